From an optimization exercise on the open Yosys and OpenROAD flow, aimed at small area, a short achievable clock period and few clock cycles per item; shortcuts taken in it are not production practice.
Function was checked by simulation only, so behaviour that the tests miss may differ from the original.
Runs are listed by start time; runs that overlapped did not see each other's results, and the first one shown may already differ from the original design.
Some runs may be left out. An edit can pass the tests and still lose a function that they never use.
No activity file was given, so power comes from the tool's default toggle rates.

### flow/config.mk
export PLATFORM = sky130hd
export DESIGN_NAME = sat_top
export DESIGN_NICKNAME = sat_top
export VERILOG_FILES = /design/flow/design.v
export SDC_FILE = /design/flow/constraint.sdc
export NUM_CORES = 4
export LEC_CHECK = 0
export CAP_MARGIN = 20
export CORE_MARGIN = 2
export CORE_UTILIZATION = 40
export SLEW_MARGIN = 20
### flow/constraint.sdc
create_clock -name core_clock -period 5.0 [get_ports {clk}]
set_input_delay 1.0000 -clock core_clock [delete_from_list [all_inputs] [get_ports {clk}]]
set_output_delay 1.0000 -clock core_clock [all_outputs]
set_load 0.01 [all_outputs]
### flow/design.v
`default_nettype none
package sat_pkg;
    typedef logic [2:0] op_t;
    typedef logic [2:0] rc_t;
    localparam op_t OP_CLEAR  = 3'd0;
    localparam op_t OP_ADD    = 3'd1;
    localparam op_t OP_BEGIN  = 3'd2;
    localparam op_t OP_REPORT = 3'd3;
    localparam op_t OP_TICK   = 3'd4;
    localparam op_t OP_CANCEL = 3'd5;
    localparam op_t OP_REMOVE = 3'd6;
    localparam rc_t RC_OK      = 3'd0;
    localparam rc_t RC_WINDOW  = 3'd1;
    localparam rc_t RC_UNKNOWN = 3'd2;
    localparam rc_t RC_DUP     = 3'd3;
    localparam rc_t RC_FULL    = 3'd4;
    localparam rc_t RC_BADIDX  = 3'd5;
    localparam int CFG_IDX_W = 8;
    localparam int CFG_DATA_W = 16;
    localparam logic [CFG_IDX_W-1:0] CFG_TIMEOUT     = 8'd0;
    localparam logic [CFG_IDX_W-1:0] CFG_ACCEPT_CODE = 8'd1;
    localparam logic [15:0] TIMEOUT_RESET = 16'd8;
    localparam logic [7:0]  ACCEPT_RESET  = 8'd0;
    typedef struct packed {
        op_t         op;
        logic [63:0] node_iid;
        logic [7:0]  report_status;
        logic [5:0]  entry_index;
    } sat_req_t;
    typedef struct packed {
        rc_t        result_code;
        logic [6:0] member_count;
        logic       window_open;
        logic       admission_done;
        logic [6:0] accepted_total;
        logic [6:0] rejected_total;
        logic [6:0] silent_total;
        logic       table_empty;
        logic [5:0] match_index;
    } sat_rsp_t;
    typedef enum logic [2:0] {
        ST_IDLE,
        ST_EXEC,
        ST_FIND,
        ST_SHIFT,
        ST_COMPACT,
        ST_FINISH
    } state_t;
endpackage
`default_nettype wire
`default_nettype none
module sat_id_ram #(
    parameter int DEPTH = 16,
    parameter int AW = 4
) (
    input  wire logic          clk,
    input  wire logic          we,
    input  wire logic [AW-1:0] waddr,
    input  wire logic [63:0]   wdata,
    input  wire logic [AW-1:0] raddr,
    output logic      [63:0]   rdata
);
    logic [63:0] mem [DEPTH];
    logic [63:0] rdata_reg;
    always_ff @(posedge clk)
    begin
        if (we)
        begin
            mem[waddr] <= wdata;
        end
        rdata_reg <= mem[raddr];
    end
    assign rdata = rdata_reg;
endmodule
`default_nettype wire
`default_nettype none
module sat_ctrl #(
    parameter int MAX_ENTRIES = 16
) (
    input  wire logic             clk,
    input  wire logic             rst_n,
    input  wire logic             start,
    input  wire sat_pkg::sat_req_t item,
    input  wire logic             out_free,
    input  wire logic [15:0]      timeout_ticks,
    input  wire logic [7:0]       accepted_code,
    output logic                  idle,
    output logic                  res_valid,
    output sat_pkg::sat_rsp_t     res
);
    localparam int AW = (MAX_ENTRIES > 1) ? $clog2(MAX_ENTRIES) : 1;
    localparam int CW = $clog2(MAX_ENTRIES + 1);
    localparam logic [CW-1:0] FULL_COUNT = CW'(MAX_ENTRIES);
    sat_pkg::state_t state_reg, state_next;
    sat_pkg::op_t     op_reg, op_next;
    logic [63:0]      iid_reg, iid_next;
    logic [7:0]       status_reg, status_next;
    logic [5:0]       idx_reg, idx_next;
    logic [CW-1:0]          count_reg, count_next;
    logic                   window_reg, window_next;
    logic [15:0]            countdown_reg, countdown_next;
    logic [MAX_ENTRIES-1:0] replied_reg, replied_next;
    logic [MAX_ENTRIES-1:0] accepted_reg, accepted_next;
    logic [CW-1:0]    ptr_reg, ptr_next;
    logic [CW-1:0]    wptr_reg, wptr_next;
    logic             pend_reg, pend_next;
    logic [AW-1:0]    proc_reg, proc_next;
    logic [CW-1:0]    acc_reg, acc_next;
    logic [CW-1:0]    rej_reg, rej_next;
    logic [CW-1:0]    sil_reg, sil_next;
    sat_pkg::rc_t     rc_reg, rc_next;
    logic [AW-1:0]    match_reg, match_next;
    logic             done_reg, done_next;
    logic             empty_reg, empty_next;
    logic             ram_we;
    logic [AW-1:0]    ram_waddr;
    logic [63:0]      ram_wdata;
    logic [AW-1:0]    ram_raddr;
    logic [63:0]      ram_rdata;
    logic [MAX_ENTRIES-1:0] valid_mask;
    logic [MAX_ENTRIES-1:0] keep_mask;
    logic [MAX_ENTRIES-1:0] hit_bit;
    logic [MAX_ENTRIES-1:0] rep_shift;
    logic [MAX_ENTRIES-1:0] acc_shift;
    logic [15:0]            cd_dec;
    logic [CW-1:0]          idx_cw;
    logic                   bad_idx;
    logic                   issue;
    logic                   walk_end;
    logic                   hit;
    logic                   all_answered;
    sat_id_ram #(
        .DEPTH (MAX_ENTRIES),
        .AW    (AW)
    ) u_ram (
        .clk   (clk),
        .we    (ram_we),
        .waddr (ram_waddr),
        .wdata (ram_wdata),
        .raddr (ram_raddr),
        .rdata (ram_rdata)
    );
    always_comb
    begin
        for (int j = 0; j < MAX_ENTRIES; j++)
        begin
            valid_mask[j] = CW'(j) < count_reg;
            keep_mask[j]  = CW'(j) < wptr_reg;
            hit_bit[j]    = AW'(j) == proc_reg;
        end
    end
    assign cd_dec       = (countdown_reg == '0) ? '0 : countdown_reg - 16'd1;
    assign idx_cw       = CW'(idx_reg);
    assign bad_idx      = {1'b0, idx_reg} >= 7'(count_reg);
    assign issue        = ptr_reg < count_reg;
    assign walk_end     = (ptr_reg == count_reg) && !pend_reg;
    assign hit          = pend_reg && (ram_rdata == iid_reg);
    assign all_answered = &(replied_reg | hit_bit | ~valid_mask);
    assign rep_shift    = replied_reg >> 1;
    assign acc_shift    = accepted_reg >> 1;
    always_comb
    begin
        state_next = state_reg;
        case (state_reg)
            sat_pkg::ST_IDLE:
            begin
                if (start)
                begin
                    state_next = sat_pkg::ST_EXEC;
                end
            end
            sat_pkg::ST_EXEC:
            begin
                case (op_reg)
                    sat_pkg::OP_REPORT:
                    begin
                        state_next = (window_reg && count_reg != '0) ?
                                     sat_pkg::ST_FIND : sat_pkg::ST_FINISH;
                    end
                    sat_pkg::OP_TICK:
                    begin
                        state_next = (window_reg && cd_dec == '0) ?
                                     sat_pkg::ST_COMPACT : sat_pkg::ST_FINISH;
                    end
                    sat_pkg::OP_REMOVE:
                    begin
                        state_next = bad_idx ? sat_pkg::ST_FINISH : sat_pkg::ST_SHIFT;
                    end
                    default:
                    begin
                        state_next = sat_pkg::ST_FINISH;
                    end
                endcase
            end
            sat_pkg::ST_FIND:
            begin
                if (hit)
                begin
                    state_next = (!replied_reg[proc_reg] && all_answered) ?
                                 sat_pkg::ST_COMPACT : sat_pkg::ST_FINISH;
                end
                else if (ptr_reg == count_reg)
                begin
                    state_next = sat_pkg::ST_FINISH;
                end
            end
            sat_pkg::ST_SHIFT,
            sat_pkg::ST_COMPACT:
            begin
                if (walk_end)
                begin
                    state_next = sat_pkg::ST_FINISH;
                end
            end
            sat_pkg::ST_FINISH:
            begin
                if (out_free)
                begin
                    state_next = sat_pkg::ST_IDLE;
                end
            end
            default:
            begin
                state_next = sat_pkg::ST_IDLE;
            end
        endcase
    end
    always_comb
    begin
        op_next        = op_reg;
        iid_next       = iid_reg;
        status_next    = status_reg;
        idx_next       = idx_reg;
        count_next     = count_reg;
        window_next    = window_reg;
        countdown_next = countdown_reg;
        replied_next   = replied_reg;
        accepted_next  = accepted_reg;
        ptr_next       = ptr_reg;
        wptr_next      = wptr_reg;
        pend_next      = pend_reg;
        proc_next      = proc_reg;
        acc_next       = acc_reg;
        rej_next       = rej_reg;
        sil_next       = sil_reg;
        rc_next        = rc_reg;
        match_next     = match_reg;
        done_next      = done_reg;
        empty_next     = empty_reg;
        ram_we         = 1'b0;
        ram_waddr      = '0;
        ram_wdata      = iid_reg;
        ram_raddr      = ptr_reg[AW-1:0];
        case (state_reg)
            sat_pkg::ST_IDLE:
            begin
                if (start)
                begin
                    op_next     = item.op;
                    iid_next    = item.node_iid;
                    status_next = item.report_status;
                    idx_next    = item.entry_index;
                    ptr_next    = '0;
                    wptr_next   = '0;
                    pend_next   = 1'b0;
                    acc_next    = '0;
                    rej_next    = '0;
                    sil_next    = '0;
                    rc_next     = sat_pkg::RC_OK;
                    match_next  = '0;
                    done_next   = 1'b0;
                    empty_next  = 1'b0;
                end
            end
            sat_pkg::ST_EXEC:
            begin
                case (op_reg)
                    sat_pkg::OP_CLEAR:
                    begin
                        count_next     = '0;
                        window_next    = 1'b0;
                        countdown_next = '0;
                        replied_next   = '0;
                        accepted_next  = '0;
                    end
                    sat_pkg::OP_ADD:
                    begin
                        if (count_reg == FULL_COUNT)
                        begin
                            rc_next = sat_pkg::RC_FULL;
                        end
                        else
                        begin
                            ram_we     = 1'b1;
                            ram_waddr  = count_reg[AW-1:0];
                            count_next = count_reg + 1'b1;
                        end
                    end
                    sat_pkg::OP_BEGIN:
                    begin
                        replied_next   = '0;
                        accepted_next  = '0;
                        window_next    = 1'b1;
                        countdown_next = (timeout_ticks == '0) ? 16'd1 : timeout_ticks;
                    end
                    sat_pkg::OP_REPORT:
                    begin
                        if (!window_reg)
                        begin
                            rc_next = sat_pkg::RC_WINDOW;
                        end
                        else if (count_reg == '0)
                        begin
                            rc_next = sat_pkg::RC_UNKNOWN;
                        end
                    end
                    sat_pkg::OP_TICK:
                    begin
                        if (window_reg)
                        begin
                            countdown_next = cd_dec;
                        end
                    end
                    sat_pkg::OP_CANCEL:
                    begin
                        window_next    = 1'b0;
                        countdown_next = '0;
                    end
                    sat_pkg::OP_REMOVE:
                    begin
                        if (bad_idx)
                        begin
                            rc_next = sat_pkg::RC_BADIDX;
                        end
                        else
                        begin
                            for (int j = 0; j < MAX_ENTRIES; j++)
                            begin
                                if (CW'(j) >= idx_cw)
                                begin
                                    replied_next[j]  = rep_shift[j];
                                    accepted_next[j] = acc_shift[j];
                                end
                            end
                            ptr_next = idx_cw + 1'b1;
                        end
                    end
                    default:
                    begin
                    end
                endcase
            end
            sat_pkg::ST_FIND:
            begin
                ptr_next  = issue ? ptr_reg + 1'b1 : ptr_reg;
                pend_next = issue;
                proc_next = ptr_reg[AW-1:0];
                if (hit)
                begin
                    match_next = proc_reg;
                    if (replied_reg[proc_reg])
                    begin
                        rc_next = sat_pkg::RC_DUP;
                    end
                    else
                    begin
                        replied_next[proc_reg]  = 1'b1;
                        accepted_next[proc_reg] = status_reg == accepted_code;
                        if (all_answered)
                        begin
                            ptr_next  = '0;
                            pend_next = 1'b0;
                        end
                    end
                end
                else if (ptr_reg == count_reg)
                begin
                    rc_next = sat_pkg::RC_UNKNOWN;
                end
            end
            sat_pkg::ST_SHIFT:
            begin
                ptr_next  = issue ? ptr_reg + 1'b1 : ptr_reg;
                pend_next = issue;
                proc_next = ptr_reg[AW-1:0];
                if (pend_reg)
                begin
                    ram_we    = 1'b1;
                    ram_waddr = AW'(proc_reg - 1'b1);
                    ram_wdata = ram_rdata;
                end
                if (walk_end)
                begin
                    count_next = count_reg - 1'b1;
                    empty_next = count_reg == CW'(1);
                end
            end
            sat_pkg::ST_COMPACT:
            begin
                ptr_next  = issue ? ptr_reg + 1'b1 : ptr_reg;
                pend_next = issue;
                proc_next = ptr_reg[AW-1:0];
                if (pend_reg)
                begin
                    if (replied_reg[proc_reg] && accepted_reg[proc_reg])
                    begin
                        ram_we    = 1'b1;
                        ram_waddr = wptr_reg[AW-1:0];
                        ram_wdata = ram_rdata;
                        wptr_next = wptr_reg + 1'b1;
                        acc_next  = acc_reg + 1'b1;
                    end
                    else if (replied_reg[proc_reg])
                    begin
                        rej_next = rej_reg + 1'b1;
                    end
                    else
                    begin
                        sil_next = sil_reg + 1'b1;
                    end
                end
                if (walk_end)
                begin
                    count_next     = wptr_reg;
                    replied_next   = keep_mask;
                    accepted_next  = keep_mask;
                    window_next    = 1'b0;
                    countdown_next = '0;
                    done_next      = 1'b1;
                    empty_next     = wptr_reg == '0;
                end
            end
            default:
            begin
            end
        endcase
    end
    always_comb
    begin
        idle               = state_reg == sat_pkg::ST_IDLE;
        res_valid          = (state_reg == sat_pkg::ST_FINISH) && out_free;
        res.result_code    = rc_reg;
        res.member_count   = 7'(count_reg);
        res.window_open    = window_reg;
        res.admission_done = done_reg;
        res.accepted_total = 7'(acc_reg);
        res.rejected_total = 7'(rej_reg);
        res.silent_total   = 7'(sil_reg);
        res.table_empty    = empty_reg;
        res.match_index    = 6'(match_reg);
    end
    always_ff @(posedge clk or negedge rst_n)
    begin
        if (!rst_n)
        begin
            state_reg     <= sat_pkg::ST_IDLE;
            count_reg     <= '0;
            window_reg    <= 1'b0;
            countdown_reg <= '0;
            replied_reg   <= '0;
            accepted_reg  <= '0;
            pend_reg      <= 1'b0;
        end
        else
        begin
            state_reg     <= state_next;
            count_reg     <= count_next;
            window_reg    <= window_next;
            countdown_reg <= countdown_next;
            replied_reg   <= replied_next;
            accepted_reg  <= accepted_next;
            pend_reg      <= pend_next;
        end
    end
    always_ff @(posedge clk)
    begin
        op_reg     <= op_next;
        iid_reg    <= iid_next;
        status_reg <= status_next;
        idx_reg    <= idx_next;
        ptr_reg    <= ptr_next;
        wptr_reg   <= wptr_next;
        proc_reg   <= proc_next;
        acc_reg    <= acc_next;
        rej_reg    <= rej_next;
        sil_reg    <= sil_next;
        rc_reg     <= rc_next;
        match_reg  <= match_next;
        done_reg   <= done_next;
        empty_reg  <= empty_next;
    end
endmodule
`default_nettype wire
`default_nettype none
module session_admission_table_core #(
    parameter int MAX_ENTRIES = 16
) (
    input  wire logic                              clk,
    input  wire logic                              rst_n,
    input  wire logic                              req_valid,
    output logic                                   req_ready,
    input  wire sat_pkg::sat_req_t                 req,
    output logic                                   rsp_valid,
    input  wire logic                              rsp_ready,
    output sat_pkg::sat_rsp_t                      rsp,
    input  wire logic                              cfg_valid,
    output logic                                   cfg_ready,
    input  wire logic [sat_pkg::CFG_IDX_W-1:0]     cfg_index,
    input  wire logic [sat_pkg::CFG_DATA_W-1:0]    cfg_data
);
    logic [15:0]       timeout_reg;
    logic [7:0]        accept_code_reg;
    logic              rsp_valid_reg;
    sat_pkg::sat_rsp_t rsp_reg;
    logic              idle;
    logic              out_free;
    logic              res_valid;
    sat_pkg::sat_rsp_t res;
    assign cfg_ready = 1'b1;
    assign req_ready = idle;
    assign out_free  = !rsp_valid_reg || rsp_ready;
    assign rsp_valid = rsp_valid_reg;
    assign rsp       = rsp_reg;
    sat_ctrl #(
        .MAX_ENTRIES (MAX_ENTRIES)
    ) u_ctrl (
        .clk           (clk),
        .rst_n         (rst_n),
        .start         (req_valid && idle),
        .item          (req),
        .out_free      (out_free),
        .timeout_ticks (timeout_reg),
        .accepted_code (accept_code_reg),
        .idle          (idle),
        .res_valid     (res_valid),
        .res           (res)
    );
    always_ff @(posedge clk or negedge rst_n)
    begin
        if (!rst_n)
        begin
            timeout_reg     <= sat_pkg::TIMEOUT_RESET;
            accept_code_reg <= sat_pkg::ACCEPT_RESET;
            rsp_valid_reg   <= 1'b0;
        end
        else
        begin
            if (cfg_valid && cfg_ready)
            begin
                if (cfg_index == sat_pkg::CFG_TIMEOUT)
                begin
                    timeout_reg <= cfg_data;
                end
                else if (cfg_index == sat_pkg::CFG_ACCEPT_CODE)
                begin
                    accept_code_reg <= cfg_data[7:0];
                end
            end
            if (res_valid)
            begin
                rsp_valid_reg <= 1'b1;
            end
            else if (rsp_ready)
            begin
                rsp_valid_reg <= 1'b0;
            end
        end
    end
    always_ff @(posedge clk)
    begin
        if (res_valid)
        begin
            rsp_reg <= res;
        end
    end
endmodule
`default_nettype wire
`default_nettype none
module sat_top (
    input  wire logic        clk,
    input  wire logic        rst_n,
    input  wire logic        req_valid,
    output logic             req_ready,
    input  wire logic [2:0]  req_op,
    input  wire logic [63:0] req_node_iid,
    input  wire logic [7:0]  req_report_status,
    input  wire logic [5:0]  req_entry_index,
    output logic             rsp_valid,
    input  wire logic        rsp_ready,
    output logic [2:0]       rsp_result_code,
    output logic [6:0]       rsp_member_count,
    output logic             rsp_window_open,
    output logic             rsp_admission_done,
    output logic [6:0]       rsp_accepted_total,
    output logic [6:0]       rsp_rejected_total,
    output logic [6:0]       rsp_silent_total,
    output logic             rsp_table_empty,
    output logic [5:0]       rsp_match_index,
    input  wire logic        cfg_valid,
    output logic             cfg_ready,
    input  wire logic [7:0]  cfg_index,
    input  wire logic [15:0] cfg_data
);
    sat_pkg::sat_req_t req;
    sat_pkg::sat_rsp_t rsp;
    assign req.op            = req_op;
    assign req.node_iid      = req_node_iid;
    assign req.report_status = req_report_status;
    assign req.entry_index   = req_entry_index;
    assign rsp_result_code    = rsp.result_code;
    assign rsp_member_count   = rsp.member_count;
    assign rsp_window_open    = rsp.window_open;
    assign rsp_admission_done = rsp.admission_done;
    assign rsp_accepted_total = rsp.accepted_total;
    assign rsp_rejected_total = rsp.rejected_total;
    assign rsp_silent_total   = rsp.silent_total;
    assign rsp_table_empty    = rsp.table_empty;
    assign rsp_match_index    = rsp.match_index;
    session_admission_table_core #(
        .MAX_ENTRIES (16)
    ) u_core (
        .clk       (clk),
        .rst_n     (rst_n),
        .req_valid (req_valid),
        .req_ready (req_ready),
        .req       (req),
        .rsp_valid (rsp_valid),
        .rsp_ready (rsp_ready),
        .rsp       (rsp),
        .cfg_valid (cfg_valid),
        .cfg_ready (cfg_ready),
        .cfg_index (cfg_index),
        .cfg_data  (cfg_data)
    );
endmodule
`default_nettype wire
### flow/run.sh
#!/bin/bash
# synth_recipe.tcl (not shown) runs the flow's synth.tcl, then flattens the netlist and writes it again
# the make line also repeats each setting of config.mk as NAME=value (left out here)
make -C /OpenROAD-flow-scripts/flow DESIGN_CONFIG=/design/flow/config.mk WORK_HOME=/design/flow/orfs CLKGATE_MAP_FILE= SYNTH_SCRIPT=/design/flow/synth_recipe.tcl finish
==> flow_metrics.py, run 1 <==
metrics = {
    "timing": {
        "setup_violations": 0,
        "finalMaxSlewViolations": 0,
        "fin_skew_ps": 42.9,
        "rsz0062_at_grt": "no",
        "final.min_clock_period_ps": 4340,
        "worstMarginPinSlew_ps": 1080,
        "period_share": 0.868,
        "final_hold_viol_count": 0,
        "max_slew_margin": 0.277,
        "fmax_mhz": 231,
        "tns_ps": 0,
    },
    "logic_synthesis": {
        "synth_area_leaders": "edfxtp_1 (66%), mux4_2 (14%), dfrtp_1 (3.9%)",
        "synth_area_per_cell_um2": 19.2,
        "synth.most_common_cell": "edfxtp_1",
        "ys_ff_latch": 1320,
        "synthesis.area_um2": 53100,
        "ys_seq_area_frac": 0.727,
        "synth_edf_count": 1173,
        "synth_top_area_cell": "edfxtp_1",
        "synth_commonest_cells": "edfxtp_1 (1173), mux4_2 (329), nor2_1 (101)",
        "ys_warn_count": 3,
        "synth_cells": 2771,
        "async_flop_share": 0.0629,
        "synth.distinct_cells": 82,
        "synth_top_cell_area_share": 0.663,
        "ys.flop_type": "edfxtp_1",
    },
    "job": {
        "cap_viol_max_count": 0,
    },
    "die": {
        "core_area_um2": 132000,
        "die_w_um": 368,
        "die_y_um": 368,
        "num_io_pins": 153,
        "die_area_um2": 136000,
        "rows": 133,
        "floorplan.initialDensity": 0.403,
    },
    "route": {
        "postRouteAntennaNets": 0,
        "firstDrtPassIters": 6,
        "post_drt_via_cell_ratio": 5.68,
        "dr_total_vias": 27663,
        "wl_per_cell_um": 27.8,
        "drt_iter0_markers": 2824,
        "routed_wl_um": 135000,
        "drc": 0,
    },
    "power": {
        "power_mw": 34.4,
        "vdd_drop_max_mv": 0.427,
        "powerDensity_nw_per_um2": 555,
        "leakagePower_nw": 20.0,
    },
    "placement": {
        "placed_area_um2": 57200,
        "place.gp.congestion": 0.873,
        "dp_hpwl_um": 79400,
        "port_buffers": 141,
        "placed_cells": 4605,
    },
    "worst_setup_path": {
        "max_stage_delay_ps": 880,
        "worstSetupStartpoint": "u_core.u_ctrl.state_reg[1]$_DFFE_PN0P_",
        "cp-end-kind": "flip-flop",
        "setup.worst_path.class": "flip-flop to flip-flop",
        "crit_chain": "buf_4 > or3b_2 > nor4_1 > nand2_1 > o21ai_0 > a21oi_1 > nand2b_1 > nor2_4 > buf_4",
        "startpoint_type": "flip-flop",
        "worstPathArrival_ps": 4780,
        "r2r-start": "u_core.u_ctrl.state_reg[1]$_DFFE_PN0P_",
        "worst_path_most_repeated_cell": "buf_4",
        "cp_data_required_time_ps": 5440,
        "cp_slowest_cell": "nor4_1",
        "crit_fanout": 25,
    },
    "clock_tree": {
        "cts-htree-levels": 4,
        "cts.root.buffer_cell": "clkbuf_16",
        "cts_setup_buffers": 0,
        "post_cts_resized": 0,
        "ctsHoldBuffers": 0,
        "cts_tree": "built",
        "clk_path_buf_depth": 3,
        "cts_buffers": 140,
        "cts_sinks": 1320,
        "clk_latency_ps": 770,
        "cts.reportedPaths.clkPinSlew_ps": 60,
    },
    "grt": {
        "grt_pass1_vias": 28667,
        "antenna_found_initial": 0,
        "grt_pass1_wl_um": 198000,
        "overflow": 0,
        "track_usage": 0.200,
        "grt_max_degree": 150,
    },
    "status": {
        "outcome": "no timing/DRC/antenna violations",
    },
    "min_path": {
        "hold_path.class": "input pin to async pin",
    },
    "cells_and_area": {
        "n_antenna_cell": 0,
        "layout-drive-gt1-share": 0.247,
        "layoutNonFillerInstCount": 4868,
        "syn2layout_area_growth_pct": 16.7,
        "largest_register_ffs": 1024,
        "final_cell_area_um2": 62000,
        "nets": 3136,
    },
}
metrics by stage:
stage | worst slack, ps | utilization | hold slack, ps
after floorplan | -444 | - | 400
after global placement | 718 | 0.434 | 414
after detailed placement | 730 | 0.434 | 407
after CTS | 752 | 0.470 | 233
after global routing | 419 | 0.471 | 262
final | 662 | 0.471 | 258
critical path: cells and delay by family (launching register included):
| kind | cells | cell delay [ps] |
|---|---|---|
| buffers and inverters | 2 | 600 |
| AOI/OAI and AO/OA | 2 | 450 |
| DFF | 1 | 370 |
| and+or+nand+nor | 5 | 2580 |
layout by cell type, fill, tap and decap left out, types with 8 or more instances in the layout:
master and count:
a211oi_1 9, a21o_1 9, a21oi_1 82, a221oi_1 8, a31oi_1 19, and2_1 11
buf_12 24, buf_4 57, bufinv_16 14, clkbuf_1 31, clkbuf_16 142, clkbuf_8 12
clkdlybuf4s50_1 140, clkinv_1 10, clkinv_2 32, conb_1 11, dfrtp_1 82, dfxtp_1 64
edfxtp_1 1173, ha_1 31, inv_1 36, mux2_2 96, mux2i_1 8, mux4_2 329
nand2_1 97, nand2b_1 14, nand3_1 32, nand4_1 20, nor2_1 84, nor2_4 17
nor2b_1 17, nor3_1 23, nor4_1 16, o21a_1 12, o21ai_0 83, o22ai_1 14
o31ai_1 9, xnor2_1 68, xor2_1 23
kinds of logic after synthesis:
family | after synthesis | share of synthesized area
adder cells (fa/ha/maj) | 31 | 0.00730
AND/OR/NAND/NOR | 387 | 0.0363
buffers and inverters | 188 | 0.0149
other | 2 | 0.000141
multiplexers | 434 | 0.162
XOR/XNOR | 91 | 0.0150
flip-flops | 1320 | 0.727
AO/OA/AOI/OAI | 318 | 0.0382
worst paths after layout:
check,to,slack [ps],cells after the start
max,u_core.u_ctrl.u_ram.mem[10][32]$_DFFE_PP_,660,9
min reg2reg,u_core.rsp_reg[0]$_DFFE_PP_,420,0
min,u_core.u_ctrl.accepted_reg[6]$_DFFE_PN0P_,260,1
min in group core_clock,u_core.rsp_reg[0]$_DFFE_PP_,420,0
max reg2reg,u_core.u_ctrl.u_ram.mem[10][32]$_DFFE_PP_,660,9
max in group asynchronous,u_core.accept_code_reg[2]$_DFFE_PN0P_,3670,2
area by class of cell:
type / count / area [um2]
inverter: 38 / 145
sequential: 1320 / 38600
multi-input combinational: 1272 / 13900
clock inverter: 75 / 935
timing repair buffer: 223 / 2340
tap: 1755 / 2200
clock buffer: 185 / 3830
fill: 10877 / 69700
routing by layer:
layer | up-vias | global-route usage | share of wire
met1 | 14641 | 0.274 | 0.42
met5 | - | 0 | 0
met2 | 1064 | 0.330 | 0.49
li1 | 11756 | - | -
met4 | 0 | 0.0547 | 0.024
met3 | 202 | 0.0341 | 0.060
power by group:
part	switching (mW)	internal, mW	leakage (nW)	total [mW]
clock	4.38	6.20	2.33	10.6
sequential	0.896	13.4	12.3	14.3
combinational	5.13	4.34	5.41	9.47
Testbench counts, summed over its fixed seeds: cycles 31,020, items 4,723.
==> run 2: changes to the inputs <==
==> flow/design.v (replaced) <==
`default_nettype none
package sat_pkg;
    typedef logic [2:0] op_t;
    typedef logic [2:0] rc_t;
    localparam op_t OP_CLEAR  = 3'd0;
    localparam op_t OP_ADD    = 3'd1;
    localparam op_t OP_BEGIN  = 3'd2;
    localparam op_t OP_REPORT = 3'd3;
    localparam op_t OP_TICK   = 3'd4;
    localparam op_t OP_CANCEL = 3'd5;
    localparam op_t OP_REMOVE = 3'd6;
    localparam rc_t RC_OK      = 3'd0;
    localparam rc_t RC_WINDOW  = 3'd1;
    localparam rc_t RC_UNKNOWN = 3'd2;
    localparam rc_t RC_DUP     = 3'd3;
    localparam rc_t RC_FULL    = 3'd4;
    localparam rc_t RC_BADIDX  = 3'd5;
    localparam int CFG_IDX_W = 8;
    localparam int CFG_DATA_W = 16;
    localparam logic [CFG_IDX_W-1:0] CFG_TIMEOUT     = 8'd0;
    localparam logic [CFG_IDX_W-1:0] CFG_ACCEPT_CODE = 8'd1;
    localparam logic [15:0] TIMEOUT_RESET = 16'd8;
    localparam logic [7:0]  ACCEPT_RESET  = 8'd0;
    typedef struct packed {
        op_t         op;
        logic [63:0] node_iid;
        logic [7:0]  report_status;
        logic [5:0]  entry_index;
    } sat_req_t;
    typedef struct packed {
        rc_t        result_code;
        logic [6:0] member_count;
        logic       window_open;
        logic       admission_done;
        logic [6:0] accepted_total;
        logic [6:0] rejected_total;
        logic [6:0] silent_total;
        logic       table_empty;
        logic [5:0] match_index;
    } sat_rsp_t;
    typedef enum logic [2:0] {
        ST_IDLE,
        ST_EXEC,
        ST_FIND,
        ST_SHIFT,
        ST_COMPACT,
        ST_FINISH
    } state_t;
endpackage
`default_nettype wire
`default_nettype none
module sat_id_ram #(
    parameter int DEPTH = 16
) (
    input  wire logic             clk,
    input  wire logic [DEPTH-1:0] we,
    input  wire logic [63:0]      wdata,
    input  wire logic [63:0]      key,
    output logic      [DEPTH-1:0] match
);
    logic [63:0] mem [DEPTH];
    always_ff @(posedge clk)
    begin
        for (int i = 0; i < DEPTH; i++)
        begin
            if (we[i])
            begin
                mem[i] <= wdata;
            end
        end
    end
    always_comb
    begin
        for (int i = 0; i < DEPTH; i++)
        begin
            match[i] = mem[i] == key;
        end
    end
endmodule
`default_nettype wire
`default_nettype none
module sat_ctrl #(
    parameter int MAX_ENTRIES = 16
) (
    input  wire logic              clk,
    input  wire logic              rst_n,
    input  wire logic              req_valid,
    output logic                   req_ready,
    input  wire sat_pkg::sat_req_t req,
    output logic                   rsp_valid,
    input  wire logic              rsp_ready,
    output sat_pkg::sat_rsp_t      rsp,
    input  wire logic [15:0]       timeout_ticks,
    input  wire logic [7:0]        accepted_code
);
    localparam int N  = MAX_ENTRIES;
    localparam int AW = (N > 1) ? $clog2(N) : 1;
    localparam int CW = $clog2(N + 1);
    localparam int NP = N * (N - 1) / 2;
    localparam logic [CW-1:0] FULL_COUNT = CW'(N);
    function automatic int pidx(input int p, input int q);
        pidx = p * N - (p * (p + 1)) / 2 + (q - p - 1);
    endfunction
    logic [N-1:0]  occ_reg, rep_reg, acc_reg;
    logic [NP-1:0] ord_reg;
    logic [CW-1:0] count_reg, nacc_reg, nrej_reg;
    logic          window_reg;
    logic [15:0]   countdown_reg;
    logic          walking_reg;
    logic [N-1:0]  wv_reg;
    logic [AW-1:0] wk_reg;
    logic          r_valid;
    sat_pkg::op_t  r_op;
    logic [N-1:0]  r_match;
    logic [N-1:0]  r_slot;
    logic          r_eq;
    logic [5:0]    r_idx;
    logic              rsp_valid_reg;
    sat_pkg::sat_rsp_t rsp_reg;
    logic          r_add, r_may_free;
    logic [N-1:0]  occ_c, free_c, slot_in;
    logic          cons_full, stall_add;
    logic          rsp_free, go, adv, fire;
    logic [N-1:0]  we, match_in;
    logic          walk_more;
    assign r_add      = r_valid && r_op == sat_pkg::OP_ADD;
    assign r_may_free = r_valid && (r_op == sat_pkg::OP_CLEAR || r_op == sat_pkg::OP_REPORT ||
                                    r_op == sat_pkg::OP_TICK || r_op == sat_pkg::OP_REMOVE);
    assign occ_c      = occ_reg | (r_add ? r_slot : '0);
    assign free_c     = ~occ_c;
    assign cons_full  = ~|free_c;
    always_comb
    begin
        for (int i = 0; i < N; i++)
        begin
            slot_in[i] = free_c[i];
            for (int j = 0; j < i; j++)
            begin
                slot_in[i] = slot_in[i] & ~free_c[j];
            end
        end
    end
    assign stall_add = (req.op == sat_pkg::OP_ADD) && cons_full && r_may_free;
    assign rsp_free  = !rsp_valid_reg || rsp_ready;
    assign go        = r_valid && rsp_free;
    assign adv       = go && !walk_more;
    assign req_ready = (!r_valid || adv) && !stall_add;
    assign fire      = req_valid && req_ready;
    assign we        = (fire && req.op == sat_pkg::OP_ADD) ? slot_in : '0;
    sat_id_ram #(
        .DEPTH (N)
    ) u_ids (
        .clk   (clk),
        .we    (we),
        .wdata (req.node_iid),
        .key   (req.node_iid),
        .match (match_in)
    );
    always_ff @(posedge clk or negedge rst_n)
    begin
        if (!rst_n)
        begin
            r_valid <= 1'b0;
        end
        else if (fire)
        begin
            r_valid <= 1'b1;
        end
        else if (adv)
        begin
            r_valid <= 1'b0;
        end
    end
    always_ff @(posedge clk)
    begin
        if (fire)
        begin
            r_op    <= req.op;
            r_match <= match_in;
            r_slot  <= slot_in;
            r_eq    <= req.report_status == accepted_code;
            r_idx   <= req.entry_index;
        end
    end
    logic          is_clear, is_add, is_begin, is_report, is_tick, is_cancel, is_remove;
    logic [N-1:0]  sel, win, before_win;
    logic          any, rep_w, acc_w;
    logic          rep_ok, dup, one_left, close_rep, close_tick, close;
    logic [CW-1:0] nacc_u, nrej_u, sil_u;
    logic [N-1:0]  acc_u;
    logic          bad_idx, full, add_ok, rm_now;
    logic [AW-1:0] rr;
    logic [AW-1:0] rank;
    assign is_clear  = r_op == sat_pkg::OP_CLEAR;
    assign is_add    = r_op == sat_pkg::OP_ADD;
    assign is_begin  = r_op == sat_pkg::OP_BEGIN;
    assign is_report = r_op == sat_pkg::OP_REPORT;
    assign is_tick   = r_op == sat_pkg::OP_TICK;
    assign is_cancel = r_op == sat_pkg::OP_CANCEL;
    assign is_remove = r_op == sat_pkg::OP_REMOVE;
    assign sel = occ_reg & (is_remove ? ~wv_reg : r_match);
    always_comb
    begin
        for (int p = 0; p < N; p++)
        begin
            win[p] = sel[p];
            for (int q = 0; q < N; q++)
            begin
                if (q < p)
                begin
                    win[p] = win[p] & (~sel[q] | ~ord_reg[pidx(q, p)]);
                end
                else if (q > p)
                begin
                    win[p] = win[p] & (~sel[q] | ord_reg[pidx(p, q)]);
                end
            end
        end
        for (int q = 0; q < N; q++)
        begin
            before_win[q] = 1'b0;
            for (int p = 0; p < N; p++)
            begin
                if (q < p)
                begin
                    before_win[q] = before_win[q] | (win[p] & ord_reg[pidx(q, p)]);
                end
                else if (q > p)
                begin
                    before_win[q] = before_win[q] | (win[p] & ~ord_reg[pidx(p, q)]);
                end
            end
            before_win[q] = before_win[q] & occ_reg[q];
        end
        rank = '0;
        for (int q = 0; q < N; q++)
        begin
            rank = rank + AW'(before_win[q]);
        end
    end
    assign any        = |sel;
    assign rep_w      = |(win & rep_reg);
    assign acc_w      = |(win & acc_reg);
    assign rep_ok     = is_report && window_reg && any && !rep_w;
    assign dup        = is_report && window_reg && any && rep_w;
    assign one_left   = {1'b0, nacc_reg} + {1'b0, nrej_reg} + 1'b1 == {1'b0, count_reg};
    assign close_rep  = rep_ok && one_left;
    assign close_tick = is_tick && window_reg && countdown_reg <= 16'd1;
    assign close      = close_rep || close_tick;
    assign nacc_u     = nacc_reg + CW'(rep_ok && r_eq);
    assign nrej_u     = nrej_reg + CW'(rep_ok && !r_eq);
    assign sil_u      = count_reg - nacc_u - nrej_u;
    assign acc_u      = acc_reg | ((rep_ok && r_eq) ? win : '0);
    assign bad_idx   = r_idx >= 6'(count_reg);
    assign full      = count_reg == FULL_COUNT;
    assign add_ok    = is_add && !full;
    assign rr        = walking_reg ? wk_reg : r_idx[AW-1:0];
    assign rm_now    = is_remove && !bad_idx && rr == '0;
    assign walk_more = is_remove && !bad_idx && rr != '0;
    logic [N-1:0]  occ_next, rep_next, acc_next;
    logic [NP-1:0] ord_next;
    logic [CW-1:0] count_next, nacc_next, nrej_next;
    logic          window_next;
    logic [15:0]   countdown_next;
    sat_pkg::rc_t  rc;
    always_comb
    begin
        occ_next       = occ_reg;
        rep_next       = rep_reg;
        acc_next       = acc_reg;
        ord_next       = ord_reg;
        count_next     = count_reg;
        nacc_next      = nacc_reg;
        nrej_next      = nrej_reg;
        window_next    = window_reg;
        countdown_next = countdown_reg;
        rc             = sat_pkg::RC_OK;
        if (is_clear)
        begin
            occ_next    = '0;
            count_next  = '0;
            nacc_next   = '0;
            nrej_next   = '0;
            window_next = 1'b0;
        end
        if (is_add)
        begin
            if (full)
            begin
                rc = sat_pkg::RC_FULL;
            end
            else
            begin
                occ_next   = occ_reg | r_slot;
                rep_next   = rep_reg & ~r_slot;
                acc_next   = acc_reg & ~r_slot;
                count_next = count_reg + 1'b1;
                for (int p = 0; p < N; p++)
                begin
                    for (int q = p + 1; q < N; q++)
                    begin
                        if (r_slot[q])
                        begin
                            ord_next[pidx(p, q)] = 1'b1;
                        end
                        else if (r_slot[p])
                        begin
                            ord_next[pidx(p, q)] = 1'b0;
                        end
                    end
                end
            end
        end
        if (is_begin)
        begin
            rep_next       = '0;
            acc_next       = '0;
            nacc_next      = '0;
            nrej_next      = '0;
            window_next    = 1'b1;
            countdown_next = (timeout_ticks == '0) ? 16'd1 : timeout_ticks;
        end
        if (is_report)
        begin
            if (!window_reg)
            begin
                rc = sat_pkg::RC_WINDOW;
            end
            else if (!any)
            begin
                rc = sat_pkg::RC_UNKNOWN;
            end
            else if (rep_w)
            begin
                rc = sat_pkg::RC_DUP;
            end
            else
            begin
                rep_next  = rep_reg | win;
                acc_next  = acc_u;
                nacc_next = nacc_u;
                nrej_next = nrej_u;
            end
        end
        if (is_tick && window_reg)
        begin
            countdown_next = countdown_reg - 16'd1;
        end
        if (close)
        begin
            occ_next    = occ_reg & acc_u;
            count_next  = nacc_u;
            nacc_next   = nacc_u;
            nrej_next   = '0;
            window_next = 1'b0;
        end
        if (is_cancel)
        begin
            window_next = 1'b0;
        end
        if (is_remove)
        begin
            if (bad_idx)
            begin
                rc = sat_pkg::RC_BADIDX;
            end
            else if (rm_now)
            begin
                occ_next   = occ_reg & ~win;
                count_next = count_reg - 1'b1;
                nacc_next  = nacc_reg - CW'(acc_w);
                nrej_next  = nrej_reg - CW'(rep_w && !acc_w);
            end
        end
    end
    always_ff @(posedge clk or negedge rst_n)
    begin
        if (!rst_n)
        begin
            occ_reg     <= '0;
            count_reg   <= '0;
            nacc_reg    <= '0;
            nrej_reg    <= '0;
            window_reg  <= 1'b0;
            walking_reg <= 1'b0;
            wv_reg      <= '0;
        end
        else if (go)
        begin
            if (adv)
            begin
                occ_reg    <= occ_next;
                count_reg  <= count_next;
                nacc_reg   <= nacc_next;
                nrej_reg   <= nrej_next;
                window_reg <= window_next;
            end
            walking_reg <= walk_more;
            wv_reg      <= walk_more ? (wv_reg | win) : '0;
        end
    end
    always_ff @(posedge clk)
    begin
        if (adv)
        begin
            rep_reg       <= rep_next;
            acc_reg       <= acc_next;
            ord_reg       <= ord_next;
            countdown_reg <= countdown_next;
        end
        if (go && walk_more)
        begin
            wk_reg <= rr - 1'b1;
        end
    end
    always_ff @(posedge clk or negedge rst_n)
    begin
        if (!rst_n)
        begin
            rsp_valid_reg <= 1'b0;
        end
        else if (adv)
        begin
            rsp_valid_reg <= 1'b1;
        end
        else if (rsp_ready)
        begin
            rsp_valid_reg <= 1'b0;
        end
    end
    always_ff @(posedge clk)
    begin
        if (adv)
        begin
            rsp_reg.result_code    <= rc;
            rsp_reg.member_count   <= 7'(count_next);
            rsp_reg.window_open    <= window_next;
            rsp_reg.admission_done <= close;
            rsp_reg.accepted_total <= close ? 7'(nacc_u) : '0;
            rsp_reg.rejected_total <= close ? 7'(nrej_u) : '0;
            rsp_reg.silent_total   <= close ? 7'(sil_u) : '0;
            rsp_reg.table_empty    <= (close && nacc_u == '0) ||
                                      (rm_now && count_reg == CW'(1));
            rsp_reg.match_index    <= (rep_ok || dup) ? 6'(rank) : '0;
        end
    end
    assign rsp_valid = rsp_valid_reg;
    assign rsp       = rsp_reg;
endmodule
`default_nettype wire
`default_nettype none
module session_admission_table_core #(
    parameter int MAX_ENTRIES = 16
) (
    input  wire logic                              clk,
    input  wire logic                              rst_n,
    input  wire logic                              req_valid,
    output logic                                   req_ready,
    input  wire sat_pkg::sat_req_t                 req,
    output logic                                   rsp_valid,
    input  wire logic                              rsp_ready,
    output sat_pkg::sat_rsp_t                      rsp,
    input  wire logic                              cfg_valid,
    output logic                                   cfg_ready,
    input  wire logic [sat_pkg::CFG_IDX_W-1:0]     cfg_index,
    input  wire logic [sat_pkg::CFG_DATA_W-1:0]    cfg_data
);
    logic [15:0] timeout_reg;
    logic [7:0]  accept_code_reg;
    assign cfg_ready = 1'b1;
    sat_ctrl #(
        .MAX_ENTRIES (MAX_ENTRIES)
    ) u_ctrl (
        .clk           (clk),
        .rst_n         (rst_n),
        .req_valid     (req_valid),
        .req_ready     (req_ready),
        .req           (req),
        .rsp_valid     (rsp_valid),
        .rsp_ready     (rsp_ready),
        .rsp           (rsp),
        .timeout_ticks (timeout_reg),
        .accepted_code (accept_code_reg)
    );
    always_ff @(posedge clk or negedge rst_n)
    begin
        if (!rst_n)
        begin
            timeout_reg     <= sat_pkg::TIMEOUT_RESET;
            accept_code_reg <= sat_pkg::ACCEPT_RESET;
        end
        else if (cfg_valid && cfg_ready)
        begin
            if (cfg_index == sat_pkg::CFG_TIMEOUT)
            begin
                timeout_reg <= cfg_data;
            end
            else if (cfg_index == sat_pkg::CFG_ACCEPT_CODE)
            begin
                accept_code_reg <= cfg_data[7:0];
            end
        end
    end
endmodule
`default_nettype wire
`default_nettype none
module sat_top (
    input  wire logic        clk,
    input  wire logic        rst_n,
    input  wire logic        req_valid,
    output logic             req_ready,
    input  wire logic [2:0]  req_op,
    input  wire logic [63:0] req_node_iid,
    input  wire logic [7:0]  req_report_status,
    input  wire logic [5:0]  req_entry_index,
    output logic             rsp_valid,
    input  wire logic        rsp_ready,
    output logic [2:0]       rsp_result_code,
    output logic [6:0]       rsp_member_count,
    output logic             rsp_window_open,
    output logic             rsp_admission_done,
    output logic [6:0]       rsp_accepted_total,
    output logic [6:0]       rsp_rejected_total,
    output logic [6:0]       rsp_silent_total,
    output logic             rsp_table_empty,
    output logic [5:0]       rsp_match_index,
    input  wire logic        cfg_valid,
    output logic             cfg_ready,
    input  wire logic [7:0]  cfg_index,
    input  wire logic [15:0] cfg_data
);
    sat_pkg::sat_req_t req;
    sat_pkg::sat_rsp_t rsp;
    assign req.op            = req_op;
    assign req.node_iid      = req_node_iid;
    assign req.report_status = req_report_status;
    assign req.entry_index   = req_entry_index;
    assign rsp_result_code    = rsp.result_code;
    assign rsp_member_count   = rsp.member_count;
    assign rsp_window_open    = rsp.window_open;
    assign rsp_admission_done = rsp.admission_done;
    assign rsp_accepted_total = rsp.accepted_total;
    assign rsp_rejected_total = rsp.rejected_total;
    assign rsp_silent_total   = rsp.silent_total;
    assign rsp_table_empty    = rsp.table_empty;
    assign rsp_match_index    = rsp.match_index;
    session_admission_table_core #(
        .MAX_ENTRIES (16)
    ) u_core (
        .clk       (clk),
        .rst_n     (rst_n),
        .req_valid (req_valid),
        .req_ready (req_ready),
        .req       (req),
        .rsp_valid (rsp_valid),
        .rsp_ready (rsp_ready),
        .rsp       (rsp),
        .cfg_valid (cfg_valid),
        .cfg_ready (cfg_ready),
        .cfg_index (cfg_index),
        .cfg_data  (cfg_data)
    );
endmodule
`default_nettype wire
==> run 2 against run 1 <==
  * Non-clock buffer count increased by 643
  * Critical endpoint is now u_core.u_ctrl.rsp_reg[1]$_SDFFCE_PN0P_
  * Cell count is 52% higher
  * Register-to-register slack got worse by 1900 ps
  * Fmax is 31% lower
  * Critical path type unchanged
  * The layout now fails its checks (negative setup slack)
==> flow_metrics.py, run 2 <==
metrics = {
    "die": {
        "core_area_um2": 154000,
        "die_y_um": 397,
        "floorplan.initialDensity": 0.402,
        "rows": 144,
        "num_io_pins": 153,
        "die_area_um2": 157000,
        "die_w_um": 397,
    },
    "logic_synthesis": {
        "synth_area_leaders": "edfxtp_1 (62%), xor2_1 (15%), dfrtp_1 (3.0%)",
        "synthesis.area_um2": 61700,
        "synth_area_per_cell_um2": 13.6,
        "async_flop_share": 0.0558,
        "synth.most_common_cell": "edfxtp_1",
        "ys.flop_type": "edfxtp_1",
        "ys_ff_latch": 1343,
        "synth_commonest_cells": "edfxtp_1 (1268), xor2_1 (1038), nor2_1 (374)",
        "synth_edf_count": 1268,
        "ys_seq_area_frac": 0.647,
        "ys_warn_count": 4,
        "synth_cells": 4523,
        "synth.distinct_cells": 86,
        "synth_top_area_cell": "edfxtp_1",
        "synth_top_cell_area_share": 0.617,
    },
    "placement": {
        "place.gp.congestion": 1.05,
        "dp_hpwl_um": 164000,
        "place_ws_ps": -1500,
        "placed_cells": 7121,
        "port_buffers": 141,
        "placed_area_um2": 70500,
    },
    "clock_tree": {
        "clk_latency_ps": 820,
        "cts.root.buffer_cell": "clkbuf_16",
        "cts_tree": "built",
        "clk_path_buf_depth": 3,
        "cts_sinks": 1343,
        "cts-htree-levels": 4,
        "cts_buffers": 146,
        "cts.reportedPaths.clkPinSlew_ps": 60,
        "ctsHoldBuffers": 0,
    },
    "worst_setup_path": {
        "cp-end-kind": "flip-flop",
        "regToRegSetupSlack_ps": -1240,
        "r2r_end": "u_core.u_ctrl.rsp_reg[1]$_SDFFCE_PN0P_",
        "reg2reg_depth": 24,
        "startpoint_type": "flip-flop",
        "r2r-start": "u_core.u_ctrl.r_op[0]$_DFFE_PP_",
        "setup.worst_path.class": "flip-flop to flip-flop",
        "worstPathArrival_ps": 6770,
        "cp_data_required_time_ps": 5530,
        "crit_fanout": 16,
    },
    "timing": {
        "final_hold_viol_count": 0,
        "worstMarginPinSlew_ps": 1110,
        "final.min_clock_period_ps": 6240,
        "finalMaxSlewViolations": 0,
        "setup_violations": 7,
        "setup_slack_ps": -1240,
        "rsz0062_at_grt": "yes",
        "max_slew_margin": 0.253,
        "period_share": 1.25,
        "fmax_mhz": 160,
        "fin_skew_ps": 86.8,
    },
    "grt": {
        "track_usage": 0.282,
        "antenna_found_initial": 14,
        "grt_max_degree": 65,
        "grt_pass1_wl_um": 314000,
        "overflow": 0,
        "grt_pass1_vias": 40245,
    },
    "cells_and_area": {
        "multiInputGateArea_um2": 21200,
        "nets": 5412,
        "layout-drive-gt1-share": 0.215,
        "syn2layout_area_growth_pct": 23.1,
        "mostFrequentLayoutCells": "edfxtp_1 (1268), xor2_1 (1036), buf_4 (660)",
        "largest_register_ffs": 1024,
        "fin_util": 0.494,
        "layout_commonest_cell": "edfxtp_1",
        "seqCellArea_um2": 40000,
        "layoutNonFillerInstCount": 7415,
        "fillers": 13259,
        "final_cell_area_um2": 76000,
    },
    "status": {
        "so_faults": "negative setup slack",
        "outcome": "failed layout checks",
    },
    "route": {
        "drc": 0,
        "dr_total_vias": 41539,
        "routed_wl_um": 224000,
        "firstDrtPassIters": 8,
        "drt_iter0_markers": 4072,
        "postRouteAntennaNets": 0,
        "post_drt_via_cell_ratio": 5.60,
        "wl_per_cell_um": 30.2,
    },
    "min_path": {
        "hold_path.class": "input pin to async pin",
    },
    "job": {
        "cap_viol_max_count": 0,
    },
    "power": {
        "vdd_drop_max_mv": 0.304,
        "powerDensity_nw_per_um2": 371,
        "leakagePower_nw": 27.3,
    },
}
run 2: cell types whose count changed after synthesis, sizes merged, moves of 65 or more:
cell    delta
xor2    +1015
nor4     +278
mux4     -329
nor2     +273
clkbuf   +145
mux2      -65
edfxtp    +95
run 2: timing repair:
| item | 4_1_cts | 5_1_grt |
|---|---|---|
| pin swaps | 34 | 7 |
| resized for setup | 73 | 38 |
| setup buffers | 22 | 3 |
| hold endpoints to repair | 0 | 0 |
| gates cloned | 3 | 0 |
| setup endpoints to repair | 12 | 15 |
run 2: worst max-delay path by stage:
stage | from | endpoint | slack, ps
floorplan | u_core.u_ctrl.r_op[0]$_DFFE_PP_ | u_core.u_ctrl.rsp_reg[1]$_SDFFCE_PN0P_ | -720
global placement | u_core.u_ctrl.r_op[0]$_DFFE_PP_ | u_core.u_ctrl.rsp_reg[3]$_SDFFCE_PN0P_ | -1550
detailed placement | u_core.u_ctrl.r_op[0]$_DFFE_PP_ | u_core.u_ctrl.rsp_reg[3]$_SDFFCE_PN0P_ | -1500
CTS | u_core.u_ctrl.r_op[0]$_DFFE_PP_ | u_core.u_ctrl.rsp_reg[1]$_SDFFCE_PN0P_ | -1210
global route | u_core.u_ctrl.r_op[0]$_DFFE_PP_ | u_core.u_ctrl.rsp_reg[3]$_SDFFCE_PN0P_ | -1460
finish | u_core.u_ctrl.r_op[0]$_DFFE_PP_ | u_core.u_ctrl.rsp_reg[1]$_SDFFCE_PN0P_ | -1240
run 2: cell families after synthesis:
group                    after synthesis  share of synthesized area
adder cells (fa/ha/maj)               50                     0.0120
flip-flops                          1343                      0.647
AND/OR/NAND/NOR                     1048                     0.0882
XOR/XNOR                            1071                      0.152
multiplexers                          44                    0.00799
AO/OA/AOI/OAI                        582                     0.0678
buffers and inverters                383                     0.0247
other                                  2                   0.000122
run 2: per-stage QoR:
stage	power, mW	hold WS, ps	TNS (ps)
final	28.2	206	-5740
after global placement	17.7	481	-7460
after CTS	28.3	164	-5510
after floorplan	15.4	424	-2470
after detailed placement	17.7	484	-7250
after global routing	29.2	196	-7030
run 2: worst max-delay path, stage by stage, from the launching register on:
cell,delay (ps)
edfxtp_1,450
and3b_2,340
buf_12,180
o211ai_1,220
buf_4,230
buf_6,130
o22ai_1,140
nor4_1,70
buf_4,150
nand2_1,80
buf_6,170
buf_12,110
buf_4,100
o22ai_1,70
or3_4,380
o41ai_4,370
fa_1,460
fa_1,460
fa_1,490
inv_1,60
fa_1,560
ha_4,150
inv_2,30
fa_2,510
nor2_1,40
run 2: metal layers:
layer  GRT usage  wire length [um]  vias up
met5           0                34        -
met4       0.124             11300        6
met3      0.0401             11800      402
met2       0.466            108000     1555
met1       0.370             93300    21282
li1            -                 -    18294
run 2: final cells by class:
| type | instances | area share |
|---|---|---|
| repair buffers | 866 | 0.0956 |
| diodes | 2 | 0.0000659 |
| clock inverters | 77 | 0.0107 |
| inverters | 89 | 0.00443 |
| multi-input cells | 2806 | 0.278 |
| well taps | 2044 | 0.0337 |
| clock buffers | 188 | 0.0512 |
| flip-flops and latches | 1343 | 0.526 |
run 2: power by group:
part / leakage (nW) / switching, mW / internal [mW] / total (mW)
registers: 12.5 / 0.322 / 12.7 / 13.0
logic: 12.6 / 2.78 / 1.80 / 4.58
clock network: 2.27 / 4.69 / 5.91 / 10.6
total: 27.3 / 7.79 / 20.4 / 28.2
Testbench counts for the RTL of run 2, summed over its fixed seeds: cycles 5,053, items 4,723.
==> run 3: changes to the inputs <==
--- a/flow/design.v
+++ b/flow/design.v
@@ -110,23 +110,21 @@
     logic [N-1:0]  wv_reg;
     logic [AW-1:0] wk_reg;
     logic          r_valid;
-    sat_pkg::op_t  r_op;
+    logic          r_clear, r_add, r_begin, r_report, r_tick, r_cancel, r_remove;
     logic [N-1:0]  r_match;
     logic [N-1:0]  r_slot;
     logic          r_eq;
     logic [5:0]    r_idx;
     logic              rsp_valid_reg;
     sat_pkg::sat_rsp_t rsp_reg;
-    logic          r_add, r_may_free;
+    logic          r_may_free;
     logic [N-1:0]  occ_c, free_c, slot_in;
     logic          cons_full, stall_add;
     logic          rsp_free, go, adv, fire;
     logic [N-1:0]  we, match_in;
     logic          walk_more;
-    assign r_add      = r_valid && r_op == sat_pkg::OP_ADD;
-    assign r_may_free = r_valid && (r_op == sat_pkg::OP_CLEAR || r_op == sat_pkg::OP_REPORT ||
-                                    r_op == sat_pkg::OP_TICK || r_op == sat_pkg::OP_REMOVE);
-    assign occ_c      = occ_reg | (r_add ? r_slot : '0);
+    assign r_may_free = r_valid && (r_clear || r_report || r_tick || r_remove);
+    assign occ_c      = occ_reg | ((r_valid && r_add) ? r_slot : '0);
     assign free_c     = ~occ_c;
     assign cons_full  = ~|free_c;
     always_comb
@@ -175,90 +173,93 @@
     begin
         if (fire)
         begin
-            r_op    <= req.op;
-            r_match <= match_in;
-            r_slot  <= slot_in;
-            r_eq    <= req.report_status == accepted_code;
-            r_idx   <= req.entry_index;
+            r_clear  <= req.op == sat_pkg::OP_CLEAR;
+            r_add    <= req.op == sat_pkg::OP_ADD;
+            r_begin  <= req.op == sat_pkg::OP_BEGIN;
+            r_report <= req.op == sat_pkg::OP_REPORT;
+            r_tick   <= req.op == sat_pkg::OP_TICK;
+            r_cancel <= req.op == sat_pkg::OP_CANCEL;
+            r_remove <= req.op == sat_pkg::OP_REMOVE;
+            r_match  <= match_in;
+            r_slot   <= slot_in;
+            r_eq     <= req.report_status == accepted_code;
+            r_idx    <= req.entry_index;
         end
     end
-    logic          is_clear, is_add, is_begin, is_report, is_tick, is_cancel, is_remove;
-    logic [N-1:0]  sel, win, before_win;
+    logic [N-1:0]  sel, first, win, before_win;
+    logic [AW-1:0] rank;
     logic          any, rep_w, acc_w;
-    logic          rep_ok, dup, one_left, close_rep, close_tick, close;
-    logic [CW-1:0] nacc_u, nrej_u, sil_u;
+    logic          found, rep_ok, one_left, close_rep, cd_last, close_tick, close;
+    logic          eq_ok, rej_ok;
     logic [N-1:0]  acc_u;
+    logic [CW-1:0] acc_total, rej_total, sil_total;
     logic          bad_idx, full, add_ok, rm_now;
     logic [AW-1:0] rr;
-    logic [AW-1:0] rank;
-    assign is_clear  = r_op == sat_pkg::OP_CLEAR;
-    assign is_add    = r_op == sat_pkg::OP_ADD;
-    assign is_begin  = r_op == sat_pkg::OP_BEGIN;
-    assign is_report = r_op == sat_pkg::OP_REPORT;
-    assign is_tick   = r_op == sat_pkg::OP_TICK;
-    assign is_cancel = r_op == sat_pkg::OP_CANCEL;
-    assign is_remove = r_op == sat_pkg::OP_REMOVE;
-    assign sel = occ_reg & (is_remove ? ~wv_reg : r_match);
+    assign sel = occ_reg & (r_remove ? ~wv_reg : r_match);
     always_comb
     begin
-        for (int p = 0; p < N; p++)
-        begin
-            win[p] = sel[p];
-            for (int q = 0; q < N; q++)
-            begin
-                if (q < p)
-                begin
-                    win[p] = win[p] & (~sel[q] | ~ord_reg[pidx(q, p)]);
-                end
-                else if (q > p)
-                begin
-                    win[p] = win[p] & (~sel[q] | ord_reg[pidx(p, q)]);
-                end
-            end
-        end
         for (int q = 0; q < N; q++)
         begin
-            before_win[q] = 1'b0;
+            first[q] = 1'b1;
             for (int p = 0; p < N; p++)
             begin
-                if (q < p)
+                if (p < q)
                 begin
-                    before_win[q] = before_win[q] | (win[p] & ord_reg[pidx(q, p)]);
+                    first[q] = first[q] & (~sel[p] | ~ord_reg[pidx(p, q)]);
                 end
-                else if (q > p)
+                else if (p > q)
                 begin
-                    before_win[q] = before_win[q] | (win[p] & ~ord_reg[pidx(p, q)]);
+                    first[q] = first[q] & (~sel[p] | ord_reg[pidx(q, p)]);
                 end
             end
-            before_win[q] = before_win[q] & occ_reg[q];
         end
-        rank = '0;
-        for (int q = 0; q < N; q++)
+    end
+    assign win        = sel & first;
+    assign before_win = occ_reg & ~sel & first;
+    always_comb
+    begin
+        logic [1:0] s2 [8];
+        logic [2:0] s4 [4];
+        logic [3:0] s8 [2];
+        for (int i = 0; i < 8; i++)
+        begin
+            s2[i] = {1'b0, before_win[2 * i]} + {1'b0, before_win[2 * i + 1]};
+        end
+        for (int i = 0; i < 4; i++)
+        begin
+            s4[i] = {1'b0, s2[2 * i]} + {1'b0, s2[2 * i + 1]};
+        end
+        for (int i = 0; i < 2; i++)
         begin
-            rank = rank + AW'(before_win[q]);
+            s8[i] = {1'b0, s4[2 * i]} + {1'b0, s4[2 * i + 1]};
         end
+        rank = s8[0] + s8[1];
     end
     assign any        = |sel;
     assign rep_w      = |(win & rep_reg);
     assign acc_w      = |(win & acc_reg);
-    assign rep_ok     = is_report && window_reg && any && !rep_w;
-    assign dup        = is_report && window_reg && any && rep_w;
+    assign found      = r_report && window_reg && any;
+    assign rep_ok     = found && !rep_w;
+    assign eq_ok      = rep_ok && r_eq;
+    assign rej_ok     = rep_ok && !r_eq;
     assign one_left   = {1'b0, nacc_reg} + {1'b0, nrej_reg} + 1'b1 == {1'b0, count_reg};
     assign close_rep  = rep_ok && one_left;
-    assign close_tick = is_tick && window_reg && countdown_reg <= 16'd1;
+    assign cd_last    = countdown_reg[15:1] == '0;
+    assign close_tick = r_tick && window_reg && cd_last;
     assign close      = close_rep || close_tick;
-    assign nacc_u     = nacc_reg + CW'(rep_ok && r_eq);
-    assign nrej_u     = nrej_reg + CW'(rep_ok && !r_eq);
-    assign sil_u      = count_reg - nacc_u - nrej_u;
-    assign acc_u      = acc_reg | ((rep_ok && r_eq) ? win : '0);
+    assign acc_u      = acc_reg | (eq_ok ? win : '0);
+    assign acc_total = close_rep ? (r_eq ? nacc_reg + 1'b1 : nacc_reg) :
+                       close_tick ? nacc_reg : '0;
+    assign rej_total = close_rep ? (r_eq ? nrej_reg : nrej_reg + 1'b1) :
+                       close_tick ? nrej_reg : '0;
+    assign sil_total = close_tick ? count_reg - nacc_reg - nrej_reg : '0;
     assign bad_idx   = r_idx >= 6'(count_reg);
     assign full      = count_reg == FULL_COUNT;
-    assign add_ok    = is_add && !full;
+    assign add_ok    = r_add && !full;
     assign rr        = walking_reg ? wk_reg : r_idx[AW-1:0];
-    assign rm_now    = is_remove && !bad_idx && rr == '0;
-    assign walk_more = is_remove && !bad_idx && rr != '0;
+    assign rm_now    = r_remove && !bad_idx && rr == '0;
+    assign walk_more = r_remove && !bad_idx && rr != '0;
     logic [N-1:0]  occ_next, rep_next, acc_next;
-    logic [NP-1:0] ord_next;
     logic [CW-1:0] count_next, nacc_next, nrej_next;
     logic          window_next;
     logic [15:0]   countdown_next;
@@ -268,14 +269,13 @@
         occ_next       = occ_reg;
         rep_next       = rep_reg;
         acc_next       = acc_reg;
-        ord_next       = ord_reg;
         count_next     = count_reg;
         nacc_next      = nacc_reg;
         nrej_next      = nrej_reg;
         window_next    = window_reg;
         countdown_next = countdown_reg;
         rc             = sat_pkg::RC_OK;
-        if (is_clear)
+        if (r_clear)
         begin
             occ_next    = '0;
             count_next  = '0;
@@ -283,7 +283,7 @@
             nrej_next   = '0;
             window_next = 1'b0;
         end
-        if (is_add)
+        if (r_add)
         begin
             if (full)
             begin
@@ -295,23 +295,9 @@
                 rep_next   = rep_reg & ~r_slot;
                 acc_next   = acc_reg & ~r_slot;
                 count_next = count_reg + 1'b1;
-                for (int p = 0; p < N; p++)
-                begin
-                    for (int q = p + 1; q < N; q++)
-                    begin
-                        if (r_slot[q])
-                        begin
-                            ord_next[pidx(p, q)] = 1'b1;
-                        end
-                        else if (r_slot[p])
-                        begin
-                            ord_next[pidx(p, q)] = 1'b0;
-                        end
-                    end
-                end
             end
         end
-        if (is_begin)
+        if (r_begin)
         begin
             rep_next       = '0;
             acc_next       = '0;
@@ -320,7 +306,7 @@
             window_next    = 1'b1;
             countdown_next = (timeout_ticks == '0) ? 16'd1 : timeout_ticks;
         end
-        if (is_report)
+        if (r_report)
         begin
             if (!window_reg)
             begin
@@ -334,31 +320,37 @@
             begin
                 rc = sat_pkg::RC_DUP;
             end
-            else
-            begin
-                rep_next  = rep_reg | win;
-                acc_next  = acc_u;
-                nacc_next = nacc_u;
-                nrej_next = nrej_u;
-            end
         end
-        if (is_tick && window_reg)
+        if (rep_ok)
+        begin
+            rep_next = rep_reg | win;
+            acc_next = acc_u;
+        end
+        if (eq_ok)
+        begin
+            nacc_next = nacc_reg + 1'b1;
+        end
+        if (rej_ok)
+        begin
+            nrej_next = nrej_reg + 1'b1;
+        end
+        if (r_tick && window_reg)
         begin
             countdown_next = countdown_reg - 16'd1;
         end
         if (close)
         begin
             occ_next    = occ_reg & acc_u;
-            count_next  = nacc_u;
-            nacc_next   = nacc_u;
+            count_next  = acc_total;
+            nacc_next   = acc_total;
             nrej_next   = '0;
             window_next = 1'b0;
         end
-        if (is_cancel)
+        if (r_cancel)
         begin
             window_next = 1'b0;
         end
-        if (is_remove)
+        if (r_remove)
         begin
             if (bad_idx)
             begin
@@ -405,7 +397,6 @@
         begin
             rep_reg       <= rep_next;
             acc_reg       <= acc_next;
-            ord_reg       <= ord_next;
             countdown_reg <= countdown_next;
         end
         if (go && walk_more)
@@ -413,6 +404,18 @@
             wk_reg <= rr - 1'b1;
         end
     end
+    logic [N-1:0] ord_set;
+    assign ord_set = (adv && add_ok) ? r_slot : '0;
+    always_ff @(posedge clk)
+    begin
+        for (int p = 0; p < N; p++)
+        begin
+            for (int q = p + 1; q < N; q++)
+            begin
+                ord_reg[pidx(p, q)] <= (ord_reg[pidx(p, q)] & ~ord_set[p]) | ord_set[q];
+            end
+        end
+    end
     always_ff @(posedge clk or negedge rst_n)
     begin
         if (!rst_n)
@@ -436,12 +439,12 @@
             rsp_reg.member_count   <= 7'(count_next);
             rsp_reg.window_open    <= window_next;
             rsp_reg.admission_done <= close;
-            rsp_reg.accepted_total <= close ? 7'(nacc_u) : '0;
-            rsp_reg.rejected_total <= close ? 7'(nrej_u) : '0;
-            rsp_reg.silent_total   <= close ? 7'(sil_u) : '0;
-            rsp_reg.table_empty    <= (close && nacc_u == '0) ||
+            rsp_reg.accepted_total <= 7'(acc_total);
+            rsp_reg.rejected_total <= 7'(rej_total);
+            rsp_reg.silent_total   <= 7'(sil_total);
+            rsp_reg.table_empty    <= (close && acc_total == '0) ||
                                       (rm_now && count_reg == CW'(1));
-            rsp_reg.match_index    <= (rep_ok || dup) ? 6'(rank) : '0;
+            rsp_reg.match_index    <= found ? 6'(rank) : '0;
         end
     end
     assign rsp_valid = rsp_valid_reg;
==> run 3 against run 2 <==
  * The layout still fails its checks (negative setup slack)
  * Routed wire length fell by 9.8%
  * Global-route usage is 1.9 points lower
  * Fmax increased by 18%
  * Area after synthesis decreased by 3.3%
  * Register-to-register slack improved by 970 ps
  * Critical path depth decreased by 6
  * Synthesized cell count down 2.9%
  * First-iteration DRC count up 4.1%
  * Die area is 3.3% lower
  * Worst setup slack better by 970 ps
  * Sequential cell count increased by 4
  * Critical path type unchanged
  * Critical endpoint unchanged
==> flow_metrics.py, run 3 <==
metrics = {
    "route": {
        "dr_total_vias": 38973,
        "wl_per_cell_um": 28.9,
        "drt_iter0_markers": 4240,
        "post_drt_via_cell_ratio": 5.56,
        "drc": 0,
        "postRouteAntennaNets": 0,
        "firstDrtPassIters": 6,
        "routed_wl_um": 202000,
    },
    "cells_and_area": {
        "mostFrequentLayoutCells": "edfxtp_1 (1152), xor2_1 (1034), buf_4 (467)",
        "layout_commonest_cell": "edfxtp_1",
        "nets": 5111,
        "layout-drive-gt1-share": 0.189,
        "layoutNonFillerInstCount": 7006,
        "largest_register_ffs": 1024,
        "syn2layout_area_growth_pct": 20.4,
        "fillers": 12954,
    },
    "placement": {
        "port_buffers": 141,
        "place.gp.congestion": 0.992,
        "placed_cells": 6718,
        "dp_hpwl_um": 142000,
    },
    "clock_tree": {
        "cts_sinks": 1347,
        "cts-htree-levels": 4,
        "clk_path_buf_depth": 3,
        "cts_buffers": 148,
        "cts.reportedPaths.clkPinSlew_ps": 60,
        "cts_tree": "built",
        "clk_latency_ps": 790,
        "cts.root.buffer_cell": "clkbuf_16",
        "ctsHoldBuffers": 0,
    },
    "grt": {
        "antenna_found_initial": 9,
        "grt_pass1_wl_um": 284000,
        "grt_max_degree": 65,
        "overflow": 0,
        "track_usage": 0.263,
        "grt_pass1_vias": 37637,
    },
    "min_path": {
        "hold_path.class": "input pin to async pin",
    },
    "job": {
        "cap_viol_max_count": 0,
    },
    "die": {
        "rows": 141,
        "die_w_um": 390,
        "die_area_um2": 152000,
        "core_area_um2": 148000,
        "floorplan.initialDensity": 0.403,
        "num_io_pins": 153,
        "die_y_um": 390,
    },
    "logic_synthesis": {
        "ys_ff_latch": 1347,
        "synth.distinct_cells": 90,
        "ys_warn_count": 7,
        "synth_area_per_cell_um2": 13.6,
        "synth.most_common_cell": "edfxtp_1",
        "synthesis.area_um2": 59700,
        "synth_edf_count": 1152,
        "synth_commonest_cells": "edfxtp_1 (1152), xor2_1 (1034), nand2_1 (354)",
        "synth_area_leaders": "edfxtp_1 (58%), xor2_1 (15%), dfxtp_1 (4.0%)",
        "synth_top_cell_area_share": 0.580,
        "ys_seq_area_frac": 0.651,
        "ys.flop_type": "edfxtp_1",
        "async_flop_share": 0.0557,
        "synth_cells": 4390,
        "synth_top_area_cell": "edfxtp_1",
    },
    "timing": {
        "final.min_clock_period_ps": 5270,
        "fin_skew_ps": 47.0,
        "fmax_mhz": 190,
        "period_share": 1.05,
        "finalMaxSlewViolations": 0,
        "max_slew_margin": 0.241,
        "final_hold_viol_count": 0,
        "setup_slack_ps": -271,
        "setup_violations": 3,
        "rsz0062_at_grt": "yes",
        "worstMarginPinSlew_ps": 1140,
    },
    "worst_setup_path": {
        "cp-end-kind": "flip-flop",
        "crit_fanout": 5,
        "cp_data_required_time_ps": 5530,
        "setup.worst_path.class": "flip-flop to flip-flop",
        "startpoint_type": "flip-flop",
        "worstPathArrival_ps": 5800,
    },
    "status": {
        "so_faults": "negative setup slack",
        "outcome": "failed layout checks",
    },
    "power": {
        "leakagePower_nw": 26.4,
        "powerDensity_nw_per_um2": 477,
        "vdd_drop_max_mv": 0.336,
        "power_mw": 34.3,
    },
}
==> run 3: changes by cell type after synthesis, sizes merged, moves of 23 or more <==
| cell | delta |
|---|---|
| nand2 | +268 |
| nor2 | -263 |
| dfxtp | +120 |
| edfxtp | -116 |
| clkbuf | -48 |
| o2111ai | -45 |
| a21o | +42 |
| nand2b | +39 |
| a211oi | -30 |
| inv | -29 |
| o22ai | -23 |
==> run 3: metrics by stage <==
step / TNS (ps) / hold slack (ps) / setup slack, ps / util / instance area (um2)
after floorplan: -532370 / 428 / -730 / - / 59700
after global placement: -2510 / 439 / -773 / 0.448 / 66300
after detailed placement: -2340 / 457 / -712 / 0.448 / 66300
after CTS: -430 / 346 / -164 / 0.484 / 71700
after global routing: -1100 / 385 / -390 / 0.486 / 71900
final: -723 / 362 / -271 / 0.486 / 71900
==> run 3: power by group <==
| group | total (mW) | switching (mW) | internal, mW |
|---|---|---|---|
| sequential | 14.5 | 1.19 | 13.3 |
| combinational | 8.90 | 5.16 | 3.74 |
| clock | 10.9 | 4.65 | 6.21 |
| total | 34.3 | 11.0 | 23.3 |
==> run 3: worst paths after layout <==
kind	start	end	slack, ps	cells after the start
min in group core_clock	u_core.u_ctrl.ord_reg[30]$_DFF_P_	u_core.u_ctrl.ord_reg[30]$_DFF_P_	490	2
max in group asynchronous	rst_n	u_core.u_ctrl.occ_reg[4]$_DFFE_PN0P_	3630	2
max reg2reg	u_core.u_ctrl.r_remove$_DFFE_PP_	u_core.u_ctrl.rsp_reg[1]$_SDFFCE_PN0P_	-270	18
min	rst_n	u_core.timeout_reg[1]$_DFFE_PN0P_	360	1
min reg2reg	u_core.u_ctrl.ord_reg[30]$_DFF_P_	u_core.u_ctrl.ord_reg[30]$_DFF_P_	490	2
max	u_core.u_ctrl.r_remove$_DFFE_PP_	u_core.u_ctrl.rsp_reg[1]$_SDFFCE_PN0P_	-270	18
==> run 3: critical path, stage by stage, from the launching register on <==
cell      delay [ps]
edfxtp_1         510
buf_6            200
buf_16           150
nand2b_4          90
a21bo_4          150
o22ai_2           70
or4_4            540
nor4_2           280
buf_4            160
fa_1             460
inv_1             90
fa_1             450
fa_2             550
inv_2             40
fa_1             500
ha_2             200
inv_2             40
fa_2             510
nor2_1            40
==> run 3: routing by layer <==
metal	GRT usage	wire [um]	vias to the layer above
met5	0	26	-
met4	0.100	8570	4
met2	0.430	95900	1523
li1	-	-	17192
met1	0.357	85100	19876
met3	0.0354	12500	378
==> run 3: cell type report <==
type | instances | area [um2] | share of cell area
diodes | 5 | 12.5 | 0.000174
multi-input cells | 2752 | 20400 | 0.283
flip-flops and latches | 1347 | 38900 | 0.541
clock buffers | 184 | 3900 | 0.0543
well taps | 1930 | 2410 | 0.0336
inverters | 59 | 224 | 0.00312
repair buffers | 644 | 5200 | 0.0724
clock inverters | 85 | 885 | 0.0123
==> run 3: kinds of logic after synthesis <==
group / synth area share
DFF: 0.651
and+or+nand+nor: 0.0955
xor gates and xnor gates: 0.156
AOI/OAI and AO/OA: 0.0575
buffers and inverters: 0.0204
adders and majority gates: 0.0122
muxes: 0.00677
other: 0.000126
==> run 3: timing repair <==
| item | CTS | global route |
|---|---|---|
| pin swaps | 34 | 11 |
| cloned | 2 | 1 |
| setup endpoints to repair | 6 | 7 |
| resized for setup | 92 | 37 |
| setup buffers | 9 | 4 |
Testbench counts for the RTL of run 3, summed over its fixed seeds: cycles 5,053, items 4,723.
==> run 4: changes to the inputs <==
--- a/flow/design.v
+++ b/flow/design.v
@@ -103,12 +103,11 @@
     endfunction
     logic [N-1:0]  occ_reg, rep_reg, acc_reg;
     logic [NP-1:0] ord_reg;
-    logic [CW-1:0] count_reg, nacc_reg, nrej_reg;
+    logic [AW-1:0] rank_reg [N];
+    logic [N-1:0]  drop_reg;
+    logic [CW-1:0] count_reg, vcount_reg, nacc_reg, nrej_reg;
     logic          window_reg;
     logic [15:0]   countdown_reg;
-    logic          walking_reg;
-    logic [N-1:0]  wv_reg;
-    logic [AW-1:0] wk_reg;
     logic          r_valid;
     logic          r_clear, r_add, r_begin, r_report, r_tick, r_cancel, r_remove;
     logic [N-1:0]  r_match;
@@ -117,14 +116,16 @@
     logic [5:0]    r_idx;
     logic              rsp_valid_reg;
     sat_pkg::sat_rsp_t rsp_reg;
+    logic          dropping;
     logic          r_may_free;
     logic [N-1:0]  occ_c, free_c, slot_in;
     logic          cons_full, stall_add;
-    logic          rsp_free, go, adv, fire;
+    logic          rsp_free, hold, adv, fire;
     logic [N-1:0]  we, match_in;
-    logic          walk_more;
-    assign r_may_free = r_valid && (r_clear || r_report || r_tick || r_remove);
-    assign occ_c      = occ_reg | ((r_valid && r_add) ? r_slot : '0);
+    assign dropping = |drop_reg;
+    assign r_may_free = dropping ||
+                        (r_valid && (r_clear || r_report || r_tick || r_remove));
+    assign occ_c      = occ_reg | drop_reg | ((r_valid && r_add) ? r_slot : '0);
     assign free_c     = ~occ_c;
     assign cons_full  = ~|free_c;
     always_comb
@@ -140,8 +141,8 @@
     end
     assign stall_add = (req.op == sat_pkg::OP_ADD) && cons_full && r_may_free;
     assign rsp_free  = !rsp_valid_reg || rsp_ready;
-    assign go        = r_valid && rsp_free;
-    assign adv       = go && !walk_more;
+    assign hold      = dropping && (r_remove || (r_report && window_reg));
+    assign adv       = r_valid && rsp_free && !hold;
     assign req_ready = (!r_valid || adv) && !stall_add;
     assign fire      = req_valid && req_ready;
     assign we        = (fire && req.op == sat_pkg::OP_ADD) ? slot_in : '0;
@@ -186,16 +187,15 @@
             r_idx    <= req.entry_index;
         end
     end
-    logic [N-1:0]  sel, first, win, before_win;
-    logic [AW-1:0] rank;
-    logic          any, rep_w, acc_w;
+    logic [N-1:0]  sel, first, win, tgt;
+    logic [AW-1:0] win_rank;
+    logic          any, rep_w, tgt_rep, tgt_acc;
     logic          found, rep_ok, one_left, close_rep, cd_last, close_tick, close;
     logic          eq_ok, rej_ok;
     logic [N-1:0]  acc_u;
     logic [CW-1:0] acc_total, rej_total, sil_total;
     logic          bad_idx, full, add_ok, rm_now;
-    logic [AW-1:0] rr;
-    assign sel = occ_reg & (r_remove ? ~wv_reg : r_match);
+    assign sel = occ_reg & r_match;
     always_comb
     begin
         for (int q = 0; q < N; q++)
@@ -214,30 +214,20 @@
             end
         end
     end
-    assign win        = sel & first;
-    assign before_win = occ_reg & ~sel & first;
+    assign win = sel & first;
     always_comb
     begin
-        logic [1:0] s2 [8];
-        logic [2:0] s4 [4];
-        logic [3:0] s8 [2];
-        for (int i = 0; i < 8; i++)
-        begin
-            s2[i] = {1'b0, before_win[2 * i]} + {1'b0, before_win[2 * i + 1]};
-        end
-        for (int i = 0; i < 4; i++)
-        begin
-            s4[i] = {1'b0, s2[2 * i]} + {1'b0, s2[2 * i + 1]};
-        end
-        for (int i = 0; i < 2; i++)
+        win_rank = '0;
+        for (int p = 0; p < N; p++)
         begin
-            s8[i] = {1'b0, s4[2 * i]} + {1'b0, s4[2 * i + 1]};
+            win_rank = win_rank | (win[p] ? rank_reg[p] : '0);
+            tgt[p]   = occ_reg[p] && rank_reg[p] == r_idx[AW-1:0];
         end
-        rank = s8[0] + s8[1];
     end
     assign any        = |sel;
     assign rep_w      = |(win & rep_reg);
-    assign acc_w      = |(win & acc_reg);
+    assign tgt_rep    = |(tgt & rep_reg);
+    assign tgt_acc    = |(tgt & acc_reg);
     assign found      = r_report && window_reg && any;
     assign rep_ok     = found && !rep_w;
     assign eq_ok      = rep_ok && r_eq;
@@ -253,12 +243,10 @@
     assign rej_total = close_rep ? (r_eq ? nrej_reg : nrej_reg + 1'b1) :
                        close_tick ? nrej_reg : '0;
     assign sil_total = close_tick ? count_reg - nacc_reg - nrej_reg : '0;
-    assign bad_idx   = r_idx >= 6'(count_reg);
-    assign full      = count_reg == FULL_COUNT;
-    assign add_ok    = r_add && !full;
-    assign rr        = walking_reg ? wk_reg : r_idx[AW-1:0];
-    assign rm_now    = r_remove && !bad_idx && rr == '0;
-    assign walk_more = r_remove && !bad_idx && rr != '0;
+    assign bad_idx = r_idx >= 6'(count_reg);
+    assign full    = count_reg == FULL_COUNT;
+    assign add_ok  = r_add && !full;
+    assign rm_now  = r_remove && !bad_idx;
     logic [N-1:0]  occ_next, rep_next, acc_next;
     logic [CW-1:0] count_next, nacc_next, nrej_next;
     logic          window_next;
@@ -356,12 +344,12 @@
             begin
                 rc = sat_pkg::RC_BADIDX;
             end
-            else if (rm_now)
+            else
             begin
-                occ_next   = occ_reg & ~win;
+                occ_next   = occ_reg & ~tgt;
                 count_next = count_reg - 1'b1;
-                nacc_next  = nacc_reg - CW'(acc_w);
-                nrej_next  = nrej_reg - CW'(rep_w && !acc_w);
+                nacc_next  = nacc_reg - CW'(tgt_acc);
+                nrej_next  = nrej_reg - CW'(tgt_rep && !tgt_acc);
             end
         end
     end
@@ -369,26 +357,19 @@
     begin
         if (!rst_n)
         begin
-            occ_reg     <= '0;
-            count_reg   <= '0;
-            nacc_reg    <= '0;
-            nrej_reg    <= '0;
-            window_reg  <= 1'b0;
-            walking_reg <= 1'b0;
-            wv_reg      <= '0;
-        end
-        else if (go)
-        begin
-            if (adv)
-            begin
-                occ_reg    <= occ_next;
-                count_reg  <= count_next;
-                nacc_reg   <= nacc_next;
-                nrej_reg   <= nrej_next;
-                window_reg <= window_next;
-            end
-            walking_reg <= walk_more;
-            wv_reg      <= walk_more ? (wv_reg | win) : '0;
+            occ_reg    <= '0;
+            count_reg  <= '0;
+            nacc_reg   <= '0;
+            nrej_reg   <= '0;
+            window_reg <= 1'b0;
+        end
+        else if (adv)
+        begin
+            occ_reg    <= occ_next;
+            count_reg  <= count_next;
+            nacc_reg   <= nacc_next;
+            nrej_reg   <= nrej_next;
+            window_reg <= window_next;
         end
     end
     always_ff @(posedge clk)
@@ -399,10 +380,6 @@
             acc_reg       <= acc_next;
             countdown_reg <= countdown_next;
         end
-        if (go && walk_more)
-        begin
-            wk_reg <= rr - 1'b1;
-        end
     end
     logic [N-1:0] ord_set;
     assign ord_set = (adv && add_ok) ? r_slot : '0;
@@ -416,6 +393,59 @@
             end
         end
     end
+    logic [N-1:0]  dpick;
+    logic [AW-1:0] d_rank, dec_idx;
+    logic          dec_go, clear_go;
+    logic [CW-1:0] new_rank;
+    always_comb
+    begin
+        d_rank = '0;
+        for (int i = 0; i < N; i++)
+        begin
+            dpick[i] = drop_reg[i];
+            for (int j = 0; j < i; j++)
+            begin
+                dpick[i] = dpick[i] & ~drop_reg[j];
+            end
+            d_rank = d_rank | (dpick[i] ? rank_reg[i] : '0);
+        end
+    end
+    assign clear_go = adv && r_clear;
+    assign dec_go   = dropping || (adv && rm_now);
+    assign dec_idx  = dropping ? d_rank : r_idx[AW-1:0];
+    assign new_rank = vcount_reg - CW'(dropping);
+    always_ff @(posedge clk)
+    begin
+        for (int p = 0; p < N; p++)
+        begin
+            if (ord_set[p])
+            begin
+                rank_reg[p] <= new_rank[AW-1:0];
+            end
+            else if (dec_go && rank_reg[p] > dec_idx)
+            begin
+                rank_reg[p] <= rank_reg[p] - 1'b1;
+            end
+        end
+    end
+    always_ff @(posedge clk or negedge rst_n)
+    begin
+        if (!rst_n)
+        begin
+            drop_reg   <= '0;
+            vcount_reg <= '0;
+        end
+        else if (clear_go)
+        begin
+            drop_reg   <= '0;
+            vcount_reg <= '0;
+        end
+        else
+        begin
+            drop_reg   <= (drop_reg & ~dpick) | ((adv && close) ? occ_reg & ~acc_u : '0);
+            vcount_reg <= vcount_reg + CW'(adv && add_ok) - CW'(dec_go);
+        end
+    end
     always_ff @(posedge clk or negedge rst_n)
     begin
         if (!rst_n)
@@ -444,7 +474,7 @@
             rsp_reg.silent_total   <= 7'(sil_total);
             rsp_reg.table_empty    <= (close && acc_total == '0) ||
                                       (rm_now && count_reg == CW'(1));
-            rsp_reg.match_index    <= found ? 6'(rank) : '0;
+            rsp_reg.match_index    <= found ? 6'(win_rank) : '0;
         end
     end
     assign rsp_valid = rsp_valid_reg;
==> run 4 against run 3 <==
  * The run now finishes clean
  * Die area grew 10%
  * Worst hold slack lost 52 ps
  * Worst setup slack gained 390 ps
  * Synthesized cell count grew 15%
  * Register-to-register slack gained 570 ps
  * Routed wire length grew 6.7%
  * Largest cell class unchanged
==> flow_metrics.py, run 4 <==
metrics = {
    "cells_and_area": {
        "nets": 5553,
        "fillers": 14536,
        "layout_commonest_cell": "edfxtp_1",
        "mostFrequentLayoutCells": "edfxtp_1 (1212), xor2_1 (1075), nand2_1 (416)",
        "syn2layout_area_growth_pct": 15.7,
        "layout-drive-gt1-share": 0.124,
        "multiInputGateArea_um2": 23700,
        "seqCellArea_um2": 40800,
        "largest_register_ffs": 1024,
    },
    "clock_tree": {
        "clk_latency_ps": 820,
        "cts_tree": "built",
        "ctsHoldBuffers": 0,
        "cts.reportedPaths.clkPinSlew_ps": 60,
        "cts.root.buffer_cell": "clkbuf_16",
        "cts-htree-levels": 4,
        "clk_path_buf_depth": 3,
        "cts_buffers": 156,
        "cts_sinks": 1410,
    },
    "job": {
        "cap_viol_max_count": 0,
    },
    "timing": {
        "finalMaxSlewViolations": 0,
        "final.min_clock_period_ps": 4880,
        "fmax_mhz": 205,
        "holdWs_ps": 310,
        "setup_violations": 0,
        "worstMarginPinSlew_ps": 1160,
        "final_hold_viol_count": 0,
        "rsz0062_at_grt": "no",
        "period_share": 0.977,
        "max_slew_margin": 0.229,
        "fin_skew_ps": 71.7,
    },
    "logic_synthesis": {
        "ys_warn_count": 5,
        "synth_edf_count": 1212,
        "ys_ff_latch": 1410,
        "async_flop_share": 0.0553,
        "synth.most_common_cell": "edfxtp_1",
        "ys_seq_area_frac": 0.620,
        "synth_top_area_cell": "edfxtp_1",
        "synth_cells": 5050,
        "synth_area_per_cell_um2": 13.0,
        "synth.distinct_cells": 107,
        "synth_commonest_cells": "edfxtp_1 (1212), xor2_1 (1075), nand2_1 (416)",
        "synthesis.area_um2": 65700,
        "synth_top_cell_area_share": 0.554,
        "ys.flop_type": "edfxtp_1",
        "synth_area_leaders": "edfxtp_1 (55%), xor2_1 (14%), dfxtp_1 (3.7%)",
    },
    "placement": {
        "dp_hpwl_um": 143000,
        "place.gp.congestion": 0.983,
        "port_buffers": 141,
    },
    "route": {
        "firstDrtPassIters": 6,
        "wl_per_cell_um": 28.3,
        "drt_iter0_markers": 5001,
        "routed_wl_um": 216000,
        "postRouteAntennaNets": 0,
        "post_drt_via_cell_ratio": 5.71,
        "dr_total_vias": 43542,
        "drc": 0,
    },
    "worst_setup_path": {
        "crit_fanout": 8,
        "cp_data_required_time_ps": 4000,
        "max_stage_delay_ps": 560,
        "crit_family": "simple AND/OR/NAND/NOR gates",
        "path_buf_inv": 1,
        "cp_slowest_cell": "dfrtp_1",
        "crit_chain": "a311o_2 > nand4_2 > nor4_4 > nand3_2 > or3_4 > or3b_1 > nor2b_4 > a32oi_4 > dlygate4sd2_1",
        "worstPathArrival_ps": 3880,
        "cp-end-kind": "primary output",
        "startpoint_type": "flip-flop",
        "setup.worst_path.class": "flip-flop to primary output",
    },
    "die": {
        "die_area_um2": 167000,
        "die_y_um": 409,
        "num_io_pins": 153,
        "die_w_um": 409,
        "rows": 148,
        "floorplan.initialDensity": 0.403,
        "core_area_um2": 163000,
    },
    "grt": {
        "met1_usage": 0.346,
        "overflow": 0,
        "grt_most_used_layer": "met2",
        "grt_pass1_vias": 41996,
        "track_usage": 0.253,
        "met3_usage": 0.0395,
        "grt_use_met2": 0.406,
        "grt_max_degree": 65,
        "grt_pass1_wl_um": 307000,
        "antenna_found_initial": 10,
    },
    "min_path": {
        "hold_path.class": "input pin to async pin",
    },
    "power": {
        "power_mw": 34.7,
        "vdd_drop_max_mv": 0.403,
        "leakagePower_nw": 27.8,
        "powerDensity_nw_per_um2": 457,
    },
    "status": {
        "outcome": "no timing/DRC/antenna violations",
    },
}
run 4: worst paths after layout:
path	from	endpoint	slack [ps]	cells past startpoint
worst max-delay path	u_core.u_ctrl.drop_reg[2]$_DFF_PN0_	req_ready	120	9
worst min-delay path	rst_n	u_core.accept_code_reg[0]$_DFFE_PN0P_	310	1
worst max register to register	u_core.u_ctrl.drop_reg[2]$_DFF_PN0_	u_core.u_ctrl.rank_reg[11][2]$_DFFE_PP_	300	15
worst min register to register	u_core.u_ctrl.ord_reg[93]$_DFF_P_	u_core.u_ctrl.ord_reg[93]$_DFF_P_	460	2
max in group asynchronous	rst_n	u_core.u_ctrl.nrej_reg[3]$_DFFE_PN0P_	3630	2
min in group core_clock	u_core.u_ctrl.ord_reg[93]$_DFF_P_	u_core.u_ctrl.ord_reg[93]$_DFF_P_	460	2
run 4: layout make-up:
type,count,area share
inverters,76,0.00375
diodes,1,0.0000329
repair buffers,400,0.0445
clock inverters,89,0.0136
flip-flops and latches,1410,0.536
multi-input cells,3278,0.312
well taps,2175,0.0358
clock buffers,192,0.0542
run 4: layer usage:
| metal | wire [um] | part of all wire | vias to the layer above |
|---|---|---|---|
| met5 | 0 | 0 | - |
| met3 | 15100 | 0.070 | 407 |
| met1 | 91400 | 0.42 | 22214 |
| li1 | - | - | 19044 |
| met2 | 101000 | 0.47 | 1877 |
| met4 | 8600 | 0.040 | 0 |
run 4: what timing repair did:
item                                    in CTS  in global routing
endpoints found under the setup margin       1                 24
pin swaps                                    1                  0
setup buffers                                2                  1
resized for setup                            8                  6
run 4: kinds of logic after synthesis:
| kind of cell | count (synthesis) | share of synthesized area |
|---|---|---|
| XOR/XNOR | 1158 | 0.154 |
| buffers and inverters | 371 | 0.0240 |
| AO/OA/AOI/OAI | 542 | 0.0545 |
| flip-flops | 1410 | 0.620 |
| multiplexers | 63 | 0.0101 |
| other | 2 | 0.000114 |
| adder cells (fa/ha/maj) | 121 | 0.0237 |
| AND/OR/NAND/NOR | 1383 | 0.113 |
run 4: power by group:
group / internal, mW / switching [mW]
Combinational: 2.69 / 4.81
Clock: 6.65 / 4.98
Sequential: 14.1 / 1.49
run 4: per-stage QoR:
| step | instance area (um2) | instances | worst slack, ps | TNS (ps) | utilization |
|---|---|---|---|---|---|
| 2_1_floorplan | 65900 | 5059 | -537 | -120740 | - |
| 5_1_grt | 76000 | 7620 | 3.46 | 0 | 0.466 |
| 4_1_cts | 76000 | 7619 | 110 | 0 | 0.466 |
| 6_report | 76000 | 7621 | 116 | 0 | 0.466 |
| 3_5_place_dp | 70800 | 7336 | 322 | 0 | 0.434 |
| 3_3_place_gp | 70800 | 7336 | 402 | 0 | 0.434 |
Testbench counts for the RTL of run 4, summed over its fixed seeds: cycles 4,785, items 4,723.
==> run 5: changes to the inputs <==
--- a/flow/design.v
+++ b/flow/design.v
@@ -103,11 +103,12 @@
     endfunction
     logic [N-1:0]  occ_reg, rep_reg, acc_reg;
     logic [NP-1:0] ord_reg;
-    logic [AW-1:0] rank_reg [N];
-    logic [N-1:0]  drop_reg;
-    logic [CW-1:0] count_reg, vcount_reg, nacc_reg, nrej_reg;
+    logic [CW-1:0] count_reg, nacc_reg, nrej_reg;
     logic          window_reg;
     logic [15:0]   countdown_reg;
+    logic          walking_reg;
+    logic [N-1:0]  wv_reg;
+    logic [AW-1:0] wk_reg;
     logic          r_valid;
     logic          r_clear, r_add, r_begin, r_report, r_tick, r_cancel, r_remove;
     logic [N-1:0]  r_match;
@@ -116,16 +117,15 @@
     logic [5:0]    r_idx;
     logic              rsp_valid_reg;
     sat_pkg::sat_rsp_t rsp_reg;
-    logic          dropping;
     logic          r_may_free;
     logic [N-1:0]  occ_c, free_c, slot_in;
     logic          cons_full, stall_add;
-    logic          rsp_free, hold, adv, fire;
+    logic          rsp_free, s3_free, go, adv, fire;
+    logic          s3_valid;
     logic [N-1:0]  we, match_in;
-    assign dropping = |drop_reg;
-    assign r_may_free = dropping ||
-                        (r_valid && (r_clear || r_report || r_tick || r_remove));
-    assign occ_c      = occ_reg | drop_reg | ((r_valid && r_add) ? r_slot : '0);
+    logic          walk_more;
+    assign r_may_free = r_valid && (r_clear || r_report || r_tick || r_remove);
+    assign occ_c      = occ_reg | ((r_valid && r_add) ? r_slot : '0);
     assign free_c     = ~occ_c;
     assign cons_full  = ~|free_c;
     always_comb
@@ -141,8 +141,9 @@
     end
     assign stall_add = (req.op == sat_pkg::OP_ADD) && cons_full && r_may_free;
     assign rsp_free  = !rsp_valid_reg || rsp_ready;
-    assign hold      = dropping && (r_remove || (r_report && window_reg));
-    assign adv       = r_valid && rsp_free && !hold;
+    assign s3_free   = !s3_valid || rsp_free;
+    assign go        = r_valid && s3_free;
+    assign adv       = go && !walk_more;
     assign req_ready = (!r_valid || adv) && !stall_add;
     assign fire      = req_valid && req_ready;
     assign we        = (fire && req.op == sat_pkg::OP_ADD) ? slot_in : '0;
@@ -187,15 +188,15 @@
             r_idx    <= req.entry_index;
         end
     end
-    logic [N-1:0]  sel, first, win, tgt;
-    logic [AW-1:0] win_rank;
-    logic          any, rep_w, tgt_rep, tgt_acc;
+    logic [N-1:0]  sel, first, win, before_win;
+    logic          any, rep_w, acc_w;
     logic          found, rep_ok, one_left, close_rep, cd_last, close_tick, close;
     logic          eq_ok, rej_ok;
     logic [N-1:0]  acc_u;
     logic [CW-1:0] acc_total, rej_total, sil_total;
     logic          bad_idx, full, add_ok, rm_now;
-    assign sel = occ_reg & r_match;
+    logic [AW-1:0] rr;
+    assign sel = occ_reg & (r_remove ? ~wv_reg : r_match);
     always_comb
     begin
         for (int q = 0; q < N; q++)
@@ -214,20 +215,11 @@
             end
         end
     end
-    assign win = sel & first;
-    always_comb
-    begin
-        win_rank = '0;
-        for (int p = 0; p < N; p++)
-        begin
-            win_rank = win_rank | (win[p] ? rank_reg[p] : '0);
-            tgt[p]   = occ_reg[p] && rank_reg[p] == r_idx[AW-1:0];
-        end
-    end
+    assign win        = sel & first;
+    assign before_win = occ_reg & ~sel & first;
     assign any        = |sel;
     assign rep_w      = |(win & rep_reg);
-    assign tgt_rep    = |(tgt & rep_reg);
-    assign tgt_acc    = |(tgt & acc_reg);
+    assign acc_w      = |(win & acc_reg);
     assign found      = r_report && window_reg && any;
     assign rep_ok     = found && !rep_w;
     assign eq_ok      = rep_ok && r_eq;
@@ -243,10 +235,12 @@
     assign rej_total = close_rep ? (r_eq ? nrej_reg : nrej_reg + 1'b1) :
                        close_tick ? nrej_reg : '0;
     assign sil_total = close_tick ? count_reg - nacc_reg - nrej_reg : '0;
-    assign bad_idx = r_idx >= 6'(count_reg);
-    assign full    = count_reg == FULL_COUNT;
-    assign add_ok  = r_add && !full;
-    assign rm_now  = r_remove && !bad_idx;
+    assign bad_idx   = r_idx >= 6'(count_reg);
+    assign full      = count_reg == FULL_COUNT;
+    assign add_ok    = r_add && !full;
+    assign rr        = walking_reg ? wk_reg : r_idx[AW-1:0];
+    assign rm_now    = r_remove && !bad_idx && rr == '0;
+    assign walk_more = r_remove && !bad_idx && rr != '0;
     logic [N-1:0]  occ_next, rep_next, acc_next;
     logic [CW-1:0] count_next, nacc_next, nrej_next;
     logic          window_next;
@@ -344,12 +338,12 @@
             begin
                 rc = sat_pkg::RC_BADIDX;
             end
-            else
+            else if (rm_now)
             begin
-                occ_next   = occ_reg & ~tgt;
+                occ_next   = occ_reg & ~win;
                 count_next = count_reg - 1'b1;
-                nacc_next  = nacc_reg - CW'(tgt_acc);
-                nrej_next  = nrej_reg - CW'(tgt_rep && !tgt_acc);
+                nacc_next  = nacc_reg - CW'(acc_w);
+                nrej_next  = nrej_reg - CW'(rep_w && !acc_w);
             end
         end
     end
@@ -357,19 +351,26 @@
     begin
         if (!rst_n)
         begin
-            occ_reg    <= '0;
-            count_reg  <= '0;
-            nacc_reg   <= '0;
-            nrej_reg   <= '0;
-            window_reg <= 1'b0;
-        end
-        else if (adv)
-        begin
-            occ_reg    <= occ_next;
-            count_reg  <= count_next;
-            nacc_reg   <= nacc_next;
-            nrej_reg   <= nrej_next;
-            window_reg <= window_next;
+            occ_reg     <= '0;
+            count_reg   <= '0;
+            nacc_reg    <= '0;
+            nrej_reg    <= '0;
+            window_reg  <= 1'b0;
+            walking_reg <= 1'b0;
+            wv_reg      <= '0;
+        end
+        else if (go)
+        begin
+            if (adv)
+            begin
+                occ_reg    <= occ_next;
+                count_reg  <= count_next;
+                nacc_reg   <= nacc_next;
+                nrej_reg   <= nrej_next;
+                window_reg <= window_next;
+            end
+            walking_reg <= walk_more;
+            wv_reg      <= walk_more ? (wv_reg | win) : '0;
         end
     end
     always_ff @(posedge clk)
@@ -380,6 +381,10 @@
             acc_reg       <= acc_next;
             countdown_reg <= countdown_next;
         end
+        if (go && walk_more)
+        begin
+            wk_reg <= rr - 1'b1;
+        end
     end
     logic [N-1:0] ord_set;
     assign ord_set = (adv && add_ok) ? r_slot : '0;
@@ -393,58 +398,61 @@
             end
         end
     end
-    logic [N-1:0]  dpick;
-    logic [AW-1:0] d_rank, dec_idx;
-    logic          dec_go, clear_go;
-    logic [CW-1:0] new_rank;
-    always_comb
+    sat_pkg::sat_rsp_t s3_rsp;
+    logic              s3_found;
+    logic [N-1:0]      s3_before;
+    logic [AW-1:0]     rank;
+    always_ff @(posedge clk or negedge rst_n)
     begin
-        d_rank = '0;
-        for (int i = 0; i < N; i++)
+        if (!rst_n)
         begin
-            dpick[i] = drop_reg[i];
-            for (int j = 0; j < i; j++)
-            begin
-                dpick[i] = dpick[i] & ~drop_reg[j];
-            end
-            d_rank = d_rank | (dpick[i] ? rank_reg[i] : '0);
+            s3_valid <= 1'b0;
+        end
+        else if (adv)
+        begin
+            s3_valid <= 1'b1;
+        end
+        else if (rsp_free)
+        begin
+            s3_valid <= 1'b0;
         end
     end
-    assign clear_go = adv && r_clear;
-    assign dec_go   = dropping || (adv && rm_now);
-    assign dec_idx  = dropping ? d_rank : r_idx[AW-1:0];
-    assign new_rank = vcount_reg - CW'(dropping);
     always_ff @(posedge clk)
     begin
-        for (int p = 0; p < N; p++)
+        if (adv)
         begin
-            if (ord_set[p])
-            begin
-                rank_reg[p] <= new_rank[AW-1:0];
-            end
-            else if (dec_go && rank_reg[p] > dec_idx)
-            begin
-                rank_reg[p] <= rank_reg[p] - 1'b1;
-            end
+            s3_rsp.result_code    <= rc;
+            s3_rsp.member_count   <= 7'(count_next);
+            s3_rsp.window_open    <= window_next;
+            s3_rsp.admission_done <= close;
+            s3_rsp.accepted_total <= 7'(acc_total);
+            s3_rsp.rejected_total <= 7'(rej_total);
+            s3_rsp.silent_total   <= 7'(sil_total);
+            s3_rsp.table_empty    <= (close && acc_total == '0) ||
+                                     (rm_now && count_reg == CW'(1));
+            s3_rsp.match_index    <= '0;
+            s3_found              <= found;
+            s3_before             <= before_win;
         end
     end
-    always_ff @(posedge clk or negedge rst_n)
+    always_comb
     begin
-        if (!rst_n)
+        logic [1:0] s2 [8];
+        logic [2:0] s4 [4];
+        logic [3:0] s8 [2];
+        for (int i = 0; i < 8; i++)
         begin
-            drop_reg   <= '0;
-            vcount_reg <= '0;
+            s2[i] = {1'b0, s3_before[2 * i]} + {1'b0, s3_before[2 * i + 1]};
         end
-        else if (clear_go)
+        for (int i = 0; i < 4; i++)
         begin
-            drop_reg   <= '0;
-            vcount_reg <= '0;
+            s4[i] = {1'b0, s2[2 * i]} + {1'b0, s2[2 * i + 1]};
         end
-        else
+        for (int i = 0; i < 2; i++)
         begin
-            drop_reg   <= (drop_reg & ~dpick) | ((adv && close) ? occ_reg & ~acc_u : '0);
-            vcount_reg <= vcount_reg + CW'(adv && add_ok) - CW'(dec_go);
+            s8[i] = {1'b0, s4[2 * i]} + {1'b0, s4[2 * i + 1]};
         end
+        rank = s8[0] + s8[1];
     end
     always_ff @(posedge clk or negedge rst_n)
     begin
@@ -452,7 +460,7 @@
         begin
             rsp_valid_reg <= 1'b0;
         end
-        else if (adv)
+        else if (s3_valid && rsp_free)
         begin
             rsp_valid_reg <= 1'b1;
         end
@@ -463,18 +471,10 @@
     end
     always_ff @(posedge clk)
     begin
-        if (adv)
+        if (s3_valid && rsp_free)
         begin
-            rsp_reg.result_code    <= rc;
-            rsp_reg.member_count   <= 7'(count_next);
-            rsp_reg.window_open    <= window_next;
-            rsp_reg.admission_done <= close;
-            rsp_reg.accepted_total <= 7'(acc_total);
-            rsp_reg.rejected_total <= 7'(rej_total);
-            rsp_reg.silent_total   <= 7'(sil_total);
-            rsp_reg.table_empty    <= (close && acc_total == '0) ||
-                                      (rm_now && count_reg == CW'(1));
-            rsp_reg.match_index    <= found ? 6'(win_rank) : '0;
+            rsp_reg             <= s3_rsp;
+            rsp_reg.match_index <= s3_found ? 6'(rank) : '0;
         end
     end
     assign rsp_valid = rsp_valid_reg;
==> run 5 against run 4 <==
  * Register-to-register slack gained 150 ps
  * Die area shrank 6.2%
  * Critical endpoint is now u_core.u_ctrl.occ_reg[0]$_DFFE_PN0P_
  * Sequential power is essentially flat
==> flow_metrics.py, run 5 <==
metrics = {
    "min_path": {
        "hold_path.class": "input pin to async pin",
    },
    "timing": {
        "tns_ps": 0,
        "worstMarginPinSlew_ps": 1180,
        "period_share": 0.911,
        "rsz0062_at_grt": "no",
        "finalMaxSlewViolations": 0,
        "setup_slack_ps": 447,
        "max_slew_margin": 0.210,
        "fmax_mhz": 220,
        "fin_skew_ps": 70.4,
        "holdWs_ps": 215,
        "final_hold_viol_count": 0,
        "setup_violations": 0,
        "final.min_clock_period_ps": 4550,
    },
    "cells_and_area": {
        "nets": 4992,
        "fin_util": 0.467,
        "layoutNonFillerInstCount": 6985,
        "layout_commonest_cell": "edfxtp_1",
        "largest_register_ffs": 1024,
        "layout-drive-gt1-share": 0.130,
        "syn2layout_area_growth_pct": 15.6,
        "final_cell_area_um2": 71100,
        "fillers": 13471,
        "mostFrequentLayoutCells": "edfxtp_1 (1195), xor2_1 (1032), nand2_1 (341)",
    },
    "worst_setup_path": {
        "r2r_end": "u_core.u_ctrl.occ_reg[0]$_DFFE_PN0P_",
        "cp-end-kind": "flip-flop",
        "cp_data_required_time_ps": 5710,
        "worstPathArrival_ps": 5260,
        "r2r-start": "u_core.u_ctrl.r_remove$_DFFE_PP_",
        "cp_slowest_cell": "or4_1",
        "crit_fanout": 33,
        "worst_path_most_repeated_cell": "buf_4",
        "startpoint_type": "flip-flop",
        "reg2reg_depth": 15,
        "setup.worst_path.class": "flip-flop to flip-flop",
        "crit_chain": "buf_12 > buf_4 > nor2b_1 > o21ai_2 > o2bb2ai_1 > or4_1 > buf_4 > nor4b_1 > a2111oi_2 > and4_4 > a21boi_4 > inv_2 > nor2_4 > a21oi_2 > a21oi_1",
        "max_stage_delay_ps": 650,
        "regToRegSetupSlack_ps": 450,
    },
    "power": {
        "power.switching_mw": 10.9,
        "power_switching_share": 0.321,
        "power_mw": 33.9,
        "vdd_drop_max_mv": 0.345,
        "powerDensity_nw_per_um2": 476,
        "internal_power_mw": 23.0,
        "p_comb_frac": 0.234,
        "leakagePower_nw": 25.8,
        "power_frac_seq": 0.456,
        "clock_power_share": 0.311,
    },
    "route": {
        "dr_total_vias": 37750,
        "postRouteAntennaNets": 0,
        "post_drt_via_cell_ratio": 5.40,
        "wl_per_cell_um": 27.0,
        "drt_iter0_markers": 3753,
        "drc": 0,
        "firstDrtPassIters": 6,
        "routed_wl_um": 189000,
    },
    "logic_synthesis": {
        "async_flop_share": 0.0546,
        "synth_commonest_cells": "edfxtp_1 (1195), xor2_1 (1032), nand2_1 (341)",
        "synth_area_leaders": "edfxtp_1 (58%), xor2_1 (15%), dfxtp_1 (3.9%)",
        "synthesis.area_um2": 61500,
        "synth_area_per_cell_um2": 13.6,
        "synth_top_area_cell": "edfxtp_1",
        "synth_cells": 4510,
        "synth_edf_count": 1195,
        "ys_ff_latch": 1391,
        "ys.flop_type": "edfxtp_1",
        "synth.distinct_cells": 101,
        "ys_warn_count": 7,
        "synth.most_common_cell": "edfxtp_1",
        "ys_seq_area_frac": 0.653,
        "synth_top_cell_area_share": 0.583,
    },
    "placement": {
        "placed_cells": 6709,
        "port_buffers": 141,
        "dp_hpwl_um": 133000,
        "placed_area_um2": 66400,
        "place.gp.congestion": 0.941,
        "place_ws_ps": 382,
    },
    "grt": {
        "overflow": 0,
        "grt_pass1_vias": 36730,
        "grt_pass1_wl_um": 270000,
        "antenna_found_initial": 2,
        "grt_max_degree": 72,
        "track_usage": 0.238,
    },
    "clock_tree": {
        "clk_path_buf_depth": 3,
        "cts_buffers": 150,
        "cts.root.buffer_cell": "clkbuf_16",
        "cts-htree-levels": 4,
        "cts.reportedPaths.clkPinSlew_ps": 60,
        "clk_latency_ps": 810,
        "cts_tree": "built",
        "cts_sinks": 1391,
        "ctsHoldBuffers": 0,
    },
    "die": {
        "core_area_um2": 152000,
        "die_y_um": 396,
        "die_w_um": 396,
        "rows": 143,
        "die_area_um2": 157000,
        "num_io_pins": 153,
        "floorplan.initialDensity": 0.404,
    },
    "status": {
        "outcome": "no timing/DRC/antenna violations",
    },
    "job": {
        "cap_viol_max_count": 0,
    },
}
==> run 5: changes by cell type after synthesis, moves of 36 or more <==
| cell | delta |
|---|---|
| xor2_1 | -43 |
| xnor2_1 | -51 |
| nand2_1 | -75 |
| buf_2 | -36 |
| a31oi_1 | -50 |
| nand3b_1 | -43 |
| ha_1 | -81 |
| a21oi_1 | +50 |
| a21o_1 | +53 |
| nand3_1 | -108 |
==> run 5: worst max-delay path, delay by kind of cell, from the launching register on <==
kind                   cells  cell delay (ps)
and+or+nand+nor            5             1780
AOI/OAI and AO/OA          6             1490
buffers and inverters      4              770
DFF                        1              410
==> run 5: worst max-delay path by stage <==
stage / start / to / slack [ps] / cells after the start
after floorplan: u_core.u_ctrl.count_reg[1]$_DFFE_PN0P_ / u_core.u_ctrl.u_ids.mem[11][0]$_DFFE_PP_ / -490 / 14
after global placement: u_core.u_ctrl.r_remove$_DFFE_PP_ / u_core.u_ctrl.occ_reg[4]$_DFFE_PN0P_ / 470 / 14
after detailed placement: u_core.u_ctrl.r_remove$_DFFE_PP_ / u_core.u_ctrl.occ_reg[5]$_DFFE_PN0P_ / 380 / 14
after CTS: u_core.u_ctrl.occ_reg[2]$_DFFE_PN0P_ / req_ready / 20 / 9
after global routing: u_core.u_ctrl.nrej_reg[0]$_DFFE_PN0P_ / u_core.u_ctrl.occ_reg[11]$_DFFE_PN0P_ / 250 / 15
final: u_core.u_ctrl.r_remove$_DFFE_PP_ / u_core.u_ctrl.occ_reg[0]$_DFFE_PN0P_ / 450 / 15
==> run 5: power groups by stage <==
stage          Combinational [mW]  Sequential (mW)  Clock, mW
6_report                     7.91             15.4       10.5
5_1_grt                      8.69             15.5       11.2
4_1_cts                      7.95             15.4       10.7
3_5_place_dp                 7.91             15.6          0
3_3_place_gp                 7.84             15.6          0
2_1_floorplan                4.92             14.9          0
==> run 5: logic make-up (layout without fill, tap and decap cells) <==
family / count (synthesis) / count (layout) / synth area share
XOR/XNOR: 1064 / 1064 / 0.151
flip-flops: 1391 / 1391 / 0.653
AO/OA/AOI/OAI: 524 / 524 / 0.0566
other: 2 / 12 / 0.000122
buffers and inverters: 303 / 738 / 0.0208
AND/OR/NAND/NOR: 1142 / 1142 / 0.100
multiplexers: 35 / 35 / 0.00628
adder cells (fa/ha/maj): 49 / 49 / 0.0118
==> run 5: cell type report <==
cell class	instances	area, um2	area share
well taps	2030	2540	0.0357
clock inverters	72	639	0.00899
repair buffers	408	3260	0.0459
inverters	57	214	0.00301
multi-input cells	2825	20300	0.285
diodes	1	2.50	0.0000352
clock buffers	201	3990	0.0560
flip-flops and latches	1391	40200	0.565
==> run 5: routing by layer <==
layer | global-route usage | vias to the layer above | routed length (um)
met4 | 0.0773 | 0 | 6010
li1 | - | 17096 | -
met2 | 0.385 | 1300 | 89200
met1 | 0.331 | 19100 | 83400
met5 | 0 | - | 0
met3 | 0.0337 | 254 | 10100
==> run 5: repair_timing <==
| action | 4_1_cts | 5_1_grt |
|---|---|---|
| pin swaps | 0 | 0 |
| gates resized for setup | 4 | 7 |
| setup buffers | 2 | 0 |
| endpoints found under the setup margin | 1 | 1 |
Testbench counts for the RTL of run 5, summed over its fixed seeds: cycles 5,061, items 4,723.
==> run 6: changes to the inputs <==
--- a/flow/design.v
+++ b/flow/design.v
@@ -103,29 +103,38 @@
     endfunction
     logic [N-1:0]  occ_reg, rep_reg, acc_reg;
     logic [NP-1:0] ord_reg;
-    logic [CW-1:0] count_reg, nacc_reg, nrej_reg;
+    logic [AW-1:0] rank_reg [N];
+    logic [N-1:0]  drop_reg;
+    logic [CW-1:0] count_reg, vcount_reg, nacc_reg, nrej_reg;
     logic          window_reg;
     logic [15:0]   countdown_reg;
-    logic          walking_reg;
-    logic [N-1:0]  wv_reg;
-    logic [AW-1:0] wk_reg;
     logic          r_valid;
     logic          r_clear, r_add, r_begin, r_report, r_tick, r_cancel, r_remove;
     logic [N-1:0]  r_match;
     logic [N-1:0]  r_slot;
     logic          r_eq;
     logic [5:0]    r_idx;
+    logic          s_valid;
+    logic          s_clear, s_add, s_begin, s_report, s_tick, s_cancel, s_remove;
+    logic [N-1:0]  s_win;
+    logic          s_any;
+    logic [N-1:0]  s_slot;
+    logic          s_eq;
+    logic [5:0]    s_idx;
     logic              rsp_valid_reg;
     sat_pkg::sat_rsp_t rsp_reg;
+    logic          dropping;
     logic          r_may_free;
     logic [N-1:0]  occ_c, free_c, slot_in;
     logic          cons_full, stall_add;
-    logic          rsp_free, s3_free, go, adv, fire;
-    logic          s3_valid;
+    logic          rsp_free, hold, adv, s_free, bubble, adv2, fire;
     logic [N-1:0]  we, match_in;
-    logic          walk_more;
-    assign r_may_free = r_valid && (r_clear || r_report || r_tick || r_remove);
-    assign occ_c      = occ_reg | ((r_valid && r_add) ? r_slot : '0);
+    assign dropping = |drop_reg;
+    assign r_may_free = dropping ||
+                        (r_valid && (r_clear || r_report || r_tick || r_remove)) ||
+                        (s_valid && (s_clear || s_report || s_tick || s_remove));
+    assign occ_c      = occ_reg | drop_reg | ((r_valid && r_add) ? r_slot : '0) |
+                        ((s_valid && s_add) ? s_slot : '0);
     assign free_c     = ~occ_c;
     assign cons_full  = ~|free_c;
     always_comb
@@ -141,10 +150,12 @@
     end
     assign stall_add = (req.op == sat_pkg::OP_ADD) && cons_full && r_may_free;
     assign rsp_free  = !rsp_valid_reg || rsp_ready;
-    assign s3_free   = !s3_valid || rsp_free;
-    assign go        = r_valid && s3_free;
-    assign adv       = go && !walk_more;
-    assign req_ready = (!r_valid || adv) && !stall_add;
+    assign hold      = dropping && (s_remove || (s_report && window_reg));
+    assign adv       = s_valid && rsp_free && !hold;
+    assign s_free    = !s_valid || adv;
+    assign bubble    = s_valid && s_remove && r_report;
+    assign adv2      = r_valid && s_free && !bubble;
+    assign req_ready = (!r_valid || adv2) && !stall_add;
     assign fire      = req_valid && req_ready;
     assign we        = (fire && req.op == sat_pkg::OP_ADD) ? slot_in : '0;
     sat_id_ram #(
@@ -166,7 +177,7 @@
         begin
             r_valid <= 1'b1;
         end
-        else if (adv)
+        else if (adv2)
         begin
             r_valid <= 1'b0;
         end
@@ -188,15 +199,10 @@
             r_idx    <= req.entry_index;
         end
     end
-    logic [N-1:0]  sel, first, win, before_win;
-    logic          any, rep_w, acc_w;
-    logic          found, rep_ok, one_left, close_rep, cd_last, close_tick, close;
-    logic          eq_ok, rej_ok;
-    logic [N-1:0]  acc_u;
-    logic [CW-1:0] acc_total, rej_total, sil_total;
-    logic          bad_idx, full, add_ok, rm_now;
-    logic [AW-1:0] rr;
-    assign sel = occ_reg & (r_remove ? ~wv_reg : r_match);
+    logic [N-1:0]  sel, first, win_o, f_hit, win;
+    logic          any_o, any;
+    assign f_hit = r_match & ((s_valid && s_add) ? s_slot : '0);
+    assign sel   = occ_reg & r_match;
     always_comb
     begin
         for (int q = 0; q < N; q++)
@@ -215,32 +221,82 @@
             end
         end
     end
-    assign win        = sel & first;
-    assign before_win = occ_reg & ~sel & first;
-    assign any        = |sel;
-    assign rep_w      = |(win & rep_reg);
-    assign acc_w      = |(win & acc_reg);
-    assign found      = r_report && window_reg && any;
+    assign win_o = sel & first;
+    assign any_o = |sel;
+    assign win   = any_o ? win_o : f_hit;
+    assign any   = any_o || (|f_hit);
+    always_ff @(posedge clk or negedge rst_n)
+    begin
+        if (!rst_n)
+        begin
+            s_valid <= 1'b0;
+        end
+        else if (adv2)
+        begin
+            s_valid <= 1'b1;
+        end
+        else if (adv)
+        begin
+            s_valid <= 1'b0;
+        end
+    end
+    always_ff @(posedge clk)
+    begin
+        if (adv2)
+        begin
+            s_clear  <= r_clear;
+            s_add    <= r_add;
+            s_begin  <= r_begin;
+            s_report <= r_report;
+            s_tick   <= r_tick;
+            s_cancel <= r_cancel;
+            s_remove <= r_remove;
+            s_win    <= win;
+            s_any    <= any;
+            s_slot   <= r_slot;
+            s_eq     <= r_eq;
+            s_idx    <= r_idx;
+        end
+    end
+    logic [N-1:0]  tgt;
+    logic [AW-1:0] win_rank;
+    logic          rep_w, tgt_rep, tgt_acc;
+    logic          found, rep_ok, one_left, close_rep, cd_last, close_tick, close;
+    logic          eq_ok, rej_ok;
+    logic [N-1:0]  acc_u;
+    logic [CW-1:0] acc_total, rej_total, sil_total;
+    logic          bad_idx, full, add_ok, rm_now;
+    always_comb
+    begin
+        win_rank = '0;
+        for (int p = 0; p < N; p++)
+        begin
+            win_rank = win_rank | (s_win[p] ? rank_reg[p] : '0);
+            tgt[p]   = occ_reg[p] && rank_reg[p] == s_idx[AW-1:0];
+        end
+    end
+    assign rep_w      = |(s_win & rep_reg);
+    assign tgt_rep    = |(tgt & rep_reg);
+    assign tgt_acc    = |(tgt & acc_reg);
+    assign found      = s_report && window_reg && s_any;
     assign rep_ok     = found && !rep_w;
-    assign eq_ok      = rep_ok && r_eq;
-    assign rej_ok     = rep_ok && !r_eq;
+    assign eq_ok      = rep_ok && s_eq;
+    assign rej_ok     = rep_ok && !s_eq;
     assign one_left   = {1'b0, nacc_reg} + {1'b0, nrej_reg} + 1'b1 == {1'b0, count_reg};
     assign close_rep  = rep_ok && one_left;
     assign cd_last    = countdown_reg[15:1] == '0;
-    assign close_tick = r_tick && window_reg && cd_last;
+    assign close_tick = s_tick && window_reg && cd_last;
     assign close      = close_rep || close_tick;
-    assign acc_u      = acc_reg | (eq_ok ? win : '0);
-    assign acc_total = close_rep ? (r_eq ? nacc_reg + 1'b1 : nacc_reg) :
+    assign acc_u      = acc_reg | (eq_ok ? s_win : '0);
+    assign acc_total = close_rep ? (s_eq ? nacc_reg + 1'b1 : nacc_reg) :
                        close_tick ? nacc_reg : '0;
-    assign rej_total = close_rep ? (r_eq ? nrej_reg : nrej_reg + 1'b1) :
+    assign rej_total = close_rep ? (s_eq ? nrej_reg : nrej_reg + 1'b1) :
                        close_tick ? nrej_reg : '0;
     assign sil_total = close_tick ? count_reg - nacc_reg - nrej_reg : '0;
-    assign bad_idx   = r_idx >= 6'(count_reg);
-    assign full      = count_reg == FULL_COUNT;
-    assign add_ok    = r_add && !full;
-    assign rr        = walking_reg ? wk_reg : r_idx[AW-1:0];
-    assign rm_now    = r_remove && !bad_idx && rr == '0;
-    assign walk_more = r_remove && !bad_idx && rr != '0;
+    assign bad_idx = s_idx >= 6'(count_reg);
+    assign full    = count_reg == FULL_COUNT;
+    assign add_ok  = s_add && !full;
+    assign rm_now  = s_remove && !bad_idx;
     logic [N-1:0]  occ_next, rep_next, acc_next;
     logic [CW-1:0] count_next, nacc_next, nrej_next;
     logic          window_next;
@@ -257,7 +313,7 @@
         window_next    = window_reg;
         countdown_next = countdown_reg;
         rc             = sat_pkg::RC_OK;
-        if (r_clear)
+        if (s_clear)
         begin
             occ_next    = '0;
             count_next  = '0;
@@ -265,7 +321,7 @@
             nrej_next   = '0;
             window_next = 1'b0;
         end
-        if (r_add)
+        if (s_add)
         begin
             if (full)
             begin
@@ -273,13 +329,13 @@
             end
             else
             begin
-                occ_next   = occ_reg | r_slot;
-                rep_next   = rep_reg & ~r_slot;
-                acc_next   = acc_reg & ~r_slot;
+                occ_next   = occ_reg | s_slot;
+                rep_next   = rep_reg & ~s_slot;
+                acc_next   = acc_reg & ~s_slot;
                 count_next = count_reg + 1'b1;
             end
         end
-        if (r_begin)
+        if (s_begin)
         begin
             rep_next       = '0;
             acc_next       = '0;
@@ -288,13 +344,13 @@
             window_next    = 1'b1;
             countdown_next = (timeout_ticks == '0) ? 16'd1 : timeout_ticks;
         end
-        if (r_report)
+        if (s_report)
         begin
             if (!window_reg)
             begin
                 rc = sat_pkg::RC_WINDOW;
             end
-            else if (!any)
+            else if (!s_any)
             begin
                 rc = sat_pkg::RC_UNKNOWN;
             end
@@ -305,7 +361,7 @@
         end
         if (rep_ok)
         begin
-            rep_next = rep_reg | win;
+            rep_next = rep_reg | s_win;
             acc_next = acc_u;
         end
         if (eq_ok)
@@ -316,7 +372,7 @@
         begin
             nrej_next = nrej_reg + 1'b1;
         end
-        if (r_tick && window_reg)
+        if (s_tick && window_reg)
         begin
             countdown_next = countdown_reg - 16'd1;
         end
@@ -328,22 +384,22 @@
             nrej_next   = '0;
             window_next = 1'b0;
         end
-        if (r_cancel)
+        if (s_cancel)
         begin
             window_next = 1'b0;
         end
-        if (r_remove)
+        if (s_remove)
         begin
             if (bad_idx)
             begin
                 rc = sat_pkg::RC_BADIDX;
             end
-            else if (rm_now)
+            else
             begin
-                occ_next   = occ_reg & ~win;
+                occ_next   = occ_reg & ~tgt;
                 count_next = count_reg - 1'b1;
-                nacc_next  = nacc_reg - CW'(acc_w);
-                nrej_next  = nrej_reg - CW'(rep_w && !acc_w);
+                nacc_next  = nacc_reg - CW'(tgt_acc);
+                nrej_next  = nrej_reg - CW'(tgt_rep && !tgt_acc);
             end
         end
     end
@@ -351,26 +407,19 @@
     begin
         if (!rst_n)
         begin
-            occ_reg     <= '0;
-            count_reg   <= '0;
-            nacc_reg    <= '0;
-            nrej_reg    <= '0;
-            window_reg  <= 1'b0;
-            walking_reg <= 1'b0;
-            wv_reg      <= '0;
-        end
-        else if (go)
-        begin
-            if (adv)
-            begin
-                occ_reg    <= occ_next;
-                count_reg  <= count_next;
-                nacc_reg   <= nacc_next;
-                nrej_reg   <= nrej_next;
-                window_reg <= window_next;
-            end
-            walking_reg <= walk_more;
-            wv_reg      <= walk_more ? (wv_reg | win) : '0;
+            occ_reg    <= '0;
+            count_reg  <= '0;
+            nacc_reg   <= '0;
+            nrej_reg   <= '0;
+            window_reg <= 1'b0;
+        end
+        else if (adv)
+        begin
+            occ_reg    <= occ_next;
+            count_reg  <= count_next;
+            nacc_reg   <= nacc_next;
+            nrej_reg   <= nrej_next;
+            window_reg <= window_next;
         end
     end
     always_ff @(posedge clk)
@@ -381,13 +430,9 @@
             acc_reg       <= acc_next;
             countdown_reg <= countdown_next;
         end
-        if (go && walk_more)
-        begin
-            wk_reg <= rr - 1'b1;
-        end
     end
     logic [N-1:0] ord_set;
-    assign ord_set = (adv && add_ok) ? r_slot : '0;
+    assign ord_set = (adv && add_ok) ? s_slot : '0;
     always_ff @(posedge clk)
     begin
         for (int p = 0; p < N; p++)
@@ -398,61 +443,58 @@
             end
         end
     end
-    sat_pkg::sat_rsp_t s3_rsp;
-    logic              s3_found;
-    logic [N-1:0]      s3_before;
-    logic [AW-1:0]     rank;
-    always_ff @(posedge clk or negedge rst_n)
+    logic [N-1:0]  dpick;
+    logic [AW-1:0] d_rank, dec_idx;
+    logic          dec_go, clear_go;
+    logic [CW-1:0] new_rank;
+    always_comb
     begin
-        if (!rst_n)
-        begin
-            s3_valid <= 1'b0;
-        end
-        else if (adv)
-        begin
-            s3_valid <= 1'b1;
-        end
-        else if (rsp_free)
+        d_rank = '0;
+        for (int i = 0; i < N; i++)
         begin
-            s3_valid <= 1'b0;
+            dpick[i] = drop_reg[i];
+            for (int j = 0; j < i; j++)
+            begin
+                dpick[i] = dpick[i] & ~drop_reg[j];
+            end
+            d_rank = d_rank | (dpick[i] ? rank_reg[i] : '0);
         end
     end
+    assign clear_go = adv && s_clear;
+    assign dec_go   = dropping || (adv && rm_now);
+    assign dec_idx  = dropping ? d_rank : s_idx[AW-1:0];
+    assign new_rank = vcount_reg - CW'(dropping);
     always_ff @(posedge clk)
     begin
-        if (adv)
+        for (int p = 0; p < N; p++)
         begin
-            s3_rsp.result_code    <= rc;
-            s3_rsp.member_count   <= 7'(count_next);
-            s3_rsp.window_open    <= window_next;
-            s3_rsp.admission_done <= close;
-            s3_rsp.accepted_total <= 7'(acc_total);
-            s3_rsp.rejected_total <= 7'(rej_total);
-            s3_rsp.silent_total   <= 7'(sil_total);
-            s3_rsp.table_empty    <= (close && acc_total == '0) ||
-                                     (rm_now && count_reg == CW'(1));
-            s3_rsp.match_index    <= '0;
-            s3_found              <= found;
-            s3_before             <= before_win;
+            if (ord_set[p])
+            begin
+                rank_reg[p] <= new_rank[AW-1:0];
+            end
+            else if (dec_go && rank_reg[p] > dec_idx)
+            begin
+                rank_reg[p] <= rank_reg[p] - 1'b1;
+            end
         end
     end
-    always_comb
+    always_ff @(posedge clk or negedge rst_n)
     begin
-        logic [1:0] s2 [8];
-        logic [2:0] s4 [4];
-        logic [3:0] s8 [2];
-        for (int i = 0; i < 8; i++)
+        if (!rst_n)
         begin
-            s2[i] = {1'b0, s3_before[2 * i]} + {1'b0, s3_before[2 * i + 1]};
+            drop_reg   <= '0;
+            vcount_reg <= '0;
         end
-        for (int i = 0; i < 4; i++)
+        else if (clear_go)
         begin
-            s4[i] = {1'b0, s2[2 * i]} + {1'b0, s2[2 * i + 1]};
+            drop_reg   <= '0;
+            vcount_reg <= '0;
         end
-        for (int i = 0; i < 2; i++)
+        else
         begin
-            s8[i] = {1'b0, s4[2 * i]} + {1'b0, s4[2 * i + 1]};
+            drop_reg   <= (drop_reg & ~dpick) | ((adv && close) ? occ_reg & ~acc_u : '0);
+            vcount_reg <= vcount_reg + CW'(adv && add_ok) - CW'(dec_go);
         end
-        rank = s8[0] + s8[1];
     end
     always_ff @(posedge clk or negedge rst_n)
     begin
@@ -460,7 +502,7 @@
         begin
             rsp_valid_reg <= 1'b0;
         end
-        else if (s3_valid && rsp_free)
+        else if (adv)
         begin
             rsp_valid_reg <= 1'b1;
         end
@@ -471,10 +513,18 @@
     end
     always_ff @(posedge clk)
     begin
-        if (s3_valid && rsp_free)
+        if (adv)
         begin
-            rsp_reg             <= s3_rsp;
-            rsp_reg.match_index <= s3_found ? 6'(rank) : '0;
+            rsp_reg.result_code    <= rc;
+            rsp_reg.member_count   <= 7'(count_next);
+            rsp_reg.window_open    <= window_next;
+            rsp_reg.admission_done <= close;
+            rsp_reg.accepted_total <= 7'(acc_total);
+            rsp_reg.rejected_total <= 7'(rej_total);
+            rsp_reg.silent_total   <= 7'(sil_total);
+            rsp_reg.table_empty    <= (close && acc_total == '0) ||
+                                      (rm_now && count_reg == CW'(1));
+            rsp_reg.match_index    <= found ? 6'(win_rank) : '0;
         end
     end
     assign rsp_valid = rsp_valid_reg;
==> run 6 against run 5 <==
  * Sequential share of layout area decreased by 1.9 points
  * First-iteration DRC count increased by 39%
  * Cell area increased by 8.6%
  * Largest cell class unchanged
  * Still clean
==> flow_metrics.py, run 6 <==
metrics = {
    "status": {
        "outcome": "no timing/DRC/antenna violations",
    },
    "cells_and_area": {
        "largest_register_ffs": 1024,
        "layout-drive-gt1-share": 0.116,
        "n_antenna_cell": 0,
        "mostFrequentLayoutCells": "edfxtp_1 (1259), xor2_1 (1117), nand2_1 (433)",
        "nets": 5623,
        "syn2layout_area_growth_pct": 15.1,
        "layout_commonest_cell": "edfxtp_1",
    },
    "clock_tree": {
        "cts_sinks": 1458,
        "cts_setup_buffers": 0,
        "cts.reportedPaths.clkPinSlew_ps": 60,
        "ctsHoldBuffers": 0,
        "cts-htree-levels": 4,
        "cts_tree": "built",
        "clk_latency_ps": 800,
        "post_cts_resized": 0,
        "clk_path_buf_depth": 3,
        "cts.root.buffer_cell": "clkbuf_16",
        "cts_buffers": 155,
    },
    "route": {
        "drc": 0,
        "firstDrtPassIters": 6,
        "dr_total_vias": 43944,
        "wl_per_cell_um": 27.0,
        "post_drt_via_cell_ratio": 5.68,
        "routed_wl_um": 209000,
        "postRouteAntennaNets": 0,
        "drt_iter0_markers": 5213,
    },
    "worst_setup_path": {
        "setup.worst_path.class": "flip-flop to primary output",
        "cp_data_required_time_ps": 4000,
        "worstPathArrival_ps": 3810,
        "startpoint_type": "flip-flop",
        "cp-end-kind": "primary output",
        "crit_fanout": 8,
    },
    "timing": {
        "max_slew_margin": 0.222,
        "final.min_clock_period_ps": 4810,
        "setup_violations": 0,
        "period_share": 0.962,
        "holdWs_ps": 260,
        "fin_skew_ps": 37.8,
        "worstMarginPinSlew_ps": 1170,
        "finalMaxSlewViolations": 0,
        "rsz0062_at_grt": "no",
        "setup_slack_ps": 190,
        "final_hold_viol_count": 0,
        "fmax_mhz": 208,
    },
    "die": {
        "die_area_um2": 171000,
        "num_io_pins": 153,
        "die_w_um": 414,
        "core_area_um2": 167000,
        "rows": 150,
        "die_y_um": 414,
        "floorplan.initialDensity": 0.402,
    },
    "placement": {
        "dp_hpwl_um": 142000,
        "port_buffers": 141,
        "place.gp.congestion": 0.971,
        "place_ws_ps": 627,
    },
    "logic_synthesis": {
        "synth_top_area_cell": "edfxtp_1",
        "synthesis.area_um2": 67100,
        "synth_commonest_cells": "edfxtp_1 (1259), xor2_1 (1117), nand2_1 (433)",
        "synth_area_per_cell_um2": 13.1,
        "ys_ff_latch": 1458,
        "synth.distinct_cells": 92,
        "ys_warn_count": 5,
        "ys.flop_type": "edfxtp_1",
        "synth_top_cell_area_share": 0.564,
        "synth_cells": 5132,
        "async_flop_share": 0.0542,
        "synth_area_leaders": "edfxtp_1 (56%), xor2_1 (15%), dfxtp_1 (3.6%)",
        "synth_edf_count": 1259,
        "synth.most_common_cell": "edfxtp_1",
        "ys_seq_area_frac": 0.629,
    },
    "grt": {
        "overflow": 0,
        "track_usage": 0.241,
        "grt_max_degree": 65,
        "grt_pass1_vias": 42298,
        "grt_pass1_wl_um": 300000,
        "antenna_found_initial": 3,
    },
    "power": {
        "leakagePower_nw": 28.1,
        "vdd_drop_max_mv": 0.364,
        "powerDensity_nw_per_um2": 487,
    },
    "min_path": {
        "hold_path.class": "input pin to async pin",
    },
    "job": {
        "cap_viol_max_count": 0,
    },
}
run 6: cell count changes after synthesis, moves of 38 or more:
| cell | previous run | this run |
|---|---|---|
| clkbuf_1 | 175 | 213 |
| edfxtp_1 | 1195 | 1259 |
| ha_1 | 34 | 99 |
| mux2i_1 | 6 | 44 |
| nand2_1 | 341 | 433 |
| nand2b_1 | 50 | 11 |
| nor2_1 | 112 | 154 |
| xor2_1 | 1032 | 1117 |
run 6: power breakdown:
group	switching, mW	internal, mW
clock	4.92	6.49
combinational	5.62	3.32
sequential	2.20	15.1
run 6: area by class of cell:
class	instances	area [um2]
clock buffers	193	4110
clock inverters	87	851
fillers	14788	89600
inverters	84	315
multi-input cells	3292	23500
flip-flops and latches	1458	42200
well taps	2204	2760
repair buffers	417	3500
run 6: stage by stage:
| step | area, um2 | setup TNS (ps) | utilization | instances | total power, mW |
|---|---|---|---|---|---|
| floorplan | 67100 | -285560 | - | 5141 | 22.3 |
| global placement | 72200 | 0 | 0.433 | 7455 | 26.0 |
| detailed placement | 72200 | 0 | 0.433 | 7455 | 26.2 |
| CTS | 77200 | 0 | 0.463 | 7735 | 37.6 |
| global route | 77200 | 0 | 0.463 | 7735 | 39.2 |
| finish | 77200 | 0 | 0.463 | 7735 | 37.6 |
run 6: logic make-up after synthesis:
group,after synthesis,share of synthesized area
buffers and inverters,391,0.0239
XOR/XNOR,1175,0.153
other,2,0.000112
flip-flops,1458,0.629
AND/OR/NAND/NOR,1268,0.0959
AO/OA/AOI/OAI,662,0.0665
multiplexers,70,0.0109
adder cells (fa/ha/maj),106,0.0204
run 6: path summary, 6_finish.rpt:
path | startpoint | endpoint | slack, ps | cells after the start
setup / recovery | u_core.u_ctrl.s_valid$_DFFE_PN0P_ | req_ready | 190 | 8
hold / removal | rst_n | u_core.u_ctrl.nacc_reg[0]$_DFFE_PN0P_ | 260 | 1
setup reg to reg | u_core.u_ctrl.drop_reg[3]$_DFF_PN0_ | u_core.u_ctrl.rank_reg[4][2]$_DFFE_PP_ | 570 | 15
hold reg to reg | u_core.u_ctrl.r_begin$_DFFE_PP_ | u_core.u_ctrl.s_begin$_DFFE_PP_ | 410 | 0
max in group asynchronous | rst_n | u_core.u_ctrl.occ_reg[7]$_DFFE_PN0P_ | 3770 | 2
min in group core_clock | u_core.u_ctrl.r_begin$_DFFE_PP_ | u_core.u_ctrl.s_begin$_DFFE_PP_ | 410 | 0
run 6: worst max-delay path, cell delays in order (launching register included):
cell             delay (ps)
dfrtp_1                 340
and2_1                  460
a221o_1                 350
nor3b_1                 290
nand3_1                 270
nor4b_4                 370
nand3_1                 220
and2_1                  220
clkdlybuf4s50_1         520
run 6: routing by layer:
| metal | wire, um | share of wire | global-route usage |
|---|---|---|---|
| met2 | 98000 | 0.47 | 0.389 |
| met5 | 0 | 0 | 0 |
| met1 | 89600 | 0.43 | 0.334 |
| met4 | 7250 | 0.035 | 0.0798 |
| met3 | 13800 | 0.066 | 0.0329 |
Testbench counts for the RTL of run 6, summed over its fixed seeds: cycles 4,905, items 4,723.
==> run 7: changes to the inputs <==
--- a/flow/design.v
+++ b/flow/design.v
@@ -105,7 +105,7 @@
     logic [NP-1:0] ord_reg;
     logic [AW-1:0] rank_reg [N];
     logic [N-1:0]  drop_reg;
-    logic [CW-1:0] count_reg, vcount_reg, nacc_reg, nrej_reg;
+    logic [CW-1:0] count_reg, vcount_reg, nacc_reg, nrej_reg, nsil_reg;
     logic          window_reg;
     logic [15:0]   countdown_reg;
     logic          r_valid;
@@ -124,31 +124,46 @@
     logic              rsp_valid_reg;
     sat_pkg::sat_rsp_t rsp_reg;
     logic          dropping;
-    logic          r_may_free;
-    logic [N-1:0]  occ_c, free_c, slot_in;
-    logic          cons_full, stall_add;
+    logic [N-1:0]  used_c, used_n, free_n, slot_n, slot_q;
+    logic          full_q, pend_free, sure_full, stall_add;
+    logic          r_grow, s_grow, r_free_op, s_free_op;
     logic          rsp_free, hold, adv, s_free, bubble, adv2, fire;
     logic [N-1:0]  we, match_in;
     assign dropping = |drop_reg;
-    assign r_may_free = dropping ||
-                        (r_valid && (r_clear || r_report || r_tick || r_remove)) ||
-                        (s_valid && (s_clear || s_report || s_tick || s_remove));
-    assign occ_c      = occ_reg | drop_reg | ((r_valid && r_add) ? r_slot : '0) |
-                        ((s_valid && s_add) ? s_slot : '0);
-    assign free_c     = ~occ_c;
-    assign cons_full  = ~|free_c;
+    assign used_c = occ_reg | drop_reg | ((r_valid && r_add) ? r_slot : '0) |
+                    ((s_valid && s_add) ? s_slot : '0);
+    assign used_n = used_c | we;
+    assign free_n = ~used_n;
     always_comb
     begin
         for (int i = 0; i < N; i++)
         begin
-            slot_in[i] = free_c[i];
+            slot_n[i] = free_n[i];
             for (int j = 0; j < i; j++)
             begin
-                slot_in[i] = slot_in[i] & ~free_c[j];
+                slot_n[i] = slot_n[i] & ~free_n[j];
             end
         end
     end
-    assign stall_add = (req.op == sat_pkg::OP_ADD) && cons_full && r_may_free;
+    always_ff @(posedge clk or negedge rst_n)
+    begin
+        if (!rst_n)
+        begin
+            slot_q <= N'(1);
+            full_q <= 1'b0;
+        end
+        else
+        begin
+            slot_q <= slot_n;
+            full_q <= &used_n;
+        end
+    end
+    assign pend_free = dropping || (r_valid && r_free_op) || (s_valid && s_free_op);
+    assign sure_full = !pend_free &&
+                       ((count_reg == CW'(N)) ||
+                        (count_reg == CW'(N - 1) && ((r_valid && r_grow) != (s_valid && s_grow))) ||
+                        (count_reg == CW'(N - 2) && r_valid && r_grow && s_valid && s_grow));
+    assign stall_add = (req.op == sat_pkg::OP_ADD) && full_q && !sure_full;
     assign rsp_free  = !rsp_valid_reg || rsp_ready;
     assign hold      = dropping && (s_remove || (s_report && window_reg));
     assign adv       = s_valid && rsp_free && !hold;
@@ -157,7 +172,7 @@
     assign adv2      = r_valid && s_free && !bubble;
     assign req_ready = (!r_valid || adv2) && !stall_add;
     assign fire      = req_valid && req_ready;
-    assign we        = (fire && req.op == sat_pkg::OP_ADD) ? slot_in : '0;
+    assign we        = (fire && req.op == sat_pkg::OP_ADD) ? slot_q : '0;
     sat_id_ram #(
         .DEPTH (N)
     ) u_ids (
@@ -194,7 +209,10 @@
             r_cancel <= req.op == sat_pkg::OP_CANCEL;
             r_remove <= req.op == sat_pkg::OP_REMOVE;
             r_match  <= match_in;
-            r_slot   <= slot_in;
+            r_slot   <= slot_q;
+            r_grow    <= req.op == sat_pkg::OP_ADD && !full_q;
+            r_free_op <= req.op == sat_pkg::OP_CLEAR || req.op == sat_pkg::OP_REPORT ||
+                         req.op == sat_pkg::OP_TICK || req.op == sat_pkg::OP_REMOVE;
             r_eq     <= req.report_status == accepted_code;
             r_idx    <= req.entry_index;
         end
@@ -254,6 +272,8 @@
             s_win    <= win;
             s_any    <= any;
             s_slot   <= r_slot;
+            s_grow    <= r_grow;
+            s_free_op <= r_free_op;
             s_eq     <= r_eq;
             s_idx    <= r_idx;
         end
@@ -282,7 +302,7 @@
     assign rep_ok     = found && !rep_w;
     assign eq_ok      = rep_ok && s_eq;
     assign rej_ok     = rep_ok && !s_eq;
-    assign one_left   = {1'b0, nacc_reg} + {1'b0, nrej_reg} + 1'b1 == {1'b0, count_reg};
+    assign one_left   = nsil_reg == CW'(1);
     assign close_rep  = rep_ok && one_left;
     assign cd_last    = countdown_reg[15:1] == '0;
     assign close_tick = s_tick && window_reg && cd_last;
@@ -292,13 +312,13 @@
                        close_tick ? nacc_reg : '0;
     assign rej_total = close_rep ? (s_eq ? nrej_reg : nrej_reg + 1'b1) :
                        close_tick ? nrej_reg : '0;
-    assign sil_total = close_tick ? count_reg - nacc_reg - nrej_reg : '0;
+    assign sil_total = close_tick ? nsil_reg : '0;
     assign bad_idx = s_idx >= 6'(count_reg);
     assign full    = count_reg == FULL_COUNT;
     assign add_ok  = s_add && !full;
     assign rm_now  = s_remove && !bad_idx;
     logic [N-1:0]  occ_next, rep_next, acc_next;
-    logic [CW-1:0] count_next, nacc_next, nrej_next;
+    logic [CW-1:0] count_next, nacc_next, nrej_next, nsil_next;
     logic          window_next;
     logic [15:0]   countdown_next;
     sat_pkg::rc_t  rc;
@@ -310,6 +330,7 @@
         count_next     = count_reg;
         nacc_next      = nacc_reg;
         nrej_next      = nrej_reg;
+        nsil_next      = nsil_reg;
         window_next    = window_reg;
         countdown_next = countdown_reg;
         rc             = sat_pkg::RC_OK;
@@ -319,6 +340,7 @@
             count_next  = '0;
             nacc_next   = '0;
             nrej_next   = '0;
+            nsil_next   = '0;
             window_next = 1'b0;
         end
         if (s_add)
@@ -333,6 +355,7 @@
                 rep_next   = rep_reg & ~s_slot;
                 acc_next   = acc_reg & ~s_slot;
                 count_next = count_reg + 1'b1;
+                nsil_next  = nsil_reg + 1'b1;
             end
         end
         if (s_begin)
@@ -341,6 +364,7 @@
             acc_next       = '0;
             nacc_next      = '0;
             nrej_next      = '0;
+            nsil_next      = count_reg;
             window_next    = 1'b1;
             countdown_next = (timeout_ticks == '0) ? 16'd1 : timeout_ticks;
         end
@@ -361,8 +385,9 @@
         end
         if (rep_ok)
         begin
-            rep_next = rep_reg | s_win;
-            acc_next = acc_u;
+            rep_next  = rep_reg | s_win;
+            acc_next  = acc_u;
+            nsil_next = nsil_reg - 1'b1;
         end
         if (eq_ok)
         begin
@@ -382,6 +407,7 @@
             count_next  = acc_total;
             nacc_next   = acc_total;
             nrej_next   = '0;
+            nsil_next   = '0;
             window_next = 1'b0;
         end
         if (s_cancel)
@@ -400,6 +426,7 @@
                 count_next = count_reg - 1'b1;
                 nacc_next  = nacc_reg - CW'(tgt_acc);
                 nrej_next  = nrej_reg - CW'(tgt_rep && !tgt_acc);
+                nsil_next  = nsil_reg - CW'(!tgt_rep);
             end
         end
     end
@@ -411,6 +438,7 @@
             count_reg  <= '0;
             nacc_reg   <= '0;
             nrej_reg   <= '0;
+            nsil_reg   <= '0;
             window_reg <= 1'b0;
         end
         else if (adv)
@@ -419,6 +447,7 @@
             count_reg  <= count_next;
             nacc_reg   <= nacc_next;
             nrej_reg   <= nrej_next;
+            nsil_reg   <= nsil_next;
             window_reg <= window_next;
         end
     end
@@ -443,27 +472,44 @@
             end
         end
     end
-    logic [N-1:0]  dpick;
-    logic [AW-1:0] d_rank, dec_idx;
-    logic          dec_go, clear_go;
+    logic [N-1:0]  dcand, dnext, dpick_q;
+    logic [AW-1:0] dnext_rank, drank_q, dec_idx;
+    logic          dstep, dec_go, clear_go;
     logic [CW-1:0] new_rank;
+    assign dcand = drop_reg & ~dpick_q;
     always_comb
     begin
-        d_rank = '0;
+        dnext_rank = '0;
         for (int i = 0; i < N; i++)
         begin
-            dpick[i] = drop_reg[i];
+            dnext[i] = dcand[i];
             for (int j = 0; j < i; j++)
             begin
-                dpick[i] = dpick[i] & ~drop_reg[j];
+                dnext[i] = dnext[i] & ~dcand[j];
             end
-            d_rank = d_rank | (dpick[i] ? rank_reg[i] : '0);
+            dnext_rank = dnext_rank | (dnext[i] ? rank_reg[i] : '0);
         end
     end
+    assign dstep    = |dpick_q;
     assign clear_go = adv && s_clear;
-    assign dec_go   = dropping || (adv && rm_now);
-    assign dec_idx  = dropping ? d_rank : s_idx[AW-1:0];
-    assign new_rank = vcount_reg - CW'(dropping);
+    assign dec_go   = dstep || (adv && rm_now);
+    assign dec_idx  = dstep ? drank_q : s_idx[AW-1:0];
+    assign new_rank = vcount_reg - CW'(dstep);
+    always_ff @(posedge clk or negedge rst_n)
+    begin
+        if (!rst_n)
+        begin
+            dpick_q <= '0;
+        end
+        else
+        begin
+            dpick_q <= clear_go ? '0 : dnext;
+        end
+    end
+    always_ff @(posedge clk)
+    begin
+        drank_q <= dnext_rank - AW'(dstep && dnext_rank > drank_q);
+    end
     always_ff @(posedge clk)
     begin
         for (int p = 0; p < N; p++)
@@ -492,7 +538,7 @@
         end
         else
         begin
-            drop_reg   <= (drop_reg & ~dpick) | ((adv && close) ? occ_reg & ~acc_u : '0);
+            drop_reg   <= (drop_reg & ~dpick_q) | ((adv && close) ? occ_reg & ~acc_u : '0);
             vcount_reg <= vcount_reg + CW'(adv && add_ok) - CW'(dec_go);
         end
     end
--- a/flow/config.mk
+++ b/flow/config.mk
@@ -7,5 +7,6 @@
 export LEC_CHECK = 0
 export CAP_MARGIN = 20
 export CORE_MARGIN = 2
-export CORE_UTILIZATION = 40
+export CORE_UTILIZATION = 55
+export SETUP_SLACK_MARGIN = 1.5
 export SLEW_MARGIN = 20
==> run 7 against run 6 <==
  * Power up 2.5%
  * Critical path type unchanged
  * First-iteration DRC count down 1.5%
  * Worst setup slack better by 1200 ps
  * Critical path depth unchanged
  * Synthesized cell count up 0.33%
  * Register-to-register slack better by 970 ps
  * Fmax up 34%
  * Still clean
  * Combinational power up 3.4%
  * Sequential cell count up 46
==> flow_metrics.py, run 7 <==
metrics = {
    "job": {
        "cap_viol_max_count": 0,
    },
    "cells_and_area": {
        "mostFrequentLayoutCells": "edfxtp_1 (1263), xor2_1 (1118), nand2_1 (401)",
        "largest_register_ffs": 1024,
        "fillers": 9484,
        "syn2layout_area_growth_pct": 14.2,
        "nets": 5660,
        "layout-drive-gt1-share": 0.128,
        "layout_commonest_cell": "edfxtp_1",
    },
    "worst_setup_path": {
        "crit_fanout": 8,
        "crit_family": "flip-flops",
        "cp-end-kind": "primary output",
        "startpoint_type": "flip-flop",
        "cp_data_required_time_ps": 4000,
        "max_stage_delay_ps": 480,
        "cp_slowest_cell": "dfrtp_2",
        "path_buf_inv": 1,
        "setup.worst_path.class": "flip-flop to primary output",
        "crit_chain": "ha_4 > and3_1 > ha_2 > a211oi_2 > o21ai_1 > nor2_2 > nor2_4 > buf_6",
        "worstPathArrival_ps": 2590,
    },
    "route": {
        "postRouteAntennaNets": 0,
        "wl_per_cell_um": 28.8,
        "routed_wl_um": 207000,
        "drc": 0,
        "drt_iter0_markers": 5135,
        "dr_total_vias": 44214,
        "post_drt_via_cell_ratio": 6.14,
        "firstDrtPassIters": 6,
    },
    "min_path": {
        "hold_path.class": "input pin to async pin",
    },
    "timing": {
        "period_share": 0.717,
        "finalMaxSlewViolations": 0,
        "worstMarginPinSlew_ps": 1360,
        "max_slew_margin": 0.0708,
        "setup_violations": 0,
        "fin_skew_ps": 33.6,
        "rsz0062_at_grt": "yes",
        "fmax_mhz": 279,
        "tns_ps": 0,
        "final.min_clock_period_ps": 3590,
        "holdWs_ps": 388,
        "final_hold_viol_count": 0,
    },
    "placement": {
        "place.gp.congestion": 1.02,
        "dp_hpwl_um": 140000,
        "port_buffers": 141,
    },
    "clock_tree": {
        "clk_path_buf_depth": 3,
        "cts.root.buffer_cell": "clkbuf_16",
        "ctsHoldBuffers": 0,
        "cts_sinks": 1504,
        "cts.reportedPaths.clkPinSlew_ps": 60,
        "cts_tree": "built",
        "cts_buffers": 159,
        "clk_latency_ps": 800,
        "cts-htree-levels": 4,
    },
    "die": {
        "floorplan.initialDensity": 0.555,
        "die_w_um": 357,
        "core_area_um2": 124000,
        "die_area_um2": 128000,
        "rows": 129,
        "die_y_um": 357,
        "num_io_pins": 153,
    },
    "logic_synthesis": {
        "ys_warn_count": 5,
        "synth.most_common_cell": "edfxtp_1",
        "synth_area_leaders": "edfxtp_1 (55%), xor2_1 (14%), dfrtp_1 (4.2%)",
        "synth_cells": 5149,
        "synthesis.area_um2": 68700,
        "ys_ff_latch": 1504,
        "synth_area_per_cell_um2": 13.3,
        "async_flop_share": 0.0778,
        "ys.flop_type": "edfxtp_1",
        "synth_commonest_cells": "edfxtp_1 (1263), xor2_1 (1118), nand2_1 (402)",
        "synth_edf_count": 1263,
        "synth_top_area_cell": "edfxtp_1",
        "synth_top_cell_area_share": 0.552,
        "synth.distinct_cells": 107,
        "ys_seq_area_frac": 0.631,
    },
    "grt": {
        "overflow": 0,
        "track_usage": 0.324,
        "grt_pass1_wl_um": 298000,
        "grt_pass1_vias": 42380,
        "antenna_found_initial": 5,
        "grt_max_degree": 73,
    },
    "power": {
        "powerDensity_nw_per_um2": 492,
        "vdd_drop_max_mv": 0.378,
        "leakagePower_nw": 29.1,
    },
    "status": {
        "outcome": "no timing/DRC/antenna violations",
    },
}
-- run 7: cell types whose count changed in the layout (fill, tap and decap cells not counted), moves of 14 or more --
cell      previous run  this run
and2_4               0        16
buf_4              250       227
nand3_1             72        49
o21ai_0            133       114
a41o_1               0        18
dfrtp_2              1        16
nor2_1             150       129
ha_1                99       114
a21oi_1            157       100
xnor2_1             58        44
nand2_1            433       401
dfrtp_1             77        99
nand2b_1            11        31
a22oi_1             40        84
-- run 7: worst paths after layout --
path / slack, ps / depth (start not counted) / end / startpoint
hold reg to reg: 400 / 0 / u_core.u_ctrl.s_idx[2]$_DFFE_PP_ / u_core.u_ctrl.r_idx[2]$_DFFE_PP_
hold / removal: 390 / 1 / u_core.u_ctrl.nsil_reg[1]$_DFFE_PN0P_ / rst_n
setup / recovery: 1410 / 8 / req_ready / u_core.u_ctrl.count_reg[0]$_DFFE_PN0P_
setup reg to reg: 1540 / 13 / u_core.u_ctrl.rank_reg[2][0]$_DFFE_PP_ / u_core.u_ctrl.dpick_q[15]$_DFF_PN0_
min in group core_clock: 400 / 0 / u_core.u_ctrl.s_idx[2]$_DFFE_PP_ / u_core.u_ctrl.r_idx[2]$_DFFE_PP_
max in group asynchronous: 3540 / 2 / u_core.u_ctrl.drop_reg[9]$_DFF_PN0_ / rst_n
-- run 7: final cells by class --
| class | count | area (um2) | share of cell area |
|---|---|---|---|
| well taps | 1637 | 2050 | 0.0261 |
| clock inverters | 80 | 716 | 0.00912 |
| multi-input cells | 3297 | 24300 | 0.310 |
| flip-flops and latches | 1504 | 43400 | 0.553 |
| inverters | 77 | 289 | 0.00368 |
| repair buffers | 394 | 3360 | 0.0428 |
| diodes | 1 | 2.50 | 0.0000319 |
| clock buffers | 208 | 4350 | 0.0554 |
-- run 7: metrics by stage --
step,util,std cells,power (mW),setup WS (ps),cell area [um2]
2_1_floorplan,-,5158,22.6,1240,68800
3_3_place_gp,0.587,6872,26.5,1140,72700
3_5_place_dp,0.587,6872,26.7,1080,72700
4_1_cts,0.630,7173,38.3,1070,78000
5_1_grt,0.634,7198,40.1,1320,78500
6_report,0.634,7198,38.6,1410,78500
-- run 7: cells by family after synthesis --
logic type | Yosys count | synth area share
adders and majority gates | 117 | 0.0214
DFF | 1504 | 0.631
muxes | 74 | 0.0113
buffers and inverters | 357 | 0.0215
and+or+nand+nor | 1273 | 0.0968
AOI/OAI and AO/OA | 660 | 0.0697
xor gates and xnor gates | 1162 | 0.148
other | 2 | 0.000109
-- run 7: worst register-to-register path: stages, from the launching register on --
cell,delay (ps)
dfrtp_1,430
nor4_1,490
nand4_1,160
buf_4,260
nand2_1,170
o21ai_1,90
buf_4,240
ha_1,270
nor2b_1,100
o21ai_0,70
nand2b_1,70
a21oi_1,60
a41o_1,200
o21ai_0,470
-- run 7: report_power, final --
| part | switching (mW) | total, mW | internal, mW |
|---|---|---|---|
| clock | 4.96 | 11.6 | 6.61 |
| sequential | 2.24 | 17.8 | 15.5 |
| combinational | 5.71 | 9.24 | 3.53 |
| total | 12.9 | 38.6 | 25.7 |
-- run 7: layer usage --
metal  GRT usage  up-vias  part of all wire
li1            -    19639                 -
met1       0.431    22147              0.41
met2       0.524     1956              0.47
met3      0.0498      470             0.069
met4       0.155        2             0.053
met5           0        -          0.000053
-- run 7: what timing repair did --
| action | 4_1_cts | 5_1_grt |
|---|---|---|
| gates cloned | 0 | 0 |
| pin swaps | 1 | 10 |
| setup endpoints to repair | 96 | 101 |
| resized for setup | 27 | 74 |
| setup buffers | 13 | 24 |
Testbench counts for the RTL of run 7, summed over its fixed seeds: cycles 4,960, items 4,723.
==> run 8: changes to the inputs <==
--- a/flow/design.v
+++ b/flow/design.v
@@ -129,7 +129,10 @@
     logic          r_grow, s_grow, r_free_op, s_free_op;
     logic          rsp_free, hold, adv, s_free, bubble, adv2, fire;
     logic [N-1:0]  we, match_in;
-    assign dropping = |drop_reg;
+    logic [N-1:0]  drop_next;
+    logic          drop_any_reg;
+    logic [2:0]    count_top_reg;
+    assign dropping = drop_any_reg;
     assign used_c = occ_reg | drop_reg | ((r_valid && r_add) ? r_slot : '0) |
                     ((s_valid && s_add) ? s_slot : '0);
     assign used_n = used_c | we;
@@ -160,15 +163,18 @@
     end
     assign pend_free = dropping || (r_valid && r_free_op) || (s_valid && s_free_op);
     assign sure_full = !pend_free &&
-                       ((count_reg == CW'(N)) ||
-                        (count_reg == CW'(N - 1) && ((r_valid && r_grow) != (s_valid && s_grow))) ||
-                        (count_reg == CW'(N - 2) && r_valid && r_grow && s_valid && s_grow));
+                       (count_top_reg[2] ||
+                        (count_top_reg[1] && ((r_valid && r_grow) != (s_valid && s_grow))) ||
+                        (count_top_reg[0] && r_valid && r_grow && s_valid && s_grow));
     assign stall_add = (req.op == sat_pkg::OP_ADD) && full_q && !sure_full;
     assign rsp_free  = !rsp_valid_reg || rsp_ready;
-    assign hold      = dropping && (s_remove || (s_report && window_reg));
+    assign hold      = dropping && s_report && window_reg;
     assign adv       = s_valid && rsp_free && !hold;
     assign s_free    = !s_valid || adv;
-    assign bubble    = s_valid && s_remove && r_report;
+    assign bubble    = r_remove && (dropping ||
+                                    (s_valid && (s_remove ||
+                                                 (s_report && window_reg && nsil_reg == CW'(1)) ||
+                                                 (s_tick && window_reg && countdown_reg[15:1] == '0))));
     assign adv2      = r_valid && s_free && !bubble;
     assign req_ready = (!r_valid || adv2) && !stall_add;
     assign fire      = req_valid && req_ready;
@@ -220,7 +226,21 @@
     logic [N-1:0]  sel, first, win_o, f_hit, win;
     logic          any_o, any;
     assign f_hit = r_match & ((s_valid && s_add) ? s_slot : '0);
-    assign sel   = occ_reg & r_match;
+    assign sel   = occ_reg & r_match & ((s_valid && s_remove) ? ~s_win : '1);
+    logic [N-1:0]  r_tgt;
+    logic [CW-1:0] count_f;
+    logic          r_bad;
+    assign count_f = count_reg + CW'(s_valid && s_grow);
+    assign r_bad   = r_idx >= 6'(count_f);
+    always_comb
+    begin
+        for (int p = 0; p < N; p++)
+        begin
+            r_tgt[p] = !r_bad &&
+                       ((occ_reg[p] && rank_reg[p] == r_idx[AW-1:0]) ||
+                        (s_valid && s_grow && s_slot[p] && vcount_reg[AW-1:0] == r_idx[AW-1:0]));
+        end
+    end
     always_comb
     begin
         for (int q = 0; q < N; q++)
@@ -269,7 +289,7 @@
             s_tick   <= r_tick;
             s_cancel <= r_cancel;
             s_remove <= r_remove;
-            s_win    <= win;
+            s_win    <= r_remove ? r_tgt : win;
             s_any    <= any;
             s_slot   <= r_slot;
             s_grow    <= r_grow;
@@ -278,7 +298,6 @@
             s_idx    <= r_idx;
         end
     end
-    logic [N-1:0]  tgt;
     logic [AW-1:0] win_rank;
     logic          rep_w, tgt_rep, tgt_acc;
     logic          found, rep_ok, one_left, close_rep, cd_last, close_tick, close;
@@ -292,12 +311,11 @@
         for (int p = 0; p < N; p++)
         begin
             win_rank = win_rank | (s_win[p] ? rank_reg[p] : '0);
-            tgt[p]   = occ_reg[p] && rank_reg[p] == s_idx[AW-1:0];
         end
     end
     assign rep_w      = |(s_win & rep_reg);
-    assign tgt_rep    = |(tgt & rep_reg);
-    assign tgt_acc    = |(tgt & acc_reg);
+    assign tgt_rep    = |(s_win & rep_reg);
+    assign tgt_acc    = |(s_win & acc_reg);
     assign found      = s_report && window_reg && s_any;
     assign rep_ok     = found && !rep_w;
     assign eq_ok      = rep_ok && s_eq;
@@ -422,7 +440,7 @@
             end
             else
             begin
-                occ_next   = occ_reg & ~tgt;
+                occ_next   = occ_reg & ~s_win;
                 count_next = count_reg - 1'b1;
                 nacc_next  = nacc_reg - CW'(tgt_acc);
                 nrej_next  = nrej_reg - CW'(tgt_rep && !tgt_acc);
@@ -436,6 +454,7 @@
         begin
             occ_reg    <= '0;
             count_reg  <= '0;
+            count_top_reg <= '0;
             nacc_reg   <= '0;
             nrej_reg   <= '0;
             nsil_reg   <= '0;
@@ -445,6 +464,8 @@
         begin
             occ_reg    <= occ_next;
             count_reg  <= count_next;
+            count_top_reg <= {count_next == CW'(N), count_next == CW'(N - 1),
+                              count_next == CW'(N - 2)};
             nacc_reg   <= nacc_next;
             nrej_reg   <= nrej_next;
             nsil_reg   <= nsil_next;
@@ -524,22 +545,26 @@
             end
         end
     end
+    assign drop_next = (drop_reg & ~dpick_q) | ((adv && close) ? occ_reg & ~acc_u : '0);
     always_ff @(posedge clk or negedge rst_n)
     begin
         if (!rst_n)
         begin
-            drop_reg   <= '0;
-            vcount_reg <= '0;
+            drop_reg     <= '0;
+            drop_any_reg <= 1'b0;
+            vcount_reg   <= '0;
         end
         else if (clear_go)
         begin
-            drop_reg   <= '0;
-            vcount_reg <= '0;
+            drop_reg     <= '0;
+            drop_any_reg <= 1'b0;
+            vcount_reg   <= '0;
         end
         else
         begin
-            drop_reg   <= (drop_reg & ~dpick_q) | ((adv && close) ? occ_reg & ~acc_u : '0);
-            vcount_reg <= vcount_reg + CW'(adv && add_ok) - CW'(dec_go);
+            drop_reg     <= drop_next;
+            drop_any_reg <= |drop_next;
+            vcount_reg   <= vcount_reg + CW'(adv && add_ok) - CW'(dec_go);
         end
     end
     always_ff @(posedge clk or negedge rst_n)
@@ -568,7 +593,7 @@
             rsp_reg.accepted_total <= 7'(acc_total);
             rsp_reg.rejected_total <= 7'(rej_total);
             rsp_reg.silent_total   <= 7'(sil_total);
-            rsp_reg.table_empty    <= (close && acc_total == '0) ||
+            rsp_reg.table_empty    <= (((close_rep && !s_eq) || close_tick) && nacc_reg == '0) ||
                                       (rm_now && count_reg == CW'(1));
             rsp_reg.match_index    <= found ? 6'(win_rank) : '0;
         end
--- a/flow/config.mk
+++ b/flow/config.mk
@@ -8,5 +8,5 @@
 export CAP_MARGIN = 20
 export CORE_MARGIN = 2
 export CORE_UTILIZATION = 55
-export SETUP_SLACK_MARGIN = 1.5
+export SETUP_SLACK_MARGIN = 1.7
 export SLEW_MARGIN = 20
==> run 8 against run 7 <==
  * Global-route usage up 1.7 points
  * Cell count up 2.2%
  * First-iteration DRC count down 4.7%
  * Count of clock-buffer cells in the layout up 3
  * Sequential share of layout area down 0.45 points
  * Combinational power down 12%
  * Synthesized cell count up 2.2%
  * Worst hold slack worse by 77 ps
  * Area after synthesis up 0.63%
  * Sequential cell count up 4
  * Critical endpoint unchanged
==> flow_metrics.py, run 8 <==
metrics = {
    "status": {
        "outcome": "no timing/DRC/antenna violations",
    },
    "cells_and_area": {
        "syn2layout_area_growth_pct": 14.7,
        "nets": 5809,
        "mostFrequentLayoutCells": "edfxtp_1 (1263), xor2_1 (1104), nand2_1 (426)",
        "fillers": 9671,
        "n_antenna_cell": 0,
        "largest_register_ffs": 1024,
        "layout-drive-gt1-share": 0.133,
        "layout_commonest_cell": "edfxtp_1",
        "final_cell_area_um2": 79300,
    },
    "placement": {
        "port_buffers": 141,
        "placed_area_um2": 73400,
        "dp_hpwl_um": 152000,
        "place.gp.congestion": 0.990,
    },
    "clock_tree": {
        "cts.root.buffer_cell": "clkbuf_16",
        "cts_tree": "built",
        "clk_latency_ps": 790,
        "clk_path_buf_depth": 3,
        "cts_buffers": 159,
        "cts.reportedPaths.clkPinSlew_ps": 60,
        "cts_sinks": 1508,
        "cts-htree-levels": 4,
    },
    "worst_setup_path": {
        "cp_slowest_cell": "edfxtp_1",
        "r2r-start": "u_core.u_ctrl.dpick_q[0]$_DFF_PN0_",
        "crit_fanout": 12,
        "crit_cells": 5,
        "crit_family": "flip-flops",
        "reg2reg_depth": 13,
        "max_stage_delay_ps": 850,
        "crit_chain": "o21ai_0 > a21oi_1 > o21ai_4 > and2_4 > buf_6",
        "worstPathArrival_ps": 2540,
        "path_buf_inv": 1,
        "cp-endpoint": "req_ready",
        "worstSetupStartpoint": "u_core.u_ctrl.r_remove$_DFFE_PP_",
        "cp_data_required_time_ps": 4000,
        "regToRegSetupSlack_ps": 1770,
        "cp-end-kind": "primary output",
        "r2r_end": "u_core.u_ctrl.rank_reg[8][0]$_DFFE_PP_",
        "setup.worst_path.class": "flip-flop to primary output",
        "startpoint_type": "flip-flop",
    },
    "route": {
        "drt_iter0_markers": 4896,
        "firstDrtPassIters": 8,
        "wl_per_cell_um": 29.9,
        "post_drt_via_cell_ratio": 6.18,
        "postRouteAntennaNets": 0,
        "dr_total_vias": 45452,
        "drc": 0,
        "routed_wl_um": 220000,
    },
    "timing": {
        "rsz0062_at_grt": "yes",
        "fmax_mhz": 283,
        "final_hold_viol_count": 0,
        "fin_skew_ps": 24.7,
        "max_slew_margin": 0.254,
        "finalMaxSlewViolations": 0,
        "setup_violations": 0,
        "period_share": 0.708,
        "worstMarginPinSlew_ps": 1120,
        "final.min_clock_period_ps": 3540,
        "tns_ps": 0,
    },
    "die": {
        "floorplan.initialDensity": 0.553,
        "rows": 130,
        "num_io_pins": 153,
        "core_area_um2": 125000,
        "die_y_um": 358,
        "die_w_um": 358,
        "die_area_um2": 129000,
    },
    "power": {
        "power_switching_share": 0.322,
        "power.switching_mw": 11.9,
        "power_mw": 36.9,
        "powerDensity_nw_per_um2": 465,
        "internal_power_mw": 25.0,
        "clock_power_share": 0.318,
        "vdd_drop_max_mv": 0.395,
        "power_frac_seq": 0.462,
        "leakagePower_nw": 29.5,
        "p_comb_frac": 0.220,
    },
    "grt": {
        "overflow": 0,
        "grt_pass1_wl_um": 312000,
        "met3_usage": 0.0461,
        "grt_pass1_vias": 43414,
        "grt_use_met2": 0.561,
        "antenna_found_initial": 5,
        "grt_max_degree": 97,
        "grt_most_used_layer": "met2",
        "met1_usage": 0.449,
        "track_usage": 0.341,
    },
    "logic_synthesis": {
        "ys.flop_type": "edfxtp_1",
        "synth_area_per_cell_um2": 13.1,
        "ys_seq_area_frac": 0.629,
        "synth_top_area_cell": "edfxtp_1",
        "synthAdderAreaFrac": 0.0222,
        "synth_comb_area_leader": "XOR/XNOR gates",
        "synth_top_cell_area_share": 0.549,
        "synth_commonest_cells": "edfxtp_1 (1263), xor2_1 (1105), nand2_1 (427)",
        "synth_edf_count": 1263,
        "synth.most_common_cell": "edfxtp_1",
        "async_flop_share": 0.0802,
        "synth_mux_area_frac": 0.0110,
        "synth_area_leaders": "edfxtp_1 (55%), xor2_1 (14%), dfrtp_1 (4.3%)",
        "ys_ff_latch": 1508,
        "synth_cells": 5264,
        "synth_xor_area_frac": 0.148,
        "synthesis.area_um2": 69100,
        "synth.distinct_cells": 103,
        "ys_warn_count": 5,
        "synth_simple_gate_area_share": 0.0939,
        "synth_compound_area_frac": 0.0723,
    },
    "job": {
        "cap_viol_max_count": 0,
    },
    "min_path": {
        "hold_path.class": "input pin to async pin",
    },
}
run 8: changes by cell type after synthesis, moves of 12 or more:
cell,delta
o21ai_0,+60
a31oi_1,+22
o2bb2ai_1,-14
a22oi_1,-17
xor2_1,-13
nor3_1,+17
and3_1,+27
nor2b_1,+12
a32oi_1,+33
clkbuf_1,+41
xnor2_1,+16
nor4_1,-23
nand2_1,+25
and2_1,-46
run 8: area by class of cell:
| cell class | count | area [um2] | share of cell area |
|---|---|---|---|
| clock inverters | 77 | 697 | 0.00879 |
| inverters | 85 | 338 | 0.00426 |
| repair buffers | 455 | 3770 | 0.0476 |
| clock buffers | 211 | 4420 | 0.0557 |
| well taps | 1650 | 2060 | 0.0260 |
| multi-input cells | 3368 | 24500 | 0.310 |
| flip-flops and latches | 1508 | 43500 | 0.548 |
run 8: worst reg2reg max path: stages (launching register included):
cell      delay (ps)
dfrtp_1          440
nor4_2           390
nand4_1          140
buf_4            210
mux2i_4          210
buf_12           150
buf_4            170
ha_1             300
nor2b_1          130
o21ai_0           80
nand2b_1          70
a21oi_1           60
a41o_1           210
o21ai_1          320
run 8: kinds of logic (layout without fill, tap and decap cells):
family          count (synthesis)  after routing
flops                        1508           1508
simple gates                 1273           1273
xor+xnor                     1165           1165
compound gates                724            724
buf+inv                       397            828
fa+ha+maj                     122            122
mux                            73             73
other cells                     2             11
run 8: how the worst min path moves through the flow:
stage	cells after the start	from	endpoint	slack, ps
after floorplan	0	u_core.u_ctrl.r_begin$_DFFE_PP_	u_core.u_ctrl.s_begin$_DFFE_PP_	400
after global placement	0	u_core.u_ctrl.r_begin$_DFFE_PP_	u_core.u_ctrl.s_begin$_DFFE_PP_	400
after detailed placement	0	u_core.u_ctrl.r_begin$_DFFE_PP_	u_core.u_ctrl.s_begin$_DFFE_PP_	400
after CTS	1	rst_n	u_core.u_ctrl.nrej_reg[3]$_DFFE_PN0P_	350
after global routing	1	rst_n	u_core.u_ctrl.nrej_reg[3]$_DFFE_PN0P_	390
final	1	rst_n	u_core.u_ctrl.nrej_reg[3]$_DFFE_PN0P_	310
run 8: power by group through the flow:
stage | Clock (mW) | Combinational (mW) | Sequential, mW
final | 11.7 | 8.12 | 17.0
after global routing | 12.3 | 8.83 | 17.1
after CTS | 11.8 | 7.91 | 16.9
after detailed placement | 0 | 7.73 | 17.2
after global placement | 0 | 7.57 | 17.2
after floorplan | 0 | 5.03 | 16.3
run 8: per-stage QoR:
stage | setup slack, ps | util | cells | hold slack, ps
2_1_floorplan | 1270 | - | 5273 | 400
3_3_place_gp | 776 | 0.587 | 7020 | 401
3_5_place_dp | 706 | 0.587 | 7020 | 405
4_1_cts | 1410 | 0.631 | 7330 | 350
5_1_grt | 1320 | 0.634 | 7354 | 390
6_report | 1460 | 0.634 | 7354 | 311
run 8: timing repair:
action,4_1_cts,5_1_grt
hold buffers,0,0
resized for setup,68,41
pin swaps,7,16
setup buffers,22,24
endpoints found under the setup margin,276,412
endpoints found under the hold margin,0,0
run 8: layer usage:
| metal | wire (um) | vias to the layer above | part of all wire |
|---|---|---|---|
| li1 | - | 20064 | - |
| met1 | 87800 | 22835 | 0.40 |
| met2 | 105000 | 2030 | 0.48 |
| met3 | 14700 | 521 | 0.067 |
| met4 | 12000 | 2 | 0.055 |
| met5 | 12 | - | 0.000055 |
Testbench counts for the RTL of run 8, summed over its fixed seeds: cycles 4,903, items 4,723.
==> run 9: changes to the inputs <==
--- a/flow/config.mk
+++ b/flow/config.mk
@@ -8,5 +8,5 @@
 export CAP_MARGIN = 20
 export CORE_MARGIN = 2
 export CORE_UTILIZATION = 55
-export SETUP_SLACK_MARGIN = 1.7
+export SETUP_SLACK_MARGIN = 2.0
 export SLEW_MARGIN = 20
==> run 9 against run 8 <==
  * Still clean
  * Sequential cell count is the same
  * Via count rose by 1.4%
  * Routed wire length rose by 1.6%
  * Sequential share of layout area fell by 0.60 points
  * Power up 0.47%
  * Count of clock-buffer cells in the layout rose by 10
  * Core utilization up 0.70 points
  * Cell count rose by 0.60%
  * Critical endpoint unchanged
  * Largest power group unchanged
  * Highest routed layer is now met4
==> flow_metrics.py, run 9 <==
metrics = {
    "status": {
        "outcome": "no timing/DRC/antenna violations",
    },
    "worst_setup_path": {
        "regToRegSetupSlack_ps": 1690,
        "crit_fanout": 2,
        "crit_chain": "inv_2 > ha_1 > or4b_4 > o21bai_1 > o21bai_4 > o21ai_4 > and2_4 > buf_6",
        "startpoint_type": "flip-flop",
        "setup.worst_path.class": "flip-flop to primary output",
        "worstPathArrival_ps": 2550,
        "cp_data_required_time_ps": 4000,
        "r2r_end": "u_core.u_ctrl.drank_q[2]$_DFF_P_",
        "max_stage_delay_ps": 470,
        "r2r-start": "u_core.u_ctrl.drop_reg[3]$_DFF_PN0_",
        "cp_slowest_cell": "or4b_4",
        "cp-end-kind": "primary output",
        "reg2reg_depth": 14,
    },
    "logic_synthesis": {
        "synth_cells": 5264,
        "synth_commonest_cells": "edfxtp_1 (1263), xor2_1 (1105), nand2_1 (427)",
        "synth.distinct_cells": 103,
        "ys.flop_type": "edfxtp_1",
        "synthAdderAreaFrac": 0.0222,
        "synth_area_leaders": "edfxtp_1 (55%), xor2_1 (14%), dfrtp_1 (4.3%)",
        "synth_edf_count": 1263,
        "synth_top_area_cell": "edfxtp_1",
        "synth_simple_gate_area_share": 0.0939,
        "ys_ff_latch": 1508,
        "synth_mux_area_frac": 0.0110,
        "synth_xor_area_frac": 0.148,
        "async_flop_share": 0.0802,
        "synth.most_common_cell": "edfxtp_1",
        "synth_area_per_cell_um2": 13.1,
        "synthesis.area_um2": 69100,
        "synth_comb_area_leader": "XOR/XNOR gates",
        "ys_warn_count": 5,
        "synth_compound_area_frac": 0.0723,
        "synth_top_cell_area_share": 0.549,
        "ys_seq_area_frac": 0.629,
    },
    "cells_and_area": {
        "largest_register_ffs": 1024,
        "mostFrequentLayoutCells": "edfxtp_1 (1263), xor2_1 (1104), nand2_1 (421)",
        "nets": 5851,
        "layout_commonest_cell": "edfxtp_1",
        "layoutNonFillerInstCount": 7398,
        "syn2layout_area_growth_pct": 16.0,
        "layout-drive-gt1-share": 0.151,
        "fillers": 9559,
    },
    "clock_tree": {
        "cts.root.buffer_cell": "clkbuf_16",
        "cts_sinks": 1508,
        "cts_buffers": 160,
        "ctsHoldBuffers": 0,
        "clk_latency_ps": 790,
        "cts.reportedPaths.clkPinSlew_ps": 60,
        "cts-htree-levels": 4,
        "clk_path_buf_depth": 3,
        "cts_tree": "built",
    },
    "min_path": {
        "hold_path.class": "input pin to async pin",
    },
    "die": {
        "rows": 130,
        "die_w_um": 358,
        "num_io_pins": 153,
        "core_area_um2": 125000,
        "die_y_um": 358,
        "floorplan.initialDensity": 0.553,
        "die_area_um2": 129000,
    },
    "placement": {
        "port_buffers": 141,
        "placed_cells": 7025,
        "place.gp.congestion": 0.994,
        "dp_hpwl_um": 149000,
    },
    "grt": {
        "grt_pass1_wl_um": 313000,
        "antenna_found_initial": 9,
        "track_usage": 0.341,
        "grt_max_degree": 92,
        "grt_pass1_vias": 43718,
        "overflow": 0,
    },
    "timing": {
        "final_hold_viol_count": 0,
        "tns_ps": 0,
        "holdWs_ps": 356,
        "fmax_mhz": 281,
        "fin_skew_ps": 31.8,
        "finalMaxSlewViolations": 0,
        "rsz0062_at_grt": "yes",
        "worstMarginPinSlew_ps": 1110,
        "final.min_clock_period_ps": 3550,
        "setup_violations": 0,
        "period_share": 0.711,
        "max_slew_margin": 0.260,
    },
    "route": {
        "firstDrtPassIters": 6,
        "post_drt_via_cell_ratio": 6.23,
        "dr_total_vias": 46066,
        "drt_iter0_markers": 5718,
        "routed_wl_um": 223000,
        "drc": 0,
        "wl_per_cell_um": 30.2,
        "postRouteAntennaNets": 0,
    },
    "power": {
        "leakagePower_nw": 29.8,
        "powerDensity_nw_per_um2": 462,
        "vdd_drop_max_mv": 0.379,
    },
    "job": {
        "cap_viol_max_count": 0,
    },
}
## run 9: cell counts after synthesis
Identical to the previous run, type by type.
## run 9: worst max-delay path by stage
stage                                                     start                                  to  slack, ps  cells after the start
after floorplan                                       rsp_ready       u_core.u_ctrl.s_add$_DFFE_PP_       1760                      4
after global routing      u_core.u_ctrl.nsil_reg[1]$_DFFE_PN0P_                           req_ready       1390                      8
after CTS                 u_core.u_ctrl.nsil_reg[1]$_DFFE_PN0P_                           req_ready       1390                      8
after global placement                                req_op[0]  u_core.u_ctrl.slot_q[15]$_DFF_PN0_        820                      8
after detailed placement                              req_op[0]  u_core.u_ctrl.slot_q[15]$_DFF_PN0_        790                      8
final                     u_core.u_ctrl.nsil_reg[1]$_DFFE_PN0P_                           req_ready       1450                      8
## run 9: timing repair
item / in CTS / in global routing
setup endpoints to repair: 884 / 405
pin swaps: 23 / 34
resized for setup: 120 / 93
setup buffers: 31 / 39
cloned: 4 / 8
## run 9: per-layer routing
metal  global-route usage  vias to the layer above  routed length (um)
met2                0.557                     2254              106000
li1                     -                    20174                   -
met5                    0                        -                   0
met3               0.0491                      500               16800
met4                0.148                        0               10600
met1                0.459                    23138               90000
## run 9: through the flow
step / utilization / power (mW) / instance area [um2] / worst slack (ps)
floorplan: - / 21.4 / 69300 / 1760
global placement: 0.588 / 24.8 / 73600 / 820
detailed placement: 0.588 / 24.9 / 73600 / 789
CTS: 0.634 / 36.6 / 79300 / 1390
global route: 0.641 / 38.4 / 80200 / 1390
finish: 0.641 / 37.0 / 80200 / 1450
## run 9: kinds of logic after synthesis
kind of cell | count (synthesis)
DFF | 1508
and+or+nand+nor | 1273
xor gates and xnor gates | 1165
AOI/OAI and AO/OA | 724
buffers and inverters | 397
adders and majority gates | 122
muxes | 73
other | 2
## run 9: power by group
| part | switching [mW] | internal (mW) | leakage, nW |
|---|---|---|---|
| sequential | 1.76 | 15.3 | 14.2 |
| combinational | 5.37 | 3.22 | 13.2 |
| clock | 4.97 | 6.45 | 2.46 |
## run 9: critical path: cells and delay by family (launching register included)
kind | cells | cell delay, ps
buf+inv | 2 | 180
fa+ha+maj | 1 | 130
compound gates | 3 | 410
flops | 1 | 430
simple gates | 2 | 630
## run 9: area by class of cell
| cell class | count | area [um2] | share of cell area |
|---|---|---|---|
| Sequential cell | 1508 | 43500 | 0.542 |
| Multi-Input combinational cell | 3375 | 25100 | 0.313 |
| Clock buffer | 221 | 4520 | 0.0564 |
| Timing Repair Buffer | 486 | 4160 | 0.0519 |
| Tap cell | 1650 | 2060 | 0.0258 |
| Clock inverter | 69 | 492 | 0.00613 |
| Inverter | 85 | 348 | 0.00434 |
| Timing Repair inverter | 3 | 25.0 | 0.000312 |
| Antenna cell | 1 | 2.50 | 0.0000312 |
==> run 10: changes to the inputs <==
--- a/flow/design.v
+++ b/flow/design.v
@@ -108,6 +108,7 @@
     logic [CW-1:0] count_reg, vcount_reg, nacc_reg, nrej_reg, nsil_reg;
     logic          window_reg;
     logic [15:0]   countdown_reg;
+    logic          nsil_one_reg, cd_last_reg;
     logic          r_valid;
     logic          r_clear, r_add, r_begin, r_report, r_tick, r_cancel, r_remove;
     logic [N-1:0]  r_match;
@@ -173,8 +174,8 @@
     assign s_free    = !s_valid || adv;
     assign bubble    = r_remove && (dropping ||
                                     (s_valid && (s_remove ||
-                                                 (s_report && window_reg && nsil_reg == CW'(1)) ||
-                                                 (s_tick && window_reg && countdown_reg[15:1] == '0))));
+                                                 (s_report && window_reg && nsil_one_reg) ||
+                                                 (s_tick && window_reg && cd_last_reg))));
     assign adv2      = r_valid && s_free && !bubble;
     assign req_ready = (!r_valid || adv2) && !stall_add;
     assign fire      = req_valid && req_ready;
@@ -320,9 +321,9 @@
     assign rep_ok     = found && !rep_w;
     assign eq_ok      = rep_ok && s_eq;
     assign rej_ok     = rep_ok && !s_eq;
-    assign one_left   = nsil_reg == CW'(1);
+    assign one_left   = nsil_one_reg;
     assign close_rep  = rep_ok && one_left;
-    assign cd_last    = countdown_reg[15:1] == '0;
+    assign cd_last    = cd_last_reg;
     assign close_tick = s_tick && window_reg && cd_last;
     assign close      = close_rep || close_tick;
     assign acc_u      = acc_reg | (eq_ok ? s_win : '0);
@@ -458,6 +459,7 @@
             nacc_reg   <= '0;
             nrej_reg   <= '0;
             nsil_reg   <= '0;
+            nsil_one_reg <= 1'b0;
             window_reg <= 1'b0;
         end
         else if (adv)
@@ -469,6 +471,7 @@
             nacc_reg   <= nacc_next;
             nrej_reg   <= nrej_next;
             nsil_reg   <= nsil_next;
+            nsil_one_reg <= nsil_next == CW'(1);
             window_reg <= window_next;
         end
     end
@@ -479,6 +482,7 @@
             rep_reg       <= rep_next;
             acc_reg       <= acc_next;
             countdown_reg <= countdown_next;
+            cd_last_reg   <= countdown_next[15:1] == '0;
         end
     end
     logic [N-1:0] ord_set;
==> run 10 against run 9 <==
  * Register-to-register slack got worse by 90 ps
  * Critical path type is now flip-flop to flip-flop
  * Critical endpoint is now u_core.u_ctrl.drank_q[1]$_DFF_P_
  * Still clean
  * Clock skew increased by 4.1 ps
  * Worst hold slack got worse by 37 ps
==> flow_metrics.py, run 10 <==
metrics = {
    "logic_synthesis": {
        "synth.distinct_cells": 85,
        "synth_xor_area_frac": 0.147,
        "synth_area_leaders": "edfxtp_1 (55%), xor2_1 (14%), dfrtp_1 (4.4%)",
        "synth_top_cell_area_share": 0.550,
        "ys_warn_count": 5,
        "async_flop_share": 0.0808,
        "synth_comb_area_leader": "XOR/XNOR gates",
        "synth_top_area_cell": "edfxtp_1",
        "synth_mux_area_frac": 0.0122,
        "synth_cells": 5277,
        "ys.flop_type": "edfxtp_1",
        "synth_commonest_cells": "edfxtp_1 (1264), xor2_1 (1099), nand2_1 (467)",
        "ys_seq_area_frac": 0.630,
        "synthAdderAreaFrac": 0.0220,
        "synth_simple_gate_area_share": 0.0960,
        "synthesis.area_um2": 69000,
        "synth.most_common_cell": "edfxtp_1",
        "synth_area_per_cell_um2": 13.1,
        "synth_compound_area_frac": 0.0700,
        "ys_ff_latch": 1510,
        "synth_edf_count": 1264,
    },
    "timing": {
        "holdWs_ps": 319,
        "final_hold_viol_count": 0,
        "finalMaxSlewViolations": 0,
        "period_share": 0.680,
        "fmax_mhz": 294,
        "tns_ps": 0,
        "final.min_clock_period_ps": 3400,
        "worstMarginPinSlew_ps": 1060,
        "setup_slack_ps": 1600,
        "max_slew_margin": 0.296,
        "setup_violations": 0,
        "fin_skew_ps": 35.9,
        "rsz0062_at_grt": "yes",
    },
    "worst_setup_path": {
        "cp_data_required_time_ps": 5680,
        "r2r_end": "u_core.u_ctrl.drank_q[1]$_DFF_P_",
        "regToRegSetupSlack_ps": 1600,
        "startpoint_type": "flip-flop",
        "setup.worst_path.class": "flip-flop to flip-flop",
        "crit_fanout": 8,
        "worstPathArrival_ps": 4080,
        "reg2reg_depth": 16,
        "r2r-start": "u_core.u_ctrl.dpick_q[1]$_DFF_PN0_",
        "cp-end-kind": "flip-flop",
    },
    "grt": {
        "grt_pass1_wl_um": 318000,
        "antenna_found_initial": 7,
        "grt_max_degree": 75,
        "track_usage": 0.346,
        "overflow": 0,
        "grt_pass1_vias": 44537,
    },
    "clock_tree": {
        "cts.reportedPaths.clkPinSlew_ps": 60,
        "cts-htree-levels": 4,
        "cts_sinks": 1510,
        "clk_latency_ps": 790,
        "clk_path_buf_depth": 3,
        "cts_buffers": 160,
        "cts.root.buffer_cell": "clkbuf_16",
        "cts_tree": "built",
    },
    "power": {
        "vdd_drop_max_mv": 0.410,
        "powerDensity_nw_per_um2": 529,
        "leakagePower_nw": 30.0,
    },
    "job": {
        "cap_viol_max_count": 0,
    },
    "status": {
        "outcome": "no timing/DRC/antenna violations",
    },
    "placement": {
        "dp_hpwl_um": 147000,
        "placed_cells": 7023,
        "port_buffers": 141,
        "place.gp.congestion": 1.02,
        "place_ws_ps": 1010,
    },
    "cells_and_area": {
        "layoutNonFillerInstCount": 7422,
        "nets": 5884,
        "layout_commonest_cell": "edfxtp_1",
        "largest_register_ffs": 1024,
        "mostFrequentLayoutCells": "edfxtp_1 (1264), xor2_1 (1098), nand2_1 (461)",
        "syn2layout_area_growth_pct": 16.0,
        "layout-drive-gt1-share": 0.150,
    },
    "route": {
        "wl_per_cell_um": 29.9,
        "drc": 0,
        "postRouteAntennaNets": 0,
        "dr_total_vias": 46314,
        "drt_iter0_markers": 5606,
        "post_drt_via_cell_ratio": 6.24,
        "firstDrtPassIters": 6,
        "routed_wl_um": 222000,
    },
    "die": {
        "rows": 129,
        "die_w_um": 358,
        "die_area_um2": 128000,
        "num_io_pins": 153,
        "floorplan.initialDensity": 0.556,
        "core_area_um2": 124000,
        "die_y_um": 358,
    },
    "min_path": {
        "hold_path.class": "input pin to async pin",
    },
}
==> run 10: logic make-up (layout without fill, tap and decap cells) <==
kind of cell             after synthesis  count (layout)
buffers and inverters                388             864
AND/OR/NAND/NOR                     1315            1334
AO/OA/AOI/OAI                        701             701
XOR/XNOR                            1159            1159
other                                  2              15
adder cells (fa/ha/maj)              121             121
multiplexers                          81              81
flip-flops                          1510            1510
==> run 10: worst max-delay path by stage <==
stage / cells after the start / from / slack, ps / endpoint
after CTS: 7 / u_core.u_ctrl.nsil_one_reg$_DFFE_PN0P_ / 1570 / req_ready
final: 16 / u_core.u_ctrl.dpick_q[1]$_DFF_PN0_ / 1600 / u_core.u_ctrl.drank_q[1]$_DFF_P_
after detailed placement: 5 / req_op[0] / 1010 / req_ready
after floorplan: 19 / u_core.u_ctrl.drop_reg[0]$_DFF_PN0_ / 1450 / u_core.u_ctrl.drank_q[2]$_DFF_P_
after global routing: 16 / u_core.u_ctrl.dpick_q[1]$_DFF_PN0_ / 1470 / u_core.u_ctrl.drank_q[1]$_DFF_P_
after global placement: 15 / u_core.u_ctrl.dpick_q[4]$_DFF_PN0_ / 1080 / u_core.u_ctrl.drank_q[1]$_DFF_P_
==> run 10: worst max-delay path, cell delays in order, from the launching register on <==
cell and delay, ps:
dfrtp_1 390, nand2b_4 160, nand4_4 130, or4_4 460
or4_4 550, nor3_4 260, a2111oi_4 60, buf_4 180
inv_1 60, ha_1 250, o21ai_2 60, nand2b_1 80
a21oi_2 120, nor2_1 50, ha_2 190, ha_4 260
inv_2 20
==> run 10: metal layers <==
metal	vias to the layer above	GRT usage	wire length (um)
met1	23230	0.439	85900
met4	2	0.182	13900
met5	-	0	12
li1	20262	-	-
met3	644	0.0547	15100
met2	2176	0.574	107000
==> run 10: timing repair <==
item	4_1_cts	5_1_grt
pin swaps	30	33
gates resized for setup	128	74
setup endpoints to repair	1325	329
hold buffers	0	0
gates cloned	20	3
setup buffers	46	36
==> run 10: cell type report <==
class	instances	area [um2]
fill	9485	44000
sequential	1510	43500
multi-input combinational	3407	25100
clock buffer	218	4400
timing repair buffer	487	4030
tap	1637	2050
clock inverter	72	591
inverter	84	347
timing repair inverter	3	21.3
antenna	4	10.0
==> run 10: power breakdown <==
group | total [mW] | switching [mW] | internal (mW)
clock | 11.5 | 4.98 | 6.48
sequential | 18.2 | 2.32 | 15.8
combinational | 12.8 | 7.83 | 4.95
==> run 10: metrics by stage <==
stage | power (mW) | cell area, um2 | util
after floorplan | 24.8 | 69300 | -
after global placement | 29.6 | 73500 | 0.592
after detailed placement | 29.9 | 73500 | 0.592
after CTS | 41.8 | 79400 | 0.639
after global routing | 44.3 | 80100 | 0.645
final | 42.4 | 80100 | 0.645
Testbench counts for the RTL of run 10, summed over its fixed seeds: cycles 4,903, items 4,723.
==> run 11: changes to the inputs <==
--- a/flow/design.v
+++ b/flow/design.v
@@ -112,6 +112,7 @@
     logic          r_valid;
     logic          r_clear, r_add, r_begin, r_report, r_tick, r_cancel, r_remove;
     logic [N-1:0]  r_match;
+    logic [AW-1:0] r_slot_i;
     logic [N-1:0]  r_slot;
     logic          r_eq;
     logic [5:0]    r_idx;
@@ -119,6 +120,7 @@
     logic          s_clear, s_add, s_begin, s_report, s_tick, s_cancel, s_remove;
     logic [N-1:0]  s_win;
     logic          s_any;
+    logic [AW-1:0] s_slot_i;
     logic [N-1:0]  s_slot;
     logic          s_eq;
     logic [5:0]    s_idx;
@@ -128,15 +130,28 @@
     logic [N-1:0]  used_c, used_n, free_n, slot_n, slot_q;
     logic          full_q, pend_free, sure_full, stall_add;
     logic          r_grow, s_grow, r_free_op, s_free_op;
-    logic          rsp_free, hold, adv, s_free, bubble, adv2, fire;
+    logic          rsp_free, hold, adv, s_free, bubble, adv2, fire, r_load;
     logic [N-1:0]  we, match_in;
     logic [N-1:0]  drop_next;
     logic          drop_any_reg;
     logic [2:0]    count_top_reg;
     assign dropping = drop_any_reg;
-    assign used_c = occ_reg | drop_reg | ((r_valid && r_add) ? r_slot : '0) |
-                    ((s_valid && s_add) ? s_slot : '0);
-    assign used_n = used_c | we;
+    logic [AW-1:0] slot_q_i;
+    always_comb
+    begin
+        slot_q_i = '0;
+        for (int i = 0; i < N; i++)
+        begin
+            slot_q_i = slot_q_i | (slot_q[i] ? AW'(i) : '0);
+        end
+        for (int i = 0; i < N; i++)
+        begin
+            r_slot[i] = r_grow && r_slot_i == AW'(i);
+            s_slot[i] = s_grow && s_slot_i == AW'(i);
+        end
+    end
+    assign used_c = occ_reg | drop_reg | (r_valid ? r_slot : '0) | (s_valid ? s_slot : '0);
+    assign used_n = used_c | (fire ? we : '0);
     assign free_n = ~used_n;
     always_comb
     begin
@@ -179,7 +194,8 @@
     assign adv2      = r_valid && s_free && !bubble;
     assign req_ready = (!r_valid || adv2) && !stall_add;
     assign fire      = req_valid && req_ready;
-    assign we        = (fire && req.op == sat_pkg::OP_ADD) ? slot_q : '0;
+    assign we        = (req_valid && req.op == sat_pkg::OP_ADD) ? slot_q : '0;
+    assign r_load    = !r_valid || adv2;
     sat_id_ram #(
         .DEPTH (N)
     ) u_ids (
@@ -206,7 +222,7 @@
     end
     always_ff @(posedge clk)
     begin
-        if (fire)
+        if (r_load)
         begin
             r_clear  <= req.op == sat_pkg::OP_CLEAR;
             r_add    <= req.op == sat_pkg::OP_ADD;
@@ -216,7 +232,7 @@
             r_cancel <= req.op == sat_pkg::OP_CANCEL;
             r_remove <= req.op == sat_pkg::OP_REMOVE;
             r_match  <= match_in;
-            r_slot   <= slot_q;
+            r_slot_i <= slot_q_i;
             r_grow    <= req.op == sat_pkg::OP_ADD && !full_q;
             r_free_op <= req.op == sat_pkg::OP_CLEAR || req.op == sat_pkg::OP_REPORT ||
                          req.op == sat_pkg::OP_TICK || req.op == sat_pkg::OP_REMOVE;
@@ -292,7 +308,7 @@
             s_remove <= r_remove;
             s_win    <= r_remove ? r_tgt : win;
             s_any    <= any;
-            s_slot   <= r_slot;
+            s_slot_i <= r_slot_i;
             s_grow    <= r_grow;
             s_free_op <= r_free_op;
             s_eq     <= r_eq;
@@ -497,14 +513,12 @@
             end
         end
     end
-    logic [N-1:0]  dcand, dnext, dpick_q;
-    logic [AW-1:0] dnext_rank, drank_q, dec_idx;
+    logic [N-1:0]  dcand, dnext, dpick_q, dsel, dec;
     logic          dstep, dec_go, clear_go;
     logic [CW-1:0] new_rank;
     assign dcand = drop_reg & ~dpick_q;
     always_comb
     begin
-        dnext_rank = '0;
         for (int i = 0; i < N; i++)
         begin
             dnext[i] = dcand[i];
@@ -512,14 +526,31 @@
             begin
                 dnext[i] = dnext[i] & ~dcand[j];
             end
-            dnext_rank = dnext_rank | (dnext[i] ? rank_reg[i] : '0);
         end
     end
     assign dstep    = |dpick_q;
     assign clear_go = adv && s_clear;
     assign dec_go   = dstep || (adv && rm_now);
-    assign dec_idx  = dstep ? drank_q : s_idx[AW-1:0];
     assign new_rank = vcount_reg - CW'(dstep);
+    assign dsel     = dpick_q | ((adv && rm_now) ? s_win : '0);
+    always_comb
+    begin
+        for (int p = 0; p < N; p++)
+        begin
+            dec[p] = 1'b0;
+            for (int q = 0; q < N; q++)
+            begin
+                if (q < p)
+                begin
+                    dec[p] = dec[p] | (dsel[q] & ord_reg[pidx(q, p)]);
+                end
+                else if (q > p)
+                begin
+                    dec[p] = dec[p] | (dsel[q] & ~ord_reg[pidx(p, q)]);
+                end
+            end
+        end
+    end
     always_ff @(posedge clk or negedge rst_n)
     begin
         if (!rst_n)
@@ -533,17 +564,13 @@
     end
     always_ff @(posedge clk)
     begin
-        drank_q <= dnext_rank - AW'(dstep && dnext_rank > drank_q);
-    end
-    always_ff @(posedge clk)
-    begin
         for (int p = 0; p < N; p++)
         begin
             if (ord_set[p])
             begin
                 rank_reg[p] <= new_rank[AW-1:0];
             end
-            else if (dec_go && rank_reg[p] > dec_idx)
+            else if (dec[p])
             begin
                 rank_reg[p] <= rank_reg[p] - 1'b1;
             end
==> run 11 against run 10 <==
  * Still clean
  * Clock power is essentially flat
  * Combinational power shrank 47%
  * Sequential share of layout area shrank 0.84 points
  * Core utilization grew 1.0 points
  * Sequential cell count shrank 28
  * Sequential power shrank 7%
  * Power shrank 18%
  * Fmax shrank 0.70%
  * Critical endpoint is now req_ready
==> flow_metrics.py, run 11 <==
metrics = {
    "min_path": {
        "hold_path.class": "input pin to async pin",
    },
    "cells_and_area": {
        "fin_util": 0.655,
        "layout-drive-gt1-share": 0.170,
        "largest_register_ffs": 1024,
        "seqCellArea_um2": 42700,
        "syn2layout_area_growth_pct": 18.2,
        "fillers": 9052,
        "nets": 5831,
        "n_antenna_cell": 0,
        "multiInputGateArea_um2": 25100,
        "mostFrequentLayoutCells": "edfxtp_1 (1240), xor2_1 (1108), nand2_1 (399)",
        "layout_commonest_cell": "edfxtp_1",
    },
    "timing": {
        "setup_violations": 0,
        "max_slew_margin": 0.242,
        "period_share": 0.685,
        "worstMarginPinSlew_ps": 1140,
        "rsz0062_at_grt": "yes",
        "final.min_clock_period_ps": 3430,
        "final_hold_viol_count": 0,
        "finalMaxSlewViolations": 0,
        "fin_skew_ps": 44.2,
        "fmax_mhz": 292,
        "tns_ps": 0,
    },
    "grt": {
        "track_usage": 0.369,
        "overflow": 0,
        "grt_max_degree": 95,
        "grt_pass1_wl_um": 332000,
        "grt_pass1_vias": 45324,
        "antenna_found_initial": 4,
    },
    "worst_setup_path": {
        "r2r_end": "u_core.u_ctrl.cd_last_reg$_DFFE_PP_",
        "cp_data_required_time_ps": 4000,
        "r2r-start": "u_core.u_ctrl.s_tick$_DFFE_PP_",
        "startpoint_type": "flip-flop",
        "setup.worst_path.class": "flip-flop to primary output",
        "max_stage_delay_ps": 390,
        "worstPathArrival_ps": 2430,
        "crit_chain": "buf_4 > a22o_1 > a311o_1 > nand2_2 > a21bo_4 > and2_4 > buf_6",
        "cp-end-kind": "primary output",
        "regToRegSetupSlack_ps": 1600,
        "reg2reg_depth": 10,
        "crit_fanout": 2,
        "cp_slowest_cell": "edfxtp_1",
    },
    "power": {
        "powerDensity_nw_per_um2": 437,
        "vdd_drop_max_mv": 0.411,
        "leakagePower_nw": 29.8,
    },
    "placement": {
        "port_buffers": 141,
        "place.gp.congestion": 1.06,
        "dp_hpwl_um": 157000,
    },
    "clock_tree": {
        "cts.reportedPaths.clkPinSlew_ps": 60,
        "cts_sinks": 1482,
        "cts_tree": "built",
        "clk_path_buf_depth": 3,
        "cts_buffers": 156,
        "clk_latency_ps": 810,
        "cts-htree-levels": 4,
        "cts.root.buffer_cell": "clkbuf_16",
    },
    "logic_synthesis": {
        "synth_area_per_cell_um2": 12.9,
        "synth_top_area_cell": "edfxtp_1",
        "synth_area_leaders": "edfxtp_1 (55%), xor2_1 (14%), dfrtp_1 (4.4%)",
        "synthesis.area_um2": 67600,
        "ys.flop_type": "edfxtp_1",
        "ys_warn_count": 5,
        "synth.distinct_cells": 84,
        "synth.most_common_cell": "edfxtp_1",
        "ys_ff_latch": 1482,
        "async_flop_share": 0.0823,
        "synth_commonest_cells": "edfxtp_1 (1240), xor2_1 (1109), nand2_1 (406)",
        "synth_cells": 5246,
        "synth_edf_count": 1240,
        "synth_top_cell_area_share": 0.551,
        "ys_seq_area_frac": 0.632,
    },
    "die": {
        "rows": 128,
        "floorplan.initialDensity": 0.554,
        "die_w_um": 355,
        "die_y_um": 355,
        "core_area_um2": 122000,
        "num_io_pins": 153,
        "die_area_um2": 126000,
    },
    "status": {
        "outcome": "no timing/DRC/antenna violations",
    },
    "route": {
        "dr_total_vias": 47793,
        "drt_iter0_markers": 6386,
        "wl_per_cell_um": 31.7,
        "post_drt_via_cell_ratio": 6.44,
        "firstDrtPassIters": 9,
        "drc": 0,
        "routed_wl_um": 235000,
        "postRouteAntennaNets": 0,
    },
    "job": {
        "cap_viol_max_count": 0,
    },
}
run 11: worst max-delay path, delay by kind of cell, from the launching register on:
kind | cells | cell delay, ps
AO/OA/AOI/OAI | 3 | 680
buffers and inverters | 2 | 280
AND/OR/NAND/NOR | 2 | 280
flip-flops | 1 | 390
run 11: metrics by stage:
step	total power, mW	setup WS (ps)	hold slack (ps)	std cells	cell area (um2)
after floorplan	19.4	1400	400	5255	68000
after global placement	22.5	727	401	6980	72000
after detailed placement	22.5	732	406	6980	72000
after CTS	34.2	1570	312	7336	78300
after global routing	35.9	1480	363	7416	79800
final	34.9	1570	310	7416	79800
run 11: worst max-delay path by stage:
stage / endpoint / cells after the start / start / slack, ps
global route: req_ready / 7 / u_core.u_ctrl.s_tick$_DFFE_PP_ / 1480
global placement: u_core.u_ctrl.rank_reg[1][3]$_DFFE_PP_ / 12 / rsp_ready / 730
detailed placement: u_core.u_ctrl.rank_reg[0][2]$_DFFE_PP_ / 13 / rsp_ready / 730
CTS: req_ready / 6 / u_core.u_ctrl.cd_last_reg$_DFFE_PP_ / 1570
floorplan: u_core.u_ctrl.slot_q[12]$_DFF_PN0_ / 9 / req_op[0] / 1400
finish: req_ready / 7 / u_core.u_ctrl.s_tick$_DFFE_PP_ / 1570
run 11: logic make-up (layout without fill, tap and decap cells):
logic type | Yosys count | in the layout | share of synthesized area
flip-flops | 1482 | 1482 | 0.632
other | 2 | 11 | 0.000111
AO/OA/AOI/OAI | 774 | 775 | 0.0779
buffers and inverters | 385 | 918 | 0.0222
XOR/XNOR | 1152 | 1152 | 0.149
multiplexers | 70 | 70 | 0.0109
AND/OR/NAND/NOR | 1330 | 1332 | 0.0983
adder cells (fa/ha/maj) | 51 | 51 | 0.00955
run 11: layout make-up:
cell class	instances	area share
multi-input cells	3391	0.314
clock inverters	74	0.00895
flip-flops and latches	1482	0.535
repair buffers	555	0.0600
clock buffers	205	0.0525
repair inverters	1	0.000110
inverters	83	0.00431
well taps	1625	0.0255
run 11: repair_timing:
action | CTS | global route
setup buffers | 72 | 75
cloned | 5 | 4
pin swaps | 61 | 66
resized for setup | 168 | 162
setup endpoints to repair | 383 | 194
hold buffers | 0 | 0
run 11: where the power goes:
group,switching (mW),internal (mW)
logic,4.08,2.65
clock network,4.98,6.26
registers,2.20,14.7
total,11.3,23.7
run 11: metal layers:
metal | vias up | routed length, um | global-route usage
li1 | 20281 | - | -
met1 | 23852 | 90000 | 0.484
met2 | 2912 | 107000 | 0.576
met3 | 746 | 22800 | 0.0824
met4 | 2 | 15600 | 0.200
met5 | - | 8 | 0
Testbench counts for the RTL of run 11, summed over its fixed seeds: cycles 4,903, items 4,723.
==> run 12: changes to the inputs <==
--- a/flow/config.mk
+++ b/flow/config.mk
@@ -8,5 +8,6 @@
 export CAP_MARGIN = 20
 export CORE_MARGIN = 2
 export CORE_UTILIZATION = 55
+export CTS_BUF_LIST = sky130_fd_sc_hd__clkbuf_8
 export SETUP_SLACK_MARGIN = 2.0
 export SLEW_MARGIN = 20
==> run 12 against run 11 <==
  * Fmax is 2.6% lower
  * Still clean on timing, DRC and antenna
  * Largest power group unchanged
  * Cell count is 2.0% higher
  * Area after synthesis stayed put
  * Combinational power is 0.6% higher
  * Sequential power hardly changed
==> flow_metrics.py, run 12 <==
metrics = {
    "logic_synthesis": {
        "synth.most_common_cell": "edfxtp_1",
        "synth.distinct_cells": 84,
        "ys_ff_latch": 1482,
        "synth_mux_area_frac": 0.0109,
        "synth_top_cell_area_share": 0.551,
        "synth_commonest_cells": "edfxtp_1 (1240), xor2_1 (1109), nand2_1 (406)",
        "synth_comb_area_leader": "XOR/XNOR gates",
        "synth_area_per_cell_um2": 12.9,
        "synth_cells": 5246,
        "synth_area_leaders": "edfxtp_1 (55%), xor2_1 (14%), dfrtp_1 (4.4%)",
        "ys.flop_type": "edfxtp_1",
        "synth_xor_area_frac": 0.149,
        "synth_simple_gate_area_share": 0.0983,
        "synth_top_area_cell": "edfxtp_1",
        "ys_warn_count": 5,
        "synthesis.area_um2": 67600,
        "ys_seq_area_frac": 0.632,
        "async_flop_share": 0.0823,
        "synth_compound_area_frac": 0.0779,
        "synthAdderAreaFrac": 0.00955,
        "synth_edf_count": 1240,
    },
    "min_path": {
        "hold_path.class": "input pin to async pin",
    },
    "timing": {
        "max_slew_margin": 0.198,
        "tns_ps": 0,
        "final_hold_viol_count": 0,
        "period_share": 0.704,
        "worstMarginPinSlew_ps": 1200,
        "fmax_mhz": 284,
        "fin_skew_ps": 45.7,
        "holdWs_ps": 146,
        "setup_violations": 0,
        "finalMaxSlewViolations": 0,
        "final.min_clock_period_ps": 3520,
        "setup_slack_ps": 1480,
        "rsz0062_at_grt": "yes",
    },
    "cells_and_area": {
        "final_cell_area_um2": 79400,
        "nets": 5896,
        "syn2layout_area_growth_pct": 17.4,
        "largest_register_ffs": 1024,
        "layoutNonFillerInstCount": 7565,
        "layout-drive-gt1-share": 0.178,
        "mostFrequentLayoutCells": "edfxtp_1 (1240), xor2_1 (1108), nand2_1 (394)",
        "layout_commonest_cell": "edfxtp_1",
        "fin_util": 0.651,
    },
    "power": {
        "p_comb_frac": 0.201,
        "vdd_drop_max_mv": 0.320,
        "powerDensity_nw_per_um2": 425,
        "leakagePower_nw": 30.0,
        "internal_power_mw": 22.5,
        "clock_power_share": 0.297,
        "power_frac_seq": 0.502,
        "power.switching_mw": 11.3,
        "power_mw": 33.7,
        "power_switching_share": 0.334,
    },
    "worst_setup_path": {
        "regToRegSetupSlack_ps": 1680,
        "reg2reg_depth": 10,
        "cp-end-kind": "primary output",
        "setup.worst_path.class": "flip-flop to primary output",
        "crit_fanout": 3,
        "worstPathArrival_ps": 2520,
        "cp_data_required_time_ps": 4000,
        "startpoint_type": "flip-flop",
    },
    "clock_tree": {
        "cts-htree-levels": 4,
        "cts.reportedPaths.clkPinSlew_ps": 60,
        "cts.root.buffer_cell": "clkbuf_8",
        "cts_tree": "built",
        "cts_sinks": 1482,
        "ctsHoldBuffers": 0,
        "cts_buffers": 236,
        "clk_path_buf_depth": 3,
        "clk_latency_ps": 970,
    },
    "route": {
        "routed_wl_um": 236000,
        "dr_total_vias": 48092,
        "drt_iter0_markers": 6422,
        "drc": 0,
        "wl_per_cell_um": 31.2,
        "firstDrtPassIters": 7,
        "postRouteAntennaNets": 0,
        "post_drt_via_cell_ratio": 6.36,
    },
    "grt": {
        "grt_max_degree": 95,
        "antenna_found_initial": 7,
        "grt_pass1_vias": 45958,
        "overflow": 0,
        "track_usage": 0.371,
        "grt_pass1_wl_um": 333000,
    },
    "placement": {
        "dp_hpwl_um": 157000,
        "placed_area_um2": 72000,
        "place.gp.congestion": 1.06,
        "placed_cells": 6980,
        "place_ws_ps": 732,
        "port_buffers": 141,
    },
    "die": {
        "rows": 128,
        "floorplan.initialDensity": 0.554,
        "core_area_um2": 122000,
        "die_w_um": 355,
        "num_io_pins": 153,
        "die_y_um": 355,
        "die_area_um2": 126000,
    },
    "status": {
        "outcome": "no timing/DRC/antenna violations",
    },
    "job": {
        "cap_viol_max_count": 0,
    },
}
[run 12: cell counts after synthesis]
No cell type changed its count.
[run 12: critical path: stages (launching register included)]
cell and delay (ps):
edfxtp_1 460, a22o_1 250, a311o_1 320, nand2_1 80, a21bo_2 140, and2_4 190
buf_6 120
[run 12: timing repair]
item                                   4_1_cts  5_1_grt
endpoints found under the hold margin        0        0
setup endpoints to repair                  398      226
setup buffers                               80       54
pin swaps                                   59       69
gates resized for setup                    183      155
gates cloned                                 5        2
[run 12: power groups by stage]
stage | logic, mW | registers [mW] | clock network, mW
CTS | 6.19 | 16.7 | 10.2
global route | 7.20 | 16.9 | 10.7
floorplan | 3.57 | 15.8 | 0
finish | 6.77 | 16.9 | 10.0
detailed placement | 5.52 | 17.0 | 0
global placement | 5.46 | 17.0 | 0
[run 12: worst paths after layout]
check,endpoint,from
min in group core_clock,u_core.u_ctrl.u_ids.mem[8][38]$_DFFE_PP_,req_node_iid[38]
min,u_core.timeout_reg[12]$_DFFE_PN0P_,rst_n
max reg2reg,u_core.u_ctrl.cd_last_reg$_DFFE_PP_,u_core.u_ctrl.countdown_reg[0]$_DFFE_PP_
min reg2reg,u_core.u_ctrl.s_add$_DFFE_PP_,u_core.u_ctrl.r_add$_DFFE_PP_
max in group asynchronous,u_core.u_ctrl.vcount_reg[0]$_DFF_PN0_,rst_n
max,req_ready,u_core.u_ctrl.cd_last_reg$_DFFE_PP_
[run 12: kinds of logic after synthesis]
family / Yosys count
adders and majority gates: 51
DFF: 1482
AOI/OAI and AO/OA: 774
buffers and inverters: 385
and+or+nand+nor: 1330
muxes: 70
xor gates and xnor gates: 1152
other: 2
[run 12: final cells by class]
class | instances | area [um2]
timing repair buffer | 541 | 4780
timing repair inverter | 1 | 8.76
multi-input combinational | 3390 | 24900
inverter | 83 | 344
antenna | 4 | 10.0
clock buffer | 256 | 3520
tap | 1625 | 2030
sequential | 1482 | 42700
clock inverter | 183 | 1030
fill | 9179 | 42500
[run 12: metal layers]
layer	global-route usage	routed length, um	part of all wire
met3	0.0870	23300	0.099
met1	0.483	90200	0.38
met5	0	23	0.000097
met4	0.208	15200	0.064
met2	0.575	107000	0.45
==> run 13: changes to the inputs <==
--- a/flow/design.v
+++ b/flow/design.v
@@ -117,6 +117,7 @@
     logic          r_eq;
     logic [5:0]    r_idx;
     logic          s_valid;
+    logic          s_moves;      
     logic          s_clear, s_add, s_begin, s_report, s_tick, s_cancel, s_remove;
     logic [N-1:0]  s_win;
     logic          s_any;
@@ -187,10 +188,7 @@
     assign hold      = dropping && s_report && window_reg;
     assign adv       = s_valid && rsp_free && !hold;
     assign s_free    = !s_valid || adv;
-    assign bubble    = r_remove && (dropping ||
-                                    (s_valid && (s_remove ||
-                                                 (s_report && window_reg && nsil_one_reg) ||
-                                                 (s_tick && window_reg && cd_last_reg))));
+    assign bubble    = r_remove && (dropping || (s_valid && s_moves));
     assign adv2      = r_valid && s_free && !bubble;
     assign req_ready = (!r_valid || adv2) && !stall_add;
     assign fire      = req_valid && req_ready;
@@ -311,6 +309,7 @@
             s_slot_i <= r_slot_i;
             s_grow    <= r_grow;
             s_free_op <= r_free_op;
+            s_moves   <= r_remove || r_report || r_tick;
             s_eq     <= r_eq;
             s_idx    <= r_idx;
         end
@@ -355,7 +354,22 @@
     logic [N-1:0]  occ_next, rep_next, acc_next;
     logic [CW-1:0] count_next, nacc_next, nrej_next, nsil_next;
     logic          window_next;
-    logic [15:0]   countdown_next;
+    logic [15:0]   countdown_next, cd_dec;
+    logic          cd_last_next;
+    always_comb
+    begin
+        logic zero_below;
+        zero_below = 1'b1;
+        for (int i = 0; i < 16; i++)
+        begin
+            cd_dec[i]  = countdown_reg[i] ^ zero_below;
+            zero_below = zero_below & ~countdown_reg[i];
+        end
+    end
+    assign cd_last_next = s_begin ? timeout_ticks[15:1] == '0 :
+                          (s_tick && window_reg) ? (countdown_reg[15:2] == '0 &&
+                                                    !(countdown_reg[1] && countdown_reg[0])) :
+                          cd_last_reg;
     sat_pkg::rc_t  rc;
     always_comb
     begin
@@ -434,7 +448,7 @@
         end
         if (s_tick && window_reg)
         begin
-            countdown_next = countdown_reg - 16'd1;
+            countdown_next = cd_dec;
         end
         if (close)
         begin
@@ -498,7 +512,7 @@
             rep_reg       <= rep_next;
             acc_reg       <= acc_next;
             countdown_reg <= countdown_next;
-            cd_last_reg   <= countdown_next[15:1] == '0;
+            cd_last_reg   <= cd_last_next;
         end
     end
     logic [N-1:0] ord_set;
--- a/flow/config.mk
+++ b/flow/config.mk
@@ -8,6 +8,5 @@
 export CAP_MARGIN = 20
 export CORE_MARGIN = 2
 export CORE_UTILIZATION = 55
-export CTS_BUF_LIST = sky130_fd_sc_hd__clkbuf_8
-export SETUP_SLACK_MARGIN = 2.0
+export SETUP_SLACK_MARGIN = 2.2
 export SLEW_MARGIN = 20
==> run 13 against run 12 <==
  * Sequential share of layout area down 1.4 points
  * Combinational power up 18%
  * Worst hold slack better by 120 ps
  * Worst setup slack better by 380 ps
  * Area after synthesis up 0.14%
  * Core utilization up 1.8 points
  * Still clean
  * Largest power group unchanged
  * Count of clock-buffer cells in the layout down 49
==> flow_metrics.py, run 13 <==
metrics = {
    "die": {
        "core_area_um2": 122000,
        "die_area_um2": 126000,
        "die_y_um": 355,
        "floorplan.initialDensity": 0.555,
        "num_io_pins": 153,
        "rows": 128,
        "die_w_um": 355,
    },
    "timing": {
        "tns_ps": 0,
        "finalMaxSlewViolations": 0,
        "holdWs_ps": 264,
        "fin_skew_ps": 30.6,
        "period_share": 0.628,
        "rsz0062_at_grt": "yes",
        "final_hold_viol_count": 0,
        "worstMarginPinSlew_ps": 1180,
        "max_slew_margin": 0.210,
        "setup_violations": 0,
        "fmax_mhz": 319,
        "final.min_clock_period_ps": 3140,
    },
    "route": {
        "wl_per_cell_um": 31.8,
        "post_drt_via_cell_ratio": 6.41,
        "firstDrtPassIters": 8,
        "routed_wl_um": 236000,
        "drc": 0,
        "dr_total_vias": 47649,
        "postRouteAntennaNets": 0,
        "drt_iter0_markers": 6062,
    },
    "logic_synthesis": {
        "synth.distinct_cells": 96,
        "async_flop_share": 0.0823,
        "ys_warn_count": 5,
        "synth_area_per_cell_um2": 13.0,
        "synth_cells": 5203,
        "synth_edf_count": 1241,
        "synth_top_cell_area_share": 0.551,
        "ys_ff_latch": 1483,
        "ys_seq_area_frac": 0.631,
        "synth_commonest_cells": "edfxtp_1 (1241), xor2_1 (1107), nand2_1 (431)",
        "synth.most_common_cell": "edfxtp_1",
        "synthesis.area_um2": 67700,
        "synth_top_area_cell": "edfxtp_1",
        "synth_area_leaders": "edfxtp_1 (55%), xor2_1 (14%), dfrtp_1 (4.4%)",
        "ys.flop_type": "edfxtp_1",
    },
    "cells_and_area": {
        "fillers": 8880,
        "layout-drive-gt1-share": 0.193,
        "nets": 5849,
        "seqCellArea_um2": 42700,
        "largest_register_ffs": 1024,
        "mostFrequentLayoutCells": "edfxtp_1 (1241), xor2_1 (1106), nand2_1 (417)",
        "layout_commonest_cell": "edfxtp_1",
        "multiInputGateArea_um2": 26000,
        "syn2layout_area_growth_pct": 20.5,
    },
    "min_path": {
        "hold_path.class": "input pin to async pin",
    },
    "worst_setup_path": {
        "crit_fanout": 14,
        "startpoint_type": "flip-flop",
        "cp-end-kind": "primary output",
        "setup.worst_path.class": "flip-flop to primary output",
        "path_buf_inv": 2,
        "max_stage_delay_ps": 470,
        "crit_chain": "nand3_4 > a21boi_4 > nand2b_4 > nand2_8 > nand2_2 > inv_2 > buf_6",
        "cp_slowest_cell": "dfrtp_1",
        "worstPathArrival_ps": 2140,
        "crit_family": "simple AND/OR/NAND/NOR gates",
        "cp_data_required_time_ps": 4000,
    },
    "power": {
        "clock_power_share": 0.310,
        "powerDensity_nw_per_um2": 450,
        "power_switching_share": 0.331,
        "p_comb_frac": 0.219,
        "internal_power_mw": 24.5,
        "leakagePower_nw": 30.3,
        "power.switching_mw": 12.1,
        "power_frac_seq": 0.471,
        "vdd_drop_max_mv": 0.395,
    },
    "grt": {
        "overflow": 0,
        "antenna_found_initial": 4,
        "grt_max_degree": 90,
        "grt_pass1_vias": 45199,
        "grt_pass1_wl_um": 332000,
        "track_usage": 0.371,
    },
    "job": {
        "cap_viol_max_count": 0,
    },
    "clock_tree": {
        "cts_tree": "built",
        "cts.root.buffer_cell": "clkbuf_16",
        "clk_latency_ps": 810,
        "cts.reportedPaths.clkPinSlew_ps": 60,
        "clk_path_buf_depth": 3,
        "cts_sinks": 1483,
        "cts_buffers": 155,
        "cts-htree-levels": 4,
    },
    "placement": {
        "port_buffers": 141,
        "place.gp.congestion": 1.06,
        "dp_hpwl_um": 156000,
    },
    "status": {
        "outcome": "no timing/DRC/antenna violations",
    },
}
==> run 13: cell types whose count changed in the layout (fill, tap and decap cells not counted), sizes merged, moves of 19 or more <==
cell	change
clkbuf	-47
o21ai	+30
a32oi	+25
clkinv	-26
a31oi	-19
buf	+58
nand2	+27
inv	-72
a21oi	-24
nor2	-52
==> run 13: stage by stage <==
stage	power, mW	utilization	setup slack, ps	cell area [um2]	instances
global route	37.7	0.669	1790	81500	7428
floorplan	20.1	-	1830	68400	5212
CTS	35.7	0.654	1820	79700	7351
detailed placement	23.4	0.592	907	72200	6921
finish	36.7	0.669	1860	81500	7430
global placement	23.4	0.592	899	72200	6921
==> run 13: power by group through the flow <==
stage          Combinational, mW  Clock, mW  Sequential, mW
4_1_cts                     7.23       11.5            17.0
2_1_floorplan               4.10          0            16.0
6_report                    8.02       11.4            17.3
3_3_place_gp                6.10          0            17.3
3_5_place_dp                6.19          0            17.2
5_1_grt                     8.54       12.0            17.2
==> run 13: repair_timing <==
action,4_1_cts,5_1_grt
pin swaps,109,110
resized for setup,280,212
hold buffers,0,0
setup buffers,131,74
setup endpoints to repair,278,242
cloned,13,3
==> run 13: final cells by class <==
class,instances,area share
sequential,1483,0.524
antenna,2,0.0000614
clock inverter,79,0.00953
timing repair buffer,602,0.0661
inverter,97,0.00488
clock buffer,207,0.0513
multi-input combinational,3334,0.319
timing repair inverter,1,0.000138
tap,1625,0.0249
==> run 13: path summary, 6_finish.rpt <==
kind | from | end | slack [ps] | depth (start not counted)
max reg2reg | u_core.u_ctrl.count_reg[0]$_DFFE_PN0P_ | u_core.u_ctrl.rank_reg[4][3]$_DFFE_PP_ | 1920 | 14
max | u_core.u_ctrl.drop_any_reg$_DFF_PN0_ | req_ready | 1860 | 7
min in group core_clock | u_core.u_ctrl.r_begin$_DFFE_PP_ | u_core.u_ctrl.s_begin$_DFFE_PP_ | 420 | 0
min | rst_n | u_core.u_ctrl.nrej_reg[3]$_DFFE_PN0P_ | 260 | 1
min reg2reg | u_core.u_ctrl.r_begin$_DFFE_PP_ | u_core.u_ctrl.s_begin$_DFFE_PP_ | 420 | 0
max in group asynchronous | rst_n | u_core.timeout_reg[3]$_DFFE_PN1P_ | 3620 | 2
==> run 13: logic make-up after synthesis <==
logic type,after synthesis,synth area share
AOI/OAI and AO/OA,746,0.0762
xor gates and xnor gates,1159,0.150
adders and majority gates,65,0.0121
buffers and inverters,398,0.0235
DFF,1483,0.631
muxes,72,0.0112
other,2,0.000111
and+or+nand+nor,1278,0.0955
==> run 13: worst register-to-register path: stages, from the launching register on <==
cell       delay [ps]
dfrtp_2           440
ha_4              270
nand2b_4          120
a21oi_4            60
o211ai_1          280
buf_6             160
nor2_4             50
buf_12            140
buf_16            130
buf_8             120
a21oi_4           350
o22ai_2           130
a2111oi_2         310
nand3_1           130
buf_6             160
==> run 13: routing by layer <==
metal / global-route usage / vias to the layer above / part of all wire
met5: 0 / - / 0.000059
met4: 0.188 / 2 / 0.062
met3: 0.0781 / 746 / 0.093
met2: 0.588 / 2843 / 0.46
met1: 0.485 / 23824 / 0.38
li1: - / 20234 / -
Testbench counts for the RTL of run 13, summed over its fixed seeds: cycles 4,973, items 4,723.
==> run 14: changes to the inputs <==
--- a/flow/config.mk
+++ b/flow/config.mk
@@ -7,6 +7,6 @@
 export LEC_CHECK = 0
 export CAP_MARGIN = 20
 export CORE_MARGIN = 2
-export CORE_UTILIZATION = 55
-export SETUP_SLACK_MARGIN = 2.2
+export CORE_UTILIZATION = 65
+export SETUP_SLACK_MARGIN = 2.0
 export SLEW_MARGIN = 20
==> run 14 against run 13 <==
  * Power decreased by 4.3%
  * Fmax decreased by 2.3%
  * Worst hold slack improved by 10 ps
  * Core utilization increased by 8.9 points
  * Critical path depth unchanged
  * Routed wire length decreased by 7.6%
  * Cell count decreased by 5.0%
  * Sequential cell count unchanged
  * Sequential power decreased by 2%
  * Critical endpoint unchanged
  * Largest power group unchanged
==> flow_metrics.py, run 14 <==
metrics = {
    "logic_synthesis": {
        "synth_area_leaders": "edfxtp_1 (55%), xor2_1 (14%), dfrtp_1 (4.4%)",
        "synth.distinct_cells": 96,
        "synthesis.area_um2": 67700,
        "ys_warn_count": 5,
        "synth_commonest_cells": "edfxtp_1 (1241), xor2_1 (1107), nand2_1 (431)",
        "ys_ff_latch": 1483,
        "synth_edf_count": 1241,
        "synth_area_per_cell_um2": 13.0,
        "synth_top_cell_area_share": 0.551,
        "async_flop_share": 0.0823,
        "synth_top_area_cell": "edfxtp_1",
        "synth_cells": 5203,
        "ys_seq_area_frac": 0.631,
        "ys.flop_type": "edfxtp_1",
        "synth.most_common_cell": "edfxtp_1",
    },
    "worst_setup_path": {
        "worstPathArrival_ps": 2210,
        "r2r-start": "u_core.u_ctrl.countdown_reg[0]$_DFFE_PP_",
        "crit_fanout": 3,
        "crit_family": "compound AO/OA/AOI/OAI gates",
        "max_stage_delay_ps": 420,
        "cp-end-kind": "primary output",
        "cp_data_required_time_ps": 4000,
        "cp_slowest_cell": "dfrtp_2",
        "setup.worst_path.class": "flip-flop to primary output",
        "crit_chain": "buf_12 > buf_6 > a221o_1 > o211ai_4 > nand2_2 > inv_2 > buf_6",
        "startpoint_type": "flip-flop",
        "r2r_end": "u_core.u_ctrl.countdown_reg[15]$_DFFE_PP_",
        "worst_path_most_repeated_cell": "buf_6",
        "regToRegSetupSlack_ps": 1860,
        "reg2reg_depth": 17,
        "path_buf_inv": 4,
    },
    "cells_and_area": {
        "layout-drive-gt1-share": 0.145,
        "mostFrequentLayoutCells": "edfxtp_1 (1241), xor2_1 (1106), nand2_1 (424)",
        "fin_util": 0.757,
        "nets": 5726,
        "largest_register_ffs": 1024,
        "seqCellArea_um2": 42700,
        "multiInputGateArea_um2": 24500,
        "layout_commonest_cell": "edfxtp_1",
        "syn2layout_area_growth_pct": 15.7,
        "fillers": 6483,
    },
    "clock_tree": {
        "cts-htree-levels": 4,
        "cts_buffers": 150,
        "cts_tree": "built",
        "clk_path_buf_depth": 3,
        "cts.reportedPaths.clkPinSlew_ps": 60,
        "ctsHoldBuffers": 0,
        "cts_sinks": 1483,
        "cts.root.buffer_cell": "clkbuf_16",
        "clk_latency_ps": 780,
    },
    "timing": {
        "setup_violations": 0,
        "tns_ps": 0,
        "fin_skew_ps": 33.5,
        "worstMarginPinSlew_ps": 1140,
        "final_hold_viol_count": 0,
        "final.min_clock_period_ps": 3210,
        "max_slew_margin": 0.241,
        "rsz0062_at_grt": "yes",
        "fmax_mhz": 311,
        "finalMaxSlewViolations": 0,
        "period_share": 0.642,
        "setup_slack_ps": 1790,
    },
    "placement": {
        "place_ws_ps": 762,
        "port_buffers": 141,
        "dp_hpwl_um": 145000,
        "place.gp.congestion": 1.07,
    },
    "grt": {
        "antenna_found_initial": 6,
        "grt_pass1_wl_um": 313000,
        "met1_usage": 0.522,
        "grt_use_met2": 0.635,
        "met3_usage": 0.0872,
        "overflow": 0,
        "track_usage": 0.405,
        "grt_most_used_layer": "met2",
        "grt_pass1_vias": 45201,
        "grt_max_degree": 65,
    },
    "route": {
        "postRouteAntennaNets": 0,
        "routed_wl_um": 218000,
        "dr_total_vias": 47391,
        "drc": 0,
        "drt_iter0_markers": 6570,
        "post_drt_via_cell_ratio": 6.72,
        "wl_per_cell_um": 30.9,
        "firstDrtPassIters": 9,
    },
    "min_path": {
        "hold_path.class": "input pin to async pin",
    },
    "die": {
        "die_area_um2": 107000,
        "rows": 118,
        "num_io_pins": 153,
        "die_w_um": 327,
        "floorplan.initialDensity": 0.655,
        "die_y_um": 327,
        "core_area_um2": 103000,
    },
    "power": {
        "powerDensity_nw_per_um2": 448,
        "leakagePower_nw": 29.3,
        "vdd_drop_max_mv": 0.450,
    },
    "status": {
        "outcome": "no timing/DRC/antenna violations",
    },
    "job": {
        "cap_viol_max_count": 0,
    },
}
run 14: cell counts after synthesis:
Identical to the previous run, type by type.
run 14: worst register-to-register path: cells and delay by family, from the launching register on:
kind / cells / cell delay [ps]
XOR/XNOR: 1 / 130
flip-flops: 1 / 380
buffers and inverters: 1 / 70
adder cells (fa/ha/maj): 14 / 2180
AO/OA/AOI/OAI: 1 / 90
run 14: kinds of logic after synthesis:
logic type	synth area share
DFF	0.631
and+or+nand+nor	0.0955
xor gates and xnor gates	0.150
AOI/OAI and AO/OA	0.0762
buffers and inverters	0.0235
muxes	0.0112
adders and majority gates	0.0121
other	0.000111
run 14: what timing repair did:
action / in CTS / in global routing
endpoints found under the setup margin: 262 / 157
setup buffers: 58 / 33
resized for setup: 118 / 66
pin swaps: 45 / 36
gates cloned: 8 / 1
run 14: per-layer routing:
layer,wire length [um],vias up
li1,-,19960
met1,78000,23232
met2,100000,3304
met3,23600,885
met4,16300,10
met5,101,-
run 14: worst max-delay path by stage:
stage | start | endpoint | slack [ps] | cells after the start
3_3_place_gp | rsp_ready | u_core.u_ctrl.rank_reg[4][2]$_DFFE_PP_ | 760 | 9
5_1_grt | u_core.u_ctrl.s_valid$_DFFE_PN0P_ | req_ready | 1730 | 7
6_report | u_core.u_ctrl.s_valid$_DFFE_PN0P_ | req_ready | 1790 | 7
2_1_floorplan | req_op[1] | u_core.u_ctrl.slot_q[13]$_DFF_PN0_ | 1830 | 7
3_5_place_dp | rsp_ready | u_core.u_ctrl.rank_reg[4][1]$_DFFE_PP_ | 760 | 8
4_1_cts | u_core.u_ctrl.s_valid$_DFFE_PN0P_ | req_ready | 1680 | 8
run 14: report_power, final:
| part | switching [mW] | internal (mW) |
|---|---|---|
| combinational | 4.40 | 2.73 |
| clock | 4.77 | 6.26 |
| sequential | 2.07 | 14.9 |
| total | 11.2 | 23.9 |
run 14: layout make-up:
cell class,instances,area share
multi-input combinational,3333,0.313
antenna,3,0.0000959
clock inverter,67,0.00844
tap,1380,0.0221
inverter,97,0.00508
sequential,1483,0.546
clock buffer,208,0.0530
timing repair buffer,486,0.0526
run 14: through the flow:
stage                     cells  total power [mW]  instance area, um2  hold WS (ps)
after floorplan            5212              20.0               68100           400
after global placement     6677              22.9               71700           401
after detailed placement   6679              23.1               71800           405
after CTS                  7020              34.4               77600           258
after global routing       7054              36.0               78300           299
final                      7057              35.1               78300           274
==> run 15: changes to the inputs <==
--- a/flow/design.v
+++ b/flow/design.v
@@ -152,7 +152,12 @@
         end
     end
     assign used_c = occ_reg | drop_reg | (r_valid ? r_slot : '0) | (s_valid ? s_slot : '0);
-    assign used_n = used_c | (fire ? we : '0);
+    logic clear_n;
+    assign clear_n = (fire && req.op == sat_pkg::OP_CLEAR) || (r_valid && r_clear) ||
+                     (s_valid && s_clear && !adv);
+    assign used_n  = clear_n ? ((r_valid ? r_slot : '0) | ((s_valid && !adv) ? s_slot : '0) |
+                                (fire ? we : '0)) :
+                               (used_c | (fire ? we : '0));
     assign free_n = ~used_n;
     always_comb
     begin
--- a/flow/config.mk
+++ b/flow/config.mk
@@ -7,6 +7,6 @@
 export LEC_CHECK = 0
 export CAP_MARGIN = 20
 export CORE_MARGIN = 2
-export CORE_UTILIZATION = 65
-export SETUP_SLACK_MARGIN = 2.0
+export CORE_UTILIZATION = 55
+export SETUP_SLACK_MARGIN = 2.2
 export SLEW_MARGIN = 20
==> run 15 against run 14 <==
  * Routed wire length rose by 8.8%
  * Count of clock-buffer cells in the layout fell by 1
  * First-iteration DRC count rose by 3.5%
  * Worst setup slack got worse by 1.8 ps
  * Fmax barely moved
  * Synthesized cell count barely moved
  * Via count rose by 1.3%
  * Cell area rose by 3.7%
  * Worst hold slack got worse by 40 ps
  * Sequential share of layout area fell by 1.9 points
==> flow_metrics.py, run 15 <==
metrics = {
    "status": {
        "outcome": "no timing/DRC/antenna violations",
    },
    "timing": {
        "tns_ps": 0,
        "max_slew_margin": 0.132,
        "period_share": 0.643,
        "final_hold_viol_count": 0,
        "worstMarginPinSlew_ps": 1300,
        "fin_skew_ps": 39.0,
        "setup_violations": 0,
        "fmax_mhz": 311,
        "finalMaxSlewViolations": 0,
        "final.min_clock_period_ps": 3210,
        "rsz0062_at_grt": "yes",
    },
    "logic_synthesis": {
        "synth_area_leaders": "edfxtp_1 (55%), xor2_1 (14%), dfrtp_1 (4.4%)",
        "synth_area_per_cell_um2": 13.1,
        "ys_seq_area_frac": 0.629,
        "synth.distinct_cells": 94,
        "synth_top_area_cell": "edfxtp_1",
        "async_flop_share": 0.0823,
        "ys_warn_count": 5,
        "synth.most_common_cell": "edfxtp_1",
        "synth_commonest_cells": "edfxtp_1 (1241), xor2_1 (1107), nand2_1 (399)",
        "synth_edf_count": 1241,
        "synth_cells": 5205,
        "ys_ff_latch": 1483,
        "synth_top_cell_area_share": 0.548,
        "ys.flop_type": "edfxtp_1",
        "synthesis.area_um2": 67900,
    },
    "worst_setup_path": {
        "worstPathArrival_ps": 3680,
        "max_stage_delay_ps": 490,
        "cp-end-kind": "flip-flop",
        "setup.worst_path.class": "flip-flop to flip-flop",
        "startpoint_type": "flip-flop",
        "path_buf_inv": 3,
        "crit_chain": "clkinv_4 > ha_4 > or4b_4 > o21ai_4 > nor2_4 > buf_12 > nor2_4 > buf_12 > a21o_2 > a22o_1 > a211oi_1 > nand4b_1",
        "cp_data_required_time_ps": 5460,
        "crit_family": "simple AND/OR/NAND/NOR gates",
        "crit_fanout": 11,
        "cp_slowest_cell": "or4b_4",
    },
    "placement": {
        "dp_hpwl_um": 159000,
        "placed_cells": 6947,
        "place.gp.congestion": 1.04,
        "placed_area_um2": 72800,
        "port_buffers": 141,
    },
    "power": {
        "powerDensity_nw_per_um2": 467,
        "leakagePower_nw": 30.0,
        "vdd_drop_max_mv": 0.654,
        "power_mw": 37.9,
    },
    "route": {
        "routed_wl_um": 237000,
        "top_layer": "met4",
        "firstDrtPassIters": 7,
        "wl_per_cell_um": 32.0,
        "wl_met2_um": 110000,
        "met3_wirelength_um": 22000,
        "drc": 0,
        "postRouteAntennaNets": 0,
        "post_drt_via_cell_ratio": 6.48,
        "met1_length_um": 90800,
        "drt_iter0_markers": 6802,
        "dr_total_vias": 48009,
    },
    "clock_tree": {
        "cts.root.buffer_cell": "clkbuf_16",
        "cts.reportedPaths.clkPinSlew_ps": 70,
        "clk_latency_ps": 810,
        "cts_buffers": 154,
        "clk_path_buf_depth": 3,
        "cts-htree-levels": 4,
        "cts_tree": "built",
        "cts_sinks": 1483,
    },
    "job": {
        "cap_viol_max_count": 0,
    },
    "grt": {
        "antenna_found_initial": 1,
        "track_usage": 0.370,
        "overflow": 0,
        "grt_max_degree": 67,
        "grt_pass1_vias": 45426,
        "grt_pass1_wl_um": 333000,
    },
    "cells_and_area": {
        "layout_commonest_cell": "edfxtp_1",
        "nets": 5840,
        "layoutNonFillerInstCount": 7413,
        "layout-drive-gt1-share": 0.187,
        "largest_register_ffs": 1024,
        "syn2layout_area_growth_pct": 19.5,
        "final_cell_area_um2": 81200,
        "mostFrequentLayoutCells": "edfxtp_1 (1241), xor2_1 (1106), nand2_1 (379)",
    },
    "die": {
        "die_w_um": 355,
        "die_y_um": 355,
        "die_area_um2": 126000,
        "core_area_um2": 122000,
        "floorplan.initialDensity": 0.556,
        "rows": 128,
        "num_io_pins": 153,
    },
    "min_path": {
        "hold_path.class": "input pin to async pin",
    },
}
run 15: layer usage:
layer  vias to the layer above  global-route usage
met4                         0               0.183
li1                      20278                   -
met2                      3022               0.588
met1                     23910               0.488
met3                       799              0.0735
met5                         -                   0
run 15: final cells by class:
cell class / instances / area, um2
sequential: 1483 / 42700
fill: 8967 / 41000
multi-input combinational: 3339 / 26000
timing repair buffer: 590 / 5280
clock buffer: 207 / 4160
tap: 1625 / 2030
clock inverter: 69 / 593
inverter: 95 / 383
timing repair inverter: 2 / 46.3
antenna: 3 / 7.51
run 15: what timing repair did:
item | CTS | global route
setup endpoints to repair | 411 | 264
hold buffers | 0 | 0
pin swaps | 68 | 121
resized for setup | 171 | 223
gates cloned | 7 | 8
hold endpoints to repair | 0 | 0
setup buffers | 94 | 77
run 15: stage by stage:
stage / util / hold slack, ps / worst slack, ps
2_1_floorplan: - / 400 / 1810
3_3_place_gp: 0.596 / 403 / 624
3_5_place_dp: 0.596 / 406 / 616
4_1_cts: 0.648 / 229 / 1800
5_1_grt: 0.664 / 266 / 1720
6_report: 0.664 / 234 / 1790
run 15: path summary, 6_finish.rpt:
path	start	end	slack, ps	depth (start not counted)
max	u_core.u_ctrl.count_reg[3]$_DFFE_PN0P_	u_core.u_ctrl.rank_reg[10][1]$_DFFE_PP_	1790	12
min	rst_n	u_core.u_ctrl.nacc_reg[1]$_DFFE_PN0P_	230	1
max reg2reg	u_core.u_ctrl.count_reg[3]$_DFFE_PN0P_	u_core.u_ctrl.rank_reg[10][1]$_DFFE_PP_	1790	12
min reg2reg	u_core.u_ctrl.r_begin$_DFFE_PP_	u_core.u_ctrl.s_begin$_DFFE_PP_	420	0
max in group asynchronous	rst_n	u_core.u_ctrl.dpick_q[12]$_DFF_PN0_	3770	2
min in group core_clock	u_core.u_ctrl.r_begin$_DFFE_PP_	u_core.u_ctrl.s_begin$_DFFE_PP_	420	0
run 15: cells by family after synthesis:
family	synth area share
fa+ha+maj	0.0121
buf+inv	0.0230
xor+xnor	0.149
simple gates	0.0943
compound gates	0.0814
flops	0.629
other cells	0.000111
mux	0.0110
run 15: power by group:
group	leakage, nW	switching [mW]	internal (mW)
Sequential	14.0	2.39	15.1
Clock	2.29	4.90	6.12
Combinational	13.7	5.62	3.85
run 15: worst register-to-register path, delay by kind of cell (launching register included):
kind / cells / cell delay [ps]
AND/OR/NAND/NOR: 4 / 980
AO/OA/AOI/OAI: 4 / 860
flip-flops: 1 / 400
buffers and inverters: 3 / 380
adder cells (fa/ha/maj): 1 / 240
Testbench counts for the RTL of run 15, summed over its fixed seeds: cycles 4,905, items 4,723.
==> run 16: changes to the inputs <==
--- a/flow/config.mk
+++ b/flow/config.mk
@@ -7,6 +7,6 @@
 export LEC_CHECK = 0
 export CAP_MARGIN = 20
 export CORE_MARGIN = 2
-export CORE_UTILIZATION = 55
-export SETUP_SLACK_MARGIN = 2.2
+export CORE_UTILIZATION = 65
+export SETUP_SLACK_MARGIN = 2.0
 export SLEW_MARGIN = 20
==> run 16 against run 15 <==
  * Sequential cell count is the same
  * Cell count shrank 3.8%
  * Via count grew 2.4%
  * Routed wire length shrank 1.9%
  * Non-clock buffer count shrank 46
  * Synthesized cell count is the same
  * Power shrank 0.63%
  * First-iteration DRC count grew 9.5%
  * Clock power is essentially flat
  * Critical endpoint is now u_core.u_ctrl.rank_reg[11][1]$_DFFE_PP_
==> flow_metrics.py, run 16 <==
metrics = {
    "worst_setup_path": {
        "cp_data_required_time_ps": 5510,
        "startpoint_type": "flip-flop",
        "r2r-start": "u_core.u_ctrl.s_idx[2]$_DFFE_PP_",
        "regToRegSetupSlack_ps": 1530,
        "crit_fanout": 6,
        "worstSetupStartpoint": "u_core.u_ctrl.s_idx[2]$_DFFE_PP_",
        "reg2reg_depth": 13,
        "cp-end-kind": "flip-flop",
        "worstPathArrival_ps": 3980,
        "r2r_end": "u_core.u_ctrl.rank_reg[11][1]$_DFFE_PP_",
        "setup.worst_path.class": "flip-flop to flip-flop",
    },
    "logic_synthesis": {
        "synth_comb_area_leader": "XOR/XNOR gates",
        "ys_warn_count": 5,
        "ys.flop_type": "edfxtp_1",
        "synth.distinct_cells": 94,
        "synth_compound_area_frac": 0.0814,
        "ys_seq_area_frac": 0.629,
        "synth_area_per_cell_um2": 13.1,
        "synthAdderAreaFrac": 0.0121,
        "synth_simple_gate_area_share": 0.0943,
        "ys_ff_latch": 1483,
        "synthesis.area_um2": 67900,
        "synth_mux_area_frac": 0.0110,
        "synth_cells": 5205,
        "synth_xor_area_frac": 0.149,
        "synth_top_area_cell": "edfxtp_1",
        "synth_commonest_cells": "edfxtp_1 (1241), xor2_1 (1107), nand2_1 (399)",
        "synth.most_common_cell": "edfxtp_1",
        "synth_edf_count": 1241,
        "synth_area_leaders": "edfxtp_1 (55%), xor2_1 (14%), dfrtp_1 (4.4%)",
        "async_flop_share": 0.0823,
        "synth_top_cell_area_share": 0.548,
    },
    "timing": {
        "holdWs_ps": 248,
        "final.min_clock_period_ps": 3470,
        "fmax_mhz": 288,
        "fin_skew_ps": 35.9,
        "rsz0062_at_grt": "yes",
        "tns_ps": 0,
        "period_share": 0.694,
        "max_slew_margin": 0.179,
        "finalMaxSlewViolations": 0,
        "setup_violations": 0,
        "final_hold_viol_count": 0,
        "setup_slack_ps": 1530,
        "worstMarginPinSlew_ps": 1230,
    },
    "grt": {
        "grt_max_degree": 75,
        "track_usage": 0.428,
        "overflow": 0,
        "grt_pass1_vias": 46894,
        "grt_pass1_wl_um": 328000,
        "antenna_found_initial": 4,
    },
    "route": {
        "wl_per_cell_um": 32.7,
        "postRouteAntennaNets": 0,
        "firstDrtPassIters": 10,
        "post_drt_via_cell_ratio": 6.90,
        "drt_iter0_markers": 7449,
        "drc": 0,
        "routed_wl_um": 233000,
        "dr_total_vias": 49184,
    },
    "die": {
        "num_io_pins": 153,
        "floorplan.initialDensity": 0.656,
        "die_area_um2": 107000,
        "die_w_um": 327,
        "core_area_um2": 104000,
        "die_y_um": 327,
        "rows": 118,
    },
    "job": {
        "cap_viol_max_count": 0,
    },
    "cells_and_area": {
        "mostFrequentLayoutCells": "edfxtp_1 (1241), xor2_1 (1104), nand2_1 (387)",
        "largest_register_ffs": 1024,
        "layout_commonest_cell": "edfxtp_1",
        "syn2layout_area_growth_pct": 17.3,
        "fillers": 6277,
        "layout-drive-gt1-share": 0.168,
        "layoutNonFillerInstCount": 7129,
        "nets": 5793,
        "final_cell_area_um2": 79700,
        "fin_util": 0.769,
    },
    "status": {
        "outcome": "no timing/DRC/antenna violations",
    },
    "power": {
        "leakagePower_nw": 29.7,
        "power_mw": 37.7,
        "powerDensity_nw_per_um2": 473,
        "vdd_drop_max_mv": 0.585,
    },
    "placement": {
        "placed_cells": 6669,
        "place.gp.congestion": 1.06,
        "placed_area_um2": 72000,
        "place_ws_ps": 643,
        "port_buffers": 141,
        "dp_hpwl_um": 152000,
    },
    "clock_tree": {
        "cts_buffers": 150,
        "cts_sinks": 1483,
        "cts.reportedPaths.clkPinSlew_ps": 60,
        "cts.root.buffer_cell": "clkbuf_16",
        "cts_tree": "built",
        "clk_path_buf_depth": 3,
        "clk_latency_ps": 790,
        "ctsHoldBuffers": 0,
        "cts-htree-levels": 4,
    },
    "min_path": {
        "hold_path.class": "input pin to async pin",
    },
}
run 16: how the worst max path moves through the flow:
stage,slack [ps],to,depth (start not counted)
final,1530,u_core.u_ctrl.rank_reg[11][1]$_DFFE_PP_,13
after global routing,1500,u_core.u_ctrl.rank_reg[3][2]$_DFFE_PP_,13
after CTS,1690,req_ready,6
after detailed placement,640,req_ready,6
after global placement,670,req_ready,6
after floorplan,1870,u_core.u_ctrl.slot_q[14]$_DFF_PN0_,10
run 16: repair_timing:
action,4_1_cts,5_1_grt
pin swaps,71,71
cloned,9,5
resized for setup,181,124
setup endpoints to repair,380,157
setup buffers,86,76
run 16: metal layers:
layer  up-vias  share of wire  GRT usage  wire length (um)
met2      3834           0.45      0.667            106000
met5         -        0.00011          0                25
li1      20186              -          -                 -
met1     24144           0.35      0.548             80800
met3      1018           0.12     0.0929             27600
met4         2          0.081      0.273             18900
run 16: logic make-up after synthesis:
| kind of cell | Yosys count |
|---|---|
| DFF | 1483 |
| xor gates and xnor gates | 1158 |
| adders and majority gates | 65 |
| AOI/OAI and AO/OA | 791 |
| other | 2 |
| buffers and inverters | 394 |
| and+or+nand+nor | 1242 |
| muxes | 70 |
run 16: layout make-up:
cell class	count	area (um2)	share of cell area
repair inverters	2	25.0	0.000314
diodes	7	17.5	0.000220
repair buffers	544	4710	0.0591
inverters	95	382	0.00479
clock buffers	199	4020	0.0504
flip-flops and latches	1483	42700	0.536
well taps	1380	1730	0.0217
multi-input cells	3342	25300	0.317
clock inverters	77	826	0.0104
run 16: power breakdown:
group          switching, mW  internal, mW
Sequential              2.26          15.1
Clock                   4.92          6.20
Combinational           5.60          3.65
run 16: worst max-delay path: stages (launching register included):
cell      delay, ps
edfxtp_1        420
ha_4            300
nand2_2          60
o211a_1         260
nor2_4          130
buf_6           140
nor2_4           40
buf_12          150
buf_8           130
a21oi_4         410
buf_12          230
o22ai_2          80
a211o_1         240
or4_4           590
==> run 17: changes to the inputs <==
--- a/flow/config.mk
+++ b/flow/config.mk
@@ -8,5 +8,5 @@
 export CAP_MARGIN = 20
 export CORE_MARGIN = 2
 export CORE_UTILIZATION = 65
-export SETUP_SLACK_MARGIN = 2.0
+export SETUP_SLACK_MARGIN = 2.2
 export SLEW_MARGIN = 20
==> run 17 against run 16 <==
  * Clock skew grew 6.1 ps
  * Sequential share of layout area shrank 1.2 points
  * Critical path depth shrank 2
  * First-iteration DRC count up 6.7%
  * Routed wire length is 4.4% higher
  * Fmax grew 7.7%
  * Die area is the same
  * Cell area rose by 2.3%
  * Still clean
  * Core utilization increased by 1.8 points
==> flow_metrics.py, run 17 <==
metrics = {
    "logic_synthesis": {
        "synth_edf_count": 1241,
        "ys.flop_type": "edfxtp_1",
        "ys_seq_area_frac": 0.629,
        "synth_cells": 5205,
        "async_flop_share": 0.0823,
        "synth_area_per_cell_um2": 13.1,
        "synth.most_common_cell": "edfxtp_1",
        "synth_top_cell_area_share": 0.548,
        "synthesis.area_um2": 67900,
        "synth.distinct_cells": 94,
        "ys_warn_count": 5,
        "ys_ff_latch": 1483,
        "synth_area_leaders": "edfxtp_1 (55%), xor2_1 (14%), dfrtp_1 (4.4%)",
        "synth_top_area_cell": "edfxtp_1",
        "synth_commonest_cells": "edfxtp_1 (1241), xor2_1 (1107), nand2_1 (399)",
    },
    "route": {
        "post_drt_via_cell_ratio": 7.03,
        "firstDrtPassIters": 12,
        "wl_per_cell_um": 33.8,
        "dr_total_vias": 50566,
        "drt_iter0_markers": 7949,
        "routed_wl_um": 243000,
        "postRouteAntennaNets": 0,
        "drc": 0,
    },
    "timing": {
        "final.min_clock_period_ps": 3220,
        "period_share": 0.645,
        "tns_ps": 0,
        "final_hold_viol_count": 0,
        "fin_skew_ps": 42.0,
        "setup_violations": 0,
        "finalMaxSlewViolations": 0,
        "worstMarginPinSlew_ps": 1090,
        "rsz0062_at_grt": "yes",
        "max_slew_margin": 0.270,
        "fmax_mhz": 310,
    },
    "grt": {
        "antenna_found_initial": 4,
        "track_usage": 0.434,
        "grt_pass1_wl_um": 333000,
        "grt_max_degree": 65,
        "grt_pass1_vias": 48029,
        "overflow": 0,
    },
    "clock_tree": {
        "cts_sinks": 1483,
        "cts.reportedPaths.clkPinSlew_ps": 60,
        "clk_latency_ps": 790,
        "cts-htree-levels": 4,
        "cts_buffers": 151,
        "cts.root.buffer_cell": "clkbuf_16",
        "clk_path_buf_depth": 3,
        "cts_tree": "built",
    },
    "status": {
        "outcome": "no timing/DRC/antenna violations",
    },
    "die": {
        "floorplan.initialDensity": 0.656,
        "core_area_um2": 104000,
        "die_w_um": 327,
        "num_io_pins": 153,
        "die_area_um2": 107000,
        "rows": 118,
        "die_y_um": 327,
    },
    "worst_setup_path": {
        "worstSetupStartpoint": "u_core.u_ctrl.count_reg[0]$_DFFE_PN0P_",
        "cp-end-kind": "flip-flop",
        "crit_family": "compound AO/OA/AOI/OAI gates",
        "crit_chain": "ha_4 > nor2b_1 > o211a_1 > nor2_4 > nor2_4 > buf_12 > buf_12 > buf_8 > a21o_4 > a221o_1 > or4_4",
        "cp_data_required_time_ps": 5500,
        "crit_fanout": 6,
        "r2r-start": "u_core.u_ctrl.count_reg[0]$_DFFE_PN0P_",
        "path_buf_inv": 3,
        "reg2reg_depth": 11,
        "max_stage_delay_ps": 610,
        "regToRegSetupSlack_ps": 1780,
        "setup.worst_path.class": "flip-flop to flip-flop",
        "r2r_end": "u_core.u_ctrl.rank_reg[11][3]$_DFFE_PP_",
        "cp_slowest_cell": "or4_4",
        "worstPathArrival_ps": 3720,
        "startpoint_type": "flip-flop",
    },
    "cells_and_area": {
        "syn2layout_area_growth_pct": 20.0,
        "mostFrequentLayoutCells": "edfxtp_1 (1241), xor2_1 (1105), nand2_1 (377)",
        "largest_register_ffs": 1024,
        "layout_commonest_cell": "edfxtp_1",
        "layout-drive-gt1-share": 0.195,
        "final_cell_area_um2": 81500,
        "nets": 5862,
    },
    "power": {
        "clock_power_share": 0.292,
        "internal_power_mw": 25.6,
        "power_switching_share": 0.344,
        "powerDensity_nw_per_um2": 478,
        "power_mw": 39.0,
        "power_frac_seq": 0.447,
        "power.switching_mw": 13.4,
        "vdd_drop_max_mv": 0.540,
        "p_comb_frac": 0.261,
        "leakagePower_nw": 30.3,
    },
    "placement": {
        "place.gp.congestion": 1.03,
        "dp_hpwl_um": 153000,
        "placed_area_um2": 72300,
        "port_buffers": 141,
    },
    "min_path": {
        "hold_path.class": "input pin to async pin",
    },
    "job": {
        "cap_viol_max_count": 0,
    },
}
run 17: cell type report:
| class | count | area, um2 |
|---|---|---|
| inverter | 95 | 383 |
| antenna | 2 | 5.00 |
| sequential | 1483 | 42700 |
| clock inverter | 86 | 953 |
| multi-input combinational | 3339 | 26100 |
| timing repair inverter | 1 | 30.0 |
| timing repair buffer | 616 | 5530 |
| fill | 5773 | 22100 |
| tap | 1380 | 1730 |
| clock buffer | 193 | 4050 |
run 17: what timing repair did:
action,in CTS,in global routing
gates cloned,6,7
setup buffers,142,79
resized for setup,244,243
hold endpoints to repair,0,0
endpoints found under the setup margin,412,274
hold buffers,0,0
pin swaps,96,97
run 17: kinds of logic after synthesis:
family,Yosys count,share of synthesized area
compound gates,791,0.0814
xor+xnor,1158,0.149
fa+ha+maj,65,0.0121
buf+inv,394,0.0230
flops,1483,0.629
mux,70,0.0110
other cells,2,0.000111
simple gates,1242,0.0943
run 17: how the worst max path moves through the flow:
stage	end	slack, ps	cells past startpoint
floorplan	u_core.u_ctrl.slot_q[14]$_DFF_PN0_	1810	10
global placement	req_ready	710	7
detailed placement	req_ready	690	7
CTS	u_core.u_ctrl.rank_reg[15][2]$_DFFE_PP_	1870	12
global route	req_ready	1740	6
finish	u_core.u_ctrl.rank_reg[11][3]$_DFFE_PP_	1780	11
run 17: power by group through the flow:
stage	sequential, mW	clock [mW]	combinational (mW)
global route	17.4	11.8	10.5
finish	17.4	11.4	10.2
CTS	17.1	11.4	8.66
floorplan	16.2	0	4.99
detailed placement	17.3	0	7.46
global placement	17.4	0	7.27
run 17: per-stage QoR:
stage | std cells | setup slack (ps) | hold WS, ps | util
after global routing | 7193 | 1740 | 323 | 0.787
after floorplan | 5214 | 1810 | 400 | -
after detailed placement | 6680 | 693 | 426 | 0.697
after global placement | 6680 | 711 | 411 | 0.697
final | 7195 | 1780 | 280 | 0.787
after CTS | 7107 | 1870 | 289 | 0.769
run 17: metal layers:
layer  wire length [um]  track usage  vias up
met4              22000        0.299        0
met5                  0            0        -
li1                   -            -    20331
met2             109000        0.670     4319
met1              82200        0.547    24690
met3              30400        0.103     1226

-- port drivers added, routing unchanged --
No port has a modelled driver above. Below, the same layouts with a new extraction and two added sets of constraints.
Step 1: set_driving_cell puts a clkbuf_16 on clk and a buf_2 on each other input, an assumption about the parent block.
Step 2 moves the port delays by t, midway between the first and last clock arrival at a register: inputs arrive t later, outputs are due t later. That takes back most of the time a late clock gives input paths.
Three values: ideal ports, drivers, drivers and shift; two values: the first two.
run	t (ns)	slack for setup (ns)	worst setup path at the end	clock arrival spread, ns
run 1	0.820	0.662 / 0.662 / 0.662	register to register	0.043 / 0.043
run 2	0.861	-1.245 / -1.245 / -1.245	register to register	0.087 / 0.087
run 3	0.843	-0.271 / -0.271 / -0.271	register to register	0.048 / 0.049
run 4	0.869	0.116 / 0.033 / 0.297	register to register	0.073 / 0.073
run 5	0.851	0.447 / 0.447 / 0.447	register to register	0.070 / 0.070
run 6	0.861	0.190 / 0.107 / 0.567	register to register	0.039 / 0.039
run 7	0.863	1.413 / 1.333 / 1.009	input to register	0.040 / 0.039
run 8	0.865	1.460 / 1.378 / 0.966	input to register	0.032 / 0.032
run 9	0.853	1.446 / 1.367 / 1.110	input to register	0.033 / 0.033
run 10	0.853	1.598 / 1.590 / 1.158	input to register	0.039 / 0.039
run 11	0.868	1.573 / 1.493 / 1.136	input to register	0.046 / 0.046
run 12	1.026	1.482 / 1.405 / 0.892	input to register	0.053 / 0.054
run 13	0.871	1.862 / 1.780 / 1.396	input to register	0.033 / 0.033
run 14	0.838	1.788 / 1.710 / 1.119	input to register	0.034 / 0.034
run 15	0.874	1.787 / 1.708 / 1.298	input to register	0.040 / 0.040
run 16	0.857	1.528 / 1.528 / 1.147	input to register	0.043 / 0.044
run 17	0.853	1.777 / 1.698 / 1.314	input to register	0.044 / 0.044
The setup slack of run 14, which loses most, moves by -0.078 ns with the drivers and by -0.669 ns with both steps.
